This design comes from an exercise in tuning for small area, a short achievable clock period and few clock cycles on the open sky130 flow, not from production work.
At most, simulation tests tie the RTL to the original design; equivalence was not proved.
Order is by start time. A run may have started before the one above it ended, and the first run may already hold edits.
The series may have gaps, and a smaller design here may also do less where the tests do not look.
No functional check of the RTL was part of runs 3 to 9, 12 to 15, 20 and 21.

`design/flow/config.mk`:
```
export PLATFORM = sky130hd
export DESIGN_NAME = data_feeder_top
export DESIGN_NICKNAME = data_feeder_top
export VERILOG_FILES = /design/flow/design.v
export SDC_FILE = /design/flow/constraint.sdc
export NUM_CORES = 4
export LEC_CHECK = 0
export CAP_MARGIN = 20
export CORE_AREA = 5 5 275 275
export DIE_AREA = 0 0 280 280
export SLEW_MARGIN = 20
```
`design/flow/constraint.sdc`:
```
create_clock -name core_clock -period 4.0 [get_ports {clk_i}]
set_input_delay 0.8000 -clock core_clock [delete_from_list [all_inputs] [get_ports {clk_i}]]
set_output_delay 0.8000 -clock core_clock [all_outputs]
set_load 0.01 [all_outputs]
```
`design/flow/design.v`:
```
`timescale 1ns/10ps
package feeder_pkg;
    typedef logic [15:0]  word_t;
    typedef logic [255:0] half_line_t;
    typedef logic [511:0] line_t;
    typedef logic [31:0]  dram_addr_t;
    typedef logic [14:0]  len_t;
    typedef logic [7:0]   cmd_t;
    localparam int LINE_BYTES     = 64;
    localparam int WORDS_PER_LINE = 32;
    localparam cmd_t CMD_WRITE_INPUT  = 8'd9;
    localparam cmd_t CMD_WRITE_WEIGHT = 8'd10;
    typedef enum logic [1:0] {
        REQ_IDLE,
        REQ_WAIT_FIFO,
        REQ_SEND
    } req_state_t;
    typedef enum logic [1:0] {
        FEED_IDLE,
        FEED_WAIT_DATA,
        FEED_ISSUE,
        FEED_POP
    } feed_state_t;
endpackage
`timescale 1ns/10ps
package mmio_map_pkg;
    typedef logic [31:0] bus_addr_t;
    typedef logic [31:0] bus_data_t;
    localparam bus_addr_t RD_ADDR_REG      = 32'hC400_2024;
    localparam bus_addr_t RD_LEN_REG       = 32'hC400_2028;
    localparam bus_addr_t RD_START_REG     = 32'hC400_2030;
    localparam bus_addr_t SRAM_IDX_CLR_REG = 32'hC400_2034;
    localparam bus_addr_t DATA_TYPE_REG    = 32'hC400_2038;
    localparam bus_addr_t BUSY_REG         = 32'hC400_0020;
endpackage
`timescale 1ns/10ps
module mmio_regs (
    input  logic                    clk_i,
    input  logic                    rst_i,
    input  logic                    dev_strobe_i,
    input  mmio_map_pkg::bus_addr_t dev_addr_i,
    input  mmio_map_pkg::bus_data_t dev_wdata_i,
    output logic                    dev_ready_o,
    output mmio_map_pkg::bus_data_t dev_rdata_o,
    output logic                    job_start_o,
    output logic                    job_idx_clr_o,
    output feeder_pkg::dram_addr_t  job_base_addr_o,
    output feeder_pkg::len_t        job_length_o,
    output logic                    job_weight_sel_o,
    input  logic                    req_busy_i,
    input  logic                    feed_busy_i
);
    logic busy;
    assign job_start_o   = dev_strobe_i && (dev_addr_i == mmio_map_pkg::RD_START_REG);
    assign job_idx_clr_o = dev_strobe_i && (dev_addr_i == mmio_map_pkg::SRAM_IDX_CLR_REG);
    assign busy = req_busy_i || feed_busy_i;
    always_ff @(posedge clk_i) begin
        if (dev_strobe_i && (dev_addr_i == mmio_map_pkg::RD_ADDR_REG)) begin
            job_base_addr_o <= feeder_pkg::dram_addr_t'(dev_wdata_i);
        end
    end
    always_ff @(posedge clk_i) begin
        if (rst_i) begin
            job_length_o     <= '0;
            job_weight_sel_o <= 1'b0;
        end else if (dev_strobe_i) begin
            if (dev_addr_i == mmio_map_pkg::RD_LEN_REG) begin
                job_length_o <= feeder_pkg::len_t'(dev_wdata_i);
            end
            if (dev_addr_i == mmio_map_pkg::DATA_TYPE_REG) begin
                job_weight_sel_o <= dev_wdata_i[0];
            end
        end
    end
    always_ff @(posedge clk_i) begin
        if (rst_i) begin
            dev_ready_o <= 1'b0;
        end else begin
            dev_ready_o <= dev_strobe_i;
        end
    end
    always_ff @(posedge clk_i) begin
        if (rst_i) begin
            dev_rdata_o <= '0;
        end else if (dev_strobe_i && (dev_addr_i == mmio_map_pkg::BUSY_REG)) begin
            dev_rdata_o <= mmio_map_pkg::bus_data_t'(busy);
        end
    end
endmodule
`timescale 1ns/10ps
module line_req_gen (
    input  logic                   clk_i,
    input  logic                   rst_i,
    input  logic                   fifo_addr_full_i,
    output logic                   dram_addr_valid_o,
    output feeder_pkg::dram_addr_t dram_addr_o,
    input  logic                   job_start_i,
    input  feeder_pkg::dram_addr_t job_base_addr_i,
    input  feeder_pkg::len_t       job_length_i,
    output logic                   req_busy_o
);
    feeder_pkg::req_state_t  state_q;
    feeder_pkg::req_state_t  state_d;
    feeder_pkg::dram_addr_t  addr_q;
    feeder_pkg::dram_addr_t  step;
    feeder_pkg::len_t        req_cnt_q;
    logic [15:0] cnt_next;
    logic        last_req;
    assign step     = feeder_pkg::dram_addr_t'(feeder_pkg::LINE_BYTES) - feeder_pkg::dram_addr_t'(addr_q[5:0]);
    assign cnt_next = {1'b0, req_cnt_q} + 16'(step >> 1);
    assign last_req = cnt_next >= {1'b0, job_length_i};
    always_ff @(posedge clk_i) begin
        if (rst_i) begin
            state_q <= feeder_pkg::REQ_IDLE;
        end else begin
            state_q <= state_d;
        end
    end
    always_comb begin
        state_d = state_q;
        case (state_q)
            feeder_pkg::REQ_IDLE:      if (job_start_i) state_d = feeder_pkg::REQ_WAIT_FIFO;
            feeder_pkg::REQ_WAIT_FIFO: if (!fifo_addr_full_i) state_d = feeder_pkg::REQ_SEND;
            feeder_pkg::REQ_SEND:      state_d = last_req ? feeder_pkg::REQ_IDLE : feeder_pkg::REQ_WAIT_FIFO;
            default:       state_d = feeder_pkg::REQ_IDLE;
        endcase
    end
    always_ff @(posedge clk_i) begin
        if (state_q == feeder_pkg::REQ_IDLE && job_start_i) begin
            addr_q <= job_base_addr_i;
        end else if (state_q == feeder_pkg::REQ_SEND) begin
            addr_q <= addr_q + step;
        end
    end
    always_ff @(posedge clk_i) begin
        if (rst_i || (state_q == feeder_pkg::REQ_IDLE && job_start_i)) begin
            req_cnt_q <= '0;
        end else if (state_q == feeder_pkg::REQ_SEND) begin
            req_cnt_q <= cnt_next[14:0];
        end
    end
    assign dram_addr_valid_o = (state_q == feeder_pkg::REQ_SEND);
    assign dram_addr_o       = addr_q;
    assign req_busy_o      = (state_q != feeder_pkg::REQ_IDLE);
endmodule
`timescale 1ns/10ps
module word_feeder (
    input  logic                   clk_i,
    input  logic                   rst_i,
    input  logic                   fifo_data_empty_i,
    input  feeder_pkg::half_line_t dram_rdata_h_i,
    input  feeder_pkg::half_line_t dram_rdata_l_i,
    output logic                   fifo_data_rd_en_o,
    output logic                   acc_cmd_valid_o,
    output feeder_pkg::cmd_t       acc_cmd_o,
    output feeder_pkg::word_t      acc_word_o,
    output feeder_pkg::len_t       acc_index_o,
    input  logic                   job_start_i,
    input  logic                   job_idx_clr_i,
    input  feeder_pkg::dram_addr_t job_base_addr_i,
    input  feeder_pkg::len_t       job_length_i,
    input  logic                   job_weight_sel_i,
    output logic                   feed_busy_o
);
    feeder_pkg::feed_state_t state_q;
    feeder_pkg::feed_state_t state_d;
    feeder_pkg::line_t       line_q;
    feeder_pkg::word_t       words [feeder_pkg::WORDS_PER_LINE];
    feeder_pkg::dram_addr_t  word_addr_q;
    feeder_pkg::len_t        send_cnt_q;
    feeder_pkg::len_t        sram_idx_q;
    logic        line_done;
    logic        job_done;
    always_ff @(posedge clk_i) begin
        if (!fifo_data_empty_i) begin
            line_q <= {dram_rdata_h_i, dram_rdata_l_i};
        end
    end
    always_comb begin
        for (int p = 0; p < feeder_pkg::WORDS_PER_LINE / 4; p++) begin
            {words[2*p+1], words[2*p]}       = line_q[255-32*p -: 32];
            {words[16+2*p+1], words[16+2*p]} = line_q[511-32*p -: 32];
        end
    end
    assign line_done = (word_addr_q[5:1] == 5'd31) ||
                       (feeder_pkg::len_t'(send_cnt_q + 1'b1) == job_length_i);
    assign job_done  = (send_cnt_q == job_length_i);
    always_ff @(posedge clk_i) begin
        if (rst_i) begin
            state_q <= feeder_pkg::FEED_IDLE;
        end else begin
            state_q <= state_d;
        end
    end
    always_comb begin
        state_d = state_q;
        case (state_q)
            feeder_pkg::FEED_IDLE:      if (job_start_i) state_d = feeder_pkg::FEED_WAIT_DATA;
            feeder_pkg::FEED_WAIT_DATA: if (!fifo_data_empty_i) state_d = feeder_pkg::FEED_ISSUE;
            feeder_pkg::FEED_ISSUE:     if (line_done) state_d = feeder_pkg::FEED_POP;
            feeder_pkg::FEED_POP:       state_d = job_done ? feeder_pkg::FEED_IDLE : feeder_pkg::FEED_WAIT_DATA;
            default:        state_d = feeder_pkg::FEED_IDLE;
        endcase
    end
    always_ff @(posedge clk_i) begin
        if (state_q == feeder_pkg::FEED_IDLE && job_start_i) begin
            word_addr_q <= job_base_addr_i;
        end else if (state_q == feeder_pkg::FEED_ISSUE) begin
            word_addr_q <= word_addr_q + feeder_pkg::dram_addr_t'(2);
        end
    end
    always_ff @(posedge clk_i) begin
        if (rst_i || (state_q == feeder_pkg::FEED_IDLE && job_start_i)) begin
            send_cnt_q <= '0;
        end else if (state_q == feeder_pkg::FEED_ISSUE) begin
            send_cnt_q <= send_cnt_q + 1'b1;
        end
    end
    always_ff @(posedge clk_i) begin
        if (rst_i || job_idx_clr_i) begin
            sram_idx_q <= '0;
        end else if (state_q == feeder_pkg::FEED_ISSUE) begin
            sram_idx_q <= sram_idx_q + 1'b1;
        end
    end
    always_ff @(posedge clk_i) begin
        if (rst_i) begin
            acc_cmd_valid_o <= 1'b0;
        end else begin
            acc_cmd_valid_o <= (state_q == feeder_pkg::FEED_ISSUE);
        end
    end
    always_ff @(posedge clk_i) begin
        if (state_q == feeder_pkg::FEED_ISSUE) begin
            acc_cmd_o   <= job_weight_sel_i ? feeder_pkg::CMD_WRITE_WEIGHT : feeder_pkg::CMD_WRITE_INPUT;
            acc_word_o  <= words[word_addr_q[5:1]];
            acc_index_o <= sram_idx_q;
        end
    end
    assign fifo_data_rd_en_o = (state_q == feeder_pkg::FEED_POP);
    assign feed_busy_o     = (state_q != feeder_pkg::FEED_IDLE);
endmodule
`timescale 1ns/10ps
module data_feeder_top (
    input  logic                    clk_i,
    input  logic                    rst_i,
    input  logic                    dev_strobe_i,
    input  mmio_map_pkg::bus_addr_t dev_addr_i,
    input  mmio_map_pkg::bus_data_t dev_wdata_i,
    output logic                    dev_ready_o,
    output mmio_map_pkg::bus_data_t dev_rdata_o,
    input  logic                    fifo_addr_full_i,
    output logic                    dram_addr_valid_o,
    output feeder_pkg::dram_addr_t  dram_addr_o,
    input  logic                    fifo_data_empty_i,
    input  feeder_pkg::half_line_t  dram_rdata_h_i,
    input  feeder_pkg::half_line_t  dram_rdata_l_i,
    output logic                    fifo_data_rd_en_o,
    output logic                    acc_cmd_valid_o,
    output feeder_pkg::cmd_t        acc_cmd_o,
    output feeder_pkg::word_t       acc_word_o,
    output feeder_pkg::len_t        acc_index_o
);
    logic                   job_start;
    logic                   job_idx_clr;
    feeder_pkg::dram_addr_t job_base_addr;
    feeder_pkg::len_t       job_length;
    logic                   job_weight_sel;
    logic                   req_busy;
    logic                   feed_busy;
    mmio_regs u_mmio_regs (
        .clk_i        (clk_i),
        .rst_i        (rst_i),
        .dev_strobe_i (dev_strobe_i),
        .dev_addr_i   (dev_addr_i),
        .dev_wdata_i  (dev_wdata_i),
        .dev_ready_o  (dev_ready_o),
        .dev_rdata_o  (dev_rdata_o),
        .job_start_o      (job_start),
        .job_idx_clr_o    (job_idx_clr),
        .job_base_addr_o  (job_base_addr),
        .job_length_o     (job_length),
        .job_weight_sel_o (job_weight_sel),
        .req_busy_i       (req_busy),
        .feed_busy_i      (feed_busy)
    );
    line_req_gen u_line_req_gen (
        .clk_i             (clk_i),
        .rst_i             (rst_i),
        .fifo_addr_full_i  (fifo_addr_full_i),
        .dram_addr_valid_o (dram_addr_valid_o),
        .dram_addr_o       (dram_addr_o),
        .job_start_i       (job_start),
        .job_base_addr_i   (job_base_addr),
        .job_length_i      (job_length),
        .req_busy_o        (req_busy)
    );
    word_feeder u_word_feeder (
        .clk_i             (clk_i),
        .rst_i             (rst_i),
        .fifo_data_empty_i (fifo_data_empty_i),
        .dram_rdata_h_i    (dram_rdata_h_i),
        .dram_rdata_l_i    (dram_rdata_l_i),
        .fifo_data_rd_en_o (fifo_data_rd_en_o),
        .acc_cmd_valid_o   (acc_cmd_valid_o),
        .acc_cmd_o         (acc_cmd_o),
        .acc_word_o        (acc_word_o),
        .acc_index_o       (acc_index_o),
        .job_start_i       (job_start),
        .job_idx_clr_i     (job_idx_clr),
        .job_base_addr_i   (job_base_addr),
        .job_length_i      (job_length),
        .job_weight_sel_i  (job_weight_sel),
        .feed_busy_o       (feed_busy)
    );
endmodule
```
`design/flow/run.sh`:
```
#!/bin/bash
# synth_recipe.tcl (not shown) runs the flow's synth.tcl, then flattens the netlist and writes it again
# the make line also repeats each setting of config.mk as NAME=value (left out here)
make -C /OpenROAD-flow-scripts/flow DESIGN_CONFIG=/design/flow/config.mk WORK_HOME=/design/flow/orfs CLKGATE_MAP_FILE= SYNTH_SCRIPT=/design/flow/synth_recipe.tcl finish
```
==> results of run 1 <==
==> final timing paths <==
path,end,cells past startpoint,startpoint
max reg2reg,u_line_req_gen.state_q[0],20,u_line_req_gen.addr_q[1]
min reg2reg,u_word_feeder.acc_index_o[14],0,u_word_feeder.sram_idx_q[14]
min,u_word_feeder.acc_index_o[14],0,u_word_feeder.sram_idx_q[14]
max,u_line_req_gen.state_q[0],20,u_line_req_gen.addr_q[1]
==> routing by layer <==
layer / up-vias / GRT usage / share of wire / wire, µm
met5: - / 0 / 0.0026 / 271
met4: 40 / 0.102 / 0.035 / 3670
met3: 205 / 0.0669 / 0.082 / 8600
met2: 1039 / 0.445 / 0.51 / 53500
met1: 9553 / 0.305 / 0.37 / 38500
li1: 8467 / - / - / -
==> stage by stage <==
step / cell area (µm²) / hold WS, ns
after detailed placement: 35100 / 0.452
after global routing: 37700 / 0.489
after global placement: 35100 / 0.434
after CTS: 37600 / 0.467
final: 37700 / 0.466
after floorplan: 27400 / 0.417
==> repair_timing <==
item | in CTS | in global routing
setup buffers | 0 | 2
endpoints found under the setup margin | 1 | 1
endpoints found under the hold margin | 0 | 0
resized for setup | 1 | 9
pin swaps | 0 | 0
==> state kept, by name (all words and copies together) (netlist names), 2 cells and up, named ones only <==
signal and cells:
u_word_feeder.acc_cmd_o 2, u_mmio_regs.job_length_o 15, u_word_feeder.word_addr_q 5, u_word_feeder.state_q 2
u_word_feeder.line_q 512, u_line_req_gen.state_q 2, u_word_feeder.acc_word_o 16, u_word_feeder.acc_index_o 15
u_line_req_gen.req_cnt_q 15, u_word_feeder.send_cnt_q 15, u_mmio_regs.job_base_addr_o 32, u_line_req_gen.addr_q 31
u_word_feeder.sram_idx_q 15
==> logic make-up (layout without fill, tap and decap cells) <==
family          Yosys count  after routing  share of synthesized area
xor+xnor                104            104                     0.0334
flops                   682            682                      0.727
compound gates          366            366                      0.106
fa+ha+maj                42             42                     0.0196
buf+inv                 150            888                     0.0295
mux                      21             21                    0.00776
simple gates            413            413                     0.0764
other cells               2             71                   0.000276
==> cells in the mapped netlist, drive strengths merged (22+ instances only) <==
cell type	count	area (µm²)
a21oi	50	250
dfxtp	68	1360
a22oi	76	571
buf	56	450
nand2	60	225
nand4	56	363
a221oi	75	663
edfxtp	614	18400
ha	41	513
inv	43	161
xor2	47	412
nor4	22	169
a22o	74	648
nand3	42	210
xnor2	57	499
nor2	147	552
clkbuf	51	191
==> layout make-up <==
class / instances / share of cell area
antenna: 34 / 0.00225
clock buffer: 92 / 0.0536
clock inverter: 43 / 0.0127
inverter: 43 / 0.00438
multi-input combinational: 983 / 0.185
sequential: 682 / 0.525
tap: 959 / 0.0318
timing repair buffer: 710 / 0.186
==> critical path: cells and delay by family, from the launching register on <==
family,cells,cell delay [ns]
compound gates,7,1.11
buf+inv,4,0.49
simple gates,5,0.72
fa+ha+maj,3,0.74
xor+xnor,1,0.12
flops,1,0.45
==> impl_metrics.yaml, run 1 <==
worst_setup_path:
  crit_chain: "or3_1, inv_1, ha_1, inv_1, ha_1, buf_4, a21o_1, a21oi_2, o21ai_1, buf_4, nand2_1, xnor2_1, ha_1, a21oi_1, nor2_1, a211oi_2, o21ai_0, nand4_1, nor2_1, o32ai_1"
  worst_path_largest_cell_delay_ns: 0.45
  reg2reg_slack_ns: 0.27
  criticalPathCategory: "register to register"
  cp_common_cell: "ha_1"
  worstSetupEndpointType: "register"
  critPathRequiredTime_ns: 4.52
  cp_max_fo: 6
  crit_slowest_cell: "edfxtp_1"
  arrival_ns: 4.25
  worstSetupStartpointType: "register"
clock_tree:
  cts_hold_buf: 0
  cts.sinks: 682
  clockBufferDepth: 3
  clockRootBuffer: "clkbuf_16"
  clk-insertion-delay-late_ns: 0.64
  cts_tree: "built"
  h-tree-depth: 3
  cts_inserted_buffers: 76
  path_clk_slew_ns: 0.06
timing:
  tightest_slew_ns: 1.10
  period_share: 0.933
  min_period_ns: 3.73
  final.setup.tns_ns: 0
  hold_viol: 0
  slew_headroom: 0.266
  fin_ws_ns: 0.267
  fin_worst_skew_ns: 0.0399
  max_freq_mhz: 268
  setup_viol_count_final: 0
  drv_slew: 0
routing:
  first_pass_iters: 6
  post-route-drc-count: 0
  vias_per_cell: 5.44
  ant_nets: 0
  drt_iter0_drc: 2157
  totalWireLength_mm: 105
  avgRoutedWirePerCell_um: 29.5
  route.vias.total: 19300
die:
  die_x_um: 280
  die_y_um: 280
  ios: 688
  start_util: 0.375
  dieArea_mm2: 0.0784
  core_mm2: 0.0726
  rows: 99
cells_and_area:
  syn_to_final_growth_pct: 38.5
  multi_input_area_mm2: 0.00698
  fillerInstances: 6147
  register_area_mm2: 0.0198
  layout_common_cells: "clkdlybuf4s50_1, edfxtp_1, nor2_1, clkbuf_16, a22oi_1"
  drive_above_1_share: 0.0913
  postLayoutCoreUtil: 0.520
  final_common_cell: "clkdlybuf4s50_1"
  final_cell_count_no_fill: 3546
  num-nets-final: 3119
placed_design:
  dp_worst_setup_slack_ns: -0.00573
  dpl.cell_count: 3375
  gp_congestion: 0.887
  dpl.hpwl_mm: 78.9
  portBuffers: 650
yosys:
  synth_seq_area_share: 0.727
  synthArstFlopShare: 0
  synth_area_mm2: 0.0272
  synth_edf_count: 614
  synth-seq-cells: 682
  ys_types: 71
  ys_warn_count: 4
  ys.flop_type: "edfxtp_1"
  syn_avg_cell_area_um2: 15.3
  synth_cells: 1780
global_routing:
  antenna_found_initial: 58
  grt_pass1_vias: 19700
  grt_max_degree: 173
  grt_overflow: 0
  grt_pass1_wl_mm: 143
  grt_use_total: 0.256
hold_path:
  min_path_type: "register to register"
status:
  status: "complete, no violations"
job:
  maxCapViolCount: 0
Testbench counts, summed over its fixed seeds: cycles 141,124.
Power of run 1 is not shown: the default activity estimate is doubtful for this run.
==> run 2: changes to the inputs <==
==> design/flow/design.v (replaced) <==
`timescale 1ns/10ps
package feeder_pkg;
    typedef logic [15:0]  word_t;
    typedef logic [255:0] half_line_t;
    typedef logic [511:0] line_t;
    typedef logic [31:0]  dram_addr_t;
    typedef logic [14:0]  len_t;
    typedef logic [7:0]   cmd_t;
    localparam int LINE_BYTES     = 64;
    localparam int WORDS_PER_LINE = 32;
    localparam cmd_t CMD_WRITE_INPUT  = 8'd9;
    localparam cmd_t CMD_WRITE_WEIGHT = 8'd10;
    typedef enum logic [1:0] {
        REQ_IDLE,
        REQ_WAIT_FIFO,
        REQ_SEND
    } req_state_t;
    typedef enum logic [1:0] {
        FEED_IDLE,
        FEED_WAIT_DATA,
        FEED_ISSUE,
        FEED_POP
    } feed_state_t;
endpackage
`timescale 1ns/10ps
package mmio_map_pkg;
    typedef logic [31:0] bus_addr_t;
    typedef logic [31:0] bus_data_t;
    localparam bus_addr_t RD_ADDR_REG      = 32'hC400_2024;
    localparam bus_addr_t RD_LEN_REG       = 32'hC400_2028;
    localparam bus_addr_t RD_START_REG     = 32'hC400_2030;
    localparam bus_addr_t SRAM_IDX_CLR_REG = 32'hC400_2034;
    localparam bus_addr_t DATA_TYPE_REG    = 32'hC400_2038;
    localparam bus_addr_t BUSY_REG         = 32'hC400_0020;
endpackage
`timescale 1ns/10ps
module data_feeder_top (
    input  logic                    clk_i,
    input  logic                    rst_i,
    input  logic                    dev_strobe_i,
    input  mmio_map_pkg::bus_addr_t dev_addr_i,
    input  mmio_map_pkg::bus_data_t dev_wdata_i,
    output logic                    dev_ready_o,
    output mmio_map_pkg::bus_data_t dev_rdata_o,
    input  logic                    fifo_addr_full_i,
    output logic                    dram_addr_valid_o,
    output feeder_pkg::dram_addr_t  dram_addr_o,
    input  logic                    fifo_data_empty_i,
    input  feeder_pkg::half_line_t  dram_rdata_h_i,
    input  feeder_pkg::half_line_t  dram_rdata_l_i,
    output logic                    fifo_data_rd_en_o,
    output logic                    acc_cmd_valid_o,
    output feeder_pkg::cmd_t        acc_cmd_o,
    output feeder_pkg::word_t       acc_word_o,
    output feeder_pkg::len_t        acc_index_o
);
    logic wr_addr, wr_len, wr_start, wr_clr, wr_type;
    assign wr_addr  = dev_strobe_i && (dev_addr_i == mmio_map_pkg::RD_ADDR_REG);
    assign wr_len   = dev_strobe_i && (dev_addr_i == mmio_map_pkg::RD_LEN_REG);
    assign wr_start = dev_strobe_i && (dev_addr_i == mmio_map_pkg::RD_START_REG);
    assign wr_clr   = dev_strobe_i && (dev_addr_i == mmio_map_pkg::SRAM_IDX_CLR_REG);
    assign wr_type  = dev_strobe_i && (dev_addr_i == mmio_map_pkg::DATA_TYPE_REG);
    logic [31:0] addr_q;
    logic [14:0] len_q;
    logic        type_q;
    logic        ready_q;
    logic        busy_q;
    logic        busy;
    always_ff @(posedge clk_i) begin
        if (wr_addr) addr_q <= dev_wdata_i;
    end
    always_ff @(posedge clk_i) begin
        if (rst_i) begin
            len_q  <= '0;
            type_q <= 1'b0;
        end else begin
            if (wr_len)  len_q  <= dev_wdata_i[14:0];
            if (wr_type) type_q <= dev_wdata_i[0];
        end
    end
    always_ff @(posedge clk_i) begin
        ready_q <= dev_strobe_i;
        busy_q  <= busy;
    end
    assign dev_ready_o = ready_q;
    assign dev_rdata_o = {31'b0, busy_q};
    logic        req_go_q;       
    logic        req_vld_q;
    logic        req_first_q;
    logic [25:0] req_line_q;     
    logic [10:0] req_left_q;     
    logic [15:0] last_word;      
    logic        req_take;
    assign last_word = 16'(addr_q[5:1]) + 16'(len_q) - 16'd1;
    assign req_take  = req_go_q && !fifo_addr_full_i;
    always_ff @(posedge clk_i) begin
        if (rst_i) begin
            req_go_q  <= 1'b0;
            req_vld_q <= 1'b0;
        end else begin
            req_vld_q <= req_take;
            if (wr_start) begin
                req_go_q <= 1'b1;
            end else if (req_take && req_left_q == '0) begin
                req_go_q <= 1'b0;
            end
        end
    end
    always_ff @(posedge clk_i) begin
        if (wr_start) begin
            req_left_q  <= last_word[15:5];
            req_line_q  <= addr_q[31:6];
            req_first_q <= 1'b1;
        end else begin
            if (req_take)  req_left_q <= req_left_q - 11'd1;
            if (req_vld_q) begin
                req_line_q  <= req_line_q + 26'd1;
                req_first_q <= 1'b0;
            end
        end
    end
    assign dram_addr_valid_o = req_vld_q;
    assign dram_addr_o       = {req_line_q, addr_q[5:0] & {6{req_first_q}}};
    logic [14:0] rem_q;          
    logic [4:0]  off_q;          
    logic        known_q;        
    logic        popdue_q;       
    logic        rem_nz;
    logic        line_last;
    logic        take;
    logic        pop;
    logic        cmd_vld_q;
    logic [15:0] word_q;
    logic [14:0] idx_q;
    logic [15:0] words [32];
    always_comb begin
        for (int p = 0; p < 8; p++) begin
            words[2*p]      = dram_rdata_l_i[224-32*p +: 16];
            words[2*p+1]    = dram_rdata_l_i[240-32*p +: 16];
            words[16+2*p]   = dram_rdata_h_i[224-32*p +: 16];
            words[16+2*p+1] = dram_rdata_h_i[240-32*p +: 16];
        end
    end
    assign rem_nz    = |rem_q;
    assign line_last = (&off_q) || (rem_q == 15'd1);
    assign take      = rem_nz && !popdue_q && !fifo_data_empty_i;
    assign pop       = known_q && (popdue_q || (rem_nz && line_last));
    assign busy      = rem_nz || popdue_q;
    always_ff @(posedge clk_i) begin
        if (rst_i) begin
            rem_q     <= '0;
            known_q   <= 1'b0;
            popdue_q  <= 1'b0;
            cmd_vld_q <= 1'b0;
        end else begin
            if (wr_start) begin
                rem_q <= len_q;
            end else if (take) begin
                rem_q <= rem_q - 15'd1;
            end
            known_q   <= !fifo_data_empty_i && !pop;
            popdue_q  <= take && line_last && !known_q;
            cmd_vld_q <= take;
        end
    end
    always_ff @(posedge clk_i) begin
        if (wr_start) begin
            off_q <= addr_q[5:1];
        end else if (take) begin
            off_q <= off_q + 5'd1;
        end
    end
    always_ff @(posedge clk_i) begin
        word_q <= words[off_q];
    end
    always_ff @(posedge clk_i) begin
        if (rst_i || wr_clr) begin
            idx_q <= '0;
        end else if (cmd_vld_q) begin
            idx_q <= idx_q + 15'd1;
        end
    end
    assign fifo_data_rd_en_o = pop;
    assign acc_cmd_valid_o   = cmd_vld_q;
    assign acc_cmd_o         = {4'b0000, 1'b1, 1'b0, type_q, !type_q};
    assign acc_word_o        = word_q;
    assign acc_index_o       = idx_q;
endmodule
==> run 2 against run 1 <==
Sequential share of layout area is 34 points lower. Synthesized area is 58% lower. Utilization is 25 points lower. Critical path type is now register to output port. Die area stayed put. Highest routed layer unchanged. Final area is 48% lower. Still clean. Routed wire length is 7.8% lower.
==> impl_metrics.yaml, run 2 <==
status:
  status: "complete, no violations"
placed_design:
  portBuffers: 650
  dpl.hpwl_mm: 78.8
  gp_congestion: 1.05
timing:
  final.setup.tns_ns: 0
  setup_viol_count_final: 0
  tightest_slew_ns: 1.11
  max_freq_mhz: 298
  fin_worst_skew_ns: 0.0338
  min_period_ns: 3.36
  period_share: 0.839
  hold_viol: 0
  slew_headroom: 0.254
  rsz0062_at_grt: "false"
  drv_slew: 0
global_routing:
  grt_pass1_vias: 14200
  antenna_found_initial: 87
  grt.busiest_layer: "met2"
  grt_pass1_wl_mm: 125
  grt_use_total: 0.232
  grt_overflow: 0
  grt_max_degree: 76
  grtUsageMet3: 0.0652
  grtUsageMet1: 0.260
  grtUsageMet2: 0.397
die:
  ios: 688
  start_util: 0.156
  die_y_um: 280
  rows: 99
  core_mm2: 0.0726
  die_x_um: 280
  dieArea_mm2: 0.0784
routing:
  drt_iter0_drc: 1752
  route.vias.total: 14800
  post-route-drc-count: 0
  ant_nets: 0
  first_pass_iters: 9
  avgRoutedWirePerCell_um: 32.2
  totalWireLength_mm: 96.4
  vias_per_cell: 4.95
yosys:
  synth_top_area_share: 0.196
  ys_top_cells_by_area: "edfxtp_1, dfxtp_1, a22oi_1, mux2_2, nand2_1"
  synth_area_leader_cell: "edfxtp_1"
  ys.flop_type: "edfxtp_1"
  synth-seq-cells: 144
  synth_edf_count: 74
  syn_avg_cell_area_um2: 8.39
  synth_area_mm2: 0.0113
  synthArstFlopShare: 0
  ys_types: 75
  ys_top_cells_by_count: "nand2_1, nor2_1, a22oi_1, a21oi_1, edfxtp_1"
  synth_seq_area_share: 0.320
  synth_cells: 1352
  ys_warn_count: 2
worst_setup_path:
  r2r-end: "word_q[8]"
  criticalPathCategory: "register to output port"
  worstSetupEndpoint: "fifo_data_rd_en_o"
  ff2ff_path_depth: 8
  crit_slowest_cell: "edfxtp_1"
  reg2reg_slack_ns: 0.81
  arrival_ns: 2.56
  critPathRequiredTime_ns: 3.20
  cp_max_fo: 6
  crit_path_start: "off_q[0]"
  worstSetupStartpointType: "register"
  worst_path_largest_cell_delay_ns: 0.47
  crit_chain: "ha_2, and3_1, ha_1, a41oi_1, a31oi_1, o21a_1, buf_12"
  rr_startpoint: "off_q[0]"
  worstSetupEndpointType: "output port"
clock_tree:
  clockRootBuffer: "clkbuf_16"
  cts_resized: 0
  cts.sinks: 144
  cts_hold_buf: 0
  clk-insertion-delay-late_ns: 0.48
  path_clk_slew_ns: 0.07
  clockBufferDepth: 2
  cts_inserted_buffers: 17
  h-tree-depth: 4
  post_cts_buffers: 0
  cts_tree: "built"
cells_and_area:
  final_common_cell: "clkdlybuf4s50_1"
  num-nets-final: 2592
  largest_register: "addr_q"
  syn_to_final_growth_pct: 74.3
  drive_above_1_share: 0.0852
  reg_top3: "addr_q: 32 flops, req_line_q: 26 flops, word_q: 16 flops"
  largest_register_ffs: 32
  layout_common_cells: "clkdlybuf4s50_1, nor2_1, nand2_1, a22oi_1"
hold_path:
  min_path_type: "register to register"
job:
  maxCapViolCount: 0
run 2: cell types whose count changed in the layout (fill, tap and decap cells not counted), moves of 18 or more:
| cell | before | now |
|---|---|---|
| edfxtp_1 | 614 | 74 |
| a221oi_1 | 74 | 7 |
| clkbuf_16 | 77 | 17 |
| nand2_1 | 60 | 118 |
| mux2_2 | 1 | 44 |
| o21ai_0 | 13 | 51 |
| a22o_1 | 74 | 44 |
| nand4_1 | 54 | 24 |
| a32oi_1 | 0 | 29 |
| xnor2_1 | 57 | 28 |
| a21oi_1 | 47 | 74 |
| a31oi_1 | 5 | 23 |
run 2: layer usage:
| layer | wire [µm] | share of wire |
|---|---|---|
| met5 | 145 | 0.0015 |
| met4 | 6610 | 0.069 |
| met3 | 8690 | 0.090 |
| met2 | 46100 | 0.48 |
| met1 | 34900 | 0.36 |
run 2: cell families after synthesis:
kind of cell,Yosys count,share of synthesized area
and+or+nand+nor,459,0.200
AOI/OAI and AO/OA,416,0.264
buffers and inverters,180,0.0769
DFF,144,0.320
muxes,63,0.0616
xor gates and xnor gates,59,0.0456
adders and majority gates,29,0.0320
other,2,0.000662
run 2: per-stage QoR:
stage                     hold WS [ns]  setup slack (ns)  cells   util  cell area (µm²)
final                            0.436             0.644   2991  0.272            19800
after global routing             0.463             0.503   2979  0.272            19700
after CTS                        0.431             0.578   2954  0.271            19700
after detailed placement         0.415             0.609   2922  0.263            19100
after global placement           0.415             0.678   2922  0.263            19100
after floorplan                  0.401             0.459   1387      -            11500
run 2: critical path: cells and delay by family, from the launching register on:
family | cells | cell delay (ns)
adders and majority gates | 2 | 0.67
buffers and inverters | 1 | 0.14
DFF | 1 | 0.47
AOI/OAI and AO/OA | 3 | 0.64
and+or+nand+nor | 1 | 0.19
run 2: layout make-up:
type,instances,area (µm²)
multi-input combinational,1063,7030
timing repair buffer,716,7060
clock buffer,17,425
fill,7934,52800
clock inverter,15,191
antenna,37,92.6
inverter,40,150
tap,959,1200
sequential,144,3620
run 2: how the worst min path moves through the flow:
stage,end,start,slack [ns],cells after the start
3_5_place_dp,popdue_q,known_q,0.41,1
3_3_place_gp,popdue_q,known_q,0.41,1
6_report,popdue_q,known_q,0.44,1
5_1_grt,popdue_q,known_q,0.46,1
2_1_floorplan,popdue_q,known_q,0.40,1
4_1_cts,popdue_q,known_q,0.43,1
Testbench counts for the RTL of run 2, summed over its fixed seeds: cycles 132,576.
Power of run 2 is not shown: the default activity estimate is doubtful for this run.
==> run 3: changes to the inputs <==
--- a/design/flow/design.v
+++ b/design/flow/design.v
@@ -60,22 +60,27 @@
     assign wr_start = dev_strobe_i && (dev_addr_i == mmio_map_pkg::RD_START_REG);
     assign wr_clr   = dev_strobe_i && (dev_addr_i == mmio_map_pkg::SRAM_IDX_CLR_REG);
     assign wr_type  = dev_strobe_i && (dev_addr_i == mmio_map_pkg::DATA_TYPE_REG);
-    logic [31:0] addr_q;
+    logic [31:1] addr_q;         
     logic [14:0] len_q;
     logic        type_q;
+    logic        ntype_q;        
     logic        ready_q;
     logic        busy_q;
     logic        busy;
     always_ff @(posedge clk_i) begin
-        if (wr_addr) addr_q <= dev_wdata_i;
+        if (wr_addr) addr_q <= dev_wdata_i[31:1];
     end
     always_ff @(posedge clk_i) begin
         if (rst_i) begin
-            len_q  <= '0;
-            type_q <= 1'b0;
+            len_q   <= '0;
+            type_q  <= 1'b0;
+            ntype_q <= 1'b1;
         end else begin
             if (wr_len)  len_q  <= dev_wdata_i[14:0];
-            if (wr_type) type_q <= dev_wdata_i[0];
+            if (wr_type) begin
+                type_q  <= dev_wdata_i[0];
+                ntype_q <= !dev_wdata_i[0];
+            end
         end
     end
     always_ff @(posedge clk_i) begin
@@ -86,7 +91,7 @@
     assign dev_rdata_o = {31'b0, busy_q};
     logic        req_go_q;       
     logic        req_vld_q;
-    logic        req_first_q;
+    logic [5:1]  req_lo_q;       
     logic [25:0] req_line_q;     
     logic [10:0] req_left_q;     
     logic [15:0] last_word;      
@@ -110,21 +115,25 @@
         if (wr_start) begin
             req_left_q  <= last_word[15:5];
             req_line_q  <= addr_q[31:6];
-            req_first_q <= 1'b1;
+            req_lo_q    <= addr_q[5:1];
         end else begin
             if (req_take)  req_left_q <= req_left_q - 11'd1;
             if (req_vld_q) begin
                 req_line_q  <= req_line_q + 26'd1;
-                req_first_q <= 1'b0;
+                req_lo_q    <= '0;
             end
         end
     end
     assign dram_addr_valid_o = req_vld_q;
-    assign dram_addr_o       = {req_line_q, addr_q[5:0] & {6{req_first_q}}};
+    assign dram_addr_o       = {req_line_q, req_lo_q, 1'b0};
     logic [14:0] rem_q;          
     logic [4:0]  off_q;          
     logic        known_q;        
     logic        popdue_q;       
+    logic        pop_q;          
+    logic        pop_next;
+    logic        ll_take;
+    logic        ll_hold;
     logic        rem_nz;
     logic        line_last;
     logic        take;
@@ -144,13 +153,17 @@
     assign rem_nz    = |rem_q;
     assign line_last = (&off_q) || (rem_q == 15'd1);
     assign take      = rem_nz && !popdue_q && !fifo_data_empty_i;
-    assign pop       = known_q && (popdue_q || (rem_nz && line_last));
+    assign pop       = pop_q;    
+    assign ll_take  = (rem_q != 15'd1) && ((off_q == 5'd30) || (rem_q == 15'd2));
+    assign ll_hold  = rem_nz && line_last;
+    assign pop_next = !pop_q && ((rem_nz && !popdue_q) ? (ll_take || (line_last && !known_q)) : ll_hold);
     assign busy      = rem_nz || popdue_q;
     always_ff @(posedge clk_i) begin
         if (rst_i) begin
             rem_q     <= '0;
             known_q   <= 1'b0;
             popdue_q  <= 1'b0;
+            pop_q     <= 1'b0;
             cmd_vld_q <= 1'b0;
         end else begin
             if (wr_start) begin
@@ -159,6 +172,7 @@
                 rem_q <= rem_q - 15'd1;
             end
             known_q   <= !fifo_data_empty_i && !pop;
+            pop_q     <= !fifo_data_empty_i && pop_next;
             popdue_q  <= take && line_last && !known_q;
             cmd_vld_q <= take;
         end
@@ -182,7 +196,7 @@
     end
     assign fifo_data_rd_en_o = pop;
     assign acc_cmd_valid_o   = cmd_vld_q;
-    assign acc_cmd_o         = {4'b0000, 1'b1, 1'b0, type_q, !type_q};
+    assign acc_cmd_o         = {4'b0000, 1'b1, 1'b0, type_q, ntype_q};
     assign acc_word_o        = word_q;
     assign acc_index_o       = idx_q;
 endmodule
==> design/flow/flow/run.sh (new file) <==
#!/bin/bash
# The standard ORFS layout, with the port buffers made of the smallest buffer
# cell instead of the one buffer_ports picks on its own.
set -uo pipefail
bash standard.sh "BUFFER_PORTS_ARGS=-buffer_cell sky130_fd_sc_hd__buf_1" finish > standard.log 2>&1
==> design/flow/standard.sh (new file) <==
#!/bin/bash
# synth_recipe.tcl (not shown) runs the flow's synth.tcl, then flattens the netlist and writes it again
# the make line also repeats each setting of config.mk as NAME=value (left out here)
make -C /OpenROAD-flow-scripts/flow DESIGN_CONFIG=/design/flow/config.mk WORK_HOME=/design/flow/orfs CLKGATE_MAP_FILE= SYNTH_SCRIPT=/design/flow/synth_recipe.tcl "${@:-finish}"
removed: design/flow/run.sh
==> run 3 against run 2 <==
Flip-flop and latch count grew 5. Die area is the same. Non-clock buffer count grew 1. Via count shrank 2.5%. Worst setup slack lost 0.017 ns. Critical path depth grew 1. Utilization shrank 5.8 points. Still clean. Final area shrank 21%. Global-route usage shrank 0.76 points. Routed wire length shrank 3.0%. Synthesized cell count shrank 4.5%. Critical path type is now register to register. Synthesized area shrank 1.8%.
==> impl_metrics.yaml, run 3 <==
status:
  status: "complete, no violations"
global_routing:
  grt_max_degree: 79
  antenna_found_initial: 102
  grt_pass1_wl_mm: 119
  grt_overflow: 0
  grt_pass1_vias: 13600
  grt_use_total: 0.224
clock_tree:
  cts_resized: 0
  h-tree-depth: 4
  cts_hold_buf: 0
  cts_inserted_buffers: 17
  cts_tree: "built"
  path_clk_slew_ns: 0.09
  cts.sinks: 149
  post_cts_buffers: 0
  clk-insertion-delay-late_ns: 0.47
  clockRootBuffer: "clkbuf_16"
  clockBufferDepth: 2
cells_and_area:
  reg_top3: "addr_q: 31 flops, req_line_q: 26 flops, word_q: 16 flops"
  final_common_cell: "buf_1"
  finish.instance_area_mm2: 0.0156
  fillerInstances: 8296
  largest_register_ffs: 31
  layout_common_cells: "buf_1, nor2_1, nand2_1, edfxtp_1, mux2i_1"
  syn_to_final_growth_pct: 39.7
  final_cell_count_no_fill: 2966
  drive_above_1_share: 0.0686
  largest_register: "addr_q"
  num-nets-final: 2550
timing:
  min_period_ns: 3.37
  fin_worst_skew_ns: 0.0164
  max_freq_mhz: 297
  rsz0062_at_grt: "false"
  hold_slack_ns: 0.417
  slew_headroom: 0.216
  hold_viol: 0
  final.setup.tns_ns: 0
  tightest_slew_ns: 1.17
  drv_slew: 0
  setup_viol_count_final: 0
  period_share: 0.843
yosys:
  synth_most_common_cell: "nor2_1"
  syn_avg_cell_area_um2: 8.63
  ys_types: 75
  ys_warn_count: 2
  ys_top_cells_by_area: "edfxtp_1, dfxtp_1, mux2i_1, nor2_1, a22oi_1"
  ys_top_cells_by_count: "nor2_1, nand2_1, edfxtp_1, mux2i_1, dfxtp_1"
  synthArstFlopShare: 0
  synth_area_leader_cell: "edfxtp_1"
  synth-seq-cells: 149
  synth_area_mm2: 0.0111
  synth_edf_count: 78
  synth_top_area_share: 0.210
  ys.flop_type: "edfxtp_1"
  synth_cells: 1291
  synth_seq_area_share: 0.338
die:
  start_util: 0.153
  ios: 688
  dieArea_mm2: 0.0784
  rows: 99
  die_x_um: 280
  core_mm2: 0.0726
  die_y_um: 280
placed_design:
  portBuffers: 649
  dpl.hpwl_mm: 80.3
  dpl.cell_count: 2879
  gp_congestion: 1.05
  dpl_cell_area_mm2: 0.0148
routing:
  vias_per_cell: 4.86
  drt_iter0_drc: 2045
  route.vias.total: 14400
  first_pass_iters: 7
  totalWireLength_mm: 93.5
  post-route-drc-count: 0
  avgRoutedWirePerCell_um: 31.5
  ant_nets: 0
worst_setup_path:
  reg2reg_slack_ns: 0.63
  worstSetupStartpointType: "register"
  critPathRequiredTime_ns: 4.40
  criticalPathCategory: "register to register"
  arrival_ns: 3.78
  worstSetupEndpointType: "register"
  cp_max_fo: 13
hold_path:
  min_path_type: "register to register"
job:
  maxCapViolCount: 0
[run 3: cell families (layout without fill, tap and decap cells)]
kind of cell | Yosys count | count (layout) | synth area share
DFF | 149 | 149 | 0.338
adders and majority gates | 30 | 30 | 0.0337
and+or+nand+nor | 422 | 422 | 0.180
AOI/OAI and AO/OA | 369 | 369 | 0.240
other | 2 | 93 | 0.000674
muxes | 88 | 88 | 0.0827
xor gates and xnor gates | 68 | 68 | 0.0535
buffers and inverters | 163 | 788 | 0.0724
[run 3: metrics by stage]
step / setup slack, ns / utilization
after floorplan: 0.533 / -
after global placement: 0.619 / 0.204
after detailed placement: 0.588 / 0.204
after CTS: 0.640 / 0.213
after global routing: 0.537 / 0.213
final: 0.627 / 0.214
[run 3: path summary, 6_finish.rpt]
kind | startpoint | end | depth (start not counted)
max | off_q[4] | word_q[5] | 8
min | known_q | popdue_q | 1
min reg2reg | known_q | popdue_q | 1
max reg2reg | off_q[4] | word_q[5] | 8
[run 3: layout make-up]
type / instances / area (µm²) / area share
antenna: 55 / 138 / 0.00884
clock buffer: 17 / 425 / 0.0273
clock inverter: 15 / 196 / 0.0126
inverter: 39 / 146 / 0.00940
multi-input combinational: 1015 / 6730 / 0.432
sequential: 149 / 3760 / 0.242
tap: 959 / 1200 / 0.0771
timing repair buffer: 717 / 2970 / 0.191
[run 3: worst max-delay path, cell delays in order (launching register included)]
cell      delay (ns)
edfxtp_1        0.86
buf_4           0.32
nand2_1         0.21
nor2_1          0.75
buf_4           0.33
a221o_1         0.37
nor4_1          0.10
buf_4           0.20
a31oi_1         0.15
[run 3: layer usage]
layer | global-route usage | share of wire | vias to the layer above
li1 | - | - | 6214
met2 | 0.356 | 0.46 | 1114
met4 | 0.134 | 0.060 | 38
met1 | 0.239 | 0.34 | 6788
met3 | 0.115 | 0.14 | 273
met5 | 0 | 0.0028 | -
Power of run 3 is not shown: the default activity estimate is doubtful for this run.
==> run 4: changes to the inputs <==
--- a/design/flow/config.mk
+++ b/design/flow/config.mk
@@ -6,6 +6,7 @@
 export NUM_CORES = 4
 export LEC_CHECK = 0
 export CAP_MARGIN = 20
-export CORE_AREA = 5 5 275 275
-export DIE_AREA = 0 0 280 280
+export CORE_AREA = 5 5 175 175
+export DIE_AREA = 0 0 180 180
+export SETUP_SLACK_MARGIN = 2.0
 export SLEW_MARGIN = 20
==> run 4 against run 3 <==
The run now fails in I/O pin placement (3_2_place_iop). Synthesized cell count unchanged. Synthesized area unchanged.
==> impl_metrics.yaml, run 4 <==
status:
  status: "stopped before the end"
  stop_stage: "I/O pin placement (3_2_place_iop)"
  firstError: "[ERROR PPL-0024] Number of IO pins (688) exceeds maximum number of available positions (644). Increase the die perimeter from 720.00um to 935.68um."
yosys:
  synth_area_mm2: 0.0111
  synth_seq_area_share: 0.338
  ys_types: 75
  synth-seq-cells: 149
  ys_top_cells_by_count: "nor2_1, nand2_1, edfxtp_1, mux2i_1, dfxtp_1"
  synthArstFlopShare: 0
  synth_most_common_cell: "nor2_1"
  synth_top_area_share: 0.210
  syn_avg_cell_area_um2: 8.63
  synth_area_leader_cell: "edfxtp_1"
  synth_edf_count: 78
  ys_top_cells_by_area: "edfxtp_1, dfxtp_1, mux2i_1, nor2_1, a22oi_1"
  ys.flop_type: "edfxtp_1"
  ys_warn_count: 2
  synth_cells: 1291
die:
  start_util: 0.389
  die_y_um: 180
  die_x_um: 180
  rows: 62
-- run 4: cell counts after synthesis --
Identical to the previous run, type by type.
-- run 4: logic make-up after synthesis --
group	synth area share
adder cells (fa/ha/maj)	0.0337
multiplexers	0.0827
AND/OR/NAND/NOR	0.180
AO/OA/AOI/OAI	0.240
flip-flops	0.338
XOR/XNOR	0.0535
buffers and inverters	0.0724
other	0.000674
==> run 5: changes to the inputs <==
--- a/design/flow/design.v
+++ b/design/flow/design.v
@@ -95,13 +95,18 @@
     logic [25:0] req_line_q;     
     logic [10:0] req_left_q;     
     logic [15:0] last_word;      
+    logic [4:0]  end_off;        
+    logic [2:0]  outst_q;        
+    logic        pop_q;          
     logic        req_take;
     assign last_word = 16'(addr_q[5:1]) + 16'(len_q) - 16'd1;
-    assign req_take  = req_go_q && !fifo_addr_full_i;
+    assign end_off   = last_word[4:0];
+    assign req_take  = req_go_q && !fifo_addr_full_i && ((outst_q + 3'(req_vld_q)) < 3'd4);
     always_ff @(posedge clk_i) begin
         if (rst_i) begin
             req_go_q  <= 1'b0;
             req_vld_q <= 1'b0;
+            outst_q   <= '0;
         end else begin
             req_vld_q <= req_take;
             if (wr_start) begin
@@ -109,6 +114,7 @@
             end else if (req_take && req_left_q == '0) begin
                 req_go_q <= 1'b0;
             end
+            outst_q <= outst_q + 3'(req_vld_q) - 3'(pop_q);
         end
     end
     always_ff @(posedge clk_i) begin
@@ -126,18 +132,13 @@
     end
     assign dram_addr_valid_o = req_vld_q;
     assign dram_addr_o       = {req_line_q, req_lo_q, 1'b0};
-    logic [14:0] rem_q;          
     logic [4:0]  off_q;          
     logic        known_q;        
     logic        popdue_q;       
-    logic        pop_q;          
-    logic        pop_next;
+    logic        last_line;
+    logic        line_last;
     logic        ll_take;
-    logic        ll_hold;
-    logic        rem_nz;
-    logic        line_last;
     logic        take;
-    logic        pop;
     logic        cmd_vld_q;
     logic [15:0] word_q;
     logic [14:0] idx_q;
@@ -150,30 +151,21 @@
             words[16+2*p+1] = dram_rdata_h_i[240-32*p +: 16];
         end
     end
-    assign rem_nz    = |rem_q;
-    assign line_last = (&off_q) || (rem_q == 15'd1);
-    assign take      = rem_nz && !popdue_q && !fifo_data_empty_i;
-    assign pop       = pop_q;    
-    assign ll_take  = (rem_q != 15'd1) && ((off_q == 5'd30) || (rem_q == 15'd2));
-    assign ll_hold  = rem_nz && line_last;
-    assign pop_next = !pop_q && ((rem_nz && !popdue_q) ? (ll_take || (line_last && !known_q)) : ll_hold);
-    assign busy      = rem_nz || popdue_q;
+    assign last_line = !req_go_q && !req_vld_q && (outst_q == 3'd1);
+    assign line_last = (&off_q) || (last_line && (off_q == end_off));
+    assign ll_take   = (off_q == 5'd30) || (last_line && (5'(off_q + 5'd1) == end_off));
+    assign take      = !popdue_q && !fifo_data_empty_i;
+    assign busy      = req_go_q || req_vld_q || (outst_q != '0) || popdue_q;
     always_ff @(posedge clk_i) begin
         if (rst_i) begin
-            rem_q     <= '0;
             known_q   <= 1'b0;
             popdue_q  <= 1'b0;
             pop_q     <= 1'b0;
             cmd_vld_q <= 1'b0;
         end else begin
-            if (wr_start) begin
-                rem_q <= len_q;
-            end else if (take) begin
-                rem_q <= rem_q - 15'd1;
-            end
-            known_q   <= !fifo_data_empty_i && !pop;
-            pop_q     <= !fifo_data_empty_i && pop_next;
+            known_q   <= !fifo_data_empty_i && !pop_q;
             popdue_q  <= take && line_last && !known_q;
+            pop_q     <= take && !pop_q && ((line_last && !known_q) || ll_take);
             cmd_vld_q <= take;
         end
     end
@@ -194,7 +186,7 @@
             idx_q <= idx_q + 15'd1;
         end
     end
-    assign fifo_data_rd_en_o = pop;
+    assign fifo_data_rd_en_o = pop_q;
     assign acc_cmd_valid_o   = cmd_vld_q;
     assign acc_cmd_o         = {4'b0000, 1'b1, 1'b0, type_q, ntype_q};
     assign acc_word_o        = word_q;
--- a/design/flow/config.mk
+++ b/design/flow/config.mk
@@ -6,7 +6,7 @@
 export NUM_CORES = 4
 export LEC_CHECK = 0
 export CAP_MARGIN = 20
-export CORE_AREA = 5 5 175 175
-export DIE_AREA = 0 0 180 180
+export CORE_AREA = 5 5 235 235
+export DIE_AREA = 0 0 240 240
 export SETUP_SLACK_MARGIN = 2.0
 export SLEW_MARGIN = 20
==> run 5 against run 4 <==
Now clean on timing, DRC and antenna. Synthesized area shrank 1.2%. Synthesized cell count decreased by 3.8%.
==> impl_metrics.yaml, run 5 <==
yosys:
  ys_top_cells_by_area: "edfxtp_1, dfxtp_1, mux2i_1, xor2_1, a22oi_1"
  synth_area_leader_cell: "edfxtp_1"
  ys.flop_type: "edfxtp_1"
  syn_avg_cell_area_um2: 8.86
  synth_edf_count: 78
  synthArstFlopShare: 0
  synth_most_common_cell: "nor2_1"
  ys_types: 80
  synth-seq-cells: 137
  synth_seq_area_share: 0.320
  synth_cells: 1242
  synth_area_mm2: 0.0110
  ys_top_cells_by_count: "nor2_1, nand2_1, edfxtp_1, mux2i_1, dfxtp_1"
  synth_top_area_share: 0.213
  ys_warn_count: 2
timing:
  drv_slew: 0
  max_freq_mhz: 386
  hold_viol: 0
  final.setup.tns_ns: 0
  fin_worst_skew_ns: 0.0225
  rsz0062_at_grt: "true"
  slew_headroom: 0.417
  period_share: 0.648
  min_period_ns: 2.59
  setup_viol_count_final: 0
  tightest_slew_ns: 0.872
routing:
  ant_nets: 0
  route.vias.total: 15000
  avgRoutedWirePerCell_um: 35.5
  first_pass_iters: 6
  totalWireLength_mm: 96.8
  drt_iter0_drc: 1564
  vias_per_cell: 5.49
  post-route-drc-count: 0
cells_and_area:
  largest_register_ffs: 31
  layout_common_cells: "buf_1, buf_4, nand2_1, edfxtp_1, mux2i_1"
  num-nets-final: 2607
  reg_top3: "addr_q: 31 flops, req_line_q: 26 flops, word_q: 16 flops"
  finish.instance_area_mm2: 0.0178
  drive_above_1_share: 0.219
  largest_register: "addr_q"
  final_common_cell: "buf_1"
  syn_to_final_growth_pct: 61.3
  fillerInstances: 5596
clock_tree:
  cts_inserted_buffers: 17
  clockBufferDepth: 2
  cts_tree: "built"
  h-tree-depth: 4
  cts.sinks: 137
  clk-insertion-delay-late_ns: 0.46
  clockRootBuffer: "clkbuf_16"
  path_clk_slew_ns: 0.07
die:
  core_mm2: 0.0524
  dieArea_mm2: 0.0576
  die_y_um: 240
  die_x_um: 240
  rows: 84
  ios: 688
  start_util: 0.210
placed_design:
  dpl.hpwl_mm: 77.8
  portBuffers: 649
  gp_congestion: 1.07
  dpl_cell_area_mm2: 0.0142
status:
  status: "complete, no violations"
global_routing:
  grt_max_degree: 26
  grt_overflow: 0
  antenna_found_initial: 53
  grt_pass1_wl_mm: 125
  grt_pass1_vias: 14700
  grt_use_total: 0.316
worst_setup_path:
  rr_startpoint: "off_q[1]"
  r2r-end: "word_q[1]"
  critPathRequiredTime_ns: 4.34
  worstSetupStartpointType: "register"
  criticalPathCategory: "register to register"
  worstSetupEndpointType: "register"
  arrival_ns: 2.94
  reg2reg_slack_ns: 1.41
  cp_max_fo: 18
  ff2ff_path_depth: 9
hold_path:
  hp-start: "len_q[4]"
  whs_path_depth: 2
  min_to: "len_q[4]"
  min_path_type: "register to register"
job:
  maxCapViolCount: 0
run 5: routing by layer:
layer / vias up / track usage / share of wire
met2: 1073 / 0.513 / 0.46
met3: 298 / 0.106 / 0.099
met1: 7351 / 0.369 / 0.37
met5: - / 0 / 0.0021
met4: 28 / 0.169 / 0.065
li1: 6216 / - / -
run 5: area by class of cell:
type,count,area [µm²],share of cell area
multi-input cells,977,7920,0.446
inverters,41,156,0.00881
flip-flops and latches,137,3530,0.199
diodes,31,77.6,0.00437
repair buffers,819,4600,0.259
clock buffers,19,454,0.0256
well taps,688,861,0.0485
clock inverters,13,164,0.00923
run 5: cells by family after synthesis:
kind of cell               after synthesis  share of synthesized area
AOI/OAI and AO/OA                      352                      0.238
adders and majority gates               33                     0.0382
muxes                                   93                     0.0888
xor gates and xnor gates                72                     0.0573
and+or+nand+nor                        384                      0.174
DFF                                    137                      0.320
buffers and inverters                  169                     0.0838
other                                    2                   0.000682
run 5: worst max-delay path: stages (launching register included):
cell	delay, ns
edfxtp_1	0.48
inv_2	0.09
ha_2	0.22
buf_12	0.18
nor2b_2	0.19
nor3_2	0.12
nand4b_1	0.11
or4_4	0.68
buf_12	0.20
o22a_1	0.20
run 5: stage by stage:
stage	hold WS (ns)	std cells	setup slack, ns	util
final	0.493	2725	1.41	0.339
after global routing	0.487	2715	1.39	0.338
after CTS	0.454	2672	1.41	0.327
after detailed placement	0.481	2532	0.750	0.272
after global placement	0.482	2532	0.779	0.272
after floorplan	0.443	1278	1.20	-
run 5: worst max path at each step:
stage,start,to,slack (ns)
floorplan,off_q[2],word_q[1],1.20
global placement,off_q[3],word_q[13],0.78
detailed placement,off_q[3],word_q[12],0.75
CTS,addr_q[2],req_left_q[6],1.41
global route,off_q[1],word_q[1],1.39
finish,off_q[1],word_q[1],1.41
run 5: what timing repair did:
action,CTS,global route
setup buffers,87,20
pin swaps,49,45
cloned,21,2
gates resized for setup,251,80
hold buffers,0,0
endpoints found under the setup margin,161,178
Power of run 5 is not shown: the default activity estimate is doubtful for this run.
==> run 6: changes to the inputs <==
--- a/design/flow/design.v
+++ b/design/flow/design.v
@@ -89,50 +89,66 @@
     end
     assign dev_ready_o = ready_q;
     assign dev_rdata_o = {31'b0, busy_q};
-    logic        req_go_q;       
+    logic        start_q;        
+    logic        req_first_q;    
+    logic        req_more;       
     logic        req_vld_q;
     logic [5:1]  req_lo_q;       
     logic [25:0] req_line_q;     
     logic [10:0] req_left_q;     
-    logic [15:0] last_word;      
-    logic [4:0]  end_off;        
+    logic [15:0] last_word_q;    
     logic [2:0]  outst_q;        
     logic        pop_q;          
     logic        req_take;
-    assign last_word = 16'(addr_q[5:1]) + 16'(len_q) - 16'd1;
-    assign end_off   = last_word[4:0];
-    assign req_take  = req_go_q && !fifo_addr_full_i && ((outst_q + 3'(req_vld_q)) < 3'd4);
-    always_ff @(posedge clk_i) begin
-        if (rst_i) begin
-            req_go_q  <= 1'b0;
-            req_vld_q <= 1'b0;
-            outst_q   <= '0;
+    always_ff @(posedge clk_i) begin
+        last_word_q <= 16'(addr_q[5:1]) + 16'(len_q) - 16'd1;
+    end
+    assign req_more  = req_first_q || (req_left_q != '0);
+    assign req_take  = req_more && !fifo_addr_full_i && ((outst_q + 3'(req_vld_q)) < 3'd4);
+    always_ff @(posedge clk_i) begin
+        if (rst_i) begin
+            start_q     <= 1'b0;
+            req_first_q <= 1'b0;
+            req_vld_q   <= 1'b0;
+            outst_q     <= '0;
         end else begin
-            req_vld_q <= req_take;
+            start_q <= wr_start;
             if (wr_start) begin
-                req_go_q <= 1'b1;
-            end else if (req_take && req_left_q == '0) begin
-                req_go_q <= 1'b0;
+                req_first_q <= fifo_addr_full_i;
+                req_vld_q   <= !fifo_addr_full_i;
+            end else begin
+                if (req_take) req_first_q <= 1'b0;
+                req_vld_q <= req_take;
             end
             outst_q <= outst_q + 3'(req_vld_q) - 3'(pop_q);
         end
     end
     always_ff @(posedge clk_i) begin
+        if (rst_i) begin
+            req_left_q <= '0;
+        end else if (start_q) begin
+            req_left_q <= last_word_q[15:5];
+        end else if (req_take && !req_first_q) begin
+            req_left_q <= req_left_q - 11'd1;
+        end
+    end
+    always_ff @(posedge clk_i) begin
         if (wr_start) begin
-            req_left_q  <= last_word[15:5];
             req_line_q  <= addr_q[31:6];
             req_lo_q    <= addr_q[5:1];
-        end else begin
-            if (req_take)  req_left_q <= req_left_q - 11'd1;
-            if (req_vld_q) begin
-                req_line_q  <= req_line_q + 26'd1;
-                req_lo_q    <= '0;
-            end
+        end else if (req_vld_q) begin
+            req_line_q  <= req_line_q + 26'd1;
+            req_lo_q    <= '0;
         end
     end
     assign dram_addr_valid_o = req_vld_q;
     assign dram_addr_o       = {req_line_q, req_lo_q, 1'b0};
-    logic [4:0]  off_q;          
+    logic [3:0]  sel_hi_q;
+    logic [7:0]  sel_lo_q;
+    logic [3:0]  sel_hi_nx;      
+    logic [7:0]  sel_lo_nx;
+    logic [3:0]  end_hi;         
+    logic [7:0]  end_lo;
     logic        known_q;        
     logic        popdue_q;       
     logic        last_line;
@@ -140,6 +156,7 @@
     logic        ll_take;
     logic        take;
     logic        cmd_vld_q;
+    logic [15:0] word_sel;
     logic [15:0] word_q;
     logic [14:0] idx_q;
     logic [15:0] words [32];
@@ -151,11 +168,23 @@
             words[16+2*p+1] = dram_rdata_h_i[240-32*p +: 16];
         end
     end
-    assign last_line = !req_go_q && !req_vld_q && (outst_q == 3'd1);
-    assign line_last = (&off_q) || (last_line && (off_q == end_off));
-    assign ll_take   = (off_q == 5'd30) || (last_line && (5'(off_q + 5'd1) == end_off));
+    always_comb begin
+        word_sel = '0;
+        for (int k = 0; k < 32; k++) begin
+            word_sel = word_sel | (words[k] & {16{sel_hi_q[k/8] && sel_lo_q[k%8]}});
+        end
+    end
+    assign sel_lo_nx = {sel_lo_q[6:0], sel_lo_q[7]};
+    assign sel_hi_nx = sel_lo_q[7] ? {sel_hi_q[2:0], sel_hi_q[3]} : sel_hi_q;
+    assign end_hi    = 4'b0001 << last_word_q[4:3];
+    assign end_lo    = 8'b0000_0001 << last_word_q[2:0];
+    assign last_line = !req_more && !req_vld_q && (outst_q == 3'd1);
+    assign line_last = (sel_hi_q[3] && sel_lo_q[7]) ||
+                       (last_line && (|(sel_hi_q & end_hi)) && (|(sel_lo_q & end_lo)));
+    assign ll_take   = (sel_hi_q[3] && sel_lo_q[6]) ||
+                       (last_line && (|(sel_hi_nx & end_hi)) && (|(sel_lo_nx & end_lo)));
     assign take      = !popdue_q && !fifo_data_empty_i;
-    assign busy      = req_go_q || req_vld_q || (outst_q != '0) || popdue_q;
+    assign busy      = req_more || req_vld_q || (outst_q != '0) || popdue_q;
     always_ff @(posedge clk_i) begin
         if (rst_i) begin
             known_q   <= 1'b0;
@@ -171,13 +200,15 @@
     end
     always_ff @(posedge clk_i) begin
         if (wr_start) begin
-            off_q <= addr_q[5:1];
+            sel_hi_q <= 4'b0001 << addr_q[5:4];
+            sel_lo_q <= 8'b0000_0001 << addr_q[3:1];
         end else if (take) begin
-            off_q <= off_q + 5'd1;
-        end
-    end
-    always_ff @(posedge clk_i) begin
-        word_q <= words[off_q];
+            sel_hi_q <= sel_hi_nx;
+            sel_lo_q <= sel_lo_nx;
+        end
+    end
+    always_ff @(posedge clk_i) begin
+        word_q <= word_sel;
     end
     always_ff @(posedge clk_i) begin
         if (rst_i || wr_clr) begin
--- a/design/flow/config.mk
+++ b/design/flow/config.mk
@@ -8,5 +8,5 @@
 export CAP_MARGIN = 20
 export CORE_AREA = 5 5 235 235
 export DIE_AREA = 0 0 240 240
-export SETUP_SLACK_MARGIN = 2.0
+export SETUP_SLACK_MARGIN = 2.1
 export SLEW_MARGIN = 20
==> run 6 against run 5 <==
Register-to-register slack better by 0.14 ns. Fmax up 5.6%. Die area unchanged. Highest routed layer unchanged. Worst setup slack better by 0.14 ns. Routed wire length down 3.4%. Synthesized area down 1.5%. Global-route usage down 2.1 points. Final area up 5.4%.
==> impl_metrics.yaml, run 6 <==
hold_path:
  min_path_type: "input pin to register"
yosys:
  synth-seq-cells: 161
  ys_warn_count: 2
  ys_top_cells_by_count: "a22oi_1, dfxtp_1, nor2_1, nand2_1, edfxtp_1"
  synth_top_area_share: 0.205
  ys_types: 75
  synth_most_common_cell: "a22oi_1"
  ys.flop_type: "dfxtp_1"
  ys_top_cells_by_area: "edfxtp_1, dfxtp_1, a22oi_1, a222oi_1, ha_1"
  synth_cells: 1218
  synth_seq_area_share: 0.365
  syn_avg_cell_area_um2: 8.91
  synth_area_leader_cell: "edfxtp_1"
  synthArstFlopShare: 0
  synth_area_mm2: 0.0108
  synth_edf_count: 74
timing:
  fin_ws_ns: 1.54
  tightest_slew_ns: 0.561
  min_period_ns: 2.46
  rsz0062_at_grt: "true"
  final.setup.tns_ns: 0
  fin_worst_skew_ns: 0.0195
  slew_headroom: 0.623
  hold_viol: 0
  period_share: 0.614
  drv_slew: 0
  setup_viol_count_final: 0
  hold_slack_ns: 0.443
  max_freq_mhz: 407
die:
  die_y_um: 240
  ios: 688
  core_mm2: 0.0524
  die_x_um: 240
  start_util: 0.207
  rows: 84
  dieArea_mm2: 0.0576
cells_and_area:
  reg_top3: "addr_q: 31 flops, req_line_q: 26 flops"
  largest_register: "addr_q"
  syn_to_final_growth_pct: 72.6
  final_common_cell: "buf_1"
  num-nets-final: 2659
  postLayoutCoreUtil: 0.357
  multi_input_area_mm2: 0.00750
  fillerInstances: 5353
  drive_above_1_share: 0.277
  register_area_mm2: 0.00398
  layout_common_cells: "buf_1, buf_4, a22oi_1, dfxtp_1, edfxtp_1"
  largest_register_ffs: 31
job:
  maxCapViolCount: 0
clock_tree:
  cts_hold_buf: 0
  clockBufferDepth: 2
  cts_tree: "built"
  clockRootBuffer: "clkbuf_16"
  cts_inserted_buffers: 17
  cts.sinks: 161
  clk-insertion-delay-late_ns: 0.48
  path_clk_slew_ns: 0.07
  h-tree-depth: 4
placed_design:
  dpl.hpwl_mm: 67.9
  gp_congestion: 0.971
  dp_worst_setup_slack_ns: 1.08
  portBuffers: 649
routing:
  ant_nets: 0
  totalWireLength_mm: 93.5
  vias_per_cell: 5.41
  post-route-drc-count: 0
  avgRoutedWirePerCell_um: 33.5
  route.vias.total: 15100
  first_pass_iters: 6
  drt_iter0_drc: 1801
global_routing:
  grt_overflow: 0
  antenna_found_initial: 79
  grt_pass1_wl_mm: 117
  grt_pass1_vias: 14400
  grt_use_total: 0.295
  grt_max_degree: 55
worst_setup_path:
  arrival_ns: 2.85
  worstSetupEndpointType: "register"
  worstSetupStartpointType: "register"
  crit_chain: "inv_2, ha_4, inv_2, ha_4, inv_2, fa_2, nand2b_4, a211o_1, and2_4, o311a_1, a311oi_2"
  crit_slowest_cell: "edfxtp_1"
  worst_path_largest_cell_delay_ns: 0.42
  critPathRequiredTime_ns: 4.39
  criticalPathCategory: "register to register"
  cp_common_cell: "inv_2"
  cp_max_fo: 3
status:
  status: "complete, no violations"
==> run 6: cell count changes in the layout (fill, tap and decap cells not counted), sizes merged, moves of 18 or more <==
cell and delta:
nand2 -20, nor2 -28, a22oi +67, mux2i -48
nor3 +18, a222oi +25, xor2 -25, buf +75
dfxtp +28
==> run 6: worst paths after layout <==
check	startpoint	to	slack, ns	depth (start not counted)
max	addr_q[2]	last_word_q[15]	1.54	11
min	dev_strobe_i	ready_q	0.44	1
max reg2reg	addr_q[2]	last_word_q[15]	1.54	11
min reg2reg	last_word_q[6]	req_left_q[1]	0.47	2
==> run 6: layout make-up <==
class / count / area share
multi-input combinational: 906 / 0.400
timing repair buffer: 906 / 0.293
sequential: 161 / 0.213
tap: 688 / 0.0460
clock buffer: 20 / 0.0244
inverter: 59 / 0.0127
clock inverter: 12 / 0.00615
antenna: 35 / 0.00468
==> run 6: critical path: cells and delay by family, from the launching register on <==
| kind | cells | cell delay (ns) |
|---|---|---|
| adders and majority gates | 3 | 0.66 |
| and+or+nand+nor | 2 | 0.32 |
| buffers and inverters | 3 | 0.20 |
| DFF | 1 | 0.42 |
| AOI/OAI and AO/OA | 3 | 0.78 |
==> run 6: stage by stage <==
step / instances / area, µm²
after floorplan: 1254 / 11300
after global placement: 2495 / 14200
after detailed placement: 2495 / 14200
after CTS: 2689 / 17300
after global routing: 2768 / 18700
final: 2787 / 18700
==> run 6: logic make-up (layout without fill, tap and decap cells) <==
group                    after synthesis  count (layout)  synth area share
XOR/XNOR                              60              60            0.0484
multiplexers                          30              30            0.0313
other                                  2              73          0.000692
AO/OA/AOI/OAI                        403             405             0.273
AND/OR/NAND/NOR                      342             346             0.166
adder cells (fa/ha/maj)               27              27            0.0318
flip-flops                           161             161             0.365
buffers and inverters                193             997            0.0837
==> run 6: routing by layer <==
| layer | share of wire | global-route usage | vias up |
|---|---|---|---|
| met2 | 0.46 | 0.477 | 1024 |
| met1 | 0.36 | 0.339 | 7330 |
| li1 | - | - | 6410 |
| met4 | 0.045 | 0.109 | 54 |
| met5 | 0.0039 | 0.0160 | - |
| met3 | 0.13 | 0.143 | 268 |
==> run 6: repair_timing <==
action,4_1_cts,5_1_grt
setup endpoints to repair,231,209
gates cloned,22,8
pin swaps,99,95
resized for setup,256,182
setup buffers,140,55
Power of run 6 is not shown: the default activity estimate is doubtful for this run.
==> run 7: changes to the inputs <==
--- a/design/flow/config.mk
+++ b/design/flow/config.mk
@@ -8,5 +8,5 @@
 export CAP_MARGIN = 20
 export CORE_AREA = 5 5 235 235
 export DIE_AREA = 0 0 240 240
-export SETUP_SLACK_MARGIN = 2.1
+export SETUP_SLACK_MARGIN = 1.0
 export SLEW_MARGIN = 20
==> run 7 against run 6 <==
Non-clock buffer count decreased by 213. Critical endpoint unchanged. Clock skew fell by 0.0074 ns. Critical path type unchanged. Final area decreased by 22%. Worst setup slack got worse by 0.44 ns. Die area unchanged. Still clean.
==> impl_metrics.yaml, run 7 <==
routing:
  first_pass_iters: 8
  post-route-drc-count: 0
  ant_nets: 0
  vias_per_cell: 5.22
  drt_iter0_drc: 1572
  route.vias.total: 13300
  avgRoutedWirePerCell_um: 30.7
  totalWireLength_mm: 78.3
timing:
  rsz0062_at_grt: "true"
  tightest_slew_ns: 0.912
  setup_viol_count_final: 0
  period_share: 0.723
  min_period_ns: 2.89
  final.setup.tns_ns: 0
  hold_viol: 0
  max_freq_mhz: 346
  fin_ws_ns: 1.11
  fin_worst_skew_ns: 0.0121
  drv_slew: 0
  slew_headroom: 0.392
worst_setup_path:
  criticalPathCategory: "register to register"
  critPathRequiredTime_ns: 4.39
  cp_max_fo: 4
  arrival_ns: 3.28
  worstSetupStartpointType: "register"
  ff2ff_path_depth: 11
  worstSetupEndpoint: "last_word_q[15]"
  reg2reg_slack_ns: 1.11
  r2r-end: "last_word_q[15]"
  worstSetupEndpointType: "register"
  crit_path_start: "addr_q[2]"
  rr_startpoint: "addr_q[2]"
placed_design:
  portBuffers: 649
  dp_worst_setup_slack_ns: 0.760
  dpl.hpwl_mm: 64.9
  gp_congestion: 0.934
  dpl_cell_area_mm2: 0.0139
clock_tree:
  clockBufferDepth: 2
  cts.sinks: 161
  h-tree-depth: 4
  cts_inserted_buffers: 17
  path_clk_slew_ns: 0.07
  cts_tree: "built"
  clk-insertion-delay-late_ns: 0.48
  clockRootBuffer: "clkbuf_16"
cells_and_area:
  num-nets-final: 2440
  postLayoutCoreUtil: 0.279
  drive_above_1_share: 0.0531
  multi_input_area_mm2: 0.00615
  layout_common_cells: "buf_1, a22oi_1, dfxtp_1, nor2_1, nand2_1"
  largest_register: "addr_q"
  finish.instance_area_mm2: 0.0146
  largest_register_ffs: 31
  final_common_cell: "buf_1"
  reg_top3: "addr_q: 31 flops, req_line_q: 26 flops"
  register_area_mm2: 0.00396
  syn_to_final_growth_pct: 34.9
  fillerInstances: 5754
yosys:
  synth_edf_count: 74
  ys_types: 75
  synth_seq_area_share: 0.365
  synth.area.mux_share: 0.0313
  ys_top_cells_by_count: "a22oi_1, dfxtp_1, nor2_1, nand2_1, edfxtp_1"
  yosys.area_share.simple: 0.166
  synth_comb_area_leader: "compound AO/OA/AOI/OAI gates"
  synth_compound_area_frac: 0.273
  ys_warn_count: 2
  synth_area_leader_cell: "edfxtp_1"
  synth_cells: 1218
  ys_top_cells_by_area: "edfxtp_1, dfxtp_1, a22oi_1, a222oi_1, ha_1"
  synth_most_common_cell: "a22oi_1"
  synthArstFlopShare: 0
  synth_xor_area_frac: 0.0484
  synth_fa_ha_area_frac: 0.0318
  synth_top_area_share: 0.205
  synth_area_mm2: 0.0108
  syn_avg_cell_area_um2: 8.91
  synth-seq-cells: 161
  ys.flop_type: "dfxtp_1"
status:
  status: "complete, no violations"
die:
  ios: 688
  rows: 84
  dieArea_mm2: 0.0576
  die_y_um: 240
  die_x_um: 240
  start_util: 0.207
  core_mm2: 0.0524
global_routing:
  grt_pass1_vias: 12900
  grt_overflow: 0
  grt_max_degree: 77
  grt_use_total: 0.255
  grt_pass1_wl_mm: 102
  antenna_found_initial: 61
hold_path:
  min_path_type: "input pin to register"
  whs_path_depth: 1
job:
  maxCapViolCount: 0
==> run 7: worst min-delay path by stage <==
stage	from	endpoint	slack [ns]
after floorplan	last_word_q[15]	req_left_q[10]	0.43
after global placement	last_word_q[8]	req_left_q[3]	0.46
after detailed placement	last_word_q[7]	req_left_q[2]	0.46
after CTS	dev_strobe_i	ready_q	0.40
after global routing	dev_strobe_i	ready_q	0.42
final	dev_strobe_i	ready_q	0.44
==> run 7: logic make-up (layout without fill, tap and decap cells) <==
| group | Yosys count | after routing |
|---|---|---|
| muxes | 30 | 30 |
| adders and majority gates | 27 | 27 |
| DFF | 161 | 161 |
| xor gates and xnor gates | 60 | 60 |
| AOI/OAI and AO/OA | 403 | 403 |
| buffers and inverters | 193 | 784 |
| and+or+nand+nor | 342 | 342 |
| other | 2 | 54 |
==> run 7: timing repair <==
item / CTS / global route
endpoints found under the setup margin: 2 / 4
hold buffers: 0 / 0
resized for setup: 3 / 2
setup buffers: 0 / 11
==> run 7: final cells by class <==
type,count,area share
clock buffer,18,0.0293
sequential,161,0.271
inverter,59,0.0151
multi-input combinational,900,0.420
antenna,16,0.00274
clock inverter,14,0.0115
timing repair buffer,693,0.192
tap,688,0.0588
==> run 7: per-layer routing <==
| layer | vias to the layer above | part of all wire | GRT usage |
|---|---|---|---|
| met5 | - | 0.0034 | 0 |
| met4 | 42 | 0.014 | 0.0347 |
| met3 | 138 | 0.11 | 0.108 |
| met2 | 796 | 0.48 | 0.431 |
| met1 | 6429 | 0.39 | 0.314 |
| li1 | 5911 | - | - |
==> run 7: stage by stage <==
| step | instances | hold slack (ns) |
|---|---|---|
| detailed placement | 2490 | 0.461 |
| floorplan | 1254 | 0.426 |
| CTS | 2522 | 0.398 |
| global route | 2536 | 0.417 |
| global placement | 2490 | 0.461 |
| finish | 2549 | 0.443 |
==> run 7: critical path, stage by stage (launching register included) <==
cell      delay [ns]
edfxtp_1        0.46
inv_2           0.12
ha_1            0.23
inv_1           0.05
ha_1            0.18
inv_1           0.07
fa_1            0.46
nand2b_4        0.17
a211o_1         0.31
and2_1          0.19
o311a_1         0.34
a311oi_1        0.23
Power of run 7 is not shown: the default activity estimate is doubtful for this run.
==> run 8: changes to the inputs <==
--- a/design/flow/design.v
+++ b/design/flow/design.v
@@ -89,34 +89,38 @@
     end
     assign dev_ready_o = ready_q;
     assign dev_rdata_o = {31'b0, busy_q};
-    logic        start_q;        
+    logic        req_go_q;       
     logic        req_first_q;    
     logic        req_more;       
     logic        req_vld_q;
     logic [5:1]  req_lo_q;       
     logic [25:0] req_line_q;     
-    logic [10:0] req_left_q;     
-    logic [15:0] last_word_q;    
+    logic [9:0]  req_left_q;     
+    logic        req_plus_q;     
+    logic        req_minus_q;    
+    logic        req_rest;       
+    logic [5:0]  low_sum;
+    logic [4:0]  end_off_q;      
     logic [2:0]  outst_q;        
     logic        pop_q;          
     logic        req_take;
-    always_ff @(posedge clk_i) begin
-        last_word_q <= 16'(addr_q[5:1]) + 16'(len_q) - 16'd1;
-    end
-    assign req_more  = req_first_q || (req_left_q != '0);
+    assign low_sum   = 6'(addr_q[5:1]) + 6'(len_q[4:0]);
+    assign req_rest  = req_plus_q || (req_left_q != {9'b0, req_minus_q});
+    assign req_more  = req_first_q || (req_go_q && req_rest);
     assign req_take  = req_more && !fifo_addr_full_i && ((outst_q + 3'(req_vld_q)) < 3'd4);
     always_ff @(posedge clk_i) begin
         if (rst_i) begin
-            start_q     <= 1'b0;
+            req_go_q    <= 1'b0;
             req_first_q <= 1'b0;
             req_vld_q   <= 1'b0;
             outst_q     <= '0;
         end else begin
-            start_q <= wr_start;
             if (wr_start) begin
+                req_go_q    <= 1'b1;
                 req_first_q <= fifo_addr_full_i;
                 req_vld_q   <= !fifo_addr_full_i;
             end else begin
+                if (!req_first_q && !req_rest) req_go_q <= 1'b0;
                 if (req_take) req_first_q <= 1'b0;
                 req_vld_q <= req_take;
             end
@@ -124,16 +128,23 @@
         end
     end
     always_ff @(posedge clk_i) begin
-        if (rst_i) begin
-            req_left_q <= '0;
-        end else if (start_q) begin
-            req_left_q <= last_word_q[15:5];
+        if (!req_go_q) begin
+            req_left_q  <= len_q[14:5];
+            req_plus_q  <= low_sum > 6'd32;
+            req_minus_q <= low_sum == 6'd0;
         end else if (req_take && !req_first_q) begin
-            req_left_q <= req_left_q - 11'd1;
-        end
-    end
-    always_ff @(posedge clk_i) begin
-        if (wr_start) begin
+            if (req_plus_q) begin
+                req_plus_q <= 1'b0;
+            end else begin
+                req_left_q <= req_left_q - 10'd1;
+            end
+        end
+    end
+    always_ff @(posedge clk_i) begin
+        end_off_q <= 5'(low_sum - 6'd1);
+    end
+    always_ff @(posedge clk_i) begin
+        if (!busy) begin
             req_line_q  <= addr_q[31:6];
             req_lo_q    <= addr_q[5:1];
         end else if (req_vld_q) begin
@@ -176,8 +187,8 @@
     end
     assign sel_lo_nx = {sel_lo_q[6:0], sel_lo_q[7]};
     assign sel_hi_nx = sel_lo_q[7] ? {sel_hi_q[2:0], sel_hi_q[3]} : sel_hi_q;
-    assign end_hi    = 4'b0001 << last_word_q[4:3];
-    assign end_lo    = 8'b0000_0001 << last_word_q[2:0];
+    assign end_hi    = 4'b0001 << end_off_q[4:3];
+    assign end_lo    = 8'b0000_0001 << end_off_q[2:0];
     assign last_line = !req_more && !req_vld_q && (outst_q == 3'd1);
     assign line_last = (sel_hi_q[3] && sel_lo_q[7]) ||
                        (last_line && (|(sel_hi_q & end_hi)) && (|(sel_lo_q & end_lo)));
@@ -199,7 +210,7 @@
         end
     end
     always_ff @(posedge clk_i) begin
-        if (wr_start) begin
+        if (!busy) begin
             sel_hi_q <= 4'b0001 << addr_q[5:4];
             sel_lo_q <= 8'b0000_0001 << addr_q[3:1];
         end else if (take) begin
==> run 8 against run 7 <==
Flip-flop and latch count decreased by 10. Highest routed layer unchanged. Still clean on timing, DRC and antenna. Critical endpoint is now word_q[4]. Clock skew is 0.0054 ns higher. Non-clock buffer count is 3 lower. Sequential share of layout area increased by 0.97 points. Synthesized area is 6.8% lower.
==> impl_metrics.yaml, run 8 <==
cells_and_area:
  reg_top3: "addr_q: 31 flops, req_line_q: 26 flops, word_q: 16 flops"
  fillerInstances: 5766
  drive_above_1_share: 0.0466
  largest_register: "addr_q"
  num-nets-final: 2322
  largest_register_ffs: 31
  layout_common_cells: "buf_1, a22oi_1, nand2_1, edfxtp_1, nand3_1"
  syn_to_final_growth_pct: 36.9
  final_common_cell: "buf_1"
die:
  die_x_um: 240
  dieArea_mm2: 0.0576
  start_util: 0.193
  ios: 688
  core_mm2: 0.0524
  rows: 84
  die_y_um: 240
routing:
  drt_iter0_drc: 1335
  top_layer: "met5"
  routed-wl-met3_mm: 6.70
  avgRoutedWirePerCell_um: 27.3
  ant_nets: 0
  vias_per_cell: 5.09
  route.vias.total: 12400
  met1_length_mm: 25.6
  totalWireLength_mm: 66.6
  first_pass_iters: 6
  post-route-drc-count: 0
  dr_wl_met2_mm: 32.5
yosys:
  synth_area_leader_cell: "edfxtp_1"
  synth_area_mm2: 0.0101
  synth_edf_count: 86
  synth_most_common_cell: "a22oi_1"
  synthArstFlopShare: 0
  synth_cells: 1118
  ys_top_cells_by_count: "a22oi_1, nand2_1, edfxtp_1, nand3_1, nor2_1"
  ys_types: 65
  ys.flop_type: "edfxtp_1"
  synth-seq-cells: 151
  synth_seq_area_share: 0.384
  syn_avg_cell_area_um2: 9.05
  ys_warn_count: 2
  ys_top_cells_by_area: "edfxtp_1, dfxtp_1, a22oi_1, a222oi_1, nand3_1"
  synth_top_area_share: 0.255
worst_setup_path:
  cp_max_fo: 9
  worstSetupEndpointType: "register"
  rr_startpoint: "sel_lo_q[1]"
  critPathRequiredTime_ns: 4.35
  arrival_ns: 3.21
  crit_path_start: "sel_lo_q[1]"
  criticalPathCategory: "register to register"
  worstSetupStartpointType: "register"
timing:
  setup_viol_count_final: 0
  rsz0062_at_grt: "false"
  period_share: 0.715
  tightest_slew_ns: 1.09
  min_period_ns: 2.86
  slew_headroom: 0.272
  final.setup.tns_ns: 0
  max_freq_mhz: 350
  fin_worst_skew_ns: 0.0175
  drv_slew: 0
  hold_viol: 0
placed_design:
  portBuffers: 649
  gp_congestion: 1.03
  dpl.hpwl_mm: 53.7
clock_tree:
  cts_hold_buf: 0
  h-tree-depth: 4
  cts_resized: 0
  cts.sinks: 151
  cts_inserted_buffers: 17
  clockBufferDepth: 2
  post_cts_buffers: 0
  path_clk_slew_ns: 0.08
  clk-insertion-delay-late_ns: 0.47
  cts_tree: "built"
  clockRootBuffer: "clkbuf_16"
global_routing:
  antenna_found_initial: 36
  grt_use_total: 0.215
  grt_overflow: 0
  grt_pass1_wl_mm: 88.2
  grt_pass1_vias: 12200
  grt_max_degree: 71
job:
  maxCapViolCount: 0
hold_path:
  hp-start: "dev_strobe_i"
  min_path_type: "input pin to register"
status:
  status: "complete, no violations"
-- run 8: cell count changes in the layout (fill, tap and decap cells not counted), sizes merged, moves of 14 or more --
cell / previous run / this run
nand3: 48 / 75
inv: 61 / 35
dfxtp: 87 / 65
a21oi: 56 / 35
nor3: 34 / 14
a22oi: 125 / 141
a22o: 26 / 40
-- run 8: area by class of cell --
class	instances	area, µm²	area share
timing repair buffer	690	2770	0.200
inverter	28	105	0.00759
clock buffer	17	425	0.0307
tap	688	861	0.0622
multi-input combinational	838	5560	0.401
sequential	151	3880	0.280
antenna	15	37.5	0.00271
clock inverter	15	208	0.0150
-- run 8: worst paths after layout --
path | slack (ns) | cells past startpoint | to
max | 1.14 | 6 | word_q[4]
min | 0.46 | 1 | ready_q
max reg2reg | 1.14 | 6 | word_q[4]
min reg2reg | 0.50 | 2 | type_q
-- run 8: critical path, cell delays in order, from the launching register on --
cell	delay, ns
edfxtp_1	0.72
buf_4	0.33
a222oi_1	0.60
nand3_1	0.26
a222oi_1	0.56
buf_4	0.21
nand3_1	0.07
-- run 8: metal layers --
metal / up-vias / track usage
met3: 109 / 0.0640
met5: - / 0
met1: 6030 / 0.266
li1: 5528 / -
met4: 20 / 0.0800
met2: 751 / 0.355
-- run 8: stage by stage --
step	hold WS [ns]	util	setup slack (ns)	area (µm²)	instances
CTS	0.403	0.263	1.05	13800	2427
global route	0.449	0.264	1.05	13800	2438
floorplan	0.461	-	1.18	10200	1154
finish	0.455	0.264	1.14	13800	2442
detailed placement	0.485	0.251	1.06	13200	2395
global placement	0.474	0.251	0.795	13200	2395
-- run 8: kinds of logic (layout without fill, tap and decap cells) --
kind of cell | count (synthesis) | count (layout) | share of synthesized area
simple gates | 340 | 340 | 0.166
flops | 151 | 151 | 0.384
xor+xnor | 55 | 55 | 0.0476
fa+ha+maj | 15 | 15 | 0.0193
other cells | 2 | 53 | 0.000743
mux | 27 | 27 | 0.0267
buf+inv | 165 | 750 | 0.0797
compound gates | 363 | 363 | 0.276
Power of run 8 is not shown: the default activity estimate is doubtful for this run.
==> run 9: changes to the inputs <==
--- a/design/flow/config.mk
+++ b/design/flow/config.mk
@@ -8,5 +8,5 @@
 export CAP_MARGIN = 20
 export CORE_AREA = 5 5 235 235
 export DIE_AREA = 0 0 240 240
-export SETUP_SLACK_MARGIN = 1.0
+export SETUP_SLACK_MARGIN = 1.8
 export SLEW_MARGIN = 20
==> run 9 against run 8 <==
Sequential share of layout area fell by 2.1 points. Via count rose by 3.3%. Hold slack got worse by 0.013 ns. Non-clock buffer count rose by 62. Still clean. Critical path depth fell by 1. Synthesized area did not move. Synthesized cell count did not move. Largest cell class unchanged. Global-route usage fell by 0.14 points. Fmax rose by 20%.
==> impl_metrics.yaml, run 9 <==
status:
  status: "complete, no violations"
clock_tree:
  cts.sinks: 151
  path_clk_slew_ns: 0.07
  clockRootBuffer: "clkbuf_16"
  h-tree-depth: 4
  clk-insertion-delay-late_ns: 0.48
  cts_tree: "built"
  cts_inserted_buffers: 17
  clockBufferDepth: 2
timing:
  drv_slew: 0
  final.setup.tns_ns: 0
  setup_viol_count_final: 0
  fin_worst_skew_ns: 0.0177
  rsz0062_at_grt: "true"
  max_freq_mhz: 421
  slew_headroom: 0.449
  period_share: 0.594
  min_period_ns: 2.38
  tightest_slew_ns: 0.827
  hold_viol: 0
job:
  maxCapViolCount: 0
worst_setup_path:
  critPathRequiredTime_ns: 4.34
  arrival_ns: 2.72
  criticalPathCategory: "register to register"
  worstSetupEndpointType: "register"
  worstSetupStartpointType: "register"
  cp_max_fo: 36
  cp_top_family: "compound AO/OA/AOI/OAI gates"
  rr_startpoint: "sel_lo_q[5]"
  crit_slowest_cell: "a222oi_1"
  cp.buffers_inverters: 1
  crit_chain: "buf_4, a222oi_1, nand3_2, a222oi_1, nand2_1"
  reg2reg_slack_ns: 1.62
  worst_path_largest_cell_delay_ns: 0.72
  cp_common_cell: "a222oi_1"
  ff2ff_path_depth: 5
  r2r-end: "word_q[13]"
placed_design:
  gp_congestion: 1.00
  portBuffers: 649
  dpl.cell_count: 2391
  dpl_cell_area_mm2: 0.0132
  dpl.hpwl_mm: 51.9
global_routing:
  grt_pass1_wl_mm: 88.2
  antenna_found_initial: 19
  grt_max_degree: 58
  grt_pass1_vias: 12400
  grt_use_total: 0.214
  grt_overflow: 0
cells_and_area:
  layout_common_cells: "buf_1, a22oi_1, nand2_1, edfxtp_1"
  syn_to_final_growth_pct: 48.3
  final_cell_count_no_fill: 2506
  finish.instance_area_mm2: 0.0150
  postLayoutCoreUtil: 0.286
  largest_register_ffs: 31
  largest_register: "addr_q"
  reg_top3: "addr_q: 31 flops, req_line_q: 26 flops, word_q: 16 flops"
  drive_above_1_share: 0.110
  num-nets-final: 2389
  final_common_cell: "buf_1"
yosys:
  synth-seq-cells: 151
  ys_warn_count: 2
  synth_most_common_cell: "a22oi_1"
  synthArstFlopShare: 0
  synth_top_area_share: 0.255
  synth_area_leader_cell: "edfxtp_1"
  synth_edf_count: 86
  synth_cells: 1118
  ys_top_cells_by_count: "a22oi_1, nand2_1, edfxtp_1, nand3_1, nor2_1"
  ys.flop_type: "edfxtp_1"
  ys_top_cells_by_area: "edfxtp_1, dfxtp_1, a22oi_1, a222oi_1, nand3_1"
  ys_types: 65
  synth_seq_area_share: 0.384
  syn_avg_cell_area_um2: 9.05
  synth_area_mm2: 0.0101
die:
  die_y_um: 240
  dieArea_mm2: 0.0576
  rows: 84
  ios: 688
  core_mm2: 0.0524
  start_util: 0.193
  die_x_um: 240
hold_path:
  hp-start: "dev_strobe_i"
  min_path_type: "input pin to register"
  min_to: "ready_q"
  whs_path_depth: 1
routing:
  ant_nets: 0
  first_pass_iters: 6
  avgRoutedWirePerCell_um: 27.1
  drt_iter0_drc: 1737
  post-route-drc-count: 0
  vias_per_cell: 5.13
  totalWireLength_mm: 68.0
  route.vias.total: 12800
==> run 9: cell types whose count changed in the layout (fill, tap and decap cells not counted), moves of 6 or more <==
cell       before  now
nand3_2         0    6
nand3_1        75   69
o21ai_2         0   17
o21ai_1         0    8
o21ai_0        35    9
clkbuf_16      17   25
buf_4          39   73
buf_6           0    9
==> run 9: cells by family (layout without fill, tap and decap cells) <==
logic type | Yosys count | in the layout | share of synthesized area
simple gates | 340 | 344 | 0.166
flops | 151 | 151 | 0.384
xor+xnor | 55 | 55 | 0.0476
other cells | 2 | 51 | 0.000743
buf+inv | 165 | 811 | 0.0797
fa+ha+maj | 15 | 15 | 0.0193
compound gates | 363 | 364 | 0.276
mux | 27 | 27 | 0.0267
==> run 9: worst max-delay path by stage <==
stage | from | endpoint | slack [ns] | depth (start not counted)
floorplan | dev_addr_i[29] | len_q[10] | 1.65 | 6
global placement | sel_lo_q[2] | word_q[15] | 1.07 | 6
detailed placement | sel_lo_q[2] | word_q[15] | 1.09 | 6
CTS | sel_lo_q[0] | word_q[4] | 1.67 | 6
global route | sel_lo_q[3] | word_q[13] | 1.56 | 6
finish | sel_lo_q[5] | word_q[13] | 1.62 | 5
==> run 9: layer usage <==
metal / wire, µm / up-vias / global-route usage
met1: 26600 / 6259 / 0.272
met2: 32900 / 783 / 0.357
met5: 27 / - / 0
met4: 2070 / 6 / 0.0741
li1: - / 5678 / -
met3: 6350 / 119 / 0.0497
==> run 9: repair_timing <==
| item | 4_1_cts | 5_1_grt |
|---|---|---|
| setup buffers | 30 | 25 |
| hold buffers | 0 | 0 |
| pin swaps | 13 | 45 |
| gates resized for setup | 40 | 88 |
| gates cloned | 6 | 10 |
| endpoints found under the setup margin | 141 | 162 |
==> run 9: layout make-up <==
cell class	instances	area (µm²)
Fill cell	5658	37400
Sequential cell	151	3880
Clock buffer	21	493
Clock inverter	10	141
Antenna cell	13	32.5
Inverter	28	121
Timing Repair Buffer	752	3560
Multi-Input combinational cell	843	5910
Tap cell	688	861
==> run 9: per-stage QoR <==
step                      hold WS, ns  worst slack [ns]
after floorplan                 0.461              1.65
after global placement          0.477              1.07
after detailed placement        0.485              1.09
after CTS                       0.414              1.67
after global routing            0.430              1.56
final                           0.443              1.62
Power of run 9 is not shown: the default activity estimate is doubtful for this run.
==> run 10: changes to the inputs <==
--- a/design/flow/design.v
+++ b/design/flow/design.v
@@ -104,6 +104,7 @@
     logic [2:0]  outst_q;        
     logic        pop_q;          
     logic        req_take;
+    logic        idle_q;         
     assign low_sum   = 6'(addr_q[5:1]) + 6'(len_q[4:0]);
     assign req_rest  = req_plus_q || (req_left_q != {9'b0, req_minus_q});
     assign req_more  = req_first_q || (req_go_q && req_rest);
@@ -144,7 +145,10 @@
         end_off_q <= 5'(low_sum - 6'd1);
     end
     always_ff @(posedge clk_i) begin
-        if (!busy) begin
+        idle_q <= !busy && !wr_start;
+    end
+    always_ff @(posedge clk_i) begin
+        if (idle_q) begin
             req_line_q  <= addr_q[31:6];
             req_lo_q    <= addr_q[5:1];
         end else if (req_vld_q) begin
@@ -167,6 +171,7 @@
     logic        ll_take;
     logic        take;
     logic        cmd_vld_q;
+    logic [15:0] quarter [4];
     logic [15:0] word_sel;
     logic [15:0] word_q;
     logic [14:0] idx_q;
@@ -180,9 +185,15 @@
         end
     end
     always_comb begin
+        for (int g = 0; g < 4; g++) begin
+            quarter[g] = '0;
+            for (int k = 0; k < 8; k++) begin
+                quarter[g] = quarter[g] | (words[8*g+k] & {16{sel_lo_q[k]}});
+            end
+        end
         word_sel = '0;
-        for (int k = 0; k < 32; k++) begin
-            word_sel = word_sel | (words[k] & {16{sel_hi_q[k/8] && sel_lo_q[k%8]}});
+        for (int g = 0; g < 4; g++) begin
+            word_sel = word_sel | (quarter[g] & {16{sel_hi_q[g]}});
         end
     end
     assign sel_lo_nx = {sel_lo_q[6:0], sel_lo_q[7]};
@@ -210,7 +221,7 @@
         end
     end
     always_ff @(posedge clk_i) begin
-        if (!busy) begin
+        if (idle_q) begin
             sel_hi_q <= 4'b0001 << addr_q[5:4];
             sel_lo_q <= 8'b0000_0001 << addr_q[3:1];
         end else if (take) begin
--- a/design/flow/config.mk
+++ b/design/flow/config.mk
@@ -8,5 +8,5 @@
 export CAP_MARGIN = 20
 export CORE_AREA = 5 5 235 235
 export DIE_AREA = 0 0 240 240
-export SETUP_SLACK_MARGIN = 1.8
+export SETUP_SLACK_MARGIN = 2.3
 export SLEW_MARGIN = 20
==> run 10 against run 9 <==
Still clean. Synthesized area fell by 2.5%. Register-to-register slack improved by 0.27 ns. Via count fell by 0.59%. Clock skew rose by 0.0041 ns. Fmax rose by 13%. Flip-flop and latch count rose by 1. Critical path type unchanged. Critical endpoint is now req_minus_q.
==> impl_metrics.yaml, run 10 <==
timing:
  slew_headroom: 0.480
  hold_viol: 0
  drv_slew: 0
  tightest_slew_ns: 0.779
  fin_worst_skew_ns: 0.0218
  rsz0062_at_grt: "true"
  final.setup.tns_ns: 0
  max_freq_mhz: 475
  min_period_ns: 2.11
  period_share: 0.527
  setup_viol_count_final: 0
yosys:
  synth_most_common_cell: "a22oi_1"
  synth_edf_count: 86
  synthArstFlopShare: 0
  synth_area_leader_cell: "edfxtp_1"
  ys_top_cells_by_count: "a22oi_1, edfxtp_1, nand4_1, clkbuf_1, nand2_1"
  synth_cells: 1061
  synth_area_mm2: 0.00986
  ys_types: 58
  syn_avg_cell_area_um2: 9.29
  ys.flop_type: "edfxtp_1"
  ys_top_cells_by_area: "edfxtp_1, a22oi_1, dfxtp_1, nand4_1, buf_4"
  synth_top_area_share: 0.262
  ys_warn_count: 3
  synth-seq-cells: 152
  synth_seq_area_share: 0.396
die:
  dieArea_mm2: 0.0576
  core_mm2: 0.0524
  start_util: 0.188
  die_y_um: 240
  die_x_um: 240
  ios: 688
  rows: 84
cells_and_area:
  syn_to_final_growth_pct: 73.5
  drive_above_1_share: 0.273
  final_cell_count_no_fill: 2567
  finish.instance_area_mm2: 0.0171
  reg_top3: "addr_q: 31 flops, req_line_q: 26 flops, word_q: 16 flops"
  fillerInstances: 5383
  layout_common_cells: "buf_1, a22oi_1, buf_4, buf_6, edfxtp_1"
  num-nets-final: 2453
  final_common_cell: "buf_1"
  largest_register_ffs: 31
  largest_register: "addr_q"
worst_setup_path:
  arrival_ns: 2.29
  reg2reg_slack_ns: 1.89
  critPathRequiredTime_ns: 4.19
  rr_startpoint: "addr_q[1]"
  ff2ff_path_depth: 7
  cp_max_fo: 2
  criticalPathCategory: "register to register"
  r2r-end: "req_minus_q"
  worstSetupStartpointType: "register"
  worstSetupEndpointType: "register"
routing:
  drt_iter0_drc: 1142
  vias_per_cell: 4.97
  first_pass_iters: 5
  totalWireLength_mm: 67.0
  ant_nets: 0
  avgRoutedWirePerCell_um: 26.1
  post-route-drc-count: 0
  route.vias.total: 12800
placed_design:
  gp_congestion: 0.940
  dpl.cell_count: 2340
  dpl.hpwl_mm: 48.0
  portBuffers: 649
  dpl_cell_area_mm2: 0.0131
hold_path:
  min_path_type: "register to register"
  whs_path_depth: 1
  min_to: "popdue_q"
  hp-start: "known_q"
global_routing:
  grt.busiest_layer: "met2"
  grt_max_degree: 42
  grt_overflow: 0
  grt_use_total: 0.211
  grt_pass1_vias: 12200
  grtUsageMet2: 0.356
  grtUsageMet1: 0.267
  antenna_found_initial: 29
  grt_pass1_wl_mm: 86.8
  grtUsageMet3: 0.0459
clock_tree:
  clockBufferDepth: 2
  cts.sinks: 152
  clockRootBuffer: "clkbuf_16"
  h-tree-depth: 4
  clk-insertion-delay-late_ns: 0.45
  cts_tree: "built"
  path_clk_slew_ns: 0.07
  cts_inserted_buffers: 17
  cts_hold_buf: 0
status:
  status: "complete, no violations"
job:
  maxCapViolCount: 0
==> run 10: how the worst max path moves through the flow <==
stage	from	end	slack [ns]	cells past startpoint
global placement	sel_lo_q[6]	word_q[11]	0.76	4
global route	addr_q[1]	req_minus_q	1.84	7
floorplan	dev_addr_i[7]	addr_q[10]	1.13	3
CTS	addr_q[1]	req_minus_q	1.90	7
detailed placement	sel_lo_q[5]	word_q[6]	1.37	5
finish	addr_q[1]	req_minus_q	1.89	7
==> run 10: per-stage QoR <==
step                      hold slack [ns]  setup WS (ns)   util
after floorplan                     0.406           1.13      -
after global placement              0.424          0.758  0.250
after detailed placement            0.431           1.37  0.250
after CTS                           0.433           1.90  0.307
after global routing                0.494           1.84  0.326
final                               0.453           1.89  0.326
==> run 10: layout make-up <==
class	count	area (µm²)	share of cell area
sequential	152	3980	0.233
timing repair buffer	866	5240	0.306
clock inverter	11	104	0.00607
antenna	9	22.5	0.00132
clock buffer	21	503	0.0294
inverter	29	109	0.00636
multi-input combinational	791	6290	0.368
tap	688	861	0.0503
==> run 10: repair_timing <==
action / in CTS / in global routing
cloned: 10 / 5
gates resized for setup: 302 / 152
setup endpoints to repair: 241 / 254
pin swaps: 93 / 107
setup buffers: 131 / 40
==> run 10: cells by family (layout without fill, tap and decap cells) <==
logic type               after synthesis  after routing  synth area share
AO/OA/AOI/OAI                        356            356             0.261
AND/OR/NAND/NOR                      293            294             0.159
buffers and inverters                155            927            0.0759
flip-flops                           152            152             0.396
XOR/XNOR                              53             53            0.0471
multiplexers                          35             35            0.0404
adder cells (fa/ha/maj)               15             15            0.0198
other                                  2             47          0.000762
==> run 10: routing by layer <==
layer / routed length (µm) / up-vias
met5: 89 / -
met4: 1910 / 14
met1: 26700 / 6147
met3: 5610 / 112
li1: - / 5707
met2: 32700 / 789
==> run 10: worst max-delay path, stage by stage, from the launching register on <==
cell and delay (ns):
edfxtp_1 0.43, ha_2 0.23, fa_2 0.34, a21o_1 0.17
a21oi_2 0.16, xnor2_2 0.14, and4b_1 0.24, and2_1 0.14
Testbench counts for the RTL of run 10, summed over its fixed seeds: cycles 132,330.
Power of run 10 is not shown: the default activity estimate is doubtful for this run.
==> run 11: changes to the inputs <==
--- a/design/flow/config.mk
+++ b/design/flow/config.mk
@@ -8,5 +8,5 @@
 export CAP_MARGIN = 20
 export CORE_AREA = 5 5 235 235
 export DIE_AREA = 0 0 240 240
-export SETUP_SLACK_MARGIN = 2.3
+export SETUP_SLACK_MARGIN = 1.8
 export SLEW_MARGIN = 20
==> run 11 against run 10 <==
Still clean on timing, DRC and antenna. Final cell count fell by 6.7%. Utilization fell by 6.2 points. Routed wire length fell by 14%. Die area did not move. Hold slack got worse by 0.0093 ns. Sequential share of layout area rose by 4.9 points. Largest cell class unchanged. Highest routed layer unchanged.
==> impl_metrics.yaml, run 11 <==
timing:
  fin_worst_skew_ns: 0.0117
  drv_slew: 0
  tightest_slew_ns: 0.895
  rsz0062_at_grt: "false"
  final.setup.tns_ns: 0
  min_period_ns: 2.14
  hold_viol: 0
  period_share: 0.534
  fin_ws_ns: 1.86
  max_freq_mhz: 468
  slew_headroom: 0.403
  setup_viol_count_final: 0
yosys:
  ys_top_cells_by_area: "edfxtp_1, a22oi_1, dfxtp_1, nand4_1, buf_4"
  ys_warn_count: 3
  synthArstFlopShare: 0
  synth_area_mm2: 0.00986
  synth_cells: 1061
  synth-seq-cells: 152
  synth_area_leader_cell: "edfxtp_1"
  synth_most_common_cell: "a22oi_1"
  synth_seq_area_share: 0.396
  ys_types: 58
  ys.flop_type: "edfxtp_1"
  ys_top_cells_by_count: "a22oi_1, edfxtp_1, nand4_1, clkbuf_1, nand2_1"
  synth_edf_count: 86
  synth_top_area_share: 0.262
  syn_avg_cell_area_um2: 9.29
clock_tree:
  clockBufferDepth: 2
  cts_hold_buf: 0
  cts_tree: "built"
  h-tree-depth: 4
  path_clk_slew_ns: 0.06
  clk-insertion-delay-late_ns: 0.45
  clockRootBuffer: "clkbuf_16"
  cts_inserted_buffers: 17
  cts.sinks: 152
die:
  rows: 84
  core_mm2: 0.0524
  start_util: 0.188
  die_x_um: 240
  die_y_um: 240
  dieArea_mm2: 0.0576
  ios: 688
placed_design:
  portBuffers: 649
  gp_congestion: 0.936
  dpl.hpwl_mm: 46.1
  dp_worst_setup_slack_ns: 1.42
  dpl_cell_area_mm2: 0.0129
global_routing:
  grt_overflow: 0
  grt_pass1_wl_mm: 76.2
  grt_pass1_vias: 11400
  grt_use_total: 0.184
  antenna_found_initial: 22
  grt_max_degree: 72
routing:
  first_pass_iters: 6
  totalWireLength_mm: 57.5
  vias_per_cell: 4.91
  ant_nets: 0
  route.vias.total: 11800
  drt_iter0_drc: 1120
  avgRoutedWirePerCell_um: 24.0
  post-route-drc-count: 0
cells_and_area:
  largest_register: "addr_q"
  finish.instance_area_mm2: 0.0139
  num-nets-final: 2285
  final_common_cell: "buf_1"
  fillerInstances: 5675
  reg_top3: "addr_q: 31 flops, req_line_q: 26 flops, word_q: 16 flops"
  layout_common_cells: "buf_1, a22oi_1, edfxtp_1, nand4_1, nand2_1"
  largest_register_ffs: 31
  syn_to_final_growth_pct: 40.7
  drive_above_1_share: 0.0699
worst_setup_path:
  worst_path_largest_cell_delay_ns: 0.43
  cp_top_family: "simple AND/OR/NAND/NOR gates"
  arrival_ns: 2.23
  worstSetupStartpointType: "input pin"
  cp_max_fo: 31
  crit_chain: "buf_1, nor4b_2, nand3_1, nor4_4, buf_4"
  cp.buffers_inverters: 2
  critPathRequiredTime_ns: 4.09
  crit_path_start: "dev_addr_i[23]"
  crit_slowest_cell: "buf_4"
  rr_startpoint: "addr_q[1]"
  worstSetupEndpointType: "register"
  criticalPathCategory: "input pin to register"
job:
  maxCapViolCount: 0
status:
  status: "complete, no violations"
hold_path:
  hp-start: "known_q"
  min_path_type: "register to register"
run 11: changes by cell type in the layout (fill, tap and decap cells not counted), moves of 12 or more:
cell      change
o21ai_0      +15
buf_4        -72
a22oi_1      +56
a22oi_2      -56
nor2_4       -17
buf_1        +66
dfxtp_2      -23
buf_6        -96
buf_12       -16
clkbuf_2     -19
dfxtp_1      +35
o21ai_1      -14
dfxtp_4      -12
nor2_1       +18
run 11: worst paths after layout:
path | end | slack, ns | cells past startpoint
setup reg to reg | req_minus_q | 1.90 | 7
hold / removal | popdue_q | 0.44 | 1
hold reg to reg | popdue_q | 0.44 | 1
setup / recovery | addr_q[16] | 1.86 | 5
run 11: repair_timing:
action | in CTS | in global routing
pin swaps | 2 | 4
resized for setup | 4 | 6
setup endpoints to repair | 26 | 23
setup buffers | 19 | 7
run 11: cells by family after synthesis:
kind of cell / Yosys count / synth area share
compound gates: 356 / 0.261
fa+ha+maj: 15 / 0.0198
buf+inv: 155 / 0.0759
mux: 35 / 0.0404
flops: 152 / 0.396
xor+xnor: 53 / 0.0471
other cells: 2 / 0.000762
simple gates: 293 / 0.159
run 11: metal layers:
| metal | track usage | up-vias | part of all wire |
|---|---|---|---|
| li1 | - | 5348 | - |
| met1 | 0.231 | 5564 | 0.39 |
| met2 | 0.297 | 735 | 0.46 |
| met3 | 0.0613 | 110 | 0.11 |
| met4 | 0.0610 | 12 | 0.029 |
| met5 | 0 | - | 0.0013 |
run 11: final cells by class:
class / instances / area (µm²) / area share
clock buffers: 18 / 429 / 0.0310
clock inverters: 14 / 236 / 0.0171
flip-flops and latches: 152 / 3910 / 0.282
inverters: 29 / 109 / 0.00785
well taps: 688 / 861 / 0.0621
multi-input cells: 790 / 5440 / 0.393
diodes: 5 / 12.5 / 0.000902
repair buffers: 699 / 2870 / 0.207
run 11: metrics by stage:
stage	util	hold WS (ns)	instances
detailed placement	0.246	0.430	2332
global route	0.264	0.467	2390
CTS	0.262	0.442	2383
floorplan	-	0.406	1097
global placement	0.246	0.426	2332
finish	0.264	0.444	2395
Power of run 11 is not shown: the default activity estimate is doubtful for this run.
==> run 12: changes to the inputs <==
--- a/design/flow/design.v
+++ b/design/flow/design.v
@@ -99,13 +99,19 @@
     logic        req_plus_q;     
     logic        req_minus_q;    
     logic        req_rest;       
-    logic [5:0]  low_sum;
-    logic [4:0]  end_off_q;      
+    logic [4:0]  gen, prop;      
+    logic        carry5;         
+    logic        sum_zero;       
     logic [2:0]  outst_q;        
     logic        pop_q;          
     logic        req_take;
     logic        idle_q;         
-    assign low_sum   = 6'(addr_q[5:1]) + 6'(len_q[4:0]);
+    assign gen  = addr_q[5:1] & len_q[4:0];
+    assign prop = addr_q[5:1] | len_q[4:0];
+    assign carry5   = gen[4] | (prop[4] & gen[3]) | (&prop[4:3] & gen[2]) |
+                      (&prop[4:2] & gen[1]) | (&prop[4:1] & gen[0]);
+    assign sum_zero = !(addr_q[1] ^ len_q[0]) &&
+                      ((addr_q[5:2] ^ len_q[4:1]) == prop[3:0]);
     assign req_rest  = req_plus_q || (req_left_q != {9'b0, req_minus_q});
     assign req_more  = req_first_q || (req_go_q && req_rest);
     assign req_take  = req_more && !fifo_addr_full_i && ((outst_q + 3'(req_vld_q)) < 3'd4);
@@ -131,8 +137,8 @@
     always_ff @(posedge clk_i) begin
         if (!req_go_q) begin
             req_left_q  <= len_q[14:5];
-            req_plus_q  <= low_sum > 6'd32;
-            req_minus_q <= low_sum == 6'd0;
+            req_plus_q  <= carry5 && !sum_zero;
+            req_minus_q <= (addr_q[5:1] == 5'd0) && (len_q[4:0] == 5'd0);
         end else if (req_take && !req_first_q) begin
             if (req_plus_q) begin
                 req_plus_q <= 1'b0;
@@ -140,9 +146,6 @@
                 req_left_q <= req_left_q - 10'd1;
             end
         end
-    end
-    always_ff @(posedge clk_i) begin
-        end_off_q <= 5'(low_sum - 6'd1);
     end
     always_ff @(posedge clk_i) begin
         idle_q <= !busy && !wr_start;
@@ -162,8 +165,7 @@
     logic [7:0]  sel_lo_q;
     logic [3:0]  sel_hi_nx;      
     logic [7:0]  sel_lo_nx;
-    logic [3:0]  end_hi;         
-    logic [7:0]  end_lo;
+    logic [4:0]  cnt_q;
     logic        known_q;        
     logic        popdue_q;       
     logic        last_line;
@@ -198,13 +200,9 @@
     end
     assign sel_lo_nx = {sel_lo_q[6:0], sel_lo_q[7]};
     assign sel_hi_nx = sel_lo_q[7] ? {sel_hi_q[2:0], sel_hi_q[3]} : sel_hi_q;
-    assign end_hi    = 4'b0001 << end_off_q[4:3];
-    assign end_lo    = 8'b0000_0001 << end_off_q[2:0];
     assign last_line = !req_more && !req_vld_q && (outst_q == 3'd1);
-    assign line_last = (sel_hi_q[3] && sel_lo_q[7]) ||
-                       (last_line && (|(sel_hi_q & end_hi)) && (|(sel_lo_q & end_lo)));
-    assign ll_take   = (sel_hi_q[3] && sel_lo_q[6]) ||
-                       (last_line && (|(sel_hi_nx & end_hi)) && (|(sel_lo_nx & end_lo)));
+    assign line_last = (sel_hi_q[3] && sel_lo_q[7]) || (last_line && (cnt_q == 5'd1));
+    assign ll_take   = (sel_hi_q[3] && sel_lo_q[6]) || (last_line && (cnt_q == 5'd2));
     assign take      = !popdue_q && !fifo_data_empty_i;
     assign busy      = req_more || req_vld_q || (outst_q != '0) || popdue_q;
     always_ff @(posedge clk_i) begin
@@ -224,9 +222,11 @@
         if (idle_q) begin
             sel_hi_q <= 4'b0001 << addr_q[5:4];
             sel_lo_q <= 8'b0000_0001 << addr_q[3:1];
+            cnt_q    <= len_q[4:0];
         end else if (take) begin
             sel_hi_q <= sel_hi_nx;
             sel_lo_q <= sel_lo_nx;
+            cnt_q    <= cnt_q - 5'd1;
         end
     end
     always_ff @(posedge clk_i) begin
==> run 12 against run 11 <==
Still clean. Synthesized area increased by 0.94%. Synthesized cell count increased by 1.3%. Worst setup slack got worse by 0.042 ns. Register-to-register slack got worse by 0.08 ns. Non-clock buffer count decreased by 17. Sequential share of layout area increased by 0.54 points. Utilization decreased by 0.19 points. Clock-buffer cell count increased by 1. Final area decreased by 0.70%. Flip-flop and latch count unchanged. Critical endpoint is now word_q[10]. Largest cell class unchanged. Highest routed layer unchanged.
==> impl_metrics.yaml, run 12 <==
yosys:
  synth_area_leader_cell: "edfxtp_1"
  synth_top_area_share: 0.275
  synth_area_mm2: 0.00995
  synth_seq_area_share: 0.397
  ys_types: 59
  ys_warn_count: 3
  syn_avg_cell_area_um2: 9.26
  synth-seq-cells: 152
  ys_top_cells_by_area: "edfxtp_1, a22oi_1, dfxtp_1, nand4_1, buf_4"
  synth_most_common_cell: "a22oi_1"
  ys.flop_type: "edfxtp_1"
  ys_top_cells_by_count: "a22oi_1, edfxtp_1, nand4_1, clkbuf_1, dfxtp_1"
  synth_cells: 1075
  synth_edf_count: 91
  synthArstFlopShare: 0
die:
  start_util: 0.190
  core_mm2: 0.0524
  rows: 84
  ios: 688
  dieArea_mm2: 0.0576
  die_y_um: 240
  die_x_um: 240
status:
  status: "complete, no violations"
global_routing:
  antenna_found_initial: 56
  grt_use_total: 0.226
  grt_max_degree: 66
  grt_pass1_vias: 11800
  grt_overflow: 0
  grt_pass1_wl_mm: 90.5
hold_path:
  min_path_type: "input pin to register"
routing:
  post-route-drc-count: 0
  route.vias.total: 12400
  vias_per_cell: 5.17
  totalWireLength_mm: 69.9
  ant_nets: 0
  avgRoutedWirePerCell_um: 29.2
  drt_iter0_drc: 1162
  first_pass_iters: 6
cells_and_area:
  postLayoutCoreUtil: 0.263
  reg_top3: "addr_q: 31 flops, req_line_q: 26 flops, word_q: 16 flops"
  largest_register: "addr_q"
  layout_common_cells: "buf_1, a22oi_1, edfxtp_1, nand4_1, dfxtp_1"
  drive_above_1_share: 0.0532
  num-nets-final: 2279
  final_common_cell: "buf_1"
  largest_register_ffs: 31
  finish.instance_area_mm2: 0.0138
  syn_to_final_growth_pct: 38.4
worst_setup_path:
  worstSetupEndpointType: "register"
  criticalPathCategory: "register to register"
  arrival_ns: 2.53
  critPathRequiredTime_ns: 4.36
  cp_max_fo: 65
  worstSetupStartpointType: "register"
timing:
  drv_slew: 0
  fin_ws_ns: 1.82
  period_share: 0.545
  min_period_ns: 2.18
  rsz0062_at_grt: "false"
  tightest_slew_ns: 0.904
  final.setup.tns_ns: 0
  slew_headroom: 0.398
  setup_viol_count_final: 0
  hold_viol: 0
  fin_worst_skew_ns: 0.0109
  max_freq_mhz: 459
clock_tree:
  clockRootBuffer: "clkbuf_16"
  path_clk_slew_ns: 0.07
  cts.sinks: 152
  cts_inserted_buffers: 17
  clk-insertion-delay-late_ns: 0.47
  h-tree-depth: 4
  clockBufferDepth: 2
  cts_tree: "built"
placed_design:
  dpl_cell_area_mm2: 0.0130
  gp_congestion: 0.905
  portBuffers: 649
  dp_worst_setup_slack_ns: 1.47
  dpl.hpwl_mm: 57.4
job:
  maxCapViolCount: 0
[run 12: changes by cell type after synthesis, sizes merged, moves of 12 or more]
cell / before / now
a41oi: 0 / 22
a21oi: 16 / 54
xnor2: 33 / 12
buf: 56 / 71
mux2i: 24 / 5
o31ai: 1 / 25
a22oi: 288 / 266
nor2: 64 / 46
xor2: 20 / 32
[run 12: worst paths after layout]
| check | depth (start not counted) | slack [ns] | to | startpoint |
|---|---|---|---|---|
| setup / recovery | 5 | 1.82 | word_q[10] | sel_lo_q[2] |
| hold / removal | 1 | 0.45 | ready_q | dev_strobe_i |
| setup reg to reg | 5 | 1.82 | word_q[10] | sel_lo_q[2] |
| hold reg to reg | 2 | 0.47 | len_q[9] | len_q[9] |
[run 12: metrics by stage]
stage	instances	hold WS [ns]
global placement	2342	0.456
CTS	2377	0.409
global route	2384	0.440
detailed placement	2342	0.460
finish	2393	0.453
floorplan	1111	0.444
[run 12: critical path, cell delays in order, from the launching register on]
cell and delay, ns:
edfxtp_1 0.42, buf_12 0.24, a22oi_1 0.80, a41oi_1 0.27, a21oi_1 0.18, nand2_1 0.07
[run 12: cells by family (layout without fill, tap and decap cells)]
family	count (synthesis)	after routing	synth area share
AND/OR/NAND/NOR	271	271	0.151
multiplexers	9	9	0.00956
other	2	52	0.000755
adder cells (fa/ha/maj)	20	20	0.0251
AO/OA/AOI/OAI	416	416	0.298
XOR/XNOR	44	44	0.0387
buffers and inverters	161	741	0.0792
flip-flops	152	152	0.397
[run 12: layout make-up]
type | count | area, µm²
antenna | 14 | 35.0
clock buffer | 19 | 458
clock inverter | 13 | 150
fill | 5732 | 38700
inverter | 27 | 101
multi-input combinational | 798 | 5460
sequential | 152 | 3950
tap | 688 | 861
timing repair buffer | 682 | 2750
[run 12: repair_timing]
action	in CTS	in global routing
pin swaps	2	1
gates resized for setup	1	5
hold endpoints to repair	0	0
gates cloned	0	0
setup buffers	3	2
hold buffers	0	0
setup endpoints to repair	15	18
[run 12: per-layer routing]
| metal | wire [µm] | part of all wire | GRT usage |
|---|---|---|---|
| met4 | 2080 | 0.030 | 0.0629 |
| met1 | 26900 | 0.39 | 0.276 |
| met3 | 8950 | 0.13 | 0.105 |
| met2 | 31700 | 0.45 | 0.360 |
| met5 | 240 | 0.0034 | 0 |
Power of run 12 is not shown: the default activity estimate is doubtful for this run.
==> run 13: changes to the inputs <==
==> design/flow/flow/run.sh (replaced) <==
#!/bin/bash
# The standard ORFS layout, with two changes to how it is made:
#  - the port buffers are the smallest buffer cell instead of the one
#    buffer_ports picks on its own;
#  - pins may sit one routing track apart, so that the die can be small.
set -uo pipefail
bash standard.sh \
  "BUFFER_PORTS_ARGS=-buffer_cell sky130_fd_sc_hd__buf_1" \
  "PLACE_PINS_ARGS=-min_distance 1 -min_distance_in_tracks" \
  finish > standard.log 2>&1
--- a/design/flow/config.mk
+++ b/design/flow/config.mk
@@ -6,7 +6,7 @@
 export NUM_CORES = 4
 export LEC_CHECK = 0
 export CAP_MARGIN = 20
-export CORE_AREA = 5 5 235 235
-export DIE_AREA = 0 0 240 240
+export CORE_AREA = 4 4 156 156
+export DIE_AREA = 0 0 160 160
 export SETUP_SLACK_MARGIN = 1.8
 export SLEW_MARGIN = 20
==> run 13 against run 12 <==
Hold slack gained 0.017 ns. Global-route usage rose by 15 points. Fmax is 3.5% higher. Non-clock buffer count down 5. Flip-flop and latch count unchanged. Clock-buffer cell count increased by 1. Register-to-register slack improved by 0.07 ns. Still clean. Clock skew grew 0.0020 ns.
==> impl_metrics.yaml, run 13 <==
status:
  status: "complete, no violations"
routing:
  avgRoutedWirePerCell_um: 25.9
  totalWireLength_mm: 51.8
  vias_per_cell: 6.29
  first_pass_iters: 10
  ant_nets: 0
  route.vias.total: 12600
  post-route-drc-count: 0
  drt_iter0_drc: 2084
yosys:
  ys_top_cells_by_count: "a22oi_1, edfxtp_1, nand4_1, clkbuf_1, dfxtp_1"
  synth_top_area_share: 0.275
  synth_area_leader_cell: "edfxtp_1"
  synth_edf_count: 91
  synthArstFlopShare: 0
  ys.flop_type: "edfxtp_1"
  synth_cells: 1075
  ys_top_cells_by_area: "edfxtp_1, a22oi_1, dfxtp_1, nand4_1, buf_4"
  syn_avg_cell_area_um2: 9.26
  ys_types: 59
  ys_warn_count: 3
  synth-seq-cells: 152
  synth_seq_area_share: 0.397
  synth_most_common_cell: "a22oi_1"
  synth_area_mm2: 0.00995
die:
  start_util: 0.438
  dieArea_mm2: 0.0256
  core_mm2: 0.0227
  ios: 688
  die_y_um: 160
  die_x_um: 160
  rows: 55
worst_setup_path:
  critPathRequiredTime_ns: 4.31
  crit_slowest_cell: "edfxtp_1"
  cp_max_fo: 39
  worstSetupEndpointType: "register"
  crit_chain: "buf_12, a22oi_1, nand4_1, a22oi_1, nand2_1"
  cp_common_cell: "a22oi_1"
  cp_top_family: "flip-flops"
  worst_path_largest_cell_delay_ns: 0.73
  criticalPathCategory: "register to register"
  arrival_ns: 2.42
  worstSetupStartpointType: "register"
  cp.buffers_inverters: 1
timing:
  hold_viol: 0
  rsz0062_at_grt: "false"
  max_freq_mhz: 475
  tightest_slew_ns: 0.931
  drv_slew: 0
  min_period_ns: 2.11
  final.setup.tns_ns: 0
  fin_worst_skew_ns: 0.0130
  period_share: 0.526
  slew_headroom: 0.380
  setup_viol_count_final: 0
clock_tree:
  cts_inserted_buffers: 17
  clockRootBuffer: "clkbuf_16"
  cts.sinks: 152
  clk-insertion-delay-late_ns: 0.43
  cts_tree: "built"
  clockBufferDepth: 2
  path_clk_slew_ns: 0.07
  h-tree-depth: 4
global_routing:
  grt_pass1_vias: 11600
  antenna_found_initial: 26
  grt_pass1_wl_mm: 74.1
  grt_use_total: 0.378
  grt_max_degree: 60
  grt_overflow: 0
placed_design:
  dpl.hpwl_mm: 39.4
  gp_congestion: 1.13
  portBuffers: 649
cells_and_area:
  multi_input_area_mm2: 0.00545
  num-nets-final: 2274
  largest_register_ffs: 31
  reg_top3: "addr_q: 31 flops, req_line_q: 26 flops, word_q: 16 flops"
  register_area_mm2: 0.00395
  drive_above_1_share: 0.0486
  largest_register: "addr_q"
  fillerInstances: 2151
  final_common_cell: "buf_1"
  layout_common_cells: "buf_1, a22oi_1, edfxtp_1, nand4_1, dfxtp_1"
  syn_to_final_growth_pct: 33.1
hold_path:
  min_path_type: "register to register"
job:
  maxCapViolCount: 0
[run 13: logic make-up (layout without fill, tap and decap cells)]
group / Yosys count / count (layout) / share of synthesized area
xor+xnor: 44 / 44 / 0.0387
flops: 152 / 152 / 0.397
other cells: 2 / 65 / 0.000755
fa+ha+maj: 20 / 20 / 0.0251
compound gates: 416 / 416 / 0.298
buf+inv: 161 / 736 / 0.0792
mux: 9 / 9 / 0.00956
simple gates: 271 / 271 / 0.151
[run 13: routing by layer]
| layer | global-route usage | routed length [µm] | part of all wire | vias to the layer above |
|---|---|---|---|---|
| met1 | 0.448 | 18800 | 0.36 | 5851 |
| met5 | 0.0152 | 79 | 0.0015 | - |
| met4 | 0.275 | 4150 | 0.080 | 12 |
| met3 | 0.168 | 6480 | 0.13 | 294 |
| li1 | - | - | - | 5446 |
| met2 | 0.541 | 22200 | 0.43 | 973 |
[run 13: final cells by class]
| cell class | count | area share |
|---|---|---|
| Antenna cell | 27 | 0.00510 |
| Sequential cell | 152 | 0.299 |
| Inverter | 27 | 0.00765 |
| Clock buffer | 20 | 0.0362 |
| Clock inverter | 12 | 0.0100 |
| Tap cell | 285 | 0.0269 |
| Multi-Input combinational cell | 798 | 0.411 |
| Timing Repair Buffer | 677 | 0.204 |
[run 13: worst paths after layout]
path                from          to  slack [ns]  cells after the start
max          sel_lo_q[4]  word_q[11]        1.89                      5
min            len_q[12]   len_q[12]        0.47                      2
max reg2reg  sel_lo_q[4]  word_q[11]        1.89                      5
min reg2reg    len_q[12]   len_q[12]        0.47                      2
[run 13: through the flow]
step / worst slack (ns) / instances / hold WS [ns] / area (µm²) / util
5_1_grt: 1.81 / 1990 / 0.503 / 13200 / 0.582
4_1_cts: 1.86 / 1971 / 0.473 / 13100 / 0.579
6_report: 1.89 / 1998 / 0.470 / 13200 / 0.583
3_5_place_dp: 1.48 / 1937 / 0.463 / 12500 / 0.551
2_1_floorplan: 1.20 / 1111 / 0.444 / 10200 / -
3_3_place_gp: 1.51 / 1937 / 0.454 / 12500 / 0.551
[run 13: worst reg2reg max path: cells and delay by family (launching register included)]
family / cells / cell delay, ns
AND/OR/NAND/NOR: 2 / 0.36
AO/OA/AOI/OAI: 2 / 0.55
flip-flops: 1 / 0.73
buffers and inverters: 1 / 0.34
[run 13: what timing repair did]
item | CTS | global route
setup endpoints to repair | 10 | 25
endpoints found under the hold margin | 0 | 0
hold buffers | 0 | 0
pin swaps | 1 | 1
setup buffers | 2 | 0
gates resized for setup | 0 | 7
Power of run 13 is not shown: the default activity estimate is doubtful for this run.
==> run 14: changes to the inputs <==
==> design/flow/flow/run.sh (replaced) <==
#!/bin/bash
# The standard ORFS layout, with the port buffers made of the smallest buffer
# cell instead of the one buffer_ports picks on its own.
set -uo pipefail
bash standard.sh "BUFFER_PORTS_ARGS=-buffer_cell sky130_fd_sc_hd__buf_1" finish > standard.log 2>&1
--- a/design/flow/config.mk
+++ b/design/flow/config.mk
@@ -6,7 +6,7 @@
 export NUM_CORES = 4
 export LEC_CHECK = 0
 export CAP_MARGIN = 20
-export CORE_AREA = 4 4 156 156
-export DIE_AREA = 0 0 160 160
-export SETUP_SLACK_MARGIN = 1.8
+export CORE_AREA = 5 5 235 235
+export DIE_AREA = 0 0 240 240
+export SETUP_SLACK_MARGIN = 2.1
 export SLEW_MARGIN = 20
==> run 14 against run 13 <==
Clock-buffer cell count down 1. Die area increased by 130%. Synthesized area unchanged. Largest cell class unchanged. Highest routed layer unchanged.
==> impl_metrics.yaml, run 14 <==
status:
  status: "complete, no violations"
cells_and_area:
  largest_register: "addr_q"
  num-nets-final: 2397
  register_area_mm2: 0.00397
  drive_above_1_share: 0.180
  final_common_cell: "buf_1"
  fillerInstances: 5613
  syn_to_final_growth_pct: 56.9
  multi_input_area_mm2: 0.00585
  reg_top3: "addr_q: 31 flops, req_line_q: 26 flops, word_q: 16 flops"
  largest_register_ffs: 31
  layout_common_cells: "buf_1, a22oi_1, buf_4, edfxtp_1, nand4_1"
  postLayoutCoreUtil: 0.298
yosys:
  syn_avg_cell_area_um2: 9.26
  synth_area_leader_cell: "edfxtp_1"
  synth_edf_count: 91
  synth_area_mm2: 0.00995
  ys_warn_count: 3
  synth_top_area_share: 0.275
  synth-seq-cells: 152
  synth_seq_area_share: 0.397
  synth_cells: 1075
  ys.flop_type: "edfxtp_1"
  synth_most_common_cell: "a22oi_1"
  ys_types: 59
  ys_top_cells_by_area: "edfxtp_1, a22oi_1, dfxtp_1, nand4_1, buf_4"
  synthArstFlopShare: 0
  ys_top_cells_by_count: "a22oi_1, edfxtp_1, nand4_1, clkbuf_1, dfxtp_1"
die:
  ios: 688
  core_mm2: 0.0524
  die_y_um: 240
  rows: 84
  die_x_um: 240
  dieArea_mm2: 0.0576
  start_util: 0.190
worst_setup_path:
  reg2reg_slack_ns: 1.91
  rr_startpoint: "req_minus_q"
  worstSetupEndpointType: "register"
  worstSetupStartpointType: "register"
  criticalPathCategory: "register to register"
  r2r-end: "req_left_q[6]"
  crit_chain: "xnor2_2, and4_4, or4_4, o31ai_4, buf_4, buf_12"
  critPathRequiredTime_ns: 4.19
  crit_slowest_cell: "or4_4"
  cp_max_fo: 5
  ff2ff_path_depth: 6
  arrival_ns: 2.29
  worst_path_largest_cell_delay_ns: 0.53
timing:
  min_period_ns: 2.09
  period_share: 0.524
  max_freq_mhz: 477
  setup_viol_count_final: 0
  slew_headroom: 0.391
  hold_viol: 0
  rsz0062_at_grt: "true"
  drv_slew: 0
  fin_worst_skew_ns: 0.0218
  final.setup.tns_ns: 0
  tightest_slew_ns: 0.909
clock_tree:
  path_clk_slew_ns: 0.07
  clockRootBuffer: "clkbuf_16"
  cts_hold_buf: 0
  cts.sinks: 152
  cts_tree: "built"
  clockBufferDepth: 2
  clk-insertion-delay-late_ns: 0.48
  cts_inserted_buffers: 17
  h-tree-depth: 4
global_routing:
  grt_max_degree: 69
  grt_use_total: 0.234
  grt_overflow: 0
  grt_pass1_vias: 12200
  antenna_found_initial: 50
  grt_pass1_wl_mm: 93.0
routing:
  post-route-drc-count: 0
  totalWireLength_mm: 79.4
  ant_nets: 0
  route.vias.total: 13200
  vias_per_cell: 5.27
  avgRoutedWirePerCell_um: 31.6
  first_pass_iters: 5
  drt_iter0_drc: 1177
hold_path:
  min_path_type: "input pin to register"
  hp-start: "dev_strobe_i"
  whs_path_depth: 1
  min_to: "ready_q"
placed_design:
  dpl.hpwl_mm: 57.9
  portBuffers: 649
  gp_congestion: 0.991
job:
  maxCapViolCount: 0
run 14: cell counts after synthesis:
No cell type changed its count.
run 14: worst max-delay path, delay by kind of cell (launching register included):
kind | cells | cell delay [ns]
xor+xnor | 1 | 0.17
simple gates | 2 | 0.72
compound gates | 1 | 0.21
buf+inv | 2 | 0.26
flops | 1 | 0.46
run 14: how the worst max path moves through the flow:
stage / start / to / slack [ns] / cells past startpoint
after floorplan: dev_addr_i[15] / addr_q[10] / 1.20 / 5
after global routing: req_minus_q / req_left_q[9] / 1.85 / 6
after global placement: dev_addr_i[13] / addr_q[26] / 1.00 / 5
after detailed placement: dev_addr_i[13] / addr_q[31] / 0.98 / 5
final: req_minus_q / req_left_q[6] / 1.91 / 6
after CTS: req_minus_q / req_left_q[6] / 1.87 / 6
run 14: per-layer routing:
| layer | global-route usage | vias to the layer above | routed length [µm] |
|---|---|---|---|
| met5 | 0 | - | 261 |
| met4 | 0.0789 | 44 | 2580 |
| met3 | 0.124 | 163 | 10800 |
| met2 | 0.365 | 904 | 35800 |
| met1 | 0.276 | 6433 | 30000 |
| li1 | - | 5697 | - |
run 14: cell families (layout without fill, tap and decap cells):
group | Yosys count | in the layout | synth area share
simple gates | 271 | 272 | 0.151
flops | 152 | 152 | 0.397
buf+inv | 161 | 858 | 0.0792
other cells | 2 | 53 | 0.000755
mux | 9 | 9 | 0.00956
xor+xnor | 44 | 44 | 0.0387
compound gates | 416 | 416 | 0.298
fa+ha+maj | 20 | 20 | 0.0251
run 14: cell type report:
| cell class | count | area share |
|---|---|---|
| diodes | 15 | 0.00240 |
| clock inverters | 13 | 0.00833 |
| flip-flops and latches | 152 | 0.254 |
| multi-input cells | 799 | 0.375 |
| repair buffers | 799 | 0.269 |
| inverters | 27 | 0.00657 |
| clock buffers | 19 | 0.0291 |
| well taps | 688 | 0.0551 |
run 14: timing repair:
item,CTS,global route
setup buffers,56,51
pin swaps,24,38
endpoints found under the setup margin,164,118
gates resized for setup,98,85
gates cloned,3,16
run 14: per-stage QoR:
| step | setup slack [ns] | hold WS (ns) | std cells | instance area (µm²) |
|---|---|---|---|---|
| 6_report | 1.91 | 0.424 | 2512 | 15600 |
| 5_1_grt | 1.85 | 0.392 | 2503 | 15600 |
| 4_1_cts | 1.87 | 0.406 | 2430 | 14500 |
| 3_5_place_dp | 0.981 | 0.462 | 2339 | 13100 |
| 3_3_place_gp | 1.00 | 0.465 | 2339 | 13100 |
| 2_1_floorplan | 1.20 | 0.444 | 1111 | 10200 |
Power of run 14 is not shown: the default activity estimate is doubtful for this run.
==> run 15: changes to the inputs <==
==> design/flow/flow/run.sh (replaced) <==
#!/bin/bash
# The standard ORFS layout, with two changes to how it is made:
#  - the port buffers are the smallest buffer cell instead of the one
#    buffer_ports picks on its own;
#  - pins may sit one routing track apart, so that the die can be small.
set -uo pipefail
bash standard.sh \
  "BUFFER_PORTS_ARGS=-buffer_cell sky130_fd_sc_hd__buf_1" \
  "PLACE_PINS_ARGS=-min_distance 1 -min_distance_in_tracks" \
  finish > standard.log 2>&1
--- a/design/flow/config.mk
+++ b/design/flow/config.mk
@@ -6,7 +6,9 @@
 export NUM_CORES = 4
 export LEC_CHECK = 0
 export CAP_MARGIN = 20
-export CORE_AREA = 5 5 235 235
-export DIE_AREA = 0 0 240 240
-export SETUP_SLACK_MARGIN = 2.1
+export CORE_AREA = 4 4 156 156
+export CTS_BUF_LIST = sky130_fd_sc_hd__clkbuf_8
+export CTS_CLUSTER_SIZE = 30
+export DIE_AREA = 0 0 160 160
+export SETUP_SLACK_MARGIN = 1.8
 export SLEW_MARGIN = 20
==> run 15 against run 14 <==
Global-route usage is 14 points higher. Still clean on timing, DRC and antenna. Register-to-register slack worse by 0.03 ns. Synthesized cell count is the same. Critical endpoint is now word_q[12].
==> impl_metrics.yaml, run 15 <==
worst_setup_path:
  cp_max_fo: 59
  cp.buffers_inverters: 1
  critPathRequiredTime_ns: 4.38
  cp_top_family: "buffers and inverters"
  worstSetupStartpointType: "register"
  cp_common_cell: "a22oi_1"
  worstSetupEndpointType: "register"
  crit_slowest_cell: "buf_4"
  crit_chain: "buf_4, a22oi_1, nand4_1, a22oi_1, nand2_1"
  arrival_ns: 2.51
  criticalPathCategory: "register to register"
  worst_path_largest_cell_delay_ns: 0.66
routing:
  first_pass_iters: 16
  totalWireLength_mm: 51.3
  route.vias.total: 12500
  ant_nets: 0
  drt_iter0_drc: 2012
  vias_per_cell: 6.24
  post-route-drc-count: 0
  avgRoutedWirePerCell_um: 25.6
cells_and_area:
  reg_top3: "addr_q: 31 flops, req_line_q: 26 flops, word_q: 16 flops"
  largest_register_ffs: 31
  finish.instance_area_mm2: 0.0131
  syn_to_final_growth_pct: 31.4
  fillerInstances: 2176
  layout_common_cells: "buf_1, a22oi_1, edfxtp_1, nand4_1, dfxtp_1"
  largest_register: "addr_q"
  drive_above_1_share: 0.0486
  final_common_cell: "buf_1"
  num-nets-final: 2274
  postLayoutCoreUtil: 0.576
  multi_input_area_mm2: 0.00545
  register_area_mm2: 0.00395
die:
  dieArea_mm2: 0.0256
  ios: 688
  rows: 55
  core_mm2: 0.0227
  start_util: 0.438
  die_x_um: 160
  die_y_um: 160
placed_design:
  gp_congestion: 1.13
  dpl_cell_area_mm2: 0.0125
  dpl.hpwl_mm: 39.4
  portBuffers: 649
yosys:
  synth_area_leader_cell: "edfxtp_1"
  ys.flop_type: "edfxtp_1"
  synth_area_mm2: 0.00995
  synth_top_area_share: 0.275
  synth_edf_count: 91
  ys_top_cells_by_area: "edfxtp_1, a22oi_1, dfxtp_1, nand4_1, buf_4"
  synthArstFlopShare: 0
  ys_top_cells_by_count: "a22oi_1, edfxtp_1, nand4_1, clkbuf_1, dfxtp_1"
  synth_cells: 1075
  ys_types: 59
  synth-seq-cells: 152
  ys_warn_count: 3
  synth_seq_area_share: 0.397
  synth_most_common_cell: "a22oi_1"
  syn_avg_cell_area_um2: 9.26
hold_path:
  min_path_type: "input pin to register"
timing:
  period_share: 0.532
  setup_viol_count_final: 0
  tightest_slew_ns: 0.948
  min_period_ns: 2.13
  rsz0062_at_grt: "false"
  fin_worst_skew_ns: 0.0180
  max_freq_mhz: 470
  final.setup.tns_ns: 0
  slew_headroom: 0.368
  hold_viol: 0
  drv_slew: 0
job:
  maxCapViolCount: 0
global_routing:
  grt_max_degree: 60
  grt_use_total: 0.376
  antenna_found_initial: 30
  grt_overflow: 0
  grt_pass1_vias: 11600
  grt_pass1_wl_mm: 73.5
clock_tree:
  clockRootBuffer: "clkbuf_8"
  cts_tree: "built"
  cts_inserted_buffers: 17
  path_clk_slew_ns: 0.09
  clockBufferDepth: 2
  cts.sinks: 152
  clk-insertion-delay-late_ns: 0.45
  h-tree-depth: 4
  cts_hold_buf: 0
status:
  status: "complete, no violations"
run 15: final timing paths:
path                 to  slack, ns  cells past startpoint    startpoint
max reg2reg  word_q[12]       1.87                      5   sel_lo_q[3]
max          word_q[12]       1.87                      5   sel_lo_q[3]
min reg2reg   len_q[12]       0.47                      2     len_q[12]
min             ready_q       0.47                      1  dev_strobe_i
run 15: what timing repair did:
action                                  4_1_cts  5_1_grt
pin swaps                                     1        1
setup buffers                                 1        1
resized for setup                             0        7
endpoints found under the setup margin       10       28
run 15: cell families (layout without fill, tap and decap cells):
kind of cell,count (synthesis),count (layout),share of synthesized area
muxes,9,9,0.00956
and+or+nand+nor,271,271,0.151
xor gates and xnor gates,44,44,0.0387
DFF,152,152,0.397
AOI/OAI and AO/OA,416,416,0.298
buffers and inverters,161,736,0.0792
other,2,70,0.000755
adders and majority gates,20,20,0.0251
run 15: per-layer routing:
layer	part of all wire	wire (µm)	global-route usage
met1	0.37	18800	0.454
met2	0.43	22000	0.533
met3	0.12	6160	0.150
met4	0.083	4270	0.289
met5	0.0013	69	0.00947
run 15: worst reg2reg max path, stage by stage, from the launching register on:
cell and delay (ns):
edfxtp_1 0.56, buf_4 0.66, a22oi_1 0.25, nand4_1 0.30
a22oi_1 0.14, nand2_1 0.14
run 15: final cells by class:
class | instances | area share
multi-input cells | 798 | 0.417
flip-flops and latches | 152 | 0.302
repair buffers | 677 | 0.207
well taps | 285 | 0.0273
clock buffers | 17 | 0.0179
clock inverters | 15 | 0.0150
inverters | 27 | 0.00775
diodes | 32 | 0.00612
run 15: metrics by stage:
step | cells | worst slack, ns | hold WS, ns
detailed placement | 1937 | 1.48 | 0.463
CTS | 1970 | 1.80 | 0.444
finish | 2003 | 1.87 | 0.473
global route | 1992 | 1.81 | 0.459
floorplan | 1111 | 1.20 | 0.444
global placement | 1937 | 1.51 | 0.454
Power of run 15 is not shown: the default activity estimate is doubtful for this run.
==> run 16: changes to the inputs <==
--- a/design/flow/design.v
+++ b/design/flow/design.v
@@ -98,7 +98,9 @@
     logic [9:0]  req_left_q;     
     logic        req_plus_q;     
     logic        req_minus_q;    
-    logic        req_rest;       
+    logic        req_rest_q;     
+    logic        plus_new;
+    logic        minus_new;
     logic [4:0]  gen, prop;      
     logic        carry5;         
     logic        sum_zero;       
@@ -112,8 +114,9 @@
                       (&prop[4:2] & gen[1]) | (&prop[4:1] & gen[0]);
     assign sum_zero = !(addr_q[1] ^ len_q[0]) &&
                       ((addr_q[5:2] ^ len_q[4:1]) == prop[3:0]);
-    assign req_rest  = req_plus_q || (req_left_q != {9'b0, req_minus_q});
-    assign req_more  = req_first_q || (req_go_q && req_rest);
+    assign plus_new  = carry5 && !sum_zero;
+    assign minus_new = (addr_q[5:1] == 5'd0) && (len_q[4:0] == 5'd0);
+    assign req_more  = req_first_q || (req_go_q && req_rest_q);
     assign req_take  = req_more && !fifo_addr_full_i && ((outst_q + 3'(req_vld_q)) < 3'd4);
     always_ff @(posedge clk_i) begin
         if (rst_i) begin
@@ -127,7 +130,7 @@
                 req_first_q <= fifo_addr_full_i;
                 req_vld_q   <= !fifo_addr_full_i;
             end else begin
-                if (!req_first_q && !req_rest) req_go_q <= 1'b0;
+                if (!req_first_q && !req_rest_q) req_go_q <= 1'b0;
                 if (req_take) req_first_q <= 1'b0;
                 req_vld_q <= req_take;
             end
@@ -137,13 +140,16 @@
     always_ff @(posedge clk_i) begin
         if (!req_go_q) begin
             req_left_q  <= len_q[14:5];
-            req_plus_q  <= carry5 && !sum_zero;
-            req_minus_q <= (addr_q[5:1] == 5'd0) && (len_q[4:0] == 5'd0);
+            req_plus_q  <= plus_new;
+            req_minus_q <= minus_new;
+            req_rest_q  <= plus_new || (len_q[14:5] != {9'b0, minus_new});
         end else if (req_take && !req_first_q) begin
             if (req_plus_q) begin
                 req_plus_q <= 1'b0;
+                req_rest_q <= req_left_q != {9'b0, req_minus_q};
             end else begin
                 req_left_q <= req_left_q - 10'd1;
+                req_rest_q <= req_left_q != (req_minus_q ? 10'd2 : 10'd1);
             end
         end
     end
--- a/design/flow/config.mk
+++ b/design/flow/config.mk
@@ -7,8 +7,6 @@
 export LEC_CHECK = 0
 export CAP_MARGIN = 20
 export CORE_AREA = 4 4 156 156
-export CTS_BUF_LIST = sky130_fd_sc_hd__clkbuf_8
-export CTS_CLUSTER_SIZE = 30
 export DIE_AREA = 0 0 160 160
 export SETUP_SLACK_MARGIN = 1.8
 export SLEW_MARGIN = 20
==> run 16 against run 15 <==
Flip-flop and latch count is 1 higher. Hold slack worse by 0.019 ns. Utilization is 0.13 points higher. First-iteration DRC count is 16% lower. Still clean on timing, DRC and antenna. Clock-buffer cell count stayed put. Global-route usage is 1.4 points lower. Largest cell class unchanged. Fmax is 0.17% lower. Critical path depth stayed put. Non-clock buffer count is 4 lower. Critical endpoint is now req_line_q[25].
==> impl_metrics.yaml, run 16 <==
status:
  status: "complete, no violations"
clock_tree:
  cts_tree: "built"
  path_clk_slew_ns: 0.07
  cts_hold_buf: 0
  cts.sinks: 153
  clockRootBuffer: "clkbuf_16"
  clockBufferDepth: 2
  cts_inserted_buffers: 17
  h-tree-depth: 4
  clk-insertion-delay-late_ns: 0.43
timing:
  period_share: 0.533
  fin_worst_skew_ns: 0.00888
  fin_ws_ns: 1.87
  setup_viol_count_final: 0
  final.setup.tns_ns: 0
  min_period_ns: 2.13
  hold_viol: 0
  max_freq_mhz: 469
  rsz0062_at_grt: "false"
  slew_headroom: 0.401
  drv_slew: 0
  tightest_slew_ns: 0.897
yosys:
  synthArstFlopShare: 0
  synth_edf_count: 92
  synth_most_common_cell: "a22oi_1"
  synth_top_area_share: 0.281
  ys.flop_type: "edfxtp_1"
  synth.area.mux_share: 0.0272
  synth_area_mm2: 0.00984
  ys_top_cells_by_count: "a22oi_1, edfxtp_1, nand2_1, nor2_1, dfxtp_1"
  synth_seq_area_share: 0.405
  syn_avg_cell_area_um2: 9.28
  synth_area_leader_cell: "edfxtp_1"
  synth-seq-cells: 153
  synth_fa_ha_area_frac: 0.0267
  ys_top_cells_by_area: "edfxtp_1, a22oi_1, dfxtp_1, buf_4, a41oi_1"
  synth_compound_area_frac: 0.278
  synth_comb_area_leader: "compound AO/OA/AOI/OAI gates"
  ys_warn_count: 3
  ys_types: 52
  synth_cells: 1060
  yosys.area_share.simple: 0.136
  synth_xor_area_frac: 0.0499
hold_path:
  min_to: "popdue_q"
  min_path_type: "register to register"
  whs_path_depth: 1
  hp-start: "known_q"
cells_and_area:
  drive_above_1_share: 0.0465
  reg_top3: "addr_q: 31 flops, req_line_q: 26 flops, word_q: 16 flops"
  num-nets-final: 2268
  postLayoutCoreUtil: 0.577
  largest_register_ffs: 31
  syn_to_final_growth_pct: 33.2
  final_common_cell: "buf_1"
  fillerInstances: 2215
  layout_common_cells: "buf_1, a22oi_1, edfxtp_1, nand2_1, nor2_1"
  largest_register: "addr_q"
routing:
  post-route-drc-count: 0
  vias_per_cell: 6.01
  drt_iter0_drc: 1698
  avgRoutedWirePerCell_um: 25.1
  first_pass_iters: 7
  ant_nets: 0
  route.vias.total: 12000
  totalWireLength_mm: 50.0
die:
  rows: 55
  start_util: 0.433
  die_x_um: 160
  core_mm2: 0.0227
  ios: 688
  dieArea_mm2: 0.0256
  die_y_um: 160
worst_setup_path:
  criticalPathCategory: "register to register"
  arrival_ns: 2.31
  reg2reg_slack_ns: 1.87
  rr_startpoint: "req_line_q[6]"
  cp_max_fo: 7
  worstSetupStartpointType: "register"
  critPathRequiredTime_ns: 4.18
  ff2ff_path_depth: 5
  worstSetupEndpointType: "register"
  r2r-end: "req_line_q[25]"
global_routing:
  grt_max_degree: 77
  grt_pass1_vias: 11200
  grt_pass1_wl_mm: 70.6
  grt_use_total: 0.362
  grt.busiest_layer: "met2"
  grtUsageMet3: 0.150
  antenna_found_initial: 25
  grtUsageMet2: 0.558
  grtUsageMet1: 0.414
  grt_overflow: 0
job:
  maxCapViolCount: 0
placed_design:
  portBuffers: 649
  dp_worst_setup_slack_ns: 1.37
  dpl.hpwl_mm: 39.0
  gp_congestion: 1.10
[run 16: cell types whose count changed in the layout (fill, tap and decap cells not counted), sizes merged, moves of 9 or more]
cell / before / now
a22oi: 266 / 257
a41oi: 22 / 32
inv: 32 / 43
mux2i: 5 / 20
nand4: 74 / 40
nor2: 46 / 64
o31ai: 25 / 2
xnor2: 12 / 31
[run 16: cell type report]
class / count / area, µm² / area share
multi-input combinational: 785 / 5290 / 0.404
tap: 285 / 357 / 0.0272
sequential: 153 / 3990 / 0.304
timing repair buffer: 673 / 2660 / 0.203
inverter: 36 / 135 / 0.0103
clock inverter: 15 / 176 / 0.0135
clock buffer: 17 / 425 / 0.0325
antenna: 28 / 70.1 / 0.00535
[run 16: cell families after synthesis]
kind of cell	Yosys count
multiplexers	26
AO/OA/AOI/OAI	385
buffers and inverters	158
XOR/XNOR	56
AND/OR/NAND/NOR	259
flip-flops	153
other	2
adder cells (fa/ha/maj)	21
[run 16: how the worst max path moves through the flow]
| stage | from | endpoint | slack, ns | cells after the start |
|---|---|---|---|---|
| 3_5_place_dp | dev_addr_i[29] | addr_q[21] | 1.37 | 7 |
| 4_1_cts | sel_lo_q[1] | word_q[14] | 1.81 | 5 |
| 2_1_floorplan | dev_addr_i[29] | addr_q[10] | 1.55 | 5 |
| 5_1_grt | req_line_q[6] | req_line_q[25] | 1.80 | 5 |
| 3_3_place_gp | dev_addr_i[17] | addr_q[26] | 1.41 | 7 |
| 6_report | req_line_q[6] | req_line_q[25] | 1.87 | 5 |
[run 16: through the flow]
stage                     hold WS, ns  area, µm²  instances
final                           0.454      13100       1992
after global routing            0.487      13100       1982
after CTS                       0.459      13000       1962
after detailed placement        0.449      12400       1929
after global placement          0.446      12400       1929
after floorplan                 0.422      10000       1096
[run 16: worst max-delay path, stage by stage (launching register included)]
cell,delay (ns)
edfxtp_1,0.46
and4_1,0.27
nand3_1,0.27
nor4_1,0.49
xor2_1,0.12
mux2_2,0.27
[run 16: timing repair]
action / in CTS / in global routing
endpoints found under the hold margin: 0 / 0
setup buffers: 1 / 0
setup endpoints to repair: 18 / 45
resized for setup: 1 / 3
[run 16: routing by layer]
metal	part of all wire	vias to the layer above
met1	0.36	5502
met4	0.065	8
met3	0.12	231
met2	0.45	914
li1	-	5314
met5	0.00088	-
Testbench counts for the RTL of run 16, summed over its fixed seeds: cycles 132,330.
Power of run 16 is not shown: the default activity estimate is doubtful for this run.
==> run 17: changes to the inputs <==
--- a/design/flow/config.mk
+++ b/design/flow/config.mk
@@ -8,5 +8,5 @@
 export CAP_MARGIN = 20
 export CORE_AREA = 4 4 156 156
 export DIE_AREA = 0 0 160 160
-export SETUP_SLACK_MARGIN = 1.8
+export SETUP_SLACK_MARGIN = 1.95
 export SLEW_MARGIN = 20
==> run 17 against run 16 <==
Highest routed layer unchanged. Flip-flop and latch count stayed put. Hold slack better by 0.0031 ns. First-iteration DRC count is 4.2% lower. Still clean. Final area is 1.5% higher. Via count is 0.63% higher. Fmax is 5.2% higher.
==> impl_metrics.yaml, run 17 <==
status:
  status: "complete, no violations"
yosys:
  ys_top_cells_by_count: "a22oi_1, edfxtp_1, nand2_1, nor2_1, dfxtp_1"
  synth_area_mm2: 0.00984
  syn_avg_cell_area_um2: 9.28
  synth_seq_area_share: 0.405
  ys_types: 52
  ys_warn_count: 3
  synth_top_area_share: 0.281
  ys_top_cells_by_area: "edfxtp_1, a22oi_1, dfxtp_1, buf_4, a41oi_1"
  synth-seq-cells: 153
  synthArstFlopShare: 0
  ys.flop_type: "edfxtp_1"
  synth_edf_count: 92
  synth_most_common_cell: "a22oi_1"
  synth_area_leader_cell: "edfxtp_1"
  synth_cells: 1060
routing:
  ant_nets: 0
  route.vias.total: 12000
  vias_per_cell: 6.05
  totalWireLength_mm: 49.3
  drt_iter0_drc: 1626
  post-route-drc-count: 0
  first_pass_iters: 9
  avgRoutedWirePerCell_um: 24.8
global_routing:
  grt.busiest_layer: "met2"
  grt_use_total: 0.358
  grtUsageMet2: 0.532
  grtUsageMet1: 0.426
  antenna_found_initial: 26
  grt_pass1_wl_mm: 70.3
  grt_overflow: 0
  grt_max_degree: 65
  grtUsageMet3: 0.140
  grt_pass1_vias: 11100
clock_tree:
  clk-insertion-delay-late_ns: 0.43
  cts_tree: "built"
  clockBufferDepth: 2
  clockRootBuffer: "clkbuf_16"
  h-tree-depth: 4
  cts_hold_buf: 0
  cts.sinks: 153
  path_clk_slew_ns: 0.07
  cts_inserted_buffers: 17
placed_design:
  gp_congestion: 1.08
  portBuffers: 649
  dpl.hpwl_mm: 37.6
worst_setup_path:
  worstSetupStartpointType: "register"
  crit_path_start: "sel_lo_q[1]"
  arrival_ns: 2.34
  criticalPathCategory: "register to register"
  crit_slowest_cell: "edfxtp_1"
  crit_chain: "buf_12, a22oi_1, nand4_1, a21oi_1, nand2_1"
  worst_path_largest_cell_delay_ns: 0.74
  reg2reg_slack_ns: 1.97
  cp.buffers_inverters: 1
  rr_startpoint: "sel_lo_q[1]"
  ff2ff_path_depth: 5
  worstSetupEndpointType: "register"
  cp_top_family: "flip-flops"
  r2r-end: "word_q[15]"
  cp_max_fo: 31
  critPathRequiredTime_ns: 4.31
die:
  die_x_um: 160
  rows: 55
  die_y_um: 160
  dieArea_mm2: 0.0256
  core_mm2: 0.0227
  start_util: 0.433
  ios: 688
timing:
  hold_viol: 0
  max_freq_mhz: 494
  period_share: 0.506
  setup_viol_count_final: 0
  final.setup.tns_ns: 0
  min_period_ns: 2.03
  tightest_slew_ns: 0.901
  rsz0062_at_grt: "true"
  drv_slew: 0
  fin_worst_skew_ns: 0.00951
  slew_headroom: 0.399
cells_and_area:
  drive_above_1_share: 0.0618
  final_common_cell: "buf_1"
  reg_top3: "addr_q: 31 flops, req_line_q: 26 flops, word_q: 16 flops"
  num-nets-final: 2272
  largest_register_ffs: 31
  largest_register: "addr_q"
  syn_to_final_growth_pct: 35.2
  layout_common_cells: "buf_1, a22oi_1, edfxtp_1, nand2_1, nor2_1"
job:
  maxCapViolCount: 0
hold_path:
  whs_path_depth: 1
  min_to: "popdue_q"
  hp-start: "known_q"
  min_path_type: "register to register"
-- run 17: cell counts after synthesis --
No cell type changed its count.
-- run 17: layout make-up --
class	instances	area (µm²)
Inverter	36	135
Tap cell	285	357
Multi-Input combinational cell	785	5410
Clock buffer	17	425
Timing Repair Buffer	677	2760
Fill cell	2162	9410
Antenna cell	22	55.1
Clock inverter	15	175
Sequential cell	153	3990
-- run 17: cells by family after synthesis --
group / share of synthesized area
compound gates: 0.278
simple gates: 0.136
buf+inv: 0.0768
flops: 0.405
xor+xnor: 0.0499
mux: 0.0272
fa+ha+maj: 0.0267
other cells: 0.000763
-- run 17: worst max path at each step --
stage	to	slack, ns	depth (start not counted)
after global placement	addr_q[18]	1.37	7
after CTS	addr_q[28]	1.96	7
after detailed placement	addr_q[22]	1.34	7
after floorplan	addr_q[10]	1.55	5
after global routing	req_line_q[22]	1.91	6
final	word_q[15]	1.97	5
-- run 17: worst reg2reg max path: stages, from the launching register on --
cell and delay (ns):
edfxtp_1 0.74, buf_12 0.33, a22oi_1 0.22, nand4_1 0.26
a21oi_1 0.29, nand2_1 0.07
-- run 17: metrics by stage --
stage	utilization	hold slack, ns	area (µm²)	worst slack (ns)	instances
5_1_grt	0.586	0.481	13300	1.91	1988
3_3_place_gp	0.545	0.435	12400	1.37	1928
4_1_cts	0.573	0.456	13000	1.96	1963
6_report	0.586	0.457	13300	1.97	1990
3_5_place_dp	0.545	0.442	12400	1.34	1928
2_1_floorplan	-	0.422	10000	1.55	1096
-- run 17: metal layers --
metal	vias up	routed length, µm
met5	-	71
met4	12	3470
met3	255	5540
met2	889	22000
met1	5578	18300
li1	5310	-
-- run 17: timing repair --
| action | CTS | global route |
|---|---|---|
| pin swaps | 1 | 7 |
| gates resized for setup | 6 | 31 |
| setup endpoints to repair | 47 | 87 |
| setup buffers | 3 | 2 |
| cloned | 0 | 3 |
Power of run 17 is not shown: the default activity estimate is doubtful for this run.
==> run 18: changes to the inputs <==
--- a/design/flow/config.mk
+++ b/design/flow/config.mk
@@ -7,6 +7,7 @@
 export LEC_CHECK = 0
 export CAP_MARGIN = 20
 export CORE_AREA = 4 4 156 156
+export CTS_BUF_LIST = sky130_fd_sc_hd__clkbuf_8
 export DIE_AREA = 0 0 160 160
 export SETUP_SLACK_MARGIN = 1.95
 export SLEW_MARGIN = 20
==> run 18 against run 17 <==
Synthesized area stayed put. Final area is 2.4% lower. Utilization is 1.4 points lower. Synthesized cell count stayed put. Clock skew is 0.0021 ns higher. Sequential share of layout area is 0.74 points higher.
==> impl_metrics.yaml, run 18 <==
status:
  status: "complete, no violations"
cells_and_area:
  fillerInstances: 2198
  reg_top3: "addr_q: 31 flops, req_line_q: 26 flops, word_q: 16 flops"
  register_area_mm2: 0.00399
  largest_register: "addr_q"
  layout_common_cells: "buf_1, a22oi_1, edfxtp_1, nand2_1, nor2_1"
  multi_input_area_mm2: 0.00536
  drive_above_1_share: 0.0553
  num-nets-final: 2271
  syn_to_final_growth_pct: 32.0
  largest_register_ffs: 31
  final_common_cell: "buf_1"
yosys:
  synth_most_common_cell: "a22oi_1"
  ys.flop_type: "edfxtp_1"
  synth_edf_count: 92
  synth-seq-cells: 153
  synth_area_leader_cell: "edfxtp_1"
  synthArstFlopShare: 0
  syn_avg_cell_area_um2: 9.28
  synth_area_mm2: 0.00984
  synth_top_area_share: 0.281
  ys_warn_count: 3
  synth_seq_area_share: 0.405
  ys_types: 52
  ys_top_cells_by_count: "a22oi_1, edfxtp_1, nand2_1, nor2_1, dfxtp_1"
  synth_cells: 1060
  ys_top_cells_by_area: "edfxtp_1, a22oi_1, dfxtp_1, buf_4, a41oi_1"
worst_setup_path:
  crit_chain: "buf_12, a22oi_1, nand4_1, a21oi_1, nand2_1"
  worstSetupEndpointType: "register"
  critPathRequiredTime_ns: 4.35
  criticalPathCategory: "register to register"
  ff2ff_path_depth: 5
  worstSetupStartpointType: "register"
  arrival_ns: 2.36
  worst_path_largest_cell_delay_ns: 0.75
  cp_max_fo: 31
  crit_slowest_cell: "edfxtp_1"
timing:
  period_share: 0.503
  min_period_ns: 2.01
  setup_viol_count_final: 0
  rsz0062_at_grt: "true"
  hold_viol: 0
  tightest_slew_ns: 0.917
  drv_slew: 0
  final.setup.tns_ns: 0
  max_freq_mhz: 497
  fin_worst_skew_ns: 0.0116
  slew_headroom: 0.389
die:
  rows: 55
  die_x_um: 160
  start_util: 0.433
  die_y_um: 160
  dieArea_mm2: 0.0256
  ios: 688
  core_mm2: 0.0227
routing:
  vias_per_cell: 5.98
  avgRoutedWirePerCell_um: 24.5
  drt_iter0_drc: 1671
  post-route-drc-count: 0
  totalWireLength_mm: 48.8
  ant_nets: 0
  first_pass_iters: 7
  route.vias.total: 11900
clock_tree:
  cts.sinks: 153
  cts_inserted_buffers: 17
  cts_tree: "built"
  clockRootBuffer: "clkbuf_8"
  h-tree-depth: 4
  path_clk_slew_ns: 0.10
  cts_hold_buf: 0
  clockBufferDepth: 2
  clk-insertion-delay-late_ns: 0.46
job:
  maxCapViolCount: 0
hold_path:
  whs_path_depth: 1
  min_path_type: "input pin to register"
global_routing:
  grt_overflow: 0
  grt_max_degree: 65
  grt_use_total: 0.357
  grt_pass1_vias: 11100
  grt_pass1_wl_mm: 70.2
  antenna_found_initial: 27
placed_design:
  dpl.hpwl_mm: 37.6
  gp_congestion: 1.08
  portBuffers: 649
run 18: cell counts after synthesis:
Identical to the previous run, type by type.
run 18: metal layers:
metal  track usage  up-vias  part of all wire  wire length, µm
li1              -     5302                 -                -
met5        0.0189        -            0.0019               91
met3         0.148      248              0.11             5520
met4         0.235       12             0.068             3330
met1         0.420     5488              0.37            18100
met2         0.531      853              0.44            21700
run 18: cell families after synthesis:
group	Yosys count	share of synthesized area
buf+inv	158	0.0768
compound gates	385	0.278
fa+ha+maj	21	0.0267
simple gates	259	0.136
flops	153	0.405
xor+xnor	56	0.0499
other cells	2	0.000763
mux	26	0.0272
run 18: final cells by class:
type,count,share of cell area
Antenna cell,22,0.00424
Clock buffer,17,0.0180
Clock inverter,15,0.0135
Inverter,36,0.0104
Multi-Input combinational cell,785,0.413
Sequential cell,153,0.307
Tap cell,285,0.0275
Timing Repair Buffer,676,0.207
run 18: critical path: cells and delay by family (launching register included):
kind / cells / cell delay [ns]
AOI/OAI and AO/OA: 2 / 0.48
buffers and inverters: 1 / 0.33
DFF: 1 / 0.75
and+or+nand+nor: 2 / 0.33
run 18: stage by stage:
stage	hold WS, ns	cell area [µm²]	setup WS [ns]	util	instances
after CTS	0.428	12800	1.97	0.565	1962
after global routing	0.433	13000	1.90	0.572	1988
final	0.453	13000	1.99	0.572	1989
after floorplan	0.422	10000	1.55	-	1096
after global placement	0.435	12400	1.37	0.545	1928
after detailed placement	0.442	12400	1.34	0.545	1928
run 18: worst paths after layout:
| check | end | from | slack, ns |
|---|---|---|---|
| max | word_q[15] | sel_lo_q[1] | 1.99 |
| min reg2reg | popdue_q | known_q | 0.46 |
| min | ready_q | dev_strobe_i | 0.45 |
| max reg2reg | word_q[15] | sel_lo_q[1] | 1.99 |
run 18: repair_timing:
item / 4_1_cts / 5_1_grt
setup buffers: 2 / 5
hold endpoints to repair: 0 / 0
pin swaps: 0 / 1
resized for setup: 6 / 15
endpoints found under the setup margin: 47 / 85
Power of run 18 is not shown: the default activity estimate is doubtful for this run.
==> run 19: changes to the inputs <==
--- a/design/flow/config.mk
+++ b/design/flow/config.mk
@@ -9,5 +9,5 @@
 export CORE_AREA = 4 4 156 156
 export CTS_BUF_LIST = sky130_fd_sc_hd__clkbuf_8
 export DIE_AREA = 0 0 160 160
-export SETUP_SLACK_MARGIN = 1.95
+export SETUP_SLACK_MARGIN = 2.05
 export SLEW_MARGIN = 20
==> run 19 against run 18 <==
Sequential share of layout area fell by 1.2 points. Final area increased by 4.1%. Synthesized cell count stayed put. Final cell count increased by 2.1%. Synthesized area stayed put. Non-clock buffer count increased by 44. Utilization grew 2.3 points. Still clean on timing, DRC and antenna. Worst setup slack better by 0.054 ns. Critical path depth rose by 1.
==> impl_metrics.yaml, run 19 <==
placed_design:
  dp_worst_setup_slack_ns: 1.07
  gp_congestion: 1.09
  dpl.cell_count: 1932
  dpl.hpwl_mm: 38.7
  portBuffers: 649
worst_setup_path:
  critPathRequiredTime_ns: 4.38
  cp_max_fo: 4
  criticalPathCategory: "input pin to register"
  worstSetupStartpointType: "input pin"
  worstSetupEndpointType: "register"
  arrival_ns: 2.33
clock_tree:
  cts_hold_buf: 0
  path_clk_slew_ns: 0.10
  clockBufferDepth: 2
  cts_tree: "built"
  clk-insertion-delay-late_ns: 0.47
  clockRootBuffer: "clkbuf_8"
  cts_inserted_buffers: 17
  cts.sinks: 153
  h-tree-depth: 4
yosys:
  synth_cells: 1060
  synth_area_mm2: 0.00984
  synth_top_area_share: 0.281
  ys_top_cells_by_count: "a22oi_1, edfxtp_1, nand2_1, nor2_1, dfxtp_1"
  synth_seq_area_share: 0.405
  ys.flop_type: "edfxtp_1"
  ys_top_cells_by_area: "edfxtp_1, a22oi_1, dfxtp_1, buf_4, a41oi_1"
  synth_area_leader_cell: "edfxtp_1"
  synthArstFlopShare: 0
  synth-seq-cells: 153
  ys_types: 52
  syn_avg_cell_area_um2: 9.28
  synth_most_common_cell: "a22oi_1"
  ys_warn_count: 3
  synth_edf_count: 92
global_routing:
  grt_max_degree: 53
  antenna_found_initial: 21
  grt_pass1_wl_mm: 72.2
  grt_overflow: 0
  grt_use_total: 0.367
  grt_pass1_vias: 11600
cells_and_area:
  final_common_cell: "buf_1"
  postLayoutCoreUtil: 0.595
  largest_register: "addr_q"
  final_cell_count_no_fill: 2030
  reg_top3: "addr_q: 31 flops, req_line_q: 26 flops, word_q: 16 flops"
  layout_common_cells: "buf_1, a22oi_1, edfxtp_1, nand2_1"
  largest_register_ffs: 31
  num-nets-final: 2316
  syn_to_final_growth_pct: 37.3
  fillerInstances: 2183
  drive_above_1_share: 0.0979
routing:
  route.vias.total: 12300
  first_pass_iters: 7
  ant_nets: 0
  avgRoutedWirePerCell_um: 25.0
  drt_iter0_drc: 1686
  vias_per_cell: 6.05
  post-route-drc-count: 0
  totalWireLength_mm: 50.8
die:
  ios: 688
  die_x_um: 160
  start_util: 0.433
  die_y_um: 160
  rows: 55
  dieArea_mm2: 0.0256
  core_mm2: 0.0227
timing:
  max_freq_mhz: 511
  drv_slew: 0
  fin_worst_skew_ns: 0.0245
  setup_viol_count_final: 0
  hold_viol: 0
  period_share: 0.489
  slew_headroom: 0.478
  tightest_slew_ns: 0.783
  fin_ws_ns: 2.04
  final.setup.tns_ns: 0
  min_period_ns: 1.96
  rsz0062_at_grt: "true"
status:
  status: "complete, no violations"
job:
  maxCapViolCount: 0
hold_path:
  min_path_type: "input pin to register"
run 19: cell counts after synthesis:
No cell type changed its count.
run 19: layout make-up:
class	count	area [µm²]	area share
repair buffers	720	3050	0.226
clock inverters	15	196	0.0145
well taps	285	357	0.0264
multi-input cells	786	5500	0.407
inverters	36	135	0.0100
clock buffers	17	234	0.0173
diodes	18	45.0	0.00333
flip-flops and latches	153	3990	0.295
run 19: timing repair:
item	CTS	global route
setup buffers	14	32
pin swaps	3	13
gates cloned	1	1
endpoints found under the setup margin	69	106
resized for setup	20	40
run 19: logic make-up after synthesis:
family,synth area share
AOI/OAI and AO/OA,0.278
adders and majority gates,0.0267
muxes,0.0272
xor gates and xnor gates,0.0499
and+or+nand+nor,0.136
DFF,0.405
buffers and inverters,0.0768
other,0.000763
run 19: worst paths after layout:
kind	start	to	slack, ns	depth (start not counted)
min	dev_strobe_i	ready_q	0.46	1
min reg2reg	popdue_q	cmd_vld_q	0.49	1
max reg2reg	req_line_q[0]	req_line_q[23]	2.05	6
max	dev_addr_i[12]	req_vld_q	2.04	6
run 19: stage by stage:
step                instance area (µm²)  hold WS, ns
global route                      13500        0.429
CTS                               13100        0.419
global placement                  12400        0.450
floorplan                         10100        0.422
detailed placement                12400        0.469
finish                            13500        0.459
run 19: critical path, cell delays in order:
cell and delay (ns):
buf_1 0.10, nor4b_4 0.33, nand4_4 0.16, buf_6 0.17
or4_1 0.55, a211oi_1 0.23
run 19: layer usage:
| layer | wire length, µm | global-route usage | vias up |
|---|---|---|---|
| met5 | 118 | 0.0303 | - |
| met1 | 18100 | 0.423 | 5643 |
| met3 | 6540 | 0.171 | 295 |
| li1 | - | - | 5391 |
| met2 | 22300 | 0.547 | 939 |
| met4 | 3660 | 0.235 | 18 |
Power of run 19 is not shown: the default activity estimate is doubtful for this run.
==> run 20: changes to the inputs <==
--- a/design/flow/design.v
+++ b/design/flow/design.v
@@ -63,7 +63,6 @@
     logic [31:1] addr_q;         
     logic [14:0] len_q;
     logic        type_q;
-    logic        ntype_q;        
     logic        ready_q;
     logic        busy_q;
     logic        busy;
@@ -74,13 +73,9 @@
         if (rst_i) begin
             len_q   <= '0;
             type_q  <= 1'b0;
-            ntype_q <= 1'b1;
         end else begin
             if (wr_len)  len_q  <= dev_wdata_i[14:0];
-            if (wr_type) begin
-                type_q  <= dev_wdata_i[0];
-                ntype_q <= !dev_wdata_i[0];
-            end
+            if (wr_type) type_q <= dev_wdata_i[0];
         end
     end
     always_ff @(posedge clk_i) begin
@@ -247,7 +242,7 @@
     end
     assign fifo_data_rd_en_o = pop_q;
     assign acc_cmd_valid_o   = cmd_vld_q;
-    assign acc_cmd_o         = {4'b0000, 1'b1, 1'b0, type_q, ntype_q};
+    assign acc_cmd_o         = {4'b0000, 1'b1, 1'b0, type_q, !type_q};
     assign acc_word_o        = word_q;
     assign acc_index_o       = idx_q;
 endmodule
--- a/design/flow/config.mk
+++ b/design/flow/config.mk
@@ -9,5 +9,5 @@
 export CORE_AREA = 4 4 156 156
 export CTS_BUF_LIST = sky130_fd_sc_hd__clkbuf_8
 export DIE_AREA = 0 0 160 160
-export SETUP_SLACK_MARGIN = 2.05
+export SETUP_SLACK_MARGIN = 1.95
 export SLEW_MARGIN = 20
==> run 20 against run 19 <==
Still clean on timing, DRC and antenna. Register-to-register slack got worse by 0.08 ns. Clock skew fell by 0.0085 ns. Die area did not move. Flip-flop and latch count fell by 1. Global-route usage fell by 0.55 points. Largest cell class unchanged.
==> impl_metrics.yaml, run 20 <==
global_routing:
  grt_use_total: 0.362
  grt_pass1_vias: 11100
  grt_pass1_wl_mm: 70.5
  antenna_found_initial: 22
  grt_max_degree: 51
  grt_overflow: 0
yosys:
  synth_area_mm2: 0.00980
  ys_warn_count: 3
  synth_area_leader_cell: "edfxtp_1"
  synth_cells: 1014
  synthArstFlopShare: 0
  ys_types: 54
  synth_top_area_share: 0.282
  ys_top_cells_by_count: "a22oi_1, edfxtp_1, nor2_1, dfxtp_1, clkbuf_1"
  synth-seq-cells: 152
  synth_seq_area_share: 0.404
  syn_avg_cell_area_um2: 9.67
  synth_edf_count: 92
  ys_top_cells_by_area: "edfxtp_1, a22oi_1, dfxtp_1, a41oi_1, buf_4"
  ys.flop_type: "edfxtp_1"
  synth_most_common_cell: "a22oi_1"
status:
  status: "complete, no violations"
worst_setup_path:
  r2r-end: "req_left_q[7]"
  ff2ff_path_depth: 6
  rr_startpoint: "req_vld_q"
  reg2reg_slack_ns: 1.97
  critPathRequiredTime_ns: 3.20
  criticalPathCategory: "register to output port"
  cp_max_fo: 4
  arrival_ns: 1.24
  worstSetupEndpointType: "output port"
  worstSetupStartpointType: "register"
die:
  die_y_um: 160
  rows: 55
  dieArea_mm2: 0.0256
  core_mm2: 0.0227
  start_util: 0.432
  ios: 688
  die_x_um: 160
timing:
  period_share: 0.511
  slew_headroom: 0.427
  drv_slew: 0
  min_period_ns: 2.04
  max_freq_mhz: 490
  setup_viol_count_final: 0
  fin_worst_skew_ns: 0.0160
  tightest_slew_ns: 0.860
  hold_viol: 0
  final.setup.tns_ns: 0
  rsz0062_at_grt: "true"
placed_design:
  gp_congestion: 1.08
  dpl.hpwl_mm: 38.5
  portBuffers: 649
routing:
  vias_per_cell: 6.14
  ant_nets: 0
  first_pass_iters: 9
  avgRoutedWirePerCell_um: 25.5
  drt_iter0_drc: 1998
  post-route-drc-count: 0
  totalWireLength_mm: 50.1
  route.vias.total: 12100
clock_tree:
  path_clk_slew_ns: 0.09
  cts_tree: "built"
  cts_inserted_buffers: 17
  clk-insertion-delay-late_ns: 0.46
  clockBufferDepth: 2
  cts.sinks: 152
  h-tree-depth: 4
  clockRootBuffer: "clkbuf_8"
cells_and_area:
  syn_to_final_growth_pct: 34.7
  num-nets-final: 2244
  final_common_cell: "buf_1"
  layout_common_cells: "buf_1, a22oi_1, edfxtp_1, nor2_1, dfxtp_1"
  reg_top3: "addr_q: 31 flops, req_line_q: 26 flops, word_q: 16 flops"
  largest_register_ffs: 31
  largest_register: "addr_q"
  drive_above_1_share: 0.0761
job:
  maxCapViolCount: 0
hold_path:
  min_path_type: "register to register"
  hp-start: "known_q"
  min_to: "popdue_q"
  whs_path_depth: 1
==> run 20: changes by cell type in the layout (fill, tap and decap cells not counted), moves of 6 or more <==
cell	delta
clkbuf_2	-7
buf_1	+9
nor3_1	-6
clkinv_8	-7
buf_4	-28
nand4_1	-12
a41oi_1	+17
a2111o_1	+16
nand2_1	-21
a21oi_1	-31
diode_2	+7
==> run 20: per-stage QoR <==
stage                     instances  area (µm²)  hold WS (ns)  utilization  setup slack [ns]
after CTS                      1927       12900         0.458        0.569              1.96
after detailed placement       1880       12400         0.444        0.545              1.22
after floorplan                1050       10000         0.422            -              1.36
after global placement         1880       12400         0.449        0.545              1.24
after global routing           1959       13200         0.464        0.581              1.87
final                          1965       13200         0.458        0.582              1.96
==> run 20: timing repair <==
item                                    4_1_cts  5_1_grt
pin swaps                                     4        2
endpoints found under the setup margin       80       63
gates resized for setup                       9       21
cloned                                        0        1
setup buffers                                15       12
hold buffers                                  0        0
==> run 20: worst max-delay path, cell delays in order, from the launching register on <==
cell and delay [ns]:
edfxtp_1 0.49, buf_4 0.18, buf_1 0.12
==> run 20: final cells by class <==
class | instances | area, µm²
Fill cell | 2142 | 9500
Multi-Input combinational cell | 741 | 5410
Antenna cell | 25 | 62.6
Inverter | 37 | 140
Sequential cell | 152 | 3970
Clock buffer | 18 | 248
Timing Repair Buffer | 693 | 2900
Tap cell | 285 | 357
Clock inverter | 14 | 113
==> run 20: worst max-delay path by stage <==
| stage | start | to | slack [ns] | cells after the start |
|---|---|---|---|---|
| 6_report | req_line_q[2] | dram_addr_o[8] | 1.96 | 2 |
| 3_3_place_gp | dev_addr_i[29] | addr_q[18] | 1.24 | 6 |
| 3_5_place_dp | dev_addr_i[23] | addr_q[21] | 1.22 | 6 |
| 5_1_grt | req_line_q[0] | req_line_q[16] | 1.87 | 6 |
| 2_1_floorplan | dev_addr_i[29] | addr_q[10] | 1.36 | 4 |
| 4_1_cts | req_vld_q | req_left_q[5] | 1.96 | 6 |
==> run 20: cell families (layout without fill, tap and decap cells) <==
logic type	Yosys count	in the layout	share of synthesized area
AO/OA/AOI/OAI	382	382	0.294
flip-flops	152	152	0.404
multiplexers	28	28	0.0296
adder cells (fa/ha/maj)	21	21	0.0268
buffers and inverters	157	762	0.0771
XOR/XNOR	57	57	0.0509
AND/OR/NAND/NOR	215	215	0.117
other	2	63	0.000766
==> run 20: metal layers <==
| layer | GRT usage | routed length (µm) | up-vias | share of wire |
|---|---|---|---|---|
| li1 | - | - | 5235 | - |
| met1 | 0.435 | 18800 | 5519 | 0.37 |
| met2 | 0.526 | 21900 | 1009 | 0.44 |
| met3 | 0.148 | 5780 | 291 | 0.12 |
| met4 | 0.248 | 3600 | 6 | 0.072 |
| met5 | 0.0208 | 40 | - | 0.00080 |
Power of run 20 is not shown: the default activity estimate is doubtful for this run.
==> run 21: changes to the inputs <==
--- a/design/flow/design.v
+++ b/design/flow/design.v
@@ -88,7 +88,7 @@
     logic        req_first_q;    
     logic        req_more;       
     logic        req_vld_q;
-    logic [5:1]  req_lo_q;       
+    logic        req_lo_q;       
     logic [25:0] req_line_q;     
     logic [9:0]  req_left_q;     
     logic        req_plus_q;     
@@ -154,14 +154,14 @@
     always_ff @(posedge clk_i) begin
         if (idle_q) begin
             req_line_q  <= addr_q[31:6];
-            req_lo_q    <= addr_q[5:1];
+            req_lo_q    <= 1'b1;
         end else if (req_vld_q) begin
             req_line_q  <= req_line_q + 26'd1;
-            req_lo_q    <= '0;
+            req_lo_q    <= 1'b0;
         end
     end
     assign dram_addr_valid_o = req_vld_q;
-    assign dram_addr_o       = {req_line_q, req_lo_q, 1'b0};
+    assign dram_addr_o       = {req_line_q, addr_q[5:1] & {5{req_lo_q}}, 1'b0};
     logic [3:0]  sel_hi_q;
     logic [7:0]  sel_lo_q;
     logic [3:0]  sel_hi_nx;      
==> run 21 against run 20 <==
Worst setup slack worse by 0.055 ns. Routed wire length up 2.5%. Via count up 2.6%. Still clean.
==> impl_metrics.yaml, run 21 <==
yosys:
  synth.area.mux_share: 0.0227
  synth_fa_ha_area_frac: 0.0268
  synth_seq_area_share: 0.391
  synth_top_area_share: 0.267
  ys_warn_count: 3
  synth_area_mm2: 0.00980
  yosys.area_share.simple: 0.154
  synth_xor_area_frac: 0.0375
  ys_top_cells_by_count: "a22oi_1, nand2_1, edfxtp_1, clkbuf_1, dfxtp_1"
  ys_types: 56
  synthArstFlopShare: 0
  synth_area_leader_cell: "edfxtp_1"
  synth_comb_area_leader: "compound AO/OA/AOI/OAI gates"
  synth_edf_count: 87
  synth_cells: 1081
  ys_top_cells_by_area: "edfxtp_1, a22oi_1, dfxtp_1, nand2_1, nand4_1"
  ys.flop_type: "edfxtp_1"
  syn_avg_cell_area_um2: 9.07
  synth_compound_area_frac: 0.290
  synth-seq-cells: 148
  synth_most_common_cell: "a22oi_1"
clock_tree:
  cts_hold_buf: 0
  h-tree-depth: 4
  clk-insertion-delay-late_ns: 0.45
  clockRootBuffer: "clkbuf_8"
  cts_inserted_buffers: 17
  path_clk_slew_ns: 0.09
  cts.sinks: 148
  cts_tree: "built"
  clockBufferDepth: 2
die:
  rows: 55
  start_util: 0.432
  ios: 688
  dieArea_mm2: 0.0256
  die_y_um: 160
  die_x_um: 160
  core_mm2: 0.0227
timing:
  slew_headroom: 0.357
  final.setup.tns_ns: 0
  rsz0062_at_grt: "true"
  tightest_slew_ns: 0.963
  fin_ws_ns: 1.90
  max_freq_mhz: 477
  hold_viol: 0
  drv_slew: 0
  period_share: 0.524
  fin_worst_skew_ns: 0.0217
  setup_viol_count_final: 0
  min_period_ns: 2.10
cells_and_area:
  largest_register_ffs: 31
  postLayoutCoreUtil: 0.581
  layout_common_cells: "buf_1, a22oi_1, nand2_1, edfxtp_1, dfxtp_1"
  drive_above_1_share: 0.0721
  final_common_cell: "buf_1"
  fillerInstances: 2162
  reg_top3: "addr_q: 31 flops, req_line_q: 26 flops, word_q: 16 flops"
  largest_register: "addr_q"
  syn_to_final_growth_pct: 34.6
  num-nets-final: 2310
global_routing:
  grt_overflow: 0
  antenna_found_initial: 34
  grt_max_degree: 66
  grt_use_total: 0.369
  grt_pass1_wl_mm: 71.8
  grt_pass1_vias: 11600
hold_path:
  min_path_type: "register to register"
routing:
  ant_nets: 0
  route.vias.total: 12400
  avgRoutedWirePerCell_um: 25.2
  post-route-drc-count: 0
  totalWireLength_mm: 51.3
  drt_iter0_drc: 1687
  vias_per_cell: 6.07
  first_pass_iters: 10
job:
  maxCapViolCount: 0
worst_setup_path:
  worst_path_largest_cell_delay_ns: 0.60
  crit_chain: "ha_4, nand2_4, or4_4, buf_6, or3_1, a31oi_1"
  criticalPathCategory: "register to register"
  worstSetupStartpointType: "register"
  reg2reg_slack_ns: 1.90
  critPathRequiredTime_ns: 4.28
  crit_slowest_cell: "or4_4"
  worstSetupEndpointType: "register"
  cp_max_fo: 7
  arrival_ns: 2.38
placed_design:
  portBuffers: 649
  dpl.hpwl_mm: 39.6
  gp_congestion: 1.13
  dp_worst_setup_slack_ns: 1.34
status:
  status: "complete, no violations"
[run 21: cell count changes after synthesis, sizes merged, moves of 7 or more]
cell / previous run / this run
or4: 4 / 11
o31ai: 2 / 12
xor2: 24 / 12
nor2: 65 / 56
a21oi: 15 / 39
a22oi: 257 / 264
nand2: 43 / 88
or3: 2 / 11
a2111o: 16 / 0
a41oi: 49 / 25
nand4: 28 / 50
a31oi: 1 / 13
[run 21: area by class of cell]
| cell class | instances | area [µm²] | share of cell area |
|---|---|---|---|
| inverter | 32 | 120 | 0.00910 |
| multi-input combinational | 811 | 5530 | 0.419 |
| timing repair buffer | 698 | 2890 | 0.219 |
| antenna | 30 | 75.1 | 0.00569 |
| tap | 285 | 357 | 0.0270 |
| clock inverter | 15 | 161 | 0.0122 |
| sequential | 148 | 3830 | 0.291 |
| clock buffer | 17 | 234 | 0.0177 |
[run 21: path summary, 6_finish.rpt]
kind,from,endpoint,cells past startpoint
worst max-delay path,req_line_q[0],req_line_q[14],6
worst min-delay path,len_q[14],len_q[14],2
worst max register to register,req_line_q[0],req_line_q[14],6
worst min register to register,len_q[14],len_q[14],2
[run 21: critical path, delay by kind of cell, from the launching register on]
kind,cells,cell delay [ns]
AO/OA/AOI/OAI,1,0.19
adder cells (fa/ha/maj),1,0.18
buffers and inverters,1,0.16
flip-flops,1,0.44
AND/OR/NAND/NOR,3,0.97
[run 21: kinds of logic (layout without fill, tap and decap cells)]
family / count (synthesis) / in the layout
AO/OA/AOI/OAI: 396 / 396
XOR/XNOR: 42 / 42
multiplexers: 22 / 22
AND/OR/NAND/NOR: 292 / 292
other: 2 / 68
buffers and inverters: 158 / 762
flip-flops: 148 / 148
adder cells (fa/ha/maj): 21 / 21
[run 21: metrics by stage]
stage / cells / cell area, µm² / hold WS, ns
after CTS: 2001 / 12900 / 0.433
after global routing: 2032 / 13200 / 0.447
after detailed placement: 1950 / 12300 / 0.456
after global placement: 1950 / 12300 / 0.443
after floorplan: 1117 / 9970 / 0.422
final: 2036 / 13200 / 0.469
[run 21: layer usage]
layer / global-route usage / share of wire / vias up
met2: 0.572 / 0.45 / 921
met1: 0.406 / 0.35 / 5667
met4: 0.292 / 0.088 / 12
met3: 0.137 / 0.11 / 291
met5: 0.0246 / 0.0016 / -
li1: - / - / 5477
[run 21: what timing repair did]
action,CTS,global route
setup buffers,19,5
pin swaps,4,16
gates resized for setup,10,30
cloned,0,0
setup endpoints to repair,70,84
Power of run 21 is not shown: the default activity estimate is doubtful for this run.
==> run 22: changes to the inputs <==
--- a/design/flow/design.v
+++ b/design/flow/design.v
@@ -63,6 +63,7 @@
     logic [31:1] addr_q;         
     logic [14:0] len_q;
     logic        type_q;
+    logic        ntype_q;        
     logic        ready_q;
     logic        busy_q;
     logic        busy;
@@ -73,9 +74,13 @@
         if (rst_i) begin
             len_q   <= '0;
             type_q  <= 1'b0;
+            ntype_q <= 1'b1;
         end else begin
             if (wr_len)  len_q  <= dev_wdata_i[14:0];
-            if (wr_type) type_q <= dev_wdata_i[0];
+            if (wr_type) begin
+                type_q  <= dev_wdata_i[0];
+                ntype_q <= !dev_wdata_i[0];
+            end
         end
     end
     always_ff @(posedge clk_i) begin
@@ -88,7 +93,7 @@
     logic        req_first_q;    
     logic        req_more;       
     logic        req_vld_q;
-    logic        req_lo_q;       
+    logic [5:1]  req_lo_q;       
     logic [25:0] req_line_q;     
     logic [9:0]  req_left_q;     
     logic        req_plus_q;     
@@ -154,14 +159,14 @@
     always_ff @(posedge clk_i) begin
         if (idle_q) begin
             req_line_q  <= addr_q[31:6];
-            req_lo_q    <= 1'b1;
+            req_lo_q    <= addr_q[5:1];
         end else if (req_vld_q) begin
             req_line_q  <= req_line_q + 26'd1;
-            req_lo_q    <= 1'b0;
+            req_lo_q    <= '0;
         end
     end
     assign dram_addr_valid_o = req_vld_q;
-    assign dram_addr_o       = {req_line_q, addr_q[5:1] & {5{req_lo_q}}, 1'b0};
+    assign dram_addr_o       = {req_line_q, req_lo_q, 1'b0};
     logic [3:0]  sel_hi_q;
     logic [7:0]  sel_lo_q;
     logic [3:0]  sel_hi_nx;      
@@ -242,7 +247,7 @@
     end
     assign fifo_data_rd_en_o = pop_q;
     assign acc_cmd_valid_o   = cmd_vld_q;
-    assign acc_cmd_o         = {4'b0000, 1'b1, 1'b0, type_q, !type_q};
+    assign acc_cmd_o         = {4'b0000, 1'b1, 1'b0, type_q, ntype_q};
     assign acc_word_o        = word_q;
     assign acc_index_o       = idx_q;
 endmodule
--- a/design/flow/config.mk
+++ b/design/flow/config.mk
@@ -6,8 +6,8 @@
 export NUM_CORES = 4
 export LEC_CHECK = 0
 export CAP_MARGIN = 20
-export CORE_AREA = 4 4 156 156
+export CORE_AREA = 4 4 146 146
 export CTS_BUF_LIST = sky130_fd_sc_hd__clkbuf_8
-export DIE_AREA = 0 0 160 160
-export SETUP_SLACK_MARGIN = 1.95
+export DIE_AREA = 0 0 150 150
+export SETUP_SLACK_MARGIN = 2.0
 export SLEW_MARGIN = 20
==> run 22 against run 21 <==
The flow now stops in global routing (5_1_grt). Synthesized cell count is 1.9% lower. Synthesized area is 0.38% higher.
==> impl_metrics.yaml, run 22 <==
clock_tree:
  cts.sinks: 153
  clockRootBuffer: "clkbuf_8"
  cts_inserted_buffers: 17
  clockBufferDepth: 2
  h-tree-depth: 4
global_routing:
  grt_max_degree: 67
  grt_overflow: 1
  grt_pass1_wl_mm: 69.8
  grt_use_total: 0.421
  grt_pass1_vias: 11600
yosys:
  synth-seq-cells: 153
  synth_cells: 1060
  synthArstFlopShare: 0
  synth_edf_count: 92
  synth_seq_area_share: 0.405
  syn_avg_cell_area_um2: 9.28
  ys_warn_count: 3
  synth_top_area_share: 0.281
  ys_types: 52
  ys_top_cells_by_area: "edfxtp_1, a22oi_1, dfxtp_1, buf_4, a41oi_1"
  synth_most_common_cell: "a22oi_1"
  synth_area_mm2: 0.00984
  ys.flop_type: "edfxtp_1"
  synth_area_leader_cell: "edfxtp_1"
  ys_top_cells_by_count: "a22oi_1, edfxtp_1, nand2_1, nor2_1, dfxtp_1"
status:
  status: "stopped before the end"
  firstError: "[ERROR GRT-0116] Global routing finished with congestion. Check the congestion regions in the DRC Viewer."
  stop_stage: "global routing (5_1_grt)"
placed_design:
  dp_worst_setup_slack_ns: 1.33
  portBuffers: 649
  gp_congestion: 1.08
  dpl.cell_count: 1904
  dpl.hpwl_mm: 38.6
die:
  die_y_um: 150
  ios: 688
  rows: 51
  die_x_um: 150
  start_util: 0.501
## run 22: changes by cell type after synthesis, moves of 8 or more
cell | before | now
a31oi_1 | 13 | 1
nand2_1 | 88 | 66
nand4_1 | 49 | 39
nor2_1 | 56 | 64
o31ai_1 | 12 | 2
or3_1 | 11 | 2
xor2_1 | 12 | 25
## run 22: worst max path at each step
stage,cells past startpoint,to,start
4_1_cts,6,req_line_q[22],req_line_q[0]
3_5_place_dp,7,addr_q[18],dev_addr_i[23]
3_3_place_gp,7,addr_q[20],dev_addr_i[9]
2_1_floorplan,5,addr_q[10],dev_addr_i[29]
## run 22: metrics by stage
stage | cell area (µm²) | util | hold WS, ns
3_5_place_dp | 12300 | 0.627 | 0.455
4_1_cts | 12800 | 0.651 | 0.419
3_3_place_gp | 12300 | 0.627 | 0.441
2_1_floorplan | 10000 | - | 0.422
## run 22: cells by family after synthesis
group,after synthesis,synth area share
AOI/OAI and AO/OA,385,0.278
DFF,153,0.405
other,2,0.000763
xor gates and xnor gates,56,0.0499
buffers and inverters,158,0.0768
adders and majority gates,21,0.0267
and+or+nand+nor,259,0.136
muxes,26,0.0272
## run 22: what timing repair did
item                       4_1_cts
gates resized for setup         16
setup endpoints to repair       98
hold buffers                     0
gates cloned                     0
pin swaps                        0
setup buffers                    1
## run 22: per-layer routing
metal  overflow  global-route usage
met5          0              0.0477
met4          0               0.310
met3          0               0.230
met2          1               0.602
met1          0               0.466
Testbench counts for the RTL of run 22, summed over its fixed seeds: cycles 132,330.

-- static timing again, ports no longer ideal --
How much do the figures lean on ideal ports? The routed layouts below were timed once more, with nothing changed but the port constraints. Step 1 (the two cells are an assumption about what drives the block):
set clk [get_ports {clk_i}]
set_driving_cell -lib_cell sky130_fd_sc_hd__clkbuf_16 $clk
set_driving_cell -lib_cell sky130_fd_sc_hd__buf_2 [delete_from_list [all_inputs] $clk]
Step 2 moves the port delays by t, midway between the first and last clock arrival at a register: inputs arrive t later, outputs are due t later. That takes back most of the time a late clock gives input paths. a / b / c = ideal / step 1 / step 2; a / b = the first two.
run	shift t [ns]	setup slack, ns	worst slew at a driven data input, ns
run 1	0.691	0.267 / 0.267 / 0.267	0.19
run 2	0.516	0.644 / 0.590 / 0.610	0.28
run 3	0.518	0.627 / 0.627 / 0.568	0.32
run 5	0.495	1.406 / 1.406 / 1.139	0.21
run 6	0.536	1.544 / 1.544 / 1.116	0.24
run 7	0.521	1.109 / 1.109 / 0.839	0.20
run 8	0.515	1.141 / 1.141 / 1.101	0.21
run 9	0.524	1.624 / 1.624 / 1.426	0.16
run 10	0.490	1.893 / 1.893 / 1.485	0.22
run 11	0.494	1.862 / 1.890 / 1.396	0.24
run 12	0.520	1.821 / 1.821 / 1.449	0.24
run 13	0.474	1.894 / 1.894 / 1.490	0.23
run 14	0.527	1.905 / 1.905 / 1.551	0.29
run 15	0.482	1.872 / 1.872 / 1.490	0.23
run 16	0.468	1.869 / 1.869 / 1.453	0.20
run 17	0.474	1.974 / 1.974 / 1.567	0.21
run 18	0.494	1.989 / 1.970 / 1.546	0.20
run 19	0.502	2.044 / 2.002 / 1.563	0.21
run 20	0.501	1.958 / 1.912 / 1.561	0.22
run 21	0.482	1.903 / 1.886 / 1.626	0.20
After both steps setup and hold are still met in every run listed. For run 19, which loses most, drivers alone change the setup slack by -0.042 ns; drivers and shift together by -0.481 ns.
